Context: an optimization exercise on an open-source flow, tuned for small area, a short achievable clock period and few clock cycles per item. The choices shown serve that exercise and are no tape-out recipe. At most, simulation tests tie the RTL to the original design; equivalence was not proved. The runs stand in the order in which they began. Some may have run side by side, so a run need not build on the results above it, and the first need not be the original design. Some runs may be left out. An edit can pass the tests and still lose a function that they never use. Only the layout flow was run in runs 3 and 4; the RTL was not checked for function there. Power figures rest on the tool's default switching activity, not on a simulated workload.

### design/flow/config.mk
export PLATFORM = sky130hd
export DESIGN_NAME = window_hit_test_move_to_front_top
export DESIGN_NICKNAME = window_hit_test_move_to_front_top
export VERILOG_FILES = /design/flow/design.v
export SDC_FILE = /design/flow/constraint.sdc
export NUM_CORES = 4
export LEC_CHECK = 0
export CAP_MARGIN = 20
export CORE_MARGIN = 2
export CORE_UTILIZATION = 40
export SLEW_MARGIN = 20
### design/flow/constraint.sdc
create_clock -name core_clock -period 6.0 [get_ports {clock}]
set_input_delay 1.2000 -clock core_clock [delete_from_list [all_inputs] [get_ports {clock}]]
set_output_delay 1.2000 -clock core_clock [all_outputs]
set_load 0.01 [all_outputs]
### design/flow/design.v
package wht_pkg;
   localparam int X_BITS = 12;
   localparam int Y_BITS = 11;
   localparam int ID_BITS = 4;
   localparam int WINDOWS_DEFAULT = 16;
   localparam logic CMD_LOAD = 1'b0;
   localparam logic CMD_CLICK = 1'b1;
   localparam int RECT_BITS = 2 * X_BITS + 2 * Y_BITS;
   localparam int ENTRY_BITS = 1 + ID_BITS + RECT_BITS;
endpackage
module wht_cell (
   input  logic                  clock,
   input  logic                  reset,
   input  logic                  capture,
   input  logic                  op_command,
   input  logic [wht_pkg::ID_BITS-1:0]    op_idx,
   input  logic [wht_pkg::X_BITS-1:0]     op_x,
   input  logic [wht_pkg::Y_BITS-1:0]     op_y,
   input  logic                  ctl_advance,
   input  logic                  ctl_load,
   input  logic                  ctl_any,
   input  logic                  above_in,
   input  logic [wht_pkg::ENTRY_BITS-1:0] prev_entry,
   output logic                  above_out,
   output logic                  pick,
   output logic [wht_pkg::ENTRY_BITS-1:0] entry
);
   logic                 valid_ff, valid_in;
   logic                 match_ff, match_in;
   logic [wht_pkg::ID_BITS-1:0]   id_ff;
   logic [wht_pkg::RECT_BITS-1:0] rect_ff;
   logic [wht_pkg::X_BITS-1:0]    rect_left, rect_right;
   logic [wht_pkg::Y_BITS-1:0]    rect_bottom, rect_top;
   logic                 same_id;
   logic                 holds;
   logic                 shift;
   assign {rect_left, rect_bottom, rect_right, rect_top} = rect_ff;
   assign same_id = valid_ff && (id_ff == op_idx);
   assign holds = valid_ff
                  && (rect_left <= op_x) && (op_x <= rect_right)
                  && (rect_bottom <= op_y) && (op_y <= rect_top);
   always_comb begin
      if (capture) begin
         match_in = (op_command == wht_pkg::CMD_LOAD) ? same_id : holds;
      end else begin
         match_in = match_ff;
      end
   end
   assign shift = ctl_advance && !above_in && (ctl_load || ctl_any);
   assign valid_in = shift ? prev_entry[wht_pkg::ENTRY_BITS-1] : valid_ff;
   always_ff @(posedge clock) begin
      if (reset) begin
         valid_ff <= 1'b0;
         match_ff <= 1'b0;
      end else begin
         valid_ff <= valid_in;
         match_ff <= match_in;
      end
   end
   always_ff @(posedge clock) begin
      if (shift) begin
         id_ff   <= prev_entry[wht_pkg::RECT_BITS +: wht_pkg::ID_BITS];
         rect_ff <= prev_entry[wht_pkg::RECT_BITS-1:0];
      end
   end
   assign pick = match_ff && !above_in;
   assign above_out = above_in || match_ff;
   assign entry = {valid_ff, id_ff, rect_ff};
endmodule
module window_hit_test_move_to_front_top #(
   parameter int WINDOWS = wht_pkg::WINDOWS_DEFAULT
) (
   input  logic                        clock,
   input  logic                        reset,
   input  logic                        req_valid,
   output logic                        req_ready,
   input  logic                        req_command,
   input  logic [wht_pkg::ID_BITS-1:0] req_window_index,
   input  logic [wht_pkg::X_BITS-1:0]  req_rect_left,
   input  logic [wht_pkg::Y_BITS-1:0]  req_rect_bottom,
   input  logic [wht_pkg::X_BITS-1:0]  req_rect_right,
   input  logic [wht_pkg::Y_BITS-1:0]  req_rect_top,
   input  logic [wht_pkg::X_BITS-1:0]  req_point_x,
   input  logic [wht_pkg::Y_BITS-1:0]  req_point_y,
   output logic                        rsp_valid,
   input  logic                        rsp_ready,
   output logic                        rsp_hit,
   output logic [wht_pkg::ID_BITS-1:0] rsp_selected_window
);
   typedef enum logic [1:0] {
      S_IDLE = 2'b01,
      S_BUSY = 2'b10
   } state_type;
   state_type state_ff, state_in;
   logic                        accept;
   logic                        take;
   logic                        capture;
   logic                        out_free;
   logic                        advance;
   logic                        cmd_ff;
   logic [wht_pkg::ID_BITS-1:0] idx_ff;
   logic [wht_pkg::RECT_BITS-1:0] rect_ff;
   logic                        rsp_valid_ff, rsp_valid_in;
   logic                        hit_ff;
   logic [wht_pkg::ID_BITS-1:0] sel_ff;
   logic [WINDOWS:0]            above;
   logic [WINDOWS-1:0]          pick;
   logic [wht_pkg::ENTRY_BITS-1:0] entry_q [WINDOWS];
   logic [wht_pkg::ENTRY_BITS-1:0] top_entry;
   logic [wht_pkg::ENTRY_BITS-1:0] sel_entry;
   logic [wht_pkg::ENTRY_BITS-1:0] sel_bits;
   logic [wht_pkg::ID_BITS-1:0]    sel_id;
   assign req_ready = (state_ff == S_IDLE);
   assign accept = req_valid && req_ready;
   assign take = (req_command == wht_pkg::CMD_CLICK)
                 || ({28'd0, req_window_index} < WINDOWS);
   assign capture = accept && take;
   assign out_free = !rsp_valid_ff || rsp_ready;
   assign advance = (state_ff == S_BUSY) && ((cmd_ff == wht_pkg::CMD_LOAD) || out_free);
   always_comb begin
      state_in = state_ff;
      unique case (state_ff)
         S_IDLE: if (capture) state_in = S_BUSY;
         S_BUSY: if (advance) state_in = S_IDLE;
         default: state_in = S_IDLE;
      endcase
   end
   always_comb begin
      if (advance && (cmd_ff == wht_pkg::CMD_CLICK)) begin
         rsp_valid_in = 1'b1;
      end else if (rsp_ready) begin
         rsp_valid_in = 1'b0;
      end else begin
         rsp_valid_in = rsp_valid_ff;
      end
   end
   always_ff @(posedge clock) begin
      if (reset) begin
         state_ff     <= S_IDLE;
         rsp_valid_ff <= 1'b0;
      end else begin
         state_ff     <= state_in;
         rsp_valid_ff <= rsp_valid_in;
      end
   end
   always_ff @(posedge clock) begin
      if (capture) begin
         cmd_ff  <= req_command;
         idx_ff  <= req_window_index;
         rect_ff <= {req_rect_left, req_rect_bottom, req_rect_right, req_rect_top};
      end
      if (advance && (cmd_ff == wht_pkg::CMD_CLICK)) begin
         hit_ff <= above[WINDOWS];
         sel_ff <= above[WINDOWS] ? sel_id : '0;
      end
   end
   always_comb begin
      sel_bits = '0;
      for (int k = 0; k < WINDOWS; k++) begin
         sel_bits = sel_bits | (pick[k] ? entry_q[k] : '0);
      end
   end
   assign sel_entry = sel_bits;
   assign sel_id = sel_entry[wht_pkg::RECT_BITS +: wht_pkg::ID_BITS];
   assign top_entry = (cmd_ff == wht_pkg::CMD_LOAD)
                      ? {1'b1, idx_ff, rect_ff}
                      : sel_entry;
   assign above[0] = 1'b0;
   for (genvar k = 0; k < WINDOWS; k++) begin : g_cell
      logic [wht_pkg::ENTRY_BITS-1:0] prev;
      if (k == 0) begin : g_head
         assign prev = top_entry;
      end else begin : g_body
         assign prev = entry_q[k-1];
      end
      wht_cell u_cell (
         .clock      (clock),
         .reset      (reset),
         .capture    (capture),
         .op_command (req_command),
         .op_idx     (req_window_index),
         .op_x       (req_point_x),
         .op_y       (req_point_y),
         .ctl_advance(advance),
         .ctl_load   (cmd_ff == wht_pkg::CMD_LOAD),
         .ctl_any    (above[WINDOWS]),
         .above_in   (above[k]),
         .prev_entry (prev),
         .above_out  (above[k+1]),
         .pick       (pick[k]),
         .entry      (entry_q[k])
      );
   end
   assign rsp_valid = rsp_valid_ff;
   assign rsp_hit = hit_ff;
   assign rsp_selected_window = sel_ff;
endmodule
### design/flow/run.sh
#!/bin/bash
# synth_recipe.tcl (not shown) runs the flow's synth.tcl, then flattens the netlist and writes it again
# the make line also repeats each setting of config.mk as NAME=value (left out here)
make -C /OpenROAD-flow-scripts/flow DESIGN_CONFIG=/design/flow/config.mk WORK_HOME=/design/flow/orfs CLKGATE_MAP_FILE= SYNTH_SCRIPT=/design/flow/synth_recipe.tcl finish
==> results of run 1 <==
==> synth_stat cells, types with 15 or more instances <==
| cell type | count |
|---|---|
| sky130_fd_sc_hd__and3_1 | 15 |
| sky130_fd_sc_hd__a211oi_1 | 41 |
| sky130_fd_sc_hd__ha_1 | 736 |
| sky130_fd_sc_hd__a22oi_1 | 52 |
| sky130_fd_sc_hd__nand2_1 | 221 |
| sky130_fd_sc_hd__a22o_1 | 73 |
| sky130_fd_sc_hd__and4_1 | 21 |
| sky130_fd_sc_hd__nand2b_1 | 22 |
| sky130_fd_sc_hd__dfxtp_1 | 35 |
| sky130_fd_sc_hd__nor3_1 | 65 |
| sky130_fd_sc_hd__a2111oi_0 | 21 |
| sky130_fd_sc_hd__a221o_1 | 32 |
| sky130_fd_sc_hd__nand3_1 | 70 |
| sky130_fd_sc_hd__nor2b_1 | 88 |
| sky130_fd_sc_hd__o31ai_1 | 39 |
| sky130_fd_sc_hd__o21a_1 | 48 |
| sky130_fd_sc_hd__edfxtp_1 | 856 |
| sky130_fd_sc_hd__o211ai_1 | 39 |
| sky130_fd_sc_hd__a221oi_1 | 130 |
| sky130_fd_sc_hd__nand4_1 | 193 |
| sky130_fd_sc_hd__a31oi_1 | 65 |
| sky130_fd_sc_hd__nor2_1 | 150 |
| sky130_fd_sc_hd__a21o_1 | 56 |
| sky130_fd_sc_hd__inv_1 | 428 |
| sky130_fd_sc_hd__a21oi_1 | 233 |
| sky130_fd_sc_hd__o21ai_0 | 130 |
| sky130_fd_sc_hd__buf_2 | 15 |
| sky130_fd_sc_hd__a222oi_1 | 53 |
| sky130_fd_sc_hd__xor2_1 | 43 |
| sky130_fd_sc_hd__clkbuf_1 | 111 |
==> per-stage QoR <==
step                cells  setup WS [ns]
floorplan            4263         -1.077
global placement     5962         0.9317
detailed placement   5962         0.8342
CTS                  6153          1.615
global route         6153          1.484
finish               6154          1.541
==> layer usage <==
metal  track usage  share of wire  vias up  routed length [um]
met5     0.0007399        0.00035        -                  65
met4        0.1237          0.045        8                8496
met3       0.06591           0.10      406               19700
met2        0.4388           0.45     2268               83730
met1        0.3766           0.40    19495               75870
li1              -              -    17031                   -
==> state kept, by name (all words and copies together), names as in the netlist <==
signal	flops
cmd_ff	1
idx_ff	4
rsp_valid_ff	1
g_cell.u_cell.rect_ff	736
rect_ff	46
g_cell.u_cell.match_ff	16
sel_ff	4
state_ff	2
g_cell.u_cell.valid_ff	16
g_cell.u_cell.id_ff	64
hit_ff	1
==> area by class of cell <==
cell class | instances | area (um^2) | area share
clock buffer | 133 | 2759 | 0.04791
sequential | 891 | 26420 | 0.4587
antenna | 1 | 2.502 | 0.00004345
clock inverter | 58 | 595.6 | 0.01034
timing repair buffer | 190 | 1674 | 0.02907
tap | 1650 | 2064 | 0.03585
inverter | 429 | 1613 | 0.02801
multi-input combinational | 2802 | 22460 | 0.3901
==> cells by family after synthesis <==
family          count (synthesis)  share of synthesized area
compound gates               1105                     0.1552
xor+xnor                       55                   0.009461
fa+ha+maj                     736                     0.1809
buf+inv                       570                    0.04308
flops                         891                     0.5186
mux                             8                   0.001573
simple gates                  898                    0.09124
==> worst register-to-register path: cells and delay by family, from the launching register on <==
kind                   cells  cell delay (ns)
and+or+nand+nor            3             2.44
AOI/OAI and AO/OA          2             0.56
DFF                        1             0.50
buffers and inverters      1             0.50
==> how the worst min path moves through the flow <==
stage	endpoint	startpoint	cells after the start	slack (ns)
after floorplan	g_cell[7].u_cell.rect_ff[10]	g_cell[6].u_cell.rect_ff[10]	0	0.43
after global placement	g_cell[7].u_cell.rect_ff[7]	g_cell[6].u_cell.rect_ff[7]	0	0.43
after detailed placement	g_cell[7].u_cell.rect_ff[19]	g_cell[6].u_cell.rect_ff[19]	0	0.43
after CTS	g_cell[7].u_cell.rect_ff[19]	g_cell[6].u_cell.rect_ff[19]	0	0.45
after global routing	g_cell[7].u_cell.rect_ff[19]	g_cell[6].u_cell.rect_ff[19]	0	0.45
final	g_cell[7].u_cell.rect_ff[19]	g_cell[6].u_cell.rect_ff[19]	0	0.44
==> power by group through the flow <==
stage	Clock, mW	Combinational, mW	Sequential [mW]
after floorplan	0	0.760	7.02
after global placement	0	1.33	7.05
after detailed placement	0	1.35	7.05
after CTS	6.51	1.36	6.92
after global routing	6.73	1.50	6.92
final	6.42	1.39	6.92
==> impl_table.tex, run 1 <==
\begin{tabular}{lr}
\hline
Metric & Value \\
\hline
\multicolumn{2}{l}{\textbf{Synthesis}} \\
\quad Primary FF master, synth & sky130\_fd\_sc\_hd\_\_edfxtp\_1 \\
\quad Instance count of the mapped netlist & between 4000 and 5000 \\
\quad Number of warnings reported in the yosys synthesis log & 3 \\
\quad Fraction of the yosys area taken by sequential cells & 0.5186 \\
\quad Post-synth net total & approximately 5000 \\
\quad Post-Syn Area & around 51000 um\^{}2 \\
\quad Most area-hungry cell type in the Yosys netlist & sky130\_fd\_sc\_hd\_\_edfxtp\_1 \\
\quad Synthesis-stage register bit count & around 890 \\
\quad Number of flops mapped to enable cells by yosys & about 860 \\
\quad Leading cell types by total area after synthesis & sky130\_fd\_sc\_hd\_\_edfxtp\_1 50\%, sky130\_fd\_sc\_hd\_\_ha\_1 18\%, sky130\_fd\_sc\_hd\_\_inv\_1 3.2\% \\
\quad Post-Syn Area per Cell & around 12 um\^{}2 \\
\quad Share of the synthesized area in the top cell type & 0.5049 \\
\quad Distinct cell type count of the synthesized netlist & just under 80 \\
\quad Post-synth ARST share & 0 \\
\multicolumn{2}{l}{\textbf{Clock tree}} \\
\quad Clock slew seen by the registers of the worst setup and hold paths & $\sim$0.060 ns \\
\quad Quantity of hold-fixing buffers added after cts & 0 \\
\quad TritonCTS Buffers & 102 \\
\quad Post-CTS Setup Inserts & 0 \\
\quad TritonCTS clock tree & built \\
\quad Clock latency reported for the late side of the worst-skew pair & 0.76 ns \\
\quad Max Root-Sink Buffers & 3 \\
\quad Gates resized, CTS repair & 0 \\
\quad Clock Root Buffer & sky130\_fd\_sc\_hd\_\_clkbuf\_16 \\
\quad Clock sink count & a little under 900 \\
\quad H-tree level count & 3 \\
\multicolumn{2}{l}{\textbf{GRT}} \\
\quad Pin count of the biggest net entering global routing & a little under 70 \\
\quad Total overflow reported by the global router & 0 \\
\quad Number of antenna violations at the first check in global routing & 5 \\
\quad Global-route usage over all layers & 0.2826 \\
\quad Global-route wire length before repair & between 200 and 300 mm \\
\quad Via count of the first global-routing pass & about 38000 \\
\multicolumn{2}{l}{\textbf{Layout}} \\
\quad Area added between synthesis and finish & 13.11\% \\
\quad Fraction of layout cells with a size suffix above 1 & 0.06795 \\
\quad Core occupancy in the finished layout & 0.4574 \\
\quad Filler Cell Count & approximately 11000 \\
\quad \# nets final & 5230 \\
\quad Most used cells in the layout excluding fill and tap cells & 856 x sky130\_fd\_sc\_hd\_\_edfxtp\_1, 736 x sky130\_fd\_sc\_hd\_\_ha\_1, 425 x sky130\_fd\_sc\_hd\_\_inv\_1, 233 x sky130\_fd\_sc\_hd\_\_a21oi\_1, 221 x sky130\_fd\_sc\_hd\_\_nand2\_1 \\
\quad Final Cell Area & $\sim$58000 um\^{}2 \\
\quad Most frequent standard cell in the layout excluding fill and tap cells & sky130\_fd\_sc\_hd\_\_edfxtp\_1 \\
\multicolumn{2}{l}{\textbf{Floorplanning}} \\
\quad Effective utilization at floorplan & 0.4044 \\
\quad Die W & $\sim$360 um \\
\quad Number of placement rows & 130 \\
\quad Die area & 130200 um\^{}2 \\
\quad Die height & approximately 360 um \\
\quad Core Box Area & 125900 um\^{}2 \\
\quad Number of top-level pins & between 80 and 90 \\
\multicolumn{2}{l}{\textbf{Worst setup path}} \\
\quad WP buf/inv & 3 \\
\quad Crit-path slowest cell & sky130\_fd\_sc\_hd\_\_a2111oi\_0 \\
\quad Crit-path max cell delay & a little under 0.9 ns \\
\quad Cells traversed along the worst timing path & clkdlybuf4s50\_1 -> buf\_4 -> inv\_1 -> ha\_1 -> a21oi\_1 -> a211oi\_1 -> a2111oi\_0 -> o22ai\_1 -> o41ai\_1 \\
\quad First element of the critical path & req\_point\_x[3] \\
\quad Startpoint of the lowest-slack register-to-register path & g\_cell[2].u\_cell.match\_ff \\
\quad Sort of element at the end of the critical path & flop \\
\quad Critical path required time & 6.62 ns \\
\quad Reg2Reg Setup Slack & approximately 1.8 ns \\
\quad End point of the critical path & g\_cell[13].u\_cell.match\_ff \\
\quad Endpoint of the worst register-to-register path & g\_cell[0].u\_cell.rect\_ff[30] \\
\quad Endpoint arrival time on the critical path & just over 5 ns \\
\quad Worst path top cell family by delay & compound AO/OA/AOI/OAI gates \\
\quad Critical path depth & 9 \\
\quad Startpoint class of the critical path & input port \\
\quad Cell depth of the worst flop-to-flop path & 6 \\
\quad Top fanout value on the critical path & 17 \\
\quad Crit Path Category & in2reg \\
\multicolumn{2}{l}{\textbf{Timing}} \\
\quad Final-report setup violation count & 0 \\
\quad Final hold slack & roughly 0.44 ns \\
\quad Min Tclk post-route & 4.459 ns \\
\quad TNS Setup & 0 ns \\
\quad Worst Clk Skew & between 0.03 and 0.04 ns \\
\quad Endpoints failing hold & 0 \\
\quad Peak clock frequency supported by timing & between 200 and 250 MHz \\
\quad Max transition margin & 0.2150 \\
\quad Final critical-path share of the clock period & 0.7432 \\
\quad Actual slew at the worst max-slew pin & 1.177 ns \\
\quad Setup repair after global routing missed its margin & false \\
\quad Final slew viol count & 0 \\
\multicolumn{2}{l}{\textbf{Route}} \\
\quad Count of TritonRoute iterations in the first routing pass & 10 \\
\quad Average wire length per cell after detail routing & between 30 and 40 um \\
\quad Final wirelength & 187.9 mm \\
\quad DRC viols & 0 \\
\quad Number of DRC markers in iteration 0 & between 4000 and 5000 \\
\quad Via count of the routed design & about 39000 \\
\quad Drt via density & 6.371 \\
\quad Remaining antenna violation count & 0 \\
\multicolumn{2}{l}{\textbf{Placed design}} \\
\quad Input/output buffers & 84 \\
\quad Routability cong. & approximately 0.95 \\
\quad Dpl hpwl & $\sim$130 mm \\
\quad Cell area after placement & between 50000 and 60000 um\^{}2 \\
\multicolumn{2}{l}{\textbf{Job}} \\
\quad MaxCap Viol Count & 0 \\
\multicolumn{2}{l}{\textbf{Pwr}} \\
\quad Proportion of total power due to net switching & 0.2554 \\
\quad Areal power density over the cells & between 200 and 300 nW/um\^{}2 \\
\quad Clock network fraction of design power & 0.436 \\
\quad Power share of the sequential group & 0.470 \\
\quad Internal power of the cells & $\sim$11 mW \\
\quad Proportion of power drawn by combinational gates & 0.095 \\
\quad Power dissipated by switching net loads & $\sim$3.8 mW \\
\quad Total power & 14.73 mW \\
\quad Maximum VDD drop & 0.2235 mV \\
\quad Static leakage & $\sim$22 nW \\
\multicolumn{2}{l}{\textbf{Outcome}} \\
\quad Run status & finished clean \\
\multicolumn{2}{l}{\textbf{Min path}} \\
\quad Class of the worst hold path & reg2reg \\
\hline
\end{tabular}
Testbench counts, summed over its fixed seeds: cycles 48,008, items 24,000.
==> run 2: changes to the inputs <==
==> design/flow/design.v (replaced) <==
package wht_pkg;
   localparam int X_BITS = 12;
   localparam int Y_BITS = 11;
   localparam int ID_BITS = 4;
   localparam int WINDOWS_DEFAULT = 16;
   localparam logic CMD_LOAD = 1'b0;
   localparam logic CMD_CLICK = 1'b1;
   localparam int RECT_BITS = 2 * X_BITS + 2 * Y_BITS;
   localparam int ENTRY_BITS = 1 + ID_BITS + RECT_BITS;
endpackage
module wht_cell (
   input  logic                           clock,
   input  logic                           reset,
   input  logic                           write,
   input  logic [wht_pkg::RECT_BITS-1:0]  wr_rect,
   input  logic [wht_pkg::X_BITS-1:0]     op_x,
   input  logic [wht_pkg::Y_BITS-1:0]     op_y,
   output logic                           holds
);
   logic                          valid_ff;
   logic [wht_pkg::RECT_BITS-1:0] rect_ff;
   logic [wht_pkg::X_BITS-1:0]    rect_left, rect_right;
   logic [wht_pkg::Y_BITS-1:0]    rect_bottom, rect_top;
   assign {rect_left, rect_bottom, rect_right, rect_top} = rect_ff;
   always_ff @(posedge clock) begin
      if (reset) begin
         valid_ff <= 1'b0;
      end else if (write) begin
         valid_ff <= 1'b1;
      end
   end
   always_ff @(posedge clock) begin
      if (write) begin
         rect_ff <= wr_rect;
      end
   end
   assign holds = valid_ff
                  && (rect_left <= op_x) && (op_x <= rect_right)
                  && (rect_bottom <= op_y) && (op_y <= rect_top);
endmodule
module window_hit_test_move_to_front_top #(
   parameter int WINDOWS = wht_pkg::WINDOWS_DEFAULT
) (
   input  logic                        clock,
   input  logic                        reset,
   input  logic                        req_valid,
   output logic                        req_ready,
   input  logic                        req_command,
   input  logic [wht_pkg::ID_BITS-1:0] req_window_index,
   input  logic [wht_pkg::X_BITS-1:0]  req_rect_left,
   input  logic [wht_pkg::Y_BITS-1:0]  req_rect_bottom,
   input  logic [wht_pkg::X_BITS-1:0]  req_rect_right,
   input  logic [wht_pkg::Y_BITS-1:0]  req_rect_top,
   input  logic [wht_pkg::X_BITS-1:0]  req_point_x,
   input  logic [wht_pkg::Y_BITS-1:0]  req_point_y,
   output logic                        rsp_valid,
   input  logic                        rsp_ready,
   output logic                        rsp_hit,
   output logic [wht_pkg::ID_BITS-1:0] rsp_selected_window
);
   localparam int QDEPTH = 4;
   localparam int RES_BITS = 1 + wht_pkg::ID_BITS;
   logic                          ready_ff;
   logic                          accept;
   logic                          s1_load_ff, s1_click_ff;
   logic [wht_pkg::ID_BITS-1:0]   s1_idx_ff;
   logic [wht_pkg::RECT_BITS-1:0] s1_rect_ff;
   logic [wht_pkg::X_BITS-1:0]    s1_x_ff;
   logic [wht_pkg::Y_BITS-1:0]    s1_y_ff;
   assign accept = req_valid && ready_ff;
   always_ff @(posedge clock) begin
      if (reset) begin
         s1_load_ff  <= 1'b0;
         s1_click_ff <= 1'b0;
      end else begin
         s1_load_ff  <= accept && (req_command == wht_pkg::CMD_LOAD);
         s1_click_ff <= accept && (req_command == wht_pkg::CMD_CLICK);
      end
   end
   always_ff @(posedge clock) begin
      s1_idx_ff  <= req_window_index;
      s1_rect_ff <= {req_rect_left, req_rect_bottom, req_rect_right, req_rect_top};
      s1_x_ff    <= req_point_x;
      s1_y_ff    <= req_point_y;
   end
   logic [WINDOWS-1:0] holds;
   logic [WINDOWS-1:0] s1_onehot;
   logic [WINDOWS-1:0] s2_vec_in;
   for (genvar w = 0; w < WINDOWS; w++) begin : g_win
      assign s1_onehot[w] = (s1_idx_ff == w);
      wht_cell u_cell (
         .clock  (clock),
         .reset  (reset),
         .write  (s1_load_ff && s1_onehot[w]),
         .wr_rect(s1_rect_ff),
         .op_x   (s1_x_ff),
         .op_y   (s1_y_ff),
         .holds  (holds[w])
      );
      assign s2_vec_in[w] = s1_load_ff ? s1_onehot[w] : (s1_click_ff && holds[w]);
   end
   logic               s2_click_ff;
   logic [WINDOWS-1:0] s2_vec_ff;
   always_ff @(posedge clock) begin
      if (reset) begin
         s2_click_ff <= 1'b0;
      end else begin
         s2_click_ff <= s1_click_ff;
      end
   end
   always_ff @(posedge clock) begin
      s2_vec_ff <= s2_vec_in;
   end
   logic [WINDOWS-1:0] above_ff [WINDOWS];
   logic [WINDOWS-1:0] above [WINDOWS];
   logic [WINDOWS-1:0] sel;
   always_comb begin
      for (int i = 0; i < WINDOWS; i++) begin
         for (int j = 0; j < WINDOWS; j++) begin
            if (i < j) above[i][j] = above_ff[i][j];
            else if (i > j) above[i][j] = !above_ff[j][i];
            else above[i][j] = 1'b0;
         end
      end
   end
   always_comb begin
      for (int w = 0; w < WINDOWS; w++) begin
         logic covered;
         covered = 1'b0;
         for (int v = 0; v < WINDOWS; v++) begin
            if (v != w) covered = covered | (s2_vec_ff[v] & above[v][w]);
         end
         sel[w] = s2_vec_ff[w] & !covered;
      end
   end
   always_ff @(posedge clock) begin
      for (int i = 0; i < WINDOWS; i++) begin
         for (int j = i + 1; j < WINDOWS; j++) begin
            above_ff[i][j] <= sel[i] | (above_ff[i][j] & !sel[j]);
         end
      end
   end
   logic                        res_hit;
   logic [wht_pkg::ID_BITS-1:0] res_id;
   always_comb begin
      res_id = '0;
      for (int w = 0; w < WINDOWS; w++) begin
         res_id = res_id | (sel[w] ? wht_pkg::ID_BITS'(w) : '0);
      end
   end
   assign res_hit = |s2_vec_ff;
   logic [RES_BITS-1:0] q_ff [QDEPTH];
   logic [2:0]          cnt_ff, cnt_in, cnt_pop;
   logic                rsp_valid_ff;
   logic                pop, push;
   logic [2:0]          occ;
   assign pop = rsp_valid_ff && rsp_ready;
   assign push = s2_click_ff;
   assign cnt_pop = cnt_ff - {2'b00, pop};
   assign cnt_in = cnt_pop + {2'b00, push};
   always_ff @(posedge clock) begin
      for (int k = 0; k < QDEPTH; k++) begin
         if (push && (cnt_pop == k)) begin
            q_ff[k] <= {res_hit, res_id};
         end else if (pop) begin
            q_ff[k] <= (k + 1 < QDEPTH) ? q_ff[(k + 1) % QDEPTH] : q_ff[k];
         end
      end
   end
   assign occ = cnt_in + {2'b00, s1_click_ff}
                + {2'b00, accept && (req_command == wht_pkg::CMD_CLICK)};
   always_ff @(posedge clock) begin
      if (reset) begin
         cnt_ff       <= '0;
         rsp_valid_ff <= 1'b0;
         ready_ff     <= 1'b1;
      end else begin
         cnt_ff       <= cnt_in;
         rsp_valid_ff <= (cnt_in != 0);
         ready_ff     <= (occ < QDEPTH);
      end
   end
   assign req_ready = ready_ff;
   assign rsp_valid = rsp_valid_ff;
   assign rsp_hit = q_ff[0][RES_BITS-1];
   assign rsp_selected_window = q_ff[0][wht_pkg::ID_BITS-1:0];
endmodule
==> run 2 against run 1 <==
Clock skew fell by 0.0039 ns. Still clean. Via count fell by 19%. Worst hold slack improved by 0.010 ns. Sequential power rose by 16%. Critical path type is now reg2reg. Combinational power fell by 14%. Non-clock buffer count fell by 32. Largest power group unchanged.
==> impl_table.tex, run 2 <==
\begin{tabular}{lr}
\hline
Metric & Value \\
\hline
\multicolumn{2}{l}{\textbf{Placed design}} \\
\quad Routability cong. & 0.9049 (-4.9\%) \\
\quad Input/output buffers & 84 (unchanged) \\
\quad Dpl ws & 2.389 ns (+1.554 ns) \\
\quad Dpl hpwl & 85.64 mm (-36\%) \\
\multicolumn{2}{l}{\textbf{GRT}} \\
\quad Global-route wire length before repair & 196.1 mm (-27\%) \\
\quad Number of antenna violations at the first check in global routing & 6 (+1) \\
\quad Total overflow reported by the global router & 0 (unchanged) \\
\quad Pin count of the biggest net entering global routing & 49 (-28\%) \\
\quad Via count of the first global-routing pass & 31147 (-18\%) \\
\quad Global-route usage over all layers & 0.2143 (-0.06833) \\
\multicolumn{2}{l}{\textbf{Clock tree}} \\
\quad Clock latency reported for the late side of the worst-skew pair & 0.71 ns (-0.05 ns) \\
\quad Post-CTS Setup Inserts & 0 (unchanged) \\
\quad Clock Root Buffer & sky130\_fd\_sc\_hd\_\_clkbuf\_16 \\
\quad TritonCTS clock tree & built \\
\quad Clock sink count & 989 (+11\%) \\
\quad H-tree level count & 3 (unchanged) \\
\quad Quantity of hold-fixing buffers added after cts & 0 (unchanged) \\
\quad Clock slew seen by the registers of the worst setup and hold paths & 0.06 ns (about the same) \\
\quad Max Root-Sink Buffers & 3 (unchanged) \\
\quad Gates resized, CTS repair & 0 (unchanged) \\
\quad TritonCTS Buffers & 107 (+4.9\%) \\
\multicolumn{2}{l}{\textbf{Floorplanning}} \\
\quad Number of top-level pins & 85 (unchanged) \\
\quad Die height & 351.6 um (-2.5\%) \\
\quad Die W & 351.6 um (-2.5\%) \\
\quad Effective utilization at floorplan & 0.4028 (-0.001575) \\
\quad Core Box Area & 120000 um\^{}2 (-4.7\%) \\
\quad Number of placement rows & 127 (-2.3\%) \\
\quad Die area & 123600 um\^{}2 (-5.0\%) \\
\multicolumn{2}{l}{\textbf{Timing}} \\
\quad Final critical-path share of the clock period & 0.5760 (-0.1672) \\
\quad Min Tclk post-route & 3.456 ns (-1.003 ns) \\
\quad Setup slack after layout & 2.544 ns (+1.003 ns) \\
\quad Final hold slack & 0.4552 ns (+0.01042 ns) \\
\quad Max transition margin & 0.1645 (-0.05056) \\
\quad Final slew viol count & 0 (unchanged) \\
\quad Setup repair after global routing missed its margin & false \\
\quad Peak clock frequency supported by timing & 289.3 MHz (+29\%) \\
\quad Endpoints failing hold & 0 (unchanged) \\
\quad TNS Setup & 0 ns (unchanged) \\
\quad Final-report setup violation count & 0 (unchanged) \\
\quad Actual slew at the worst max-slew pin & 1.242 ns (+0.06439 ns) \\
\quad Worst Clk Skew & 0.03525 ns (-0.003857 ns) \\
\multicolumn{2}{l}{\textbf{Worst setup path}} \\
\quad Crit-path slowest cell & sky130\_fd\_sc\_hd\_\_dfxtp\_1 \\
\quad Endpoint arrival time on the critical path & 4.06 ns (-1.01 ns) \\
\quad Worst path top cell family by delay & compound AO/OA/AOI/OAI gates \\
\quad WP buf/inv & 1 (-2) \\
\quad Startpoint class of the critical path & flop \\
\quad Cells traversed along the worst timing path & inv\_1 -> ha\_1 -> and3\_1 -> a221o\_1 -> a221o\_1 -> a41oi\_1 -> o2111ai\_1 -> o21bai\_1 \\
\quad Most frequent cell on the critical path & sky130\_fd\_sc\_hd\_\_a221o\_1 \\
\quad Sort of element at the end of the critical path & flop \\
\quad Critical path required time & 6.61 ns (about the same) \\
\quad Top fanout value on the critical path & 16 (-1) \\
\quad Crit-path max cell delay & 0.75 ns (-0.13 ns) \\
\quad Crit Path Category & reg2reg \\
\multicolumn{2}{l}{\textbf{Synthesis}} \\
\quad Distinct cell type count of the synthesized netlist & 70 (-10\%) \\
\quad Leading cell types by total area after synthesis & sky130\_fd\_sc\_hd\_\_edfxtp\_1 47\%, sky130\_fd\_sc\_hd\_\_ha\_1 19\%, sky130\_fd\_sc\_hd\_\_dfxtp\_1 9.7\% \\
\quad Post-Syn Area per Cell & 12.35 um\^{}2 (+3.4\%) \\
\quad Instance count of the mapped netlist & 3912 (-8.2\%) \\
\quad Most area-hungry cell type in the Yosys netlist & sky130\_fd\_sc\_hd\_\_edfxtp\_1 \\
\quad Share of the synthesized area in the top cell type & 0.4697 (-0.03513) \\
\quad Synthesis-stage register bit count & 989 (+11\%) \\
\quad Commonest cells in the synthesized netlist & 756 x sky130\_fd\_sc\_hd\_\_edfxtp\_1, 741 x sky130\_fd\_sc\_hd\_\_ha\_1, 443 x sky130\_fd\_sc\_hd\_\_inv\_1 \\
\quad Primary FF master, synth & sky130\_fd\_sc\_hd\_\_edfxtp\_1 \\
\quad Post-synth net total & 4731 (-6.8\%) \\
\quad Number of flops mapped to enable cells by yosys & 756 (-12\%) \\
\quad Number of warnings reported in the yosys synthesis log & 5 (+2) \\
\quad Fraction of the yosys area taken by sequential cells & 0.5662 (+0.04762) \\
\quad Dominant cell by count in the synthesized netlist & sky130\_fd\_sc\_hd\_\_edfxtp\_1 \\
\quad Post-synth ARST share & 0 (unchanged) \\
\quad Post-Syn Area & 48330 um\^{}2 (-5.1\%) \\
\multicolumn{2}{l}{\textbf{Outcome}} \\
\quad Run status & finished clean \\
\multicolumn{2}{l}{\textbf{Layout}} \\
\quad Core occupancy in the finished layout & 0.4599 (+0.002502) \\
\quad Most used cells in the layout excluding fill and tap cells & 756 x sky130\_fd\_sc\_hd\_\_edfxtp\_1, 741 x sky130\_fd\_sc\_hd\_\_ha\_1, 443 x sky130\_fd\_sc\_hd\_\_inv\_1, 363 x sky130\_fd\_sc\_hd\_\_nand2\_1, 248 x sky130\_fd\_sc\_hd\_\_a21oi\_1 \\
\quad Antenna Diode Count & 0 (-1) \\
\quad Area added between synthesis and finish & 14.17\% \\
\quad \# nets final & 4951 (-5.3\%) \\
\quad Largest registers & g\_win.u\_cell.rect\_ff: 736 flops, above\_ff: 120 flops, s1\_rect\_ff: 46 flops \\
\quad Register with the most flip-flops & g\_win.u\_cell.rect\_ff \\
\quad Most frequent standard cell in the layout excluding fill and tap cells & sky130\_fd\_sc\_hd\_\_edfxtp\_1 \\
\quad Max FFs per register & 736 (unchanged) \\
\quad Fraction of layout cells with a size suffix above 1 & 0.06982 (+0.001868) \\
\multicolumn{2}{l}{\textbf{Min path}} \\
\quad Class of the worst hold path & reg2reg \\
\multicolumn{2}{l}{\textbf{Job}} \\
\quad MaxCap Viol Count & 0 (unchanged) \\
\multicolumn{2}{l}{\textbf{Route}} \\
\quad Average wire length per cell after detail routing & 22.68 um (-26\%) \\
\quad Final wirelength & 132.4 mm (-30\%) \\
\quad Remaining antenna violation count & 0 (unchanged) \\
\quad Number of DRC markers in iteration 0 & 2767 (-44\%) \\
\quad DRC viols & 0 (unchanged) \\
\quad Count of TritonRoute iterations in the first routing pass & 6 (-4) \\
\quad Drt via density & 5.466 (-14\%) \\
\quad Via count of the routed design & 31905 (-19\%) \\
\multicolumn{2}{l}{\textbf{Pwr}} \\
\quad Static leakage & 22.97 nW (+3.2\%) \\
\quad Maximum VDD drop & 0.2728 mV (+22\%) \\
\quad Areal power density over the cells & 288.4 nW/um\^{}2 (+13\%) \\
\hline
\end{tabular}
-- run 2: cell types whose count changed after synthesis, sizes merged, moves of 42 or more --
| cell | delta |
|---|---|
| clkbuf | -93 |
| a22o | -61 |
| xor2 | -42 |
| nand2 | +142 |
| a222oi | -53 |
| nor2 | -51 |
| a221oi | -122 |
| o21ai | -48 |
| edfxtp | -100 |
| dfxtp | +198 |
| a31oi | -50 |
| nand2b | +42 |
-- run 2: kinds of logic after synthesis --
family          Yosys count  share of synthesized area
compound gates          739                     0.1015
xor+xnor                  3                  0.0005438
fa+ha+maj               741                     0.1918
buf+inv                 493                    0.03974
flops                   989                     0.5662
mux                      15                   0.003495
simple gates            932                    0.09669
-- run 2: per-layer routing --
metal | global-route usage | part of all wire
met1 | 0.2934 | 0.45
met2 | 0.3517 | 0.46
met3 | 0.02896 | 0.057
met4 | 0.06811 | 0.028
met5 | 0 | 0.00027
-- run 2: layout make-up --
type                       instances  area [um^2]
fill                           10777        64790
sequential                       989        27370
multi-input combinational       2430        19180
clock buffer                     167         3241
tap                             1612         2017
inverter                         446         1679
timing repair buffer             158         1388
clock inverter                    35        309.0
-- run 2: final timing paths --
kind / cells after the start / start / end / slack (ns)
max: 8 / s1_x_ff[7] / s2_vec_ff[8] / 2.54
min: 2 / above_ff[2][4] / above_ff[2][4] / 0.46
max reg2reg: 8 / s1_x_ff[7] / s2_vec_ff[8] / 2.54
min reg2reg: 2 / above_ff[2][4] / above_ff[2][4] / 0.46
-- run 2: through the flow --
stage	std cells	total power [mW]	cell area [um^2]
6_report	5837	15.91	55180
3_3_place_gp	5632	9.350	51600
2_1_floorplan	3912	8.779	48330
3_5_place_dp	5635	9.389	51630
4_1_cts	5837	16.04	55180
5_1_grt	5837	16.48	55180
-- run 2: worst reg2reg max path: stages, from the launching register on --
cell                        delay [ns]
sky130_fd_sc_hd__dfxtp_1          0.75
sky130_fd_sc_hd__inv_1            0.70
sky130_fd_sc_hd__ha_1             0.54
sky130_fd_sc_hd__and3_1           0.21
sky130_fd_sc_hd__a221o_1          0.35
sky130_fd_sc_hd__a221o_1          0.34
sky130_fd_sc_hd__a41oi_1          0.17
sky130_fd_sc_hd__o2111ai_1        0.15
sky130_fd_sc_hd__o21bai_1         0.18
-- run 2: report_power, final --
part           total, mW  leakage, nW  internal (mW)  switching (mW)
clock               6.66         1.76           3.88            2.78
combinational       1.20         12.5          0.511           0.686
sequential          8.06         8.74           7.68           0.375
Testbench counts for the RTL of run 2, summed over its fixed seeds: cycles 24,024, items 24,000.
==> run 3: changes to the inputs <==
--- a/design/flow/design.v
+++ b/design/flow/design.v
@@ -10,2 +10,24 @@
 endpackage
+module wht_gt #(
+   parameter int W = 12
+) (
+   input  logic [W-1:0] a,
+   input  logic [W-1:0] b_n,
+   output logic         gt
+);
+   logic [15:0] g, p;
+   always_comb begin
+      g = '0;
+      p = '1;
+      g[W-1:0] = a & b_n;
+      p[W-1:0] = a | b_n;
+      for (int lvl = 0; lvl < 4; lvl++) begin
+         for (int k = 0; k < (8 >> lvl); k++) begin
+            g[k] = g[2*k+1] | (p[2*k+1] & g[2*k]);
+            p[k] = p[2*k+1] & p[2*k];
+         end
+      end
+      gt = g[0];
+   end
+endmodule
 module wht_cell (
@@ -17,2 +39,4 @@
    input  logic [wht_pkg::Y_BITS-1:0]     op_y,
+   input  logic [wht_pkg::X_BITS-1:0]     op_x_n,
+   input  logic [wht_pkg::Y_BITS-1:0]     op_y_n,
    output logic                           holds
@@ -20,6 +44,8 @@
    logic                          valid_ff;
-   logic [wht_pkg::RECT_BITS-1:0] rect_ff;
-   logic [wht_pkg::X_BITS-1:0]    rect_left, rect_right;
-   logic [wht_pkg::Y_BITS-1:0]    rect_bottom, rect_top;
-   assign {rect_left, rect_bottom, rect_right, rect_top} = rect_ff;
+   logic [wht_pkg::X_BITS-1:0]    left_ff, right_n_ff;
+   logic [wht_pkg::Y_BITS-1:0]    bottom_ff, top_n_ff;
+   logic [wht_pkg::X_BITS-1:0]    wr_left, wr_right;
+   logic [wht_pkg::Y_BITS-1:0]    wr_bottom, wr_top;
+   logic                          left_gt, right_lt, bottom_gt, top_lt;
+   assign {wr_left, wr_bottom, wr_right, wr_top} = wr_rect;
    always_ff @(posedge clock) begin
@@ -33,8 +59,13 @@
       if (write) begin
-         rect_ff <= wr_rect;
-      end
-   end
-   assign holds = valid_ff
-                  && (rect_left <= op_x) && (op_x <= rect_right)
-                  && (rect_bottom <= op_y) && (op_y <= rect_top);
+         left_ff    <= wr_left;
+         bottom_ff  <= wr_bottom;
+         right_n_ff <= ~wr_right;
+         top_n_ff   <= ~wr_top;
+      end
+   end
+   wht_gt #(.W(wht_pkg::X_BITS)) u_left   (.a(left_ff),   .b_n(op_x_n),     .gt(left_gt));
+   wht_gt #(.W(wht_pkg::X_BITS)) u_right  (.a(op_x),      .b_n(right_n_ff), .gt(right_lt));
+   wht_gt #(.W(wht_pkg::Y_BITS)) u_bottom (.a(bottom_ff), .b_n(op_y_n),     .gt(bottom_gt));
+   wht_gt #(.W(wht_pkg::Y_BITS)) u_top    (.a(op_y),      .b_n(top_n_ff),   .gt(top_lt));
+   assign holds = valid_ff && !left_gt && !right_lt && !bottom_gt && !top_lt;
 endmodule
@@ -97,2 +128,4 @@
          .op_y   (s1_y_ff),
+         .op_x_n (~s1_x_ff),
+         .op_y_n (~s1_y_ff),
          .holds  (holds[w])
==> run 3 against run 2 <==
Still clean on timing, DRC and antenna. Worst hold slack improved by 0.0079 ns. Clock skew increased by 0.0064 ns. Synthesized cell count decreased by 15%. Final cell count down 17%. Fmax is 5.3% lower. Count of clock-buffer cells in the layout is 7 lower. Critical path type unchanged. Critical endpoint is now s2_vec_ff[13]. Largest cell class unchanged. Largest power group unchanged.
==> impl_table.tex, run 3 <==
\begin{tabular}{lr}
\hline
Metric & Value \\
\hline
\multicolumn{2}{l}{\textbf{Route}} \\
\quad Count of TritonRoute iterations in the first routing pass & 6 (unchanged) \\
\quad Via count of the routed design & 28743 (-9.9\%) \\
\quad Number of DRC markers in iteration 0 & 3720 (+34\%) \\
\quad Remaining antenna violation count & 0 (unchanged) \\
\quad DRC viols & 0 (unchanged) \\
\quad Final wirelength & 126.9 mm (-4.2\%) \\
\quad Drt via density & 5.930 (+8.5\%) \\
\quad Average wire length per cell after detail routing & 26.18 um (+15\%) \\
\multicolumn{2}{l}{\textbf{Worst setup path}} \\
\quad Crit Path Category & reg2reg \\
\quad Endpoint arrival time on the critical path & 4.25 ns (+0.19 ns) \\
\quad Top fanout value on the critical path & 25 (+9) \\
\quad Startpoint class of the critical path & flop \\
\quad WP buf/inv & 1 (unchanged) \\
\quad Crit-path slowest cell & sky130\_fd\_sc\_hd\_\_dfxtp\_1 \\
\quad Critical path depth & 7 (-1) \\
\quad First element of the critical path & s1\_x\_ff[1] \\
\quad End point of the critical path & s2\_vec\_ff[13] \\
\quad Sort of element at the end of the critical path & flop \\
\quad Startpoint of the lowest-slack register-to-register path & s1\_x\_ff[1] \\
\quad Reg2Reg Setup Slack & 2.35 ns (-0.19 ns) \\
\quad Endpoint of the worst register-to-register path & s2\_vec\_ff[13] \\
\quad Cell depth of the worst flop-to-flop path & 7 (-1) \\
\quad Most frequent cell on the critical path & sky130\_fd\_sc\_hd\_\_maj3\_2 \\
\quad Critical path required time & 6.60 ns (about the same) \\
\quad Crit-path max cell delay & 1.00 ns (+0.25 ns) \\
\quad Cells traversed along the worst timing path & inv\_2 -> maj3\_2 -> maj3\_2 -> maj3\_2 -> a21bo\_1 -> a2111oi\_2 -> a21o\_1 \\
\quad Worst path top cell family by delay & compound AO/OA/AOI/OAI gates \\
\multicolumn{2}{l}{\textbf{Clock tree}} \\
\quad Max Root-Sink Buffers & 3 (unchanged) \\
\quad TritonCTS clock tree & built \\
\quad H-tree level count & 3 (unchanged) \\
\quad Post-CTS Setup Inserts & 0 (unchanged) \\
\quad Clock latency reported for the late side of the worst-skew pair & 0.71 ns (about the same) \\
\quad TritonCTS Buffers & 106 (-0.93\%) \\
\quad Gates resized, CTS repair & 0 (unchanged) \\
\quad Quantity of hold-fixing buffers added after cts & 0 (unchanged) \\
\quad Clock sink count & 989 (unchanged) \\
\quad Clock Root Buffer & sky130\_fd\_sc\_hd\_\_clkbuf\_16 \\
\quad Clock slew seen by the registers of the worst setup and hold paths & 0.06 ns (about the same) \\
\multicolumn{2}{l}{\textbf{Synthesis}} \\
\quad Post-synth ARST share & 0 (unchanged) \\
\quad Post-Syn Area per Cell & 12.46 um\^{}2 (+0.82\%) \\
\quad Instance count of the mapped netlist & 3321 (-15\%) \\
\quad Distinct cell type count of the synthesized netlist & 84 (+20\%) \\
\quad Primary FF master, synth & sky130\_fd\_sc\_hd\_\_edfxtp\_1 \\
\quad Post-Syn Area & 41360 um\^{}2 (-14\%) \\
\quad Synthesis-stage register bit count & 989 (unchanged) \\
\quad Most area-hungry cell type in the Yosys netlist & sky130\_fd\_sc\_hd\_\_edfxtp\_1 \\
\quad Commonest cells in the synthesized netlist & 756 x sky130\_fd\_sc\_hd\_\_edfxtp\_1, 304 x sky130\_fd\_sc\_hd\_\_nand2\_1, 233 x sky130\_fd\_sc\_hd\_\_dfxtp\_1 \\
\quad Share of the synthesized area in the top cell type & 0.5488 (+0.07910) \\
\quad Number of flops mapped to enable cells by yosys & 756 (unchanged) \\
\quad Post-synth net total & 3404 (-28\%) \\
\quad Dominant cell by count in the synthesized netlist & sky130\_fd\_sc\_hd\_\_edfxtp\_1 \\
\quad Number of warnings reported in the yosys synthesis log & 7 (+2) \\
\quad Leading cell types by total area after synthesis & sky130\_fd\_sc\_hd\_\_edfxtp\_1 55\%, sky130\_fd\_sc\_hd\_\_dfxtp\_1 11\%, sky130\_fd\_sc\_hd\_\_maj3\_1 3.0\% \\
\quad Fraction of the yosys area taken by sequential cells & 0.6616 (+0.09535) \\
\multicolumn{2}{l}{\textbf{Timing}} \\
\quad Max transition margin & 0.2472 (+0.08273) \\
\quad Actual slew at the worst max-slew pin & 1.119 ns (-0.1230 ns) \\
\quad Endpoints failing hold & 0 (unchanged) \\
\quad Final hold slack & 0.4631 ns (+0.007854 ns) \\
\quad Final critical-path share of the clock period & 0.6084 (+0.03233) \\
\quad Worst Clk Skew & 0.04161 ns (+0.006367 ns) \\
\quad Final slew viol count & 0 (unchanged) \\
\quad Setup repair after global routing missed its margin & false \\
\quad Peak clock frequency supported by timing & 274.0 MHz (-5.3\%) \\
\quad Final-report setup violation count & 0 (unchanged) \\
\quad TNS Setup & 0 ns (unchanged) \\
\quad Min Tclk post-route & 3.650 ns (+0.1940 ns) \\
\multicolumn{2}{l}{\textbf{GRT}} \\
\quad Via count of the first global-routing pass & 27179 (-13\%) \\
\quad Pin count of the biggest net entering global routing & 57 (+16\%) \\
\quad Global-route usage over all layers & 0.2346 (+0.02034) \\
\quad Total overflow reported by the global router & 0 (unchanged) \\
\quad Global-route wire length before repair & 184.6 mm (-5.8\%) \\
\quad Number of antenna violations at the first check in global routing & 2 (-4) \\
\multicolumn{2}{l}{\textbf{Layout}} \\
\quad Final Cell Area & 47280 um\^{}2 (-14\%) \\
\quad \# nets final & 3469 (-30\%) \\
\quad Most frequent standard cell in the layout excluding fill and tap cells & sky130\_fd\_sc\_hd\_\_edfxtp\_1 \\
\quad Most used cells in the layout excluding fill and tap cells & 756 x sky130\_fd\_sc\_hd\_\_edfxtp\_1, 304 x sky130\_fd\_sc\_hd\_\_nand2\_1, 222 x sky130\_fd\_sc\_hd\_\_dfxtp\_1, 179 x sky130\_fd\_sc\_hd\_\_nor2\_1, 169 x sky130\_fd\_sc\_hd\_\_a21oi\_1 \\
\quad Largest registers & g\_win.u\_cell.left\_ff: 192 flops, g\_win.u\_cell.right\_n\_ff: 192 flops \\
\quad Antenna Diode Count & 0 (unchanged) \\
\quad Fraction of layout cells with a size suffix above 1 & 0.09457 (+0.02474) \\
\quad Area added between synthesis and finish & 14.31\% \\
\multicolumn{2}{l}{\textbf{Floorplanning}} \\
\quad Number of placement rows & 117 (-7.9\%) \\
\quad Core Box Area & 102200 um\^{}2 (-15\%) \\
\quad Die W & 325.6 um (-7.4\%) \\
\quad Die area & 106000 um\^{}2 (-14\%) \\
\quad Number of top-level pins & 85 (unchanged) \\
\quad Effective utilization at floorplan & 0.4048 (+0.001972) \\
\quad Die height & 325.6 um (-7.4\%) \\
\multicolumn{2}{l}{\textbf{Job}} \\
\quad MaxCap Viol Count & 0 (unchanged) \\
\multicolumn{2}{l}{\textbf{Pwr}} \\
\quad Areal power density over the cells & 330.7 nW/um\^{}2 (+15\%) \\
\quad Proportion of total power due to net switching & 0.2369 (-0.004258) \\
\quad Clock network fraction of design power & 0.425 (+0.007) \\
\quad Internal power of the cells & 11.93 mW (-1.2\%) \\
\quad Power dissipated by switching net loads & 3.704 mW (-3.5\%) \\
\quad Power share of the sequential group & 0.512 (+0.006) \\
\quad Proportion of power drawn by combinational gates & 0.063 (-0.012) \\
\quad Static leakage & 16.19 nW (-30\%) \\
\quad Maximum VDD drop & 0.2222 mV (-19\%) \\
\multicolumn{2}{l}{\textbf{Outcome}} \\
\quad Run status & finished clean \\
\multicolumn{2}{l}{\textbf{Placed design}} \\
\quad Cell area after placement & 43700 um\^{}2 (-15\%) \\
\quad Input/output buffers & 84 (unchanged) \\
\quad Routability cong. & 0.8987 (-0.69\%) \\
\quad Dpl hpwl & 80.67 mm (-5.8\%) \\
\multicolumn{2}{l}{\textbf{Min path}} \\
\quad Min-Delay Startpoint & above\_ff[8][11] \\
\quad Class of the worst hold path & reg2reg \\
\hline
\end{tabular}
## run 3: cell count changes after synthesis, sizes merged, moves of 34 or more
cell	previous run	this run
nand4	158	17
clkbuf	19	107
o22ai	15	116
o21ai	83	156
nand2	363	304
ha	741	5
nor2	99	191
o221ai	6	40
inv	446	136
buf	28	77
a21oi	248	169
maj3	0	171
a31oi	15	60
## run 3: stage by stage
stage	std cells	power [mW]	util	setup WS, ns
finish	4847	15.64	0.4627	2.350
global route	4847	16.14	0.4627	2.177
CTS	4847	15.74	0.4627	2.246
detailed placement	4646	9.122	0.4276	2.298
global placement	4646	9.102	0.4276	1.934
floorplan	3321	8.625	-	1.388
## run 3: kinds of logic after synthesis
family | synth area share
flip-flops | 0.6616
buffers and inverters | 0.03197
multiplexers | 0.007229
AND/OR/NAND/NOR | 0.1008
XOR/XNOR | 0.0006353
AO/OA/AOI/OAI | 0.1535
adder cells (fa/ha/maj) | 0.04425
## run 3: how the worst min path moves through the flow
stage | end | slack, ns | depth (start not counted)
2_1_floorplan | above_ff[4][7] | 0.42 | 2
3_3_place_gp | above_ff[4][7] | 0.43 | 2
3_5_place_dp | above_ff[8][11] | 0.45 | 2
4_1_cts | above_ff[8][11] | 0.46 | 2
5_1_grt | above_ff[10][11] | 0.48 | 2
6_report | above_ff[8][11] | 0.46 | 2
## run 3: routing by layer
| metal | track usage | part of all wire | vias up |
|---|---|---|---|
| met5 | 0 | 0 | - |
| met4 | 0.1055 | 0.048 | 0 |
| met3 | 0.03459 | 0.083 | 272 |
| met2 | 0.3696 | 0.46 | 1384 |
| met1 | 0.3220 | 0.41 | 14220 |
| li1 | - | - | 12867 |
## run 3: power by group through the flow
stage	sequential [mW]	combinational (mW)	clock, mW
final	8.00	0.989	6.65
after global routing	8.04	1.08	7.02
after CTS	8.00	0.986	6.76
after detailed placement	8.14	0.981	0
after global placement	8.14	0.960	0
after floorplan	7.98	0.645	0
## run 3: area by class of cell
| cell class | count | area [um^2] |
|---|---|---|
| fill | 9183 | 54900 |
| sequential | 989 | 27380 |
| multi-input combinational | 2003 | 12790 |
| clock buffer | 160 | 3133 |
| tap | 1368 | 1712 |
| timing repair buffer | 141 | 1269 |
| inverter | 145 | 544.3 |
| clock inverter | 41 | 452.9 |
## run 3: worst register-to-register path, delay by kind of cell, from the launching register on
kind / cells / cell delay (ns)
AOI/OAI and AO/OA: 3 / 1.15
adders and majority gates: 3 / 1.05
buffers and inverters: 1 / 0.35
DFF: 1 / 1.00
==> run 4: changes to the inputs <==
--- a/design/flow/config.mk
+++ b/design/flow/config.mk
@@ -10,2 +10,3 @@
 export CORE_UTILIZATION = 40
+export SETUP_SLACK_MARGIN = 3.5
 export SLEW_MARGIN = 20
==> run 4 against run 3 <==
Sequential share of layout area fell by 3.3 points. Clock power rose by 4.5%. Register-to-register slack improved by 0.87 ns. Clock skew rose by 0.0089 ns. Count of clock-buffer cells in the layout fell by 25. Synthesized cell count did not move. Sequential power barely moved. Final area rose by 6.5%. Final cell count rose by 2.9%. Non-clock buffer count rose by 139. Fmax rose by 31%.
==> impl_table.tex, run 4 <==
\begin{tabular}{lr}
\hline
Metric & Value \\
\hline
\multicolumn{2}{l}{\textbf{Synthesis}} \\
\quad Post-Syn Area & 41360 um\^{}2 (unchanged) \\
\quad Synthesis-stage register bit count & 989 (unchanged) \\
\quad Largest family of logic cells by synthesized area & compound AO/OA/AOI/OAI gates \\
\quad Number of flops mapped to enable cells by yosys & 756 (unchanged) \\
\quad Dominant cell by count in the synthesized netlist & sky130\_fd\_sc\_hd\_\_edfxtp\_1 \\
\quad Most area-hungry cell type in the Yosys netlist & sky130\_fd\_sc\_hd\_\_edfxtp\_1 \\
\quad Synthesized-area fraction occupied by and/or/nand/nor cells & 0.1008 (unchanged) \\
\quad Leading cell types by total area after synthesis & sky130\_fd\_sc\_hd\_\_edfxtp\_1 55\%, sky130\_fd\_sc\_hd\_\_dfxtp\_1 11\%, sky130\_fd\_sc\_hd\_\_maj3\_1 3.0\% \\
\quad Instance count of the mapped netlist & 3321 (unchanged) \\
\quad Multiplexer fraction of the synthesized cell area & 0.007229 (unchanged) \\
\quad Post-synth ARST share & 0 (unchanged) \\
\quad Post-synth net total & 3404 (unchanged) \\
\quad Fraction of the yosys area taken by sequential cells & 0.6616 (unchanged) \\
\quad Number of warnings reported in the yosys synthesis log & 7 (unchanged) \\
\quad Share of the synthesized area in the top cell type & 0.5488 (unchanged) \\
\quad Xor and xnor area share after synthesis & 0.0006352 (unchanged) \\
\quad Distinct cell type count of the synthesized netlist & 84 (unchanged) \\
\quad Post-synthesis compound-gate area fraction & 0.1535 (unchanged) \\
\quad Post-Syn Area per Cell & 12.46 um\^{}2 (unchanged) \\
\quad Commonest cells in the synthesized netlist & 756 x sky130\_fd\_sc\_hd\_\_edfxtp\_1, 304 x sky130\_fd\_sc\_hd\_\_nand2\_1, 233 x sky130\_fd\_sc\_hd\_\_dfxtp\_1 \\
\quad Adder and majority gate portion of the synthesized area & 0.04425 (unchanged) \\
\quad Primary FF master, synth & sky130\_fd\_sc\_hd\_\_edfxtp\_1 \\
\multicolumn{2}{l}{\textbf{Pwr}} \\
\quad Maximum VDD drop & 0.2385 mV (+7.3\%) \\
\quad Static leakage & 17.45 nW (+7.8\%) \\
\quad Total power & 16.18 mW (+3.5\%) \\
\quad Areal power density over the cells & 321.3 nW/um\^{}2 (-2.8\%) \\
\multicolumn{2}{l}{\textbf{Clock tree}} \\
\quad TritonCTS clock tree & built \\
\quad Max Root-Sink Buffers & 3 (unchanged) \\
\quad Clock sink count & 989 (unchanged) \\
\quad H-tree level count & 3 (unchanged) \\
\quad Clock latency reported for the late side of the worst-skew pair & 0.71 ns (about the same) \\
\quad TritonCTS Buffers & 105 (-0.94\%) \\
\quad Quantity of hold-fixing buffers added after cts & 0 (unchanged) \\
\quad Clock slew seen by the registers of the worst setup and hold paths & 0.06 ns (about the same) \\
\quad Clock Root Buffer & sky130\_fd\_sc\_hd\_\_clkbuf\_16 \\
\multicolumn{2}{l}{\textbf{Placed design}} \\
\quad Dpl hpwl & 81.20 mm (+0.65\%) \\
\quad Routability cong. & 0.9219 (+2.6\%) \\
\quad Cell area after placement & 43780 um\^{}2 (+0.20\%) \\
\quad Input/output buffers & 84 (unchanged) \\
\quad Dpl ws & 2.053 ns (-0.2450 ns) \\
\multicolumn{2}{l}{\textbf{Route}} \\
\quad Top layer in use & met5 \\
\quad Final wirelength & 135.6 mm (+6.9\%) \\
\quad Via count of the routed design & 29858 (+3.9\%) \\
\quad DRC viols & 0 (unchanged) \\
\quad Wire length on met2 & 62.10 mm (+7.6\%) \\
\quad Remaining antenna violation count & 0 (unchanged) \\
\quad Count of TritonRoute iterations in the first routing pass & 6 (unchanged) \\
\quad Post-route met1 wirelength & 54.50 mm (+3.9\%) \\
\quad Drt via density & 5.987 (+0.96\%) \\
\quad Number of DRC markers in iteration 0 & 3850 (+3.5\%) \\
\quad Average wire length per cell after detail routing & 27.19 um (+3.9\%) \\
\quad Met3 wire length & 12.24 mm (+16\%) \\
\multicolumn{2}{l}{\textbf{Layout}} \\
\quad Most used cells in the layout excluding fill and tap cells & 756 x sky130\_fd\_sc\_hd\_\_edfxtp\_1, 300 x sky130\_fd\_sc\_hd\_\_nand2\_1, 194 x sky130\_fd\_sc\_hd\_\_dfxtp\_1, 170 x sky130\_fd\_sc\_hd\_\_nor2\_1, 165 x sky130\_fd\_sc\_hd\_\_a21oi\_1 \\
\quad Final Cell Area & 50370 um\^{}2 (+6.5\%) \\
\quad Antenna Diode Count & 0 (unchanged) \\
\quad \# nets final & 3610 (+4.1\%) \\
\quad Fraction of layout cells with a size suffix above 1 & 0.1810 (+0.08642) \\
\quad Largest registers & g\_win.u\_cell.left\_ff: 192 flops, g\_win.u\_cell.right\_n\_ff: 192 flops \\
\quad Most frequent standard cell in the layout excluding fill and tap cells & sky130\_fd\_sc\_hd\_\_edfxtp\_1 \\
\quad Filler Cell Count & 8911 (-3.0\%) \\
\quad Area added between synthesis and finish & 21.76\% \\
\multicolumn{2}{l}{\textbf{GRT}} \\
\quad Global-route wire length before repair & 191.2 mm (+3.6\%) \\
\quad Total overflow reported by the global router & 0 (unchanged) \\
\quad Via count of the first global-routing pass & 27772 (+2.2\%) \\
\quad Pin count of the biggest net entering global routing & 56 (-1.8\%) \\
\quad Global-route usage over all layers & 0.2445 (+0.009857) \\
\quad Number of antenna violations at the first check in global routing & 4 (+2) \\
\multicolumn{2}{l}{\textbf{Timing}} \\
\quad Final-report setup violation count & 0 (unchanged) \\
\quad Max transition margin & 0.3454 (+0.09817) \\
\quad TNS Setup & 0 ns (unchanged) \\
\quad Min Tclk post-route & 2.776 ns (-0.8743 ns) \\
\quad Actual slew at the worst max-slew pin & 0.9820 ns (-0.1369 ns) \\
\quad Setup slack after layout & 3.224 ns (+0.8743 ns) \\
\quad Endpoints failing hold & 0 (unchanged) \\
\quad Final slew viol count & 0 (unchanged) \\
\quad Worst Clk Skew & 0.05047 ns (+0.008860 ns) \\
\quad Peak clock frequency supported by timing & 360.3 MHz (+31\%) \\
\quad Setup repair after global routing missed its margin & true \\
\quad Final critical-path share of the clock period & 0.4626 (-0.1457) \\
\multicolumn{2}{l}{\textbf{Worst setup path}} \\
\quad Crit Path Category & reg2reg \\
\quad Sort of element at the end of the critical path & flop \\
\quad Critical path required time & 6.63 ns (+0.03 ns) \\
\quad Crit-path max cell delay & 0.46 ns (-0.54 ns) \\
\quad Top fanout value on the critical path & 11 (-56\%) \\
\quad Endpoint arrival time on the critical path & 3.41 ns (-0.84 ns) \\
\quad Crit-path slowest cell & sky130\_fd\_sc\_hd\_\_dfxtp\_2 \\
\quad Reg2Reg Setup Slack & 3.22 ns (+0.87 ns) \\
\quad First element of the critical path & s1\_x\_ff[9] \\
\quad Startpoint of the lowest-slack register-to-register path & s1\_x\_ff[9] \\
\quad Cells traversed along the worst timing path & buf\_12 -> clkinvlp\_4 -> buf\_4 -> o221ai\_4 -> a21oi\_1 -> nor4\_4 -> nand4b\_1 -> a31oi\_4 -> a2bb2oi\_1 \\
\quad Startpoint class of the critical path & flop \\
\multicolumn{2}{l}{\textbf{Floorplanning}} \\
\quad Die area & 106000 um\^{}2 (unchanged) \\
\quad Core Box Area & 102200 um\^{}2 (unchanged) \\
\quad Die W & 325.6 um (unchanged) \\
\quad Die height & 325.6 um (unchanged) \\
\quad Number of top-level pins & 85 (unchanged) \\
\quad Effective utilization at floorplan & 0.4048 (unchanged) \\
\quad Number of placement rows & 117 (unchanged) \\
\multicolumn{2}{l}{\textbf{Outcome}} \\
\quad Run status & finished clean \\
\multicolumn{2}{l}{\textbf{Min path}} \\
\quad Class of the worst hold path & reg2reg \\
\quad Min-Delay Startpoint & above\_ff[4][7] \\
\multicolumn{2}{l}{\textbf{Job}} \\
\quad MaxCap Viol Count & 0 (unchanged) \\
\hline
\end{tabular}
[run 4: cell counts after synthesis]
Identical to the previous run, type by type.
[run 4: worst paths after layout]
check / end / depth (start not counted)
hold reg to reg: above_ff[4][7] / 2
hold / removal: above_ff[4][7] / 2
setup reg to reg: s2_vec_ff[8] / 9
setup / recovery: s2_vec_ff[8] / 9
[run 4: final cells by class]
| class | count | area, um^2 | area share |
|---|---|---|---|
| well taps | 1368 | 1712 | 0.03398 |
| repair buffers | 280 | 3109 | 0.06173 |
| repair inverters | 2 | 15.01 | 0.0002981 |
| clock buffers | 135 | 2884 | 0.05726 |
| clock inverters | 64 | 842.1 | 0.01672 |
| multi-input cells | 2004 | 13680 | 0.2717 |
| inverters | 145 | 638.1 | 0.01267 |
| flip-flops and latches | 989 | 27480 | 0.5457 |
[run 4: logic make-up after synthesis]
kind of cell	Yosys count
buffers and inverters	329
adders and majority gates	176
and+or+nand+nor	871
AOI/OAI and AO/OA	925
xor gates and xnor gates	3
muxes	28
DFF	989
[run 4: critical path, delay by kind of cell (launching register included)]
kind                   cells  cell delay [ns]
DFF                        1             0.46
AOI/OAI and AO/OA          4             1.01
buffers and inverters      3             0.51
and+or+nand+nor            2             0.76
[run 4: report_power, final]
part	switching (mW)	internal (mW)	total [mW]	leakage, nW
logic	0.711	0.514	1.22	6.86
registers	0.344	7.67	8.01	8.76
clock network	2.80	4.15	6.95	1.83
total	3.85	12.3	16.2	17.4
[run 4: repair_timing]
action / 4_1_cts / 5_1_grt
gates resized for setup: 224 / 121
gates cloned: 15 / 9
endpoints found under the setup margin: 185 / 172
setup buffers: 65 / 57
pin swaps: 48 / 51
[run 4: per-stage QoR]
| step | hold slack, ns | util | std cells |
|---|---|---|---|
| after floorplan | 0.4225 | - | 3321 |
| after global placement | 0.4323 | 0.4285 | 4642 |
| after detailed placement | 0.4410 | 0.4285 | 4642 |
| after CTS | 0.4484 | 0.4816 | 4921 |
| after global routing | 0.4733 | 0.4929 | 4987 |
| final | 0.4464 | 0.4929 | 4987 |
[run 4: layer usage]
layer,GRT usage,up-vias
met2,0.3845,1615
li1,-,13188
met4,0.1132,4
met5,0,-
met3,0.04202,322
met1,0.3309,14729
==> run 5: changes to the inputs <==
--- a/design/flow/design.v
+++ b/design/flow/design.v
@@ -97,3 +97,2 @@
    logic [wht_pkg::ID_BITS-1:0]   s1_idx_ff;
-   logic [wht_pkg::RECT_BITS-1:0] s1_rect_ff;
    logic [wht_pkg::X_BITS-1:0]    s1_x_ff;
@@ -112,3 +111,2 @@
       s1_idx_ff  <= req_window_index;
-      s1_rect_ff <= {req_rect_left, req_rect_bottom, req_rect_right, req_rect_top};
       s1_x_ff    <= req_point_x;
@@ -119,2 +117,4 @@
    logic [WINDOWS-1:0] s2_vec_in;
+   logic               load_now;
+   assign load_now = accept && (req_command == wht_pkg::CMD_LOAD);
    for (genvar w = 0; w < WINDOWS; w++) begin : g_win
@@ -124,4 +124,4 @@
          .reset  (reset),
-         .write  (s1_load_ff && s1_onehot[w]),
-         .wr_rect(s1_rect_ff),
+         .write  (load_now && (req_window_index == w)),
+         .wr_rect({req_rect_left, req_rect_bottom, req_rect_right, req_rect_top}),
          .op_x   (s1_x_ff),
--- a/design/flow/config.mk
+++ b/design/flow/config.mk
@@ -7,2 +7,3 @@
 export LEC_CHECK = 0
+export ABC_CLOCK_PERIOD_IN_PS = 2000
 export CAP_MARGIN = 20
==> run 5 against run 4 <==
Critical path depth decreased by 2. Global-route usage is 0.80 points higher. Register-to-register slack better by 0.31 ns. Area after synthesis fell by 2.8%. Total power is 5.1% lower. Via count grew 0.52%. Die area down 2.8%. Final cell count shrank 2.7%. Utilization shrank 1.1 points. Final area shrank 4.5%. Largest cell class unchanged.
==> impl_table.tex, run 5 <==
\begin{tabular}{lr}
\hline
Metric & Value \\
\hline
\multicolumn{2}{l}{\textbf{Outcome}} \\
\quad Run status & finished clean \\
\multicolumn{2}{l}{\textbf{Synthesis}} \\
\quad Fraction of the yosys area taken by sequential cells & 0.6577 (-0.003901) \\
\quad Instance count of the mapped netlist & 3299 (-0.66\%) \\
\quad Synthesis-stage register bit count & 943 (-4.7\%) \\
\quad Post-synth ARST share & 0 (unchanged) \\
\quad Distinct cell type count of the synthesized netlist & 85 (+1.2\%) \\
\quad Post-Syn Area & 40210 um\^{}2 (-2.8\%) \\
\quad Primary FF master, synth & sky130\_fd\_sc\_hd\_\_edfxtp\_1 \\
\quad Share of the synthesized area in the top cell type & 0.5646 (+0.01576) \\
\quad Post-synth net total & 3382 (-0.65\%) \\
\quad Number of flops mapped to enable cells by yosys & 756 (unchanged) \\
\quad Commonest cells in the synthesized netlist & 756 x sky130\_fd\_sc\_hd\_\_edfxtp\_1, 322 x sky130\_fd\_sc\_hd\_\_nand2\_1, 294 x sky130\_fd\_sc\_hd\_\_a21oi\_1 \\
\quad Number of warnings reported in the yosys synthesis log & 7 (unchanged) \\
\quad Most area-hungry cell type in the Yosys netlist & sky130\_fd\_sc\_hd\_\_edfxtp\_1 \\
\quad Leading cell types by total area after synthesis & sky130\_fd\_sc\_hd\_\_edfxtp\_1 56\%, sky130\_fd\_sc\_hd\_\_dfxtp\_1 9.3\%, sky130\_fd\_sc\_hd\_\_a21oi\_1 3.7\% \\
\quad Dominant cell by count in the synthesized netlist & sky130\_fd\_sc\_hd\_\_edfxtp\_1 \\
\quad Post-Syn Area per Cell & 12.19 um\^{}2 (-2.1\%) \\
\multicolumn{2}{l}{\textbf{Layout}} \\
\quad Largest registers & g\_win.u\_cell.left\_ff: 192 flops, g\_win.u\_cell.right\_n\_ff: 192 flops \\
\quad Area added between synthesis and finish & 19.58\% \\
\quad Most used cells in the layout excluding fill and tap cells & 756 x sky130\_fd\_sc\_hd\_\_edfxtp\_1, 315 x sky130\_fd\_sc\_hd\_\_nand2\_1, 294 x sky130\_fd\_sc\_hd\_\_a21oi\_1, 181 x sky130\_fd\_sc\_hd\_\_nor2\_1, 151 x sky130\_fd\_sc\_hd\_\_dfxtp\_1 \\
\quad Most frequent standard cell in the layout excluding fill and tap cells & sky130\_fd\_sc\_hd\_\_edfxtp\_1 \\
\quad \# nets final & 3546 (-1.8\%) \\
\quad Filler Cell Count & 8741 (-1.9\%) \\
\quad Fraction of layout cells with a size suffix above 1 & 0.1459 (-0.03511) \\
\multicolumn{2}{l}{\textbf{Timing}} \\
\quad Max transition margin & 0.2355 (-0.1099) \\
\quad Final slew viol count & 0 (unchanged) \\
\quad Endpoints failing hold & 0 (unchanged) \\
\quad Final critical-path share of the clock period & 0.4157 (-0.04692) \\
\quad TNS Setup & 0 ns (unchanged) \\
\quad Final hold slack & 0.4536 ns (+0.007227 ns) \\
\quad Final-report setup violation count & 0 (unchanged) \\
\quad Peak clock frequency supported by timing & 400.9 MHz (+11\%) \\
\quad Setup repair after global routing missed its margin & true \\
\quad Worst Clk Skew & 0.04139 ns (-0.009078 ns) \\
\quad Actual slew at the worst max-slew pin & 1.143 ns (+0.1612 ns) \\
\quad Min Tclk post-route & 2.494 ns (-0.2815 ns) \\
\multicolumn{2}{l}{\textbf{Clock tree}} \\
\quad Quantity of hold-fixing buffers added after cts & 0 (unchanged) \\
\quad TritonCTS clock tree & built \\
\quad Clock Root Buffer & sky130\_fd\_sc\_hd\_\_clkbuf\_16 \\
\quad Clock sink count & 943 (-4.7\%) \\
\quad Max Root-Sink Buffers & 3 (unchanged) \\
\quad Clock latency reported for the late side of the worst-skew pair & 0.70 ns (about the same) \\
\quad H-tree level count & 3 (unchanged) \\
\quad Clock slew seen by the registers of the worst setup and hold paths & 0.06 ns (about the same) \\
\quad TritonCTS Buffers & 104 (-0.95\%) \\
\multicolumn{2}{l}{\textbf{Route}} \\
\quad Final wirelength & 134.7 mm (-0.66\%) \\
\quad Count of TritonRoute iterations in the first routing pass & 8 (+2) \\
\quad Number of DRC markers in iteration 0 & 3470 (-9.9\%) \\
\quad Average wire length per cell after detail routing & 27.75 um (+2.1\%) \\
\quad DRC viols & 0 (unchanged) \\
\quad Via count of the routed design & 30012 (+0.52\%) \\
\quad Remaining antenna violation count & 0 (unchanged) \\
\quad Drt via density & 6.184 (+3.3\%) \\
\multicolumn{2}{l}{\textbf{Min path}} \\
\quad Worst hold path cell count & 2 (unchanged) \\
\quad Min-Delay Startpoint & above\_ff[6][12] \\
\quad Class of the worst hold path & reg2reg \\
\quad Worst Hold End & above\_ff[6][12] \\
\multicolumn{2}{l}{\textbf{Pwr}} \\
\quad Areal power density over the cells & 319.2 nW/um\^{}2 (-0.65\%) \\
\quad Maximum VDD drop & 0.2143 mV (-10\%) \\
\quad Static leakage & 16.56 nW (-5.1\%) \\
\multicolumn{2}{l}{\textbf{Floorplanning}} \\
\quad Number of top-level pins & 85 (unchanged) \\
\quad Die area & 103100 um\^{}2 (-2.8\%) \\
\quad Die height & 321.1 um (-1.4\%) \\
\quad Effective utilization at floorplan & 0.4027 (-0.002141) \\
\quad Die W & 321.1 um (-1.4\%) \\
\quad Core Box Area & 99860 um\^{}2 (-2.3\%) \\
\quad Number of placement rows & 116 (-0.85\%) \\
\multicolumn{2}{l}{\textbf{Placed design}} \\
\quad Routability cong. & 0.9010 (-2.3\%) \\
\quad Dpl hpwl & 79.44 mm (-2.2\%) \\
\quad Input/output buffers & 84 (unchanged) \\
\multicolumn{2}{l}{\textbf{Worst setup path}} \\
\quad Crit Path Category & in2reg \\
\quad Crit-path slowest cell & sky130\_fd\_sc\_hd\_\_or3\_4 \\
\quad Startpoint of the lowest-slack register-to-register path & s2\_vec\_ff[7] \\
\quad Critical path required time & 6.40 ns (-0.23 ns) \\
\quad Endpoint of the worst register-to-register path & q\_ff[0][0] \\
\quad Reg2Reg Setup Slack & 3.53 ns (+0.31 ns) \\
\quad Top fanout value on the critical path & 6 (-5) \\
\quad Cells traversed along the worst timing path & dlygate4sd2\_1 -> or2\_4 -> or3\_4 -> nor3\_4 -> buf\_12 -> buf\_4 -> buf\_16 \\
\quad Startpoint class of the critical path & input port \\
\quad Sort of element at the end of the critical path & flop \\
\quad Worst path top cell family by delay & simple AND/OR/NAND/NOR gates \\
\quad WP buf/inv & 4 (+1) \\
\quad Cell depth of the worst flop-to-flop path & 7 (-2) \\
\quad Endpoint arrival time on the critical path & 2.89 ns (-0.52 ns) \\
\quad Crit-path max cell delay & 0.45 ns (about the same) \\
\multicolumn{2}{l}{\textbf{GRT}} \\
\quad Via count of the first global-routing pass & 28260 (+1.8\%) \\
\quad Total overflow reported by the global router & 0 (unchanged) \\
\quad Number of antenna violations at the first check in global routing & 1 (-3) \\
\quad Global-route wire length before repair & 190.1 mm (-0.58\%) \\
\quad Global-route usage over all layers & 0.2524 (+0.007958) \\
\quad Pin count of the biggest net entering global routing & 52 (-7.1\%) \\
\multicolumn{2}{l}{\textbf{Job}} \\
\quad MaxCap Viol Count & 0 (unchanged) \\
\hline
\end{tabular}
run 5: cell count changes after synthesis, sizes merged, moves of 20 or more:
cell and change:
maj3 -40, buf +35, a21oi +125, clkbuf -33, nand2b -37, dfxtp -46
o21ai -30, o22ai +32, a31oi -21, nor3 -20
run 5: stage by stage:
step | instances | setup WS, ns | power (mW) | utilization | area, um^2
3_5_place_dp | 4559 | 1.956 | 8.920 | 0.4262 | 42560
3_3_place_gp | 4559 | 1.973 | 8.901 | 0.4262 | 42560
4_1_cts | 4814 | 3.377 | 15.35 | 0.4749 | 47420
5_1_grt | 4849 | 3.458 | 15.80 | 0.4814 | 48070
6_report | 4853 | 3.506 | 15.35 | 0.4815 | 48080
2_1_floorplan | 3299 | 2.497 | 8.371 | - | 40470
run 5: area by class of cell:
class | instances | area, um^2 | area share
Sequential cell | 943 | 26550 | 0.5521
Antenna cell | 4 | 10.01 | 0.0002082
Clock buffer | 150 | 2999 | 0.06237
Multi-Input combinational cell | 2017 | 13000 | 0.2703
Timing Repair Buffer | 240 | 2786 | 0.05795
Inverter | 157 | 670.6 | 0.01395
Tap cell | 1298 | 1624 | 0.03377
Clock inverter | 44 | 452.9 | 0.009419
run 5: metal layers:
layer | up-vias | wire (um) | track usage
met5 | - | 0 | 0
met4 | 0 | 6804 | 0.1188
met3 | 329 | 11840 | 0.03948
met2 | 1622 | 62510 | 0.4080
met1 | 15041 | 53520 | 0.3337
li1 | 13020 | - | -
run 5: cell families after synthesis:
logic type	synth area share
AOI/OAI and AO/OA	0.1691
xor gates and xnor gates	0.0006536
adders and majority gates	0.03466
buffers and inverters	0.03641
DFF	0.6577
muxes	0.005943
and+or+nand+nor	0.09559
run 5: worst register-to-register path, delay by kind of cell, from the launching register on:
family	cells	cell delay, ns
compound gates	1	0.31
mux	1	0.31
buf+inv	2	0.43
simple gates	3	0.59
flops	1	0.57
run 5: what timing repair did:
item / in CTS / in global routing
pin swaps: 24 / 17
hold endpoints to repair: 0 / 0
setup buffers: 47 / 28
resized for setup: 216 / 77
setup endpoints to repair: 853 / 217
gates cloned: 14 / 7
run 5: power breakdown:
group	leakage, nW	internal, mW	switching, mW
sequential	8.37	7.37	0.291
clock	1.69	3.77	2.65
combinational	6.49	0.479	0.788
run 5: how the worst max path moves through the flow:
| stage | cells after the start | startpoint | to |
|---|---|---|---|
| 2_1_floorplan | 4 | req_valid | g_win[0].u_cell.bottom_ff[0] |
| 3_3_place_gp | 6 | req_valid | g_win[12].u_cell.left_ff[0] |
| 3_5_place_dp | 4 | req_window_index[2] | g_win[7].u_cell.left_ff[0] |
| 4_1_cts | 7 | s2_vec_ff[13] | q_ff[0][1] |
| 5_1_grt | 8 | s2_vec_ff[5] | q_ff[0][0] |
| 6_report | 7 | req_command | g_win[0].u_cell.right_n_ff[5] |
Testbench counts for the RTL of run 5, summed over its fixed seeds: cycles 24,024, items 24,000.
==> run 6: changes to the inputs <==
--- a/design/flow/config.mk
+++ b/design/flow/config.mk
@@ -7,3 +7,2 @@
 export LEC_CHECK = 0
-export ABC_CLOCK_PERIOD_IN_PS = 2000
 export CAP_MARGIN = 20
@@ -11,2 +10,4 @@
 export CORE_UTILIZATION = 40
+export CTS_CLUSTER_DIAMETER = 60
+export CTS_CLUSTER_SIZE = 30
 export SETUP_SLACK_MARGIN = 3.5
==> run 6 against run 5 <==
Critical endpoint is now g_win[14].u_cell.left_ff[8]. Utilization down 0.45 points. Sequential power about the same. Combinational power about the same. Die area unchanged. Synthesized cell count unchanged. Critical path type unchanged. Final area down 0.93%.
==> impl_table.tex, run 6 <==
\begin{tabular}{lr}
\hline
Metric & Value \\
\hline
\multicolumn{2}{l}{\textbf{Outcome}} \\
\quad Run status & finished clean \\
\multicolumn{2}{l}{\textbf{Synthesis}} \\
\quad Post-Syn Area & 40210 um\^{}2 (unchanged) \\
\quad Most area-hungry cell type in the Yosys netlist & sky130\_fd\_sc\_hd\_\_edfxtp\_1 \\
\quad Number of warnings reported in the yosys synthesis log & 7 (unchanged) \\
\quad Post-synth net total & 3382 (unchanged) \\
\quad Post-synth ARST share & 0 (unchanged) \\
\quad Post-Syn Area per Cell & 12.19 um\^{}2 (unchanged) \\
\quad Distinct cell type count of the synthesized netlist & 85 (unchanged) \\
\quad Fraction of the yosys area taken by sequential cells & 0.6577 (unchanged) \\
\quad Leading cell types by total area after synthesis & sky130\_fd\_sc\_hd\_\_edfxtp\_1 56\%, sky130\_fd\_sc\_hd\_\_dfxtp\_1 9.3\%, sky130\_fd\_sc\_hd\_\_a21oi\_1 3.7\% \\
\quad Share of the synthesized area in the top cell type & 0.5646 (unchanged) \\
\quad Commonest cells in the synthesized netlist & 756 x sky130\_fd\_sc\_hd\_\_edfxtp\_1, 322 x sky130\_fd\_sc\_hd\_\_nand2\_1, 294 x sky130\_fd\_sc\_hd\_\_a21oi\_1 \\
\quad Dominant cell by count in the synthesized netlist & sky130\_fd\_sc\_hd\_\_edfxtp\_1 \\
\quad Number of flops mapped to enable cells by yosys & 756 (unchanged) \\
\quad Instance count of the mapped netlist & 3299 (unchanged) \\
\quad Synthesis-stage register bit count & 943 (unchanged) \\
\quad Primary FF master, synth & sky130\_fd\_sc\_hd\_\_edfxtp\_1 \\
\multicolumn{2}{l}{\textbf{Route}} \\
\quad Number of DRC markers in iteration 0 & 3814 (+9.9\%) \\
\quad Final wirelength & 134.8 mm (about the same) \\
\quad DRC viols & 0 (unchanged) \\
\quad Via count of the routed design & 29905 (-0.36\%) \\
\quad Remaining antenna violation count & 0 (unchanged) \\
\quad Drt via density & 6.212 (+0.45\%) \\
\quad Average wire length per cell after detail routing & 28.00 um (+0.89\%) \\
\quad Count of TritonRoute iterations in the first routing pass & 8 (unchanged) \\
\multicolumn{2}{l}{\textbf{Clock tree}} \\
\quad TritonCTS clock tree & built \\
\quad Clock Root Buffer & sky130\_fd\_sc\_hd\_\_clkbuf\_16 \\
\quad H-tree level count & 3 (unchanged) \\
\quad Max Root-Sink Buffers & 3 (unchanged) \\
\quad TritonCTS Buffers & 84 (-19\%) \\
\quad Clock slew seen by the registers of the worst setup and hold paths & 0.07 ns (about the same) \\
\quad Clock latency reported for the late side of the worst-skew pair & 0.68 ns (-0.02 ns) \\
\quad Clock sink count & 943 (unchanged) \\
\quad Quantity of hold-fixing buffers added after cts & 0 (unchanged) \\
\multicolumn{2}{l}{\textbf{Min path}} \\
\quad Worst hold path cell count & 2 (unchanged) \\
\quad Class of the worst hold path & reg2reg \\
\multicolumn{2}{l}{\textbf{GRT}} \\
\quad Total overflow reported by the global router & 0 (unchanged) \\
\quad Via count of the first global-routing pass & 27961 (-1.1\%) \\
\quad Number of antenna violations at the first check in global routing & 3 (+2) \\
\quad Global-route usage over all layers & 0.2522 (about the same) \\
\quad Global-route wire length before repair & 189.7 mm (-0.22\%) \\
\quad Pin count of the biggest net entering global routing & 52 (unchanged) \\
\multicolumn{2}{l}{\textbf{Worst setup path}} \\
\quad Endpoint arrival time on the critical path & 2.83 ns (-0.06 ns) \\
\quad Critical path depth & 4 (-3) \\
\quad Sort of element at the end of the critical path & flop \\
\quad Critical path required time & 6.31 ns (-0.09 ns) \\
\quad WP buf/inv & 2 (-2) \\
\quad Worst path top cell family by delay & buffers and inverters \\
\quad Crit-path max cell delay & 0.54 ns (+0.09 ns) \\
\quad Startpoint class of the critical path & input port \\
\quad Crit-path slowest cell & sky130\_fd\_sc\_hd\_\_clkdlybuf4s15\_1 \\
\quad Cell depth of the worst flop-to-flop path & 7 (unchanged) \\
\quad Cells traversed along the worst timing path & clkdlybuf4s15\_1 -> nand2\_2 -> nor2\_4 -> buf\_6 \\
\quad Top fanout value on the critical path & 47 (+41) \\
\quad Crit Path Category & in2reg \\
\multicolumn{2}{l}{\textbf{Timing}} \\
\quad Actual slew at the worst max-slew pin & 1.180 ns (+0.03644 ns) \\
\quad Max transition margin & 0.2111 (-0.02437) \\
\quad Final hold slack & 0.4561 ns (+0.002497 ns) \\
\quad Endpoints failing hold & 0 (unchanged) \\
\quad Worst Clk Skew & 0.03505 ns (-0.006347 ns) \\
\quad Final slew viol count & 0 (unchanged) \\
\quad Setup repair after global routing missed its margin & true \\
\quad Peak clock frequency supported by timing & 396.1 MHz (-1.2\%) \\
\quad Min Tclk post-route & 2.525 ns (+0.03052 ns) \\
\quad Final-report setup violation count & 0 (unchanged) \\
\quad Final critical-path share of the clock period & 0.4208 (+0.005087) \\
\quad TNS Setup & 0 ns (unchanged) \\
\multicolumn{2}{l}{\textbf{Layout}} \\
\quad Most frequent standard cell in the layout excluding fill and tap cells & sky130\_fd\_sc\_hd\_\_edfxtp\_1 \\
\quad \# nets final & 3526 (-0.56\%) \\
\quad Largest registers & g\_win.u\_cell.left\_ff: 192 flops, g\_win.u\_cell.right\_n\_ff: 192 flops \\
\quad Filler Cell Count & 8794 (+0.61\%) \\
\quad Final Cell Area & 47640 um\^{}2 (-0.93\%) \\
\quad Multi-input combinational cell area & 12980 um\^{}2 (-0.13\%) \\
\quad Core occupancy in the finished layout & 0.4771 (-0.004473) \\
\quad Area added between synthesis and finish & 18.47\% \\
\quad Most used cells in the layout excluding fill and tap cells & 756 x sky130\_fd\_sc\_hd\_\_edfxtp\_1, 314 x sky130\_fd\_sc\_hd\_\_nand2\_1, 294 x sky130\_fd\_sc\_hd\_\_a21oi\_1, 181 x sky130\_fd\_sc\_hd\_\_nor2\_1, 152 x sky130\_fd\_sc\_hd\_\_dfxtp\_1 \\
\quad Fraction of layout cells with a size suffix above 1 & 0.1454 (-0.0004974) \\
\quad Total area of sequential cells & 26540 um\^{}2 (about the same) \\
\multicolumn{2}{l}{\textbf{Floorplanning}} \\
\quad Number of top-level pins & 85 (unchanged) \\
\quad Core Box Area & 99860 um\^{}2 (unchanged) \\
\quad Die W & 321.1 um (unchanged) \\
\quad Number of placement rows & 116 (unchanged) \\
\quad Die height & 321.1 um (unchanged) \\
\quad Die area & 103100 um\^{}2 (unchanged) \\
\quad Effective utilization at floorplan & 0.4027 (unchanged) \\
\multicolumn{2}{l}{\textbf{Placed design}} \\
\quad Input/output buffers & 84 (unchanged) \\
\quad Routability cong. & 0.9010 (unchanged) \\
\quad Cell area after placement & 42560 um\^{}2 (unchanged) \\
\quad Dpl hpwl & 79.44 mm (unchanged) \\
\multicolumn{2}{l}{\textbf{Job}} \\
\quad MaxCap Viol Count & 0 (unchanged) \\
\multicolumn{2}{l}{\textbf{Pwr}} \\
\quad Total power & 14.77 mW (-3.8\%) \\
\quad Areal power density over the cells & 310.1 nW/um\^{}2 (-2.9\%) \\
\quad Static leakage & 16.32 nW (-1.5\%) \\
\quad Maximum VDD drop & 0.2143 mV (about the same) \\
\hline
\end{tabular}
[run 6: cell counts after synthesis]
No cell type changed its count.
[run 6: area by class of cell]
| type | count | share of cell area |
|---|---|---|
| multi-input combinational | 2017 | 0.2724 |
| antenna | 1 | 0.00005253 |
| timing repair inverter | 2 | 0.0003414 |
| tap | 1298 | 0.03409 |
| sequential | 943 | 0.5572 |
| clock buffer | 90 | 0.04549 |
| clock inverter | 68 | 0.01831 |
| inverter | 157 | 0.01405 |
| timing repair buffer | 238 | 0.05802 |
[run 6: repair_timing]
item,CTS,global route
setup endpoints to repair,853,218
pin swaps,22,14
setup buffers,43,31
cloned,14,8
gates resized for setup,203,78
[run 6: stage by stage]
step | worst slack (ns) | cells
2_1_floorplan | 2.497 | 3299
3_3_place_gp | 1.973 | 4559
3_5_place_dp | 1.956 | 4559
4_1_cts | 3.255 | 4774
5_1_grt | 3.440 | 4813
6_report | 3.475 | 4814
[run 6: final timing paths]
path | start | end | slack (ns)
min | above_ff[6][12] | above_ff[6][12] | 0.46
min reg2reg | above_ff[6][12] | above_ff[6][12] | 0.46
max reg2reg | s2_vec_ff[6] | q_ff[0][2] | 3.48
max | req_window_index[3] | g_win[14].u_cell.left_ff[8] | 3.48
[run 6: power breakdown]
group / internal (mW) / total [mW] / switching, mW
Clock: 2.99 / 5.85 / 2.86
Sequential: 7.36 / 7.66 / 0.293
Combinational: 0.478 / 1.27 / 0.791
Total: 10.8 / 14.8 / 3.94
[run 6: worst reg2reg max path, cell delays in order (launching register included)]
cell                        delay [ns]
sky130_fd_sc_hd__dfxtp_2          0.58
sky130_fd_sc_hd__inv_1            0.24
sky130_fd_sc_hd__o21ai_0          0.37
sky130_fd_sc_hd__a2111oi_0        0.11
sky130_fd_sc_hd__nand4_1          0.26
sky130_fd_sc_hd__and3_1           0.23
sky130_fd_sc_hd__nand3_1          0.15
sky130_fd_sc_hd__mux2_2           0.30
[run 6: metal layers]
metal / global-route usage / routed length [um]
met1: 0.3383 / 53390
met4: 0.1059 / 6307
met2: 0.4112 / 62760
met5: 0 / 0
met3: 0.03513 / 12340
[run 6: kinds of logic (layout without fill, tap and decap cells)]
logic type	count (synthesis)	count (layout)	synth area share
buffers and inverters	343	555	0.03641
and+or+nand+nor	831	835	0.09559
AOI/OAI and AO/OA	1021	1021	0.1691
muxes	22	22	0.005943
other	0	1	0
adders and majority gates	136	136	0.03466
DFF	943	943	0.6577
xor gates and xnor gates	3	3	0.0006536
==> run 7: changes to the inputs <==
--- a/design/flow/config.mk
+++ b/design/flow/config.mk
@@ -9,5 +9,3 @@
 export CORE_MARGIN = 2
-export CORE_UTILIZATION = 40
-export CTS_CLUSTER_DIAMETER = 60
-export CTS_CLUSTER_SIZE = 30
+export CORE_UTILIZATION = 60
 export SETUP_SLACK_MARGIN = 3.5
==> run 7 against run 6 <==
Area after synthesis stayed put. Clock skew fell by 0.013 ns. Die area fell by 33%. Fmax shrank 0.51%. Register-to-register slack about the same. Combinational power up 4%. Clock power increased by 5.8%. Sequential cell count is the same. Still clean. Critical endpoint is now s2_vec_ff[3]. Worst hold slack got worse by 0.010 ns.
==> impl_table.tex, run 7 <==
\begin{tabular}{lr}
\hline
Metric & Value \\
\hline
\multicolumn{2}{l}{\textbf{Outcome}} \\
\quad Run status & finished clean \\
\multicolumn{2}{l}{\textbf{Worst setup path}} \\
\quad Startpoint class of the critical path & flop \\
\quad Cell depth of the worst flop-to-flop path & 8 (+1) \\
\quad Endpoint arrival time on the critical path & 3.08 ns (+0.25 ns) \\
\quad Top fanout value on the critical path & 32 (-32\%) \\
\quad Crit Path Category & reg2reg \\
\quad Crit-path slowest cell & sky130\_fd\_sc\_hd\_\_dfxtp\_4 \\
\quad End point of the critical path & s2\_vec\_ff[3] \\
\quad First element of the critical path & s1\_x\_ff[4] \\
\quad Startpoint of the lowest-slack register-to-register path & s1\_x\_ff[4] \\
\quad Critical path required time & 6.54 ns (+0.23 ns) \\
\quad Sort of element at the end of the critical path & flop \\
\quad Cells traversed along the worst timing path & buf\_8 -> o22ai\_1 -> a211oi\_1 -> a221oi\_2 -> nor3\_1 -> o221ai\_2 -> nand4\_1 -> o21ai\_1 \\
\quad Crit-path max cell delay & 0.52 ns (-0.02 ns) \\
\quad Reg2Reg Setup Slack & 3.46 ns (about the same) \\
\quad Endpoint of the worst register-to-register path & s2\_vec\_ff[3] \\
\multicolumn{2}{l}{\textbf{Route}} \\
\quad DRC viols & 0 (unchanged) \\
\quad Via count of the routed design & 31317 (+4.7\%) \\
\quad Final wirelength & 140.5 mm (+4.3\%) \\
\quad Drt via density & 7.069 (+14\%) \\
\quad Count of TritonRoute iterations in the first routing pass & 7 (-1) \\
\quad Number of DRC markers in iteration 0 & 5245 (+38\%) \\
\quad Remaining antenna violation count & 0 (unchanged) \\
\quad Average wire length per cell after detail routing & 31.72 um (+13\%) \\
\multicolumn{2}{l}{\textbf{GRT}} \\
\quad Pin count of the biggest net entering global routing & 68 (+31\%) \\
\quad Via count of the first global-routing pass & 29442 (+5.3\%) \\
\quad Global-route wire length before repair & 196.4 mm (+3.5\%) \\
\quad Number of antenna violations at the first check in global routing & 11 (+8) \\
\quad Global-route usage over all layers & 0.3927 (+0.1405) \\
\quad Total overflow reported by the global router & 0 (unchanged) \\
\multicolumn{2}{l}{\textbf{Synthesis}} \\
\quad Primary FF master, synth & sky130\_fd\_sc\_hd\_\_edfxtp\_1 \\
\quad Share of the synthesized area in the top cell type & 0.5646 (unchanged) \\
\quad Post-synth ARST share & 0 (unchanged) \\
\quad Number of flops mapped to enable cells by yosys & 756 (unchanged) \\
\quad Post-Syn Area & 40210 um\^{}2 (unchanged) \\
\quad Instance count of the mapped netlist & 3299 (unchanged) \\
\quad Post-synth net total & 3382 (unchanged) \\
\quad Synthesis-stage register bit count & 943 (unchanged) \\
\quad Distinct cell type count of the synthesized netlist & 85 (unchanged) \\
\quad Leading cell types by total area after synthesis & sky130\_fd\_sc\_hd\_\_edfxtp\_1 56\%, sky130\_fd\_sc\_hd\_\_dfxtp\_1 9.3\%, sky130\_fd\_sc\_hd\_\_a21oi\_1 3.7\% \\
\quad Fraction of the yosys area taken by sequential cells & 0.6577 (unchanged) \\
\quad Number of warnings reported in the yosys synthesis log & 7 (unchanged) \\
\quad Commonest cells in the synthesized netlist & 756 x sky130\_fd\_sc\_hd\_\_edfxtp\_1, 322 x sky130\_fd\_sc\_hd\_\_nand2\_1, 294 x sky130\_fd\_sc\_hd\_\_a21oi\_1 \\
\quad Dominant cell by count in the synthesized netlist & sky130\_fd\_sc\_hd\_\_edfxtp\_1 \\
\quad Post-Syn Area per Cell & 12.19 um\^{}2 (unchanged) \\
\quad Most area-hungry cell type in the Yosys netlist & sky130\_fd\_sc\_hd\_\_edfxtp\_1 \\
\multicolumn{2}{l}{\textbf{Clock tree}} \\
\quad Quantity of hold-fixing buffers added after cts & 0 (unchanged) \\
\quad Clock latency reported for the late side of the worst-skew pair & 0.67 ns (about the same) \\
\quad H-tree level count & 3 (unchanged) \\
\quad Clock slew seen by the registers of the worst setup and hold paths & 0.06 ns (about the same) \\
\quad Clock sink count & 943 (unchanged) \\
\quad TritonCTS clock tree & built \\
\quad Clock Root Buffer & sky130\_fd\_sc\_hd\_\_clkbuf\_16 \\
\quad Max Root-Sink Buffers & 3 (unchanged) \\
\quad TritonCTS Buffers & 96 (+14\%) \\
\multicolumn{2}{l}{\textbf{Job}} \\
\quad MaxCap Viol Count & 0 (unchanged) \\
\multicolumn{2}{l}{\textbf{Floorplanning}} \\
\quad Die W & 262.9 um (-18\%) \\
\quad Number of placement rows & 94 (-19\%) \\
\quad Effective utilization at floorplan & 0.6083 (+0.2057) \\
\quad Die area & 69100 um\^{}2 (-33\%) \\
\quad Die height & 262.9 um (-18\%) \\
\quad Number of top-level pins & 85 (unchanged) \\
\quad Core Box Area & 66100 um\^{}2 (-34\%) \\
\multicolumn{2}{l}{\textbf{Timing}} \\
\quad Max transition margin & 0.1779 (-0.03319) \\
\quad Peak clock frequency supported by timing & 394.0 MHz (-0.51\%) \\
\quad Min Tclk post-route & 2.538 ns (+0.01302 ns) \\
\quad Worst Clk Skew & 0.02160 ns (-0.01345 ns) \\
\quad TNS Setup & 0 ns (unchanged) \\
\quad Actual slew at the worst max-slew pin & 1.229 ns (+0.04963 ns) \\
\quad Final-report setup violation count & 0 (unchanged) \\
\quad Endpoints failing hold & 0 (unchanged) \\
\quad Final critical-path share of the clock period & 0.4230 (+0.002170) \\
\quad Final slew viol count & 0 (unchanged) \\
\quad Setup repair after global routing missed its margin & true \\
\multicolumn{2}{l}{\textbf{Placed design}} \\
\quad Routability cong. & 0.9735 (+8.0\%) \\
\quad Dpl hpwl & 81.49 mm (+2.6\%) \\
\quad Input/output buffers & 84 (unchanged) \\
\multicolumn{2}{l}{\textbf{Layout}} \\
\quad Most frequent standard cell in the layout excluding fill and tap cells & sky130\_fd\_sc\_hd\_\_edfxtp\_1 \\
\quad Most used cells in the layout excluding fill and tap cells & 756 x sky130\_fd\_sc\_hd\_\_edfxtp\_1, 315 x sky130\_fd\_sc\_hd\_\_nand2\_1, 294 x sky130\_fd\_sc\_hd\_\_a21oi\_1, 183 x sky130\_fd\_sc\_hd\_\_nor2\_1, 155 x sky130\_fd\_sc\_hd\_\_dfxtp\_1 \\
\quad Fraction of layout cells with a size suffix above 1 & 0.1453 (about the same) \\
\quad \# nets final & 3556 (+0.85\%) \\
\quad Area added between synthesis and finish & 17.77\% \\
\quad Largest registers & g\_win.u\_cell.left\_ff: 192 flops, g\_win.u\_cell.right\_n\_ff: 192 flops \\
\quad Filler Cell Count & 4552 (-48\%) \\
\multicolumn{2}{l}{\textbf{Pwr}} \\
\quad Areal power density over the cells & 320.4 nW/um\^{}2 (+3.3\%) \\
\quad Static leakage & 16.44 nW (+0.77\%) \\
\quad Total power & 15.17 mW (+2.7\%) \\
\quad Maximum VDD drop & 0.2732 mV (+27\%) \\
\multicolumn{2}{l}{\textbf{Min path}} \\
\quad Class of the worst hold path & reg2reg \\
\hline
\end{tabular}
run 7: cell types whose count changed in the layout (fill, tap and decap cells not counted), moves of 5 or more:
cell                              change
sky130_fd_sc_hd__buf_4               +16
sky130_fd_sc_hd__bufinv_16            +7
sky130_fd_sc_hd__clkbuf_1            +34
sky130_fd_sc_hd__clkbuf_16           +12
sky130_fd_sc_hd__clkbuf_8            +14
sky130_fd_sc_hd__clkdlybuf4s50_1      -5
sky130_fd_sc_hd__clkinv_2             +5
sky130_fd_sc_hd__clkinv_4             -7
sky130_fd_sc_hd__clkinv_8            -20
sky130_fd_sc_hd__diode_2              +8
sky130_fd_sc_hd__inv_6               -10
sky130_fd_sc_hd__inv_8               -10
sky130_fd_sc_hd__nor2_4               +6
run 7: cell families after synthesis:
family / share of synthesized area
flip-flops: 0.6577
multiplexers: 0.005943
XOR/XNOR: 0.0006536
AO/OA/AOI/OAI: 0.1691
AND/OR/NAND/NOR: 0.09559
buffers and inverters: 0.03641
adder cells (fa/ha/maj): 0.03466
run 7: final cells by class:
class,count,area (um^2),area share
flip-flops and latches,943,26540,0.5603
multi-input cells,2023,13030,0.2751
repair buffers,251,2786,0.05884
clock buffers,147,2735,0.05776
well taps,864,1081,0.02283
inverters,157,661.9,0.01398
clock inverters,35,496.7,0.01049
diodes,9,22.52,0.0004756
repair inverters,1,7.507,0.0001585
run 7: per-stage QoR:
| stage | area, um^2 | hold WS [ns] | std cells | setup slack (ns) | util |
|---|---|---|---|---|---|
| finish | 47360 | 0.4460 | 4430 | 3.462 | 0.7165 |
| global route | 47340 | 0.4680 | 4422 | 3.450 | 0.7162 |
| CTS | 46650 | 0.4499 | 4381 | 3.477 | 0.7058 |
| detailed placement | 42110 | 0.4406 | 4137 | 1.856 | 0.6370 |
| global placement | 42090 | 0.4334 | 4135 | 1.926 | 0.6367 |
| floorplan | 40470 | 0.4225 | 3299 | 2.497 | - |
run 7: worst min path at each step:
| stage | startpoint | slack (ns) | endpoint | cells after the start |
|---|---|---|---|---|
| 6_report | above_ff[6][12] | 0.45 | above_ff[6][12] | 2 |
| 5_1_grt | above_ff[6][12] | 0.47 | above_ff[6][12] | 2 |
| 4_1_cts | above_ff[6][12] | 0.45 | above_ff[6][12] | 2 |
| 3_5_place_dp | above_ff[6][12] | 0.44 | above_ff[6][12] | 2 |
| 3_3_place_gp | above_ff[6][12] | 0.43 | above_ff[6][12] | 2 |
| 2_1_floorplan | above_ff[6][12] | 0.42 | above_ff[6][12] | 2 |
run 7: report_power, final:
part | internal, mW | switching, mW
clock | 3.63 | 2.57
sequential | 7.37 | 0.293
combinational | 0.482 | 0.836
total | 11.5 | 3.69
run 7: critical path, delay by kind of cell, from the launching register on:
kind,cells,cell delay (ns)
buffers and inverters,1,0.32
and+or+nand+nor,2,0.65
DFF,1,0.52
AOI/OAI and AO/OA,5,0.89
run 7: timing repair:
item	CTS	global route
gates resized for setup	201	84
pin swaps	25	19
setup buffers	44	31
hold endpoints to repair	0	0
gates cloned	18	8
setup endpoints to repair	840	239
run 7: routing by layer:
metal,GRT usage,part of all wire
met4,0.1768,0.055
met5,0,0.00016
met2,0.6004,0.44
met1,0.5343,0.36
met3,0.09970,0.15
==> run 8: changes to the inputs <==
--- a/design/flow/design.v
+++ b/design/flow/design.v
@@ -91,3 +91,3 @@
 );
-   localparam int QDEPTH = 4;
+   localparam int QDEPTH = 3;
    localparam int RES_BITS = 1 + wht_pkg::ID_BITS;
@@ -95,28 +95,10 @@
    logic                          accept;
-   logic                          s1_load_ff, s1_click_ff;
-   logic [wht_pkg::ID_BITS-1:0]   s1_idx_ff;
-   logic [wht_pkg::X_BITS-1:0]    s1_x_ff;
-   logic [wht_pkg::Y_BITS-1:0]    s1_y_ff;
+   logic                          load_now;
+   logic                          click_now;
    assign accept = req_valid && ready_ff;
-   always_ff @(posedge clock) begin
-      if (reset) begin
-         s1_load_ff  <= 1'b0;
-         s1_click_ff <= 1'b0;
-      end else begin
-         s1_load_ff  <= accept && (req_command == wht_pkg::CMD_LOAD);
-         s1_click_ff <= accept && (req_command == wht_pkg::CMD_CLICK);
-      end
-   end
-   always_ff @(posedge clock) begin
-      s1_idx_ff  <= req_window_index;
-      s1_x_ff    <= req_point_x;
-      s1_y_ff    <= req_point_y;
-   end
+   assign load_now = accept && (req_command == wht_pkg::CMD_LOAD);
+   assign click_now = accept && (req_command == wht_pkg::CMD_CLICK);
    logic [WINDOWS-1:0] holds;
-   logic [WINDOWS-1:0] s1_onehot;
    logic [WINDOWS-1:0] s2_vec_in;
-   logic               load_now;
-   assign load_now = accept && (req_command == wht_pkg::CMD_LOAD);
    for (genvar w = 0; w < WINDOWS; w++) begin : g_win
-      assign s1_onehot[w] = (s1_idx_ff == w);
       wht_cell u_cell (
@@ -126,9 +108,9 @@
          .wr_rect({req_rect_left, req_rect_bottom, req_rect_right, req_rect_top}),
-         .op_x   (s1_x_ff),
-         .op_y   (s1_y_ff),
-         .op_x_n (~s1_x_ff),
-         .op_y_n (~s1_y_ff),
+         .op_x   (req_point_x),
+         .op_y   (req_point_y),
+         .op_x_n (~req_point_x),
+         .op_y_n (~req_point_y),
          .holds  (holds[w])
       );
-      assign s2_vec_in[w] = s1_load_ff ? s1_onehot[w] : (s1_click_ff && holds[w]);
+      assign s2_vec_in[w] = load_now ? (req_window_index == w) : (click_now && holds[w]);
    end
@@ -140,3 +122,3 @@
       end else begin
-         s2_click_ff <= s1_click_ff;
+         s2_click_ff <= click_now;
       end
@@ -185,10 +167,10 @@
    logic [RES_BITS-1:0] q_ff [QDEPTH];
-   logic [2:0]          cnt_ff, cnt_in, cnt_pop;
+   logic [1:0]          cnt_ff, cnt_in, cnt_pop;
    logic                rsp_valid_ff;
    logic                pop, push;
-   logic [2:0]          occ;
+   logic [1:0]          occ;
    assign pop = rsp_valid_ff && rsp_ready;
    assign push = s2_click_ff;
-   assign cnt_pop = cnt_ff - {2'b00, pop};
-   assign cnt_in = cnt_pop + {2'b00, push};
+   assign cnt_pop = cnt_ff - {1'b0, pop};
+   assign cnt_in = cnt_pop + {1'b0, push};
    always_ff @(posedge clock) begin
@@ -202,4 +184,2 @@
    end
-   assign occ = cnt_in + {2'b00, s1_click_ff}
-                + {2'b00, accept && (req_command == wht_pkg::CMD_CLICK)};
    always_ff @(posedge clock) begin
@@ -212,3 +192,3 @@
          rsp_valid_ff <= (cnt_in != 0);
-         ready_ff     <= (occ < QDEPTH);
+         ready_ff     <= ({1'b0, cnt_in} + {2'b00, click_now}) < 3'(QDEPTH);
       end
==> run 8 against run 7 <==
Sequential cell count down 35. Critical path depth up 2. Final cell count down 3.0%. Via count down 3.9%. Utilization up 1.8 points. Count of clock-buffer cells in the layout down 18. Synthesized cell count down 4.8%. Combinational power up 13%. First-iteration DRC count down 8.4%.
==> impl_table.tex, run 8 <==
\begin{tabular}{lr}
\hline
Metric & Value \\
\hline
\multicolumn{2}{l}{\textbf{Worst setup path}} \\
\quad Startpoint class of the critical path & input port \\
\quad Endpoint arrival time on the critical path & 3.46 ns (+0.38 ns) \\
\quad Sort of element at the end of the critical path & flop \\
\quad Crit Path Category & in2reg \\
\quad Cell depth of the worst flop-to-flop path & 8 (unchanged) \\
\quad Top fanout value on the critical path & 47 (+47\%) \\
\quad Endpoint of the worst register-to-register path & s2\_vec\_ff[12] \\
\quad Critical path required time & 6.54 ns (about the same) \\
\quad Startpoint of the lowest-slack register-to-register path & g\_win[12].u\_cell.left\_ff[0] \\
\quad Reg2Reg Setup Slack & 3.45 ns (about the same) \\
\quad End point of the critical path & s2\_vec\_ff[4] \\
\quad First element of the critical path & req\_point\_x[11] \\
\multicolumn{2}{l}{\textbf{Clock tree}} \\
\quad Quantity of hold-fixing buffers added after cts & 0 (unchanged) \\
\quad Clock sink count & 908 (-3.7\%) \\
\quad Max Root-Sink Buffers & 3 (unchanged) \\
\quad Clock latency reported for the late side of the worst-skew pair & 0.67 ns (about the same) \\
\quad TritonCTS Buffers & 92 (-4.2\%) \\
\quad TritonCTS clock tree & built \\
\quad Clock slew seen by the registers of the worst setup and hold paths & 0.06 ns (about the same) \\
\quad Clock Root Buffer & sky130\_fd\_sc\_hd\_\_clkbuf\_16 \\
\quad H-tree level count & 3 (unchanged) \\
\multicolumn{2}{l}{\textbf{Timing}} \\
\quad Worst Clk Skew & 0.02661 ns (+0.005015 ns) \\
\quad Final critical-path share of the clock period & 0.4871 (+0.06410) \\
\quad Actual slew at the worst max-slew pin & 0.9625 ns (-0.2667 ns) \\
\quad Setup repair after global routing missed its margin & true \\
\quad Min Tclk post-route & 2.922 ns (+0.3846 ns) \\
\quad Final slew viol count & 0 (unchanged) \\
\quad TNS Setup & 0 ns (unchanged) \\
\quad Max transition margin & 0.3563 (+0.1784) \\
\quad Final-report setup violation count & 0 (unchanged) \\
\quad Setup slack after layout & 3.078 ns (-0.3846 ns) \\
\quad Peak clock frequency supported by timing & 342.2 MHz (-13\%) \\
\quad Endpoints failing hold & 0 (unchanged) \\
\multicolumn{2}{l}{\textbf{Layout}} \\
\quad \# nets final & 3450 (-3.0\%) \\
\quad Most frequent standard cell in the layout excluding fill and tap cells & sky130\_fd\_sc\_hd\_\_edfxtp\_1 \\
\quad Final cell count without fillers & 4297 (-3.0\%) \\
\quad Filler Cell Count & 4243 (-6.8\%) \\
\quad Largest registers & g\_win.u\_cell.left\_ff: 192 flops, g\_win.u\_cell.right\_n\_ff: 192 flops \\
\quad Fraction of layout cells with a size suffix above 1 & 0.2084 (+0.06302) \\
\quad Area added between synthesis and finish & 21.43\% \\
\quad Most used cells in the layout excluding fill and tap cells & 751 x sky130\_fd\_sc\_hd\_\_edfxtp\_1, 296 x sky130\_fd\_sc\_hd\_\_nand2\_1, 194 x sky130\_fd\_sc\_hd\_\_a21oi\_1, 183 x sky130\_fd\_sc\_hd\_\_nor2\_1, 143 x sky130\_fd\_sc\_hd\_\_dfxtp\_1 \\
\multicolumn{2}{l}{\textbf{Placed design}} \\
\quad Input/output buffers & 84 (unchanged) \\
\quad Dpl hpwl & 85.94 mm (+5.5\%) \\
\quad Dpl ws & 1.330 ns (-0.5259 ns) \\
\quad Routability cong. & 1.036 (+6.4\%) \\
\quad Cell count after placement & 3975 (-3.9\%) \\
\multicolumn{2}{l}{\textbf{GRT}} \\
\quad Global-route wire length before repair & 194.9 mm (-0.76\%) \\
\quad Global-route usage over all layers & 0.4054 (+0.01275) \\
\quad Number of antenna violations at the first check in global routing & 3 (-8) \\
\quad Via count of the first global-routing pass & 28232 (-4.1\%) \\
\quad Pin count of the biggest net entering global routing & 52 (-24\%) \\
\quad Total overflow reported by the global router & 0 (unchanged) \\
\multicolumn{2}{l}{\textbf{Synthesis}} \\
\quad Leading cell types by total area after synthesis & sky130\_fd\_sc\_hd\_\_edfxtp\_1 58\%, sky130\_fd\_sc\_hd\_\_dfxtp\_1 8.1\%, sky130\_fd\_sc\_hd\_\_maj3\_1 3.9\% \\
\quad Post-synth ARST share & 0 (unchanged) \\
\quad Distinct cell type count of the synthesized netlist & 78 (-8.2\%) \\
\quad Dominant cell by count in the synthesized netlist & sky130\_fd\_sc\_hd\_\_edfxtp\_1 \\
\quad Post-synth net total & 3222 (-4.7\%) \\
\quad Primary FF master, synth & sky130\_fd\_sc\_hd\_\_edfxtp\_1 \\
\quad Instance count of the mapped netlist & 3140 (-4.8\%) \\
\quad Post-Syn Area & 38840 um\^{}2 (-3.4\%) \\
\quad Commonest cells in the synthesized netlist & 751 x sky130\_fd\_sc\_hd\_\_edfxtp\_1, 301 x sky130\_fd\_sc\_hd\_\_nand2\_1, 208 x sky130\_fd\_sc\_hd\_\_a21oi\_1 \\
\quad Post-Syn Area per Cell & 12.37 um\^{}2 (+1.5\%) \\
\quad Share of the synthesized area in the top cell type & 0.5806 (+0.01599) \\
\quad Number of flops mapped to enable cells by yosys & 751 (-0.66\%) \\
\quad Number of warnings reported in the yosys synthesis log & 7 (unchanged) \\
\quad Fraction of the yosys area taken by sequential cells & 0.6615 (+0.003807) \\
\quad Most area-hungry cell type in the Yosys netlist & sky130\_fd\_sc\_hd\_\_edfxtp\_1 \\
\quad Synthesis-stage register bit count & 908 (-3.7\%) \\
\multicolumn{2}{l}{\textbf{Route}} \\
\quad Final wirelength & 138.2 mm (-1.7\%) \\
\quad Average wire length per cell after detail routing & 32.16 um (+1.4\%) \\
\quad Number of DRC markers in iteration 0 & 4805 (-8.4\%) \\
\quad Remaining antenna violation count & 0 (unchanged) \\
\quad DRC viols & 0 (unchanged) \\
\quad Via count of the routed design & 30091 (-3.9\%) \\
\quad Count of TritonRoute iterations in the first routing pass & 6 (-1) \\
\quad Drt via density & 7.003 (-0.94\%) \\
\multicolumn{2}{l}{\textbf{Floorplanning}} \\
\quad Die W & 258.4 um (-1.7\%) \\
\quad Die area & 66790 um\^{}2 (-3.3\%) \\
\quad Number of placement rows & 93 (-1.1\%) \\
\quad Effective utilization at floorplan & 0.6047 (-0.003591) \\
\quad Core Box Area & 64230 um\^{}2 (-2.8\%) \\
\quad Number of top-level pins & 85 (unchanged) \\
\quad Die height & 258.4 um (-1.7\%) \\
\multicolumn{2}{l}{\textbf{Pwr}} \\
\quad Proportion of power drawn by combinational gates & 0.102 (+0.015) \\
\quad Power share of the sequential group & 0.517 (+0.012) \\
\quad Static leakage & 16.25 nW (-1.2\%) \\
\quad Total power & 14.63 mW (-3.6\%) \\
\quad Internal power of the cells & 10.96 mW (-4.5\%) \\
\quad Maximum VDD drop & 0.2989 mV (+9.4\%) \\
\quad Power dissipated by switching net loads & 3.668 mW (-0.72\%) \\
\quad Proportion of total power due to net switching & 0.2508 (+0.007302) \\
\quad Clock network fraction of design power & 0.381 (-0.027) \\
\quad Areal power density over the cells & 310.1 nW/um\^{}2 (-3.2\%) \\
\multicolumn{2}{l}{\textbf{Min path}} \\
\quad Class of the worst hold path & reg2reg \\
\multicolumn{2}{l}{\textbf{Outcome}} \\
\quad Run status & finished clean \\
\multicolumn{2}{l}{\textbf{Job}} \\
\quad MaxCap Viol Count & 0 (unchanged) \\
\hline
\end{tabular}
==> run 8: cell count changes after synthesis, moves of 30 or more <==
cell,before,now
sky130_fd_sc_hd__buf_2,61,11
sky130_fd_sc_hd__a21oi_1,294,208
sky130_fd_sc_hd__maj3_1,115,153
sky130_fd_sc_hd__inv_1,140,110
sky130_fd_sc_hd__clkbuf_1,73,130
sky130_fd_sc_hd__dfxtp_1,187,157
==> run 8: worst min path at each step <==
stage | startpoint | endpoint | slack [ns] | cells after the start
finish | above_ff[3][9] | above_ff[3][9] | 0.45 | 2
global route | above_ff[10][14] | above_ff[10][14] | 0.47 | 2
CTS | above_ff[3][9] | above_ff[3][9] | 0.45 | 2
detailed placement | above_ff[3][9] | above_ff[3][9] | 0.44 | 2
global placement | above_ff[3][9] | above_ff[3][9] | 0.43 | 2
floorplan | above_ff[3][9] | above_ff[3][9] | 0.42 | 2
==> run 8: kinds of logic (layout without fill, tap and decap cells) <==
logic type,after synthesis,count (layout),synth area share
simple gates,793,799,0.09338
buf+inv,302,597,0.02992
flops,908,908,0.6615
fa+ha+maj,188,188,0.04970
mux,21,21,0.005669
compound gates,926,926,0.1594
xor+xnor,2,2,0.0004510
other cells,0,1,0
==> run 8: repair_timing <==
item | 4_1_cts | 5_1_grt
resized for setup | 375 | 120
endpoints found under the setup margin | 894 | 427
setup buffers | 106 | 24
gates cloned | 18 | 6
pin swaps | 121 | 74
==> run 8: routing by layer <==
| layer | track usage | up-vias | wire, um |
|---|---|---|---|
| met2 | 0.5958 | 2220 | 60140 |
| met4 | 0.2017 | 4 | 8361 |
| met5 | 0 | - | 26 |
| met1 | 0.5623 | 14846 | 50720 |
| met3 | 0.1086 | 420 | 18940 |
| li1 | - | 12601 | - |
==> run 8: per-stage QoR <==
stage	hold slack [ns]	instance area [um^2]	util
CTS	0.4487	46440	0.7230
global route	0.4730	47160	0.7343
floorplan	0.4225	39490	-
global placement	0.4326	41010	0.6384
detailed placement	0.4392	41040	0.6389
finish	0.4506	47170	0.7343
==> run 8: layout make-up <==
cell class / instances / area [um^2] / share of cell area
repair inverters: 3 / 25.02 / 0.0005305
clock inverters: 38 / 319.1 / 0.006764
repair buffers: 307 / 3462 / 0.07340
well taps: 855 / 1070 / 0.02268
diodes: 1 / 2.502 / 0.00005305
inverters: 120 / 574.3 / 0.01218
flip-flops and latches: 908 / 25730 / 0.5455
clock buffers: 129 / 2564 / 0.05435
multi-input cells: 1936 / 13420 / 0.2846
==> run 8: power groups by stage <==
stage          Combinational, mW  Clock (mW)  Sequential, mW
3_5_place_dp                1.24           0            7.68
3_3_place_gp                1.21           0            7.67
2_1_floorplan              0.801           0            7.55
4_1_cts                     1.40        5.56            7.55
5_1_grt                     1.58        5.80            7.60
6_report                    1.49        5.57            7.57
==> run 8: critical path, stage by stage <==
cell and delay [ns]:
sky130_fd_sc_hd__buf_2 0.13, sky130_fd_sc_hd__buf_8 0.30, sky130_fd_sc_hd__o22ai_1 0.14, sky130_fd_sc_hd__nor2_1 0.49
sky130_fd_sc_hd__o211ai_1 0.32, sky130_fd_sc_hd__o221ai_1 0.32, sky130_fd_sc_hd__a221oi_2 0.08, sky130_fd_sc_hd__o311ai_1 0.14
sky130_fd_sc_hd__a31oi_1 0.09, sky130_fd_sc_hd__a21o_1 0.21
Testbench counts for the RTL of run 8, summed over its fixed seeds: cycles 24,016, items 24,000.
==> run 9: changes to the inputs <==
==> design/flow/design.v: back to that of run 5 <==
==> design/flow/flow/run.sh (new file) <==
#!/bin/bash
# The standard layout with two changes: clock tree synthesis adds no dummy loads to balance
# the leaf buffers, and the ports are buffered with buf_2 rather than the delay buffer that
# buffer_ports picks by itself. The ORFS output goes to standard.log.
set -euo pipefail
export CTS_ARGS="-sink_clustering_enable -repair_clock_nets -dont_use_dummy_load -sink_clustering_size 30 -sink_clustering_max_diameter 60"
export BUFFER_PORTS_ARGS="-buffer_cell sky130_fd_sc_hd__buf_2"
bash standard.sh > standard.log 2>&1
==> design/flow/standard.sh (new file) <==
#!/bin/bash
# synth_recipe.tcl (not shown) runs the flow's synth.tcl, then flattens the netlist and writes it again
# the make line also repeats each setting of config.mk as NAME=value (left out here)
make -C /OpenROAD-flow-scripts/flow DESIGN_CONFIG=/design/flow/config.mk WORK_HOME=/design/flow/orfs CLKGATE_MAP_FILE= SYNTH_SCRIPT=/design/flow/synth_recipe.tcl "${@:-finish}"
--- a/design/flow/config.mk
+++ b/design/flow/config.mk
@@ -10,2 +10,4 @@
 export CORE_UTILIZATION = 60
+export CTS_CLUSTER_DIAMETER = 60
+export CTS_CLUSTER_SIZE = 30
 export SETUP_SLACK_MARGIN = 3.5
removed: design/flow/run.sh
==> run 9 against run 8 <==
Utilization is 5.3 points lower. Critical endpoint is now g_win[9].u_cell.bottom_ff[6]. Final area down 4.6%. Clock skew up 0.016 ns. Clock power down 33%. Area after synthesis increased by 3.5%. Combinational power down 17%. Via count down 0.31%.
==> impl_table.tex, run 9 <==
\begin{tabular}{lr}
\hline
Metric & Value \\
\hline
\multicolumn{2}{l}{\textbf{Clock tree}} \\
\quad TritonCTS Buffers & 58 (-37\%) \\
\quad Clock sink count & 943 (+3.9\%) \\
\quad H-tree level count & 2 (-1) \\
\quad Clock slew seen by the registers of the worst setup and hold paths & 0.07 ns (about the same) \\
\quad TritonCTS clock tree & built \\
\quad Max Root-Sink Buffers & 3 (unchanged) \\
\quad Clock latency reported for the late side of the worst-skew pair & 0.65 ns (-0.02 ns) \\
\quad Quantity of hold-fixing buffers added after cts & 0 (unchanged) \\
\quad Clock Root Buffer & sky130\_fd\_sc\_hd\_\_clkbuf\_16 \\
\multicolumn{2}{l}{\textbf{Worst setup path}} \\
\quad Cells traversed along the worst timing path & buf\_2 -> nand2b\_1 -> nor2\_2 \\
\quad Endpoint of the worst register-to-register path & s2\_vec\_ff[12] \\
\quad Sort of element at the end of the critical path & flop \\
\quad Startpoint of the lowest-slack register-to-register path & s1\_x\_ff[5] \\
\quad Crit-path slowest cell & sky130\_fd\_sc\_hd\_\_nor2\_2 \\
\quad Startpoint class of the critical path & input port \\
\quad Crit-path max cell delay & 0.89 ns (+0.40 ns) \\
\quad Top fanout value on the critical path & 13 (-72\%) \\
\quad Crit Path Category & in2reg \\
\quad Critical path required time & 6.26 ns (-0.28 ns) \\
\quad Cell depth of the worst flop-to-flop path & 9 (+1) \\
\quad Reg2Reg Setup Slack & 3.26 ns (-0.19 ns) \\
\quad Endpoint arrival time on the critical path & 3.01 ns (-0.45 ns) \\
\multicolumn{2}{l}{\textbf{Floorplanning}} \\
\quad Number of placement rows & 94 (+1.1\%) \\
\quad Effective utilization at floorplan & 0.6083 (+0.003591) \\
\quad Core Box Area & 66100 um\^{}2 (+2.9\%) \\
\quad Die W & 262.9 um (+1.7\%) \\
\quad Die height & 262.9 um (+1.7\%) \\
\quad Number of top-level pins & 85 (unchanged) \\
\quad Die area & 69100 um\^{}2 (+3.5\%) \\
\multicolumn{2}{l}{\textbf{GRT}} \\
\quad Via count of the first global-routing pass & 28322 (+0.32\%) \\
\quad Pin count of the biggest net entering global routing & 51 (-1.9\%) \\
\quad Global-route wire length before repair & 188.4 mm (-3.3\%) \\
\quad Total overflow reported by the global router & 0 (unchanged) \\
\quad Global-route usage over all layers & 0.3700 (-0.03546) \\
\quad Number of antenna violations at the first check in global routing & 3 (unchanged) \\
\multicolumn{2}{l}{\textbf{Route}} \\
\quad Average wire length per cell after detail routing & 30.97 um (-3.7\%) \\
\quad Number of DRC markers in iteration 0 & 4251 (-12\%) \\
\quad Via count of the routed design & 29999 (-0.31\%) \\
\quad Count of TritonRoute iterations in the first routing pass & 6 (unchanged) \\
\quad Final wirelength & 132.7 mm (-4.0\%) \\
\quad DRC viols & 0 (unchanged) \\
\quad Remaining antenna violation count & 0 (unchanged) \\
\quad Drt via density & 7.003 (about the same) \\
\multicolumn{2}{l}{\textbf{Placed design}} \\
\quad Dpl hpwl & 83.19 mm (-3.2\%) \\
\quad Dpl ws & 2.172 ns (+0.8417 ns) \\
\quad Routability cong. & 0.9736 (-6.0\%) \\
\quad Cell count after placement & 4116 (+3.5\%) \\
\quad Cell area after placement & 41530 um\^{}2 (+1.2\%) \\
\quad Input/output buffers & 84 (unchanged) \\
\multicolumn{2}{l}{\textbf{Synthesis}} \\
\quad Number of flops mapped to enable cells by yosys & 756 (+0.67\%) \\
\quad Post-synth ARST share & 0 (unchanged) \\
\quad Most area-hungry cell type in the Yosys netlist & sky130\_fd\_sc\_hd\_\_edfxtp\_1 \\
\quad Leading cell types by total area after synthesis & sky130\_fd\_sc\_hd\_\_edfxtp\_1 56\%, sky130\_fd\_sc\_hd\_\_dfxtp\_1 9.3\%, sky130\_fd\_sc\_hd\_\_a21oi\_1 3.7\% \\
\quad Synthesis-stage register bit count & 943 (+3.9\%) \\
\quad Dominant cell by count in the synthesized netlist & sky130\_fd\_sc\_hd\_\_edfxtp\_1 \\
\quad Instance count of the mapped netlist & 3299 (+5.1\%) \\
\quad Share of the synthesized area in the top cell type & 0.5646 (-0.01599) \\
\quad Post-Syn Area per Cell & 12.19 um\^{}2 (-1.5\%) \\
\quad Post-Syn Area & 40210 um\^{}2 (+3.5\%) \\
\quad Commonest cells in the synthesized netlist & 756 x sky130\_fd\_sc\_hd\_\_edfxtp\_1, 322 x sky130\_fd\_sc\_hd\_\_nand2\_1, 294 x sky130\_fd\_sc\_hd\_\_a21oi\_1 \\
\quad Primary FF master, synth & sky130\_fd\_sc\_hd\_\_edfxtp\_1 \\
\quad Number of warnings reported in the yosys synthesis log & 7 (unchanged) \\
\quad Post-synth net total & 3382 (+5.0\%) \\
\quad Fraction of the yosys area taken by sequential cells & 0.6577 (-0.003807) \\
\quad Distinct cell type count of the synthesized netlist & 85 (+9.0\%) \\
\multicolumn{2}{l}{\textbf{Pwr}} \\
\quad Total power & 12.64 mW (-14\%) \\
\quad Maximum VDD drop & 0.3203 mV (+7.2\%) \\
\quad Static leakage & 15.47 nW (-4.8\%) \\
\quad Areal power density over the cells & 280.8 nW/um\^{}2 (-9.5\%) \\
\multicolumn{2}{l}{\textbf{Min path}} \\
\quad Min-Delay Startpoint & above\_ff[6][12] \\
\quad Worst hold path cell count & 2 (unchanged) \\
\quad Worst Hold End & above\_ff[6][12] \\
\quad Class of the worst hold path & reg2reg \\
\multicolumn{2}{l}{\textbf{Layout}} \\
\quad Final Cell Area & 45020 um\^{}2 (-4.6\%) \\
\quad Area added between synthesis and finish & 11.95\% \\
\quad Most used cells in the layout excluding fill and tap cells & 756 x sky130\_fd\_sc\_hd\_\_edfxtp\_1, 315 x sky130\_fd\_sc\_hd\_\_nand2\_1, 293 x sky130\_fd\_sc\_hd\_\_a21oi\_1, 184 x sky130\_fd\_sc\_hd\_\_nor2\_1, 162 x sky130\_fd\_sc\_hd\_\_dfxtp\_1 \\
\quad Fraction of layout cells with a size suffix above 1 & 0.1505 (-0.05786) \\
\quad Most frequent standard cell in the layout excluding fill and tap cells & sky130\_fd\_sc\_hd\_\_edfxtp\_1 \\
\quad Core occupancy in the finished layout & 0.6810 (-0.05328) \\
\quad \# nets final & 3500 (+1.4\%) \\
\quad Largest registers & g\_win.u\_cell.left\_ff: 192 flops, g\_win.u\_cell.right\_n\_ff: 192 flops \\
\quad Final cell count without fillers & 4284 (-0.30\%) \\
\multicolumn{2}{l}{\textbf{Timing}} \\
\quad Worst Clk Skew & 0.04275 ns (+0.01614 ns) \\
\quad Final-report setup violation count & 0 (unchanged) \\
\quad Endpoints failing hold & 0 (unchanged) \\
\quad Actual slew at the worst max-slew pin & 1.332 ns (+0.3691 ns) \\
\quad TNS Setup & 0 ns (unchanged) \\
\quad Setup repair after global routing missed its margin & true \\
\quad Peak clock frequency supported by timing & 362.7 MHz (+6.0\%) \\
\quad Setup slack after layout & 3.243 ns (+0.1656 ns) \\
\quad Min Tclk post-route & 2.757 ns (-0.1656 ns) \\
\quad Final critical-path share of the clock period & 0.4595 (-0.02761) \\
\quad Max transition margin & 0.1029 (-0.2535) \\
\quad Final hold slack & 0.4474 ns (-0.003276 ns) \\
\quad Final slew viol count & 0 (unchanged) \\
\multicolumn{2}{l}{\textbf{Job}} \\
\quad MaxCap Viol Count & 0 (unchanged) \\
\multicolumn{2}{l}{\textbf{Outcome}} \\
\quad Run status & finished clean \\
\hline
\end{tabular}
-- run 9: changes by cell type after synthesis, moves of 21 or more --
cell / previous run / this run
sky130_fd_sc_hd__maj3_1: 153 / 115
sky130_fd_sc_hd__dfxtp_1: 157 / 187
sky130_fd_sc_hd__a21oi_1: 208 / 294
sky130_fd_sc_hd__clkbuf_1: 130 / 73
sky130_fd_sc_hd__nor2b_1: 61 / 86
sky130_fd_sc_hd__o21ai_0: 137 / 111
sky130_fd_sc_hd__nand2_1: 301 / 322
sky130_fd_sc_hd__buf_2: 11 / 61
sky130_fd_sc_hd__inv_1: 110 / 140
-- run 9: power by group --
part | total, mW | leakage, nW | switching (mW) | internal, mW
registers | 7.65 | 8.37 | 0.293 | 7.36
clock network | 3.75 | 0.715 | 2.04 | 1.70
logic | 1.24 | 6.39 | 0.796 | 0.447
total | 12.6 | 15.5 | 3.13 | 9.51
-- run 9: what timing repair did --
item	in CTS	in global routing
pin swaps	20	28
setup buffers	46	35
cloned	12	11
gates resized for setup	158	92
setup endpoints to repair	503	381
-- run 9: cell type report --
class,instances,area [um^2]
timing repair buffer,234,2093
antenna,5,12.51
timing repair inverter,3,20.02
sequential,943,26510
fill,4733,21080
inverter,157,693.2
tap,864,1081
clock buffer,58,1451
multi-input combinational,2020,13150
-- run 9: cell families after synthesis --
| group | synth area share |
|---|---|
| simple gates | 0.09559 |
| flops | 0.6577 |
| xor+xnor | 0.0006536 |
| fa+ha+maj | 0.03466 |
| mux | 0.005943 |
| buf+inv | 0.03641 |
| compound gates | 0.1691 |
-- run 9: how the worst max path moves through the flow --
stage	startpoint	slack [ns]	endpoint	cells after the start
4_1_cts	req_window_index[3]	3.14	g_win[9].u_cell.right_n_ff[10]	4
3_3_place_gp	req_valid	2.27	g_win[6].u_cell.right_n_ff[10]	6
5_1_grt	s1_x_ff[2]	3.19	s2_vec_ff[12]	8
3_5_place_dp	req_valid	2.17	g_win[6].u_cell.right_n_ff[11]	6
2_1_floorplan	req_valid	2.50	g_win[0].u_cell.bottom_ff[0]	4
6_report	req_window_index[3]	3.24	g_win[9].u_cell.bottom_ff[6]	3
-- run 9: critical path, delay by kind of cell --
family | cells | cell delay (ns)
AND/OR/NAND/NOR | 2 | 1.51
buffers and inverters | 1 | 0.29
-- run 9: routing by layer --
| metal | vias to the layer above | global-route usage | share of wire |
|---|---|---|---|
| met5 | - | 0 | 0 |
| met4 | 0 | 0.1476 | 0.048 |
| met3 | 330 | 0.08780 | 0.12 |
| met2 | 2003 | 0.5646 | 0.45 |
| met1 | 14836 | 0.5167 | 0.38 |
| li1 | 12830 | - | - |
Testbench counts for the RTL of run 9, summed over its fixed seeds: cycles 24,024, items 24,000.
==> run 10: changes to the inputs <==
==> design/flow/run.sh (new file) <==
#!/bin/bash
# synth_recipe.tcl (not shown) runs the flow's synth.tcl, then flattens the netlist and writes it again
# the make line also repeats each setting of config.mk as NAME=value (left out here)
make -C /OpenROAD-flow-scripts/flow DESIGN_CONFIG=/design/flow/config.mk WORK_HOME=/design/flow/orfs CLKGATE_MAP_FILE= SYNTH_SCRIPT=/design/flow/synth_recipe.tcl finish
removed: design/flow/flow/run.sh
removed: design/flow/standard.sh
==> run 10 against run 9 <==
Count of clock-buffer cells in the layout is 7 higher. Wire length is 4.7% higher. Combinational power is 6% higher. First-iteration DRC count is 17% higher. Final cell count is 1.6% higher. Via count is 3.2% higher. Area after synthesis stayed put. Final area is 2.7% higher. Sequential share of layout area is 1.5 points lower. Synthesized cell count stayed put. Sequential cell count stayed put. Sequential power hardly changed. Still clean on timing, DRC and antenna. Critical path type is now reg2reg.
==> impl_table.tex, run 10 <==
\begin{tabular}{lr}
\hline
Metric & Value \\
\hline
\multicolumn{2}{l}{\textbf{Outcome}} \\
\quad Run status & finished clean \\
\multicolumn{2}{l}{\textbf{Timing}} \\
\quad Setup repair after global routing missed its margin & true \\
\quad Final critical-path share of the clock period & 0.4191 (-0.04032) \\
\quad Worst Clk Skew & 0.04224 ns (-0.0005061 ns) \\
\quad Final hold slack & 0.4516 ns (+0.004277 ns) \\
\quad Final slew viol count & 0 (unchanged) \\
\quad Actual slew at the worst max-slew pin & 1.291 ns (-0.04020 ns) \\
\quad Setup slack after layout & 3.485 ns (+0.2419 ns) \\
\quad Endpoints failing hold & 0 (unchanged) \\
\quad Peak clock frequency supported by timing & 397.6 MHz (+9.6\%) \\
\quad TNS Setup & 0 ns (unchanged) \\
\quad Min Tclk post-route & 2.515 ns (-0.2419 ns) \\
\quad Final-report setup violation count & 0 (unchanged) \\
\quad Max transition margin & 0.1363 (+0.03348) \\
\multicolumn{2}{l}{\textbf{Route}} \\
\quad Final wirelength & 138.9 mm (+4.7\%) \\
\quad Drt via density & 7.113 (+1.6\%) \\
\quad Count of TritonRoute iterations in the first routing pass & 7 (+1) \\
\quad Number of DRC markers in iteration 0 & 4965 (+17\%) \\
\quad Average wire length per cell after detail routing & 31.92 um (+3.1\%) \\
\quad Remaining antenna violation count & 0 (unchanged) \\
\quad DRC viols & 0 (unchanged) \\
\quad Via count of the routed design & 30963 (+3.2\%) \\
\multicolumn{2}{l}{\textbf{Floorplanning}} \\
\quad Core Box Area & 66100 um\^{}2 (unchanged) \\
\quad Number of placement rows & 94 (unchanged) \\
\quad Die W & 262.9 um (unchanged) \\
\quad Effective utilization at floorplan & 0.6083 (unchanged) \\
\quad Number of top-level pins & 85 (unchanged) \\
\quad Die height & 262.9 um (unchanged) \\
\quad Die area & 69100 um\^{}2 (unchanged) \\
\multicolumn{2}{l}{\textbf{Job}} \\
\quad MaxCap Viol Count & 0 (unchanged) \\
\multicolumn{2}{l}{\textbf{Synthesis}} \\
\quad Fraction of the yosys area taken by sequential cells & 0.6577 (unchanged) \\
\quad Instance count of the mapped netlist & 3299 (unchanged) \\
\quad Dominant cell by count in the synthesized netlist & sky130\_fd\_sc\_hd\_\_edfxtp\_1 \\
\quad Synthesis-stage register bit count & 943 (unchanged) \\
\quad Commonest cells in the synthesized netlist & 756 x sky130\_fd\_sc\_hd\_\_edfxtp\_1, 322 x sky130\_fd\_sc\_hd\_\_nand2\_1, 294 x sky130\_fd\_sc\_hd\_\_a21oi\_1 \\
\quad Number of flops mapped to enable cells by yosys & 756 (unchanged) \\
\quad Primary FF master, synth & sky130\_fd\_sc\_hd\_\_edfxtp\_1 \\
\quad Post-Syn Area & 40210 um\^{}2 (unchanged) \\
\quad Share of the synthesized area in the top cell type & 0.5646 (unchanged) \\
\quad Number of warnings reported in the yosys synthesis log & 7 (unchanged) \\
\quad Distinct cell type count of the synthesized netlist & 85 (unchanged) \\
\quad Post-synth net total & 3382 (unchanged) \\
\quad Leading cell types by total area after synthesis & sky130\_fd\_sc\_hd\_\_edfxtp\_1 56\%, sky130\_fd\_sc\_hd\_\_dfxtp\_1 9.3\%, sky130\_fd\_sc\_hd\_\_a21oi\_1 3.7\% \\
\quad Post-synth ARST share & 0 (unchanged) \\
\quad Most area-hungry cell type in the Yosys netlist & sky130\_fd\_sc\_hd\_\_edfxtp\_1 \\
\quad Post-Syn Area per Cell & 12.19 um\^{}2 (unchanged) \\
\multicolumn{2}{l}{\textbf{Worst setup path}} \\
\quad Crit Path Category & reg2reg \\
\quad Endpoint of the worst register-to-register path & s2\_vec\_ff[0] \\
\quad Cell depth of the worst flop-to-flop path & 8 (-1) \\
\quad Critical path required time & 6.58 ns (+0.32 ns) \\
\quad Endpoint arrival time on the critical path & 3.09 ns (+0.08 ns) \\
\quad Startpoint class of the critical path & flop \\
\quad Reg2Reg Setup Slack & 3.49 ns (+0.23 ns) \\
\quad Sort of element at the end of the critical path & flop \\
\quad Top fanout value on the critical path & 24 (+11) \\
\quad Startpoint of the lowest-slack register-to-register path & s1\_y\_ff[0] \\
\multicolumn{2}{l}{\textbf{Min path}} \\
\quad Class of the worst hold path & reg2reg \\
\quad Min-Delay Startpoint & above\_ff[6][12] \\
\quad Worst Hold End & above\_ff[6][12] \\
\quad Worst hold path cell count & 2 (unchanged) \\
\multicolumn{2}{l}{\textbf{Layout}} \\
\quad Largest registers & g\_win.u\_cell.left\_ff: 192 flops, g\_win.u\_cell.right\_n\_ff: 192 flops \\
\quad Area added between synthesis and finish & 15.01\% \\
\quad Final cell count without fillers & 4353 (+1.6\%) \\
\quad Most used cells in the layout excluding fill and tap cells & 756 x sky130\_fd\_sc\_hd\_\_edfxtp\_1, 315 x sky130\_fd\_sc\_hd\_\_nand2\_1, 294 x sky130\_fd\_sc\_hd\_\_a21oi\_1, 183 x sky130\_fd\_sc\_hd\_\_nor2\_1, 156 x sky130\_fd\_sc\_hd\_\_dfxtp\_1 \\
\quad Fraction of layout cells with a size suffix above 1 & 0.1401 (-0.01040) \\
\quad \# nets final & 3513 (+0.37\%) \\
\quad Most frequent standard cell in the layout excluding fill and tap cells & sky130\_fd\_sc\_hd\_\_edfxtp\_1 \\
\quad Filler Cell Count & 4669 (-1.4\%) \\
\multicolumn{2}{l}{\textbf{Placed design}} \\
\quad Cell count after placement & 4137 (+0.51\%) \\
\quad Routability cong. & 0.9735 (about the same) \\
\quad Input/output buffers & 84 (unchanged) \\
\quad Dpl ws & 1.856 ns (-0.3159 ns) \\
\quad Dpl hpwl & 81.49 mm (-2.1\%) \\
\multicolumn{2}{l}{\textbf{GRT}} \\
\quad Met3 GRT Util & 0.08639 (-0.001406) \\
\quad Via count of the first global-routing pass & 28922 (+2.1\%) \\
\quad Global-route wire length before repair & 194.5 mm (+3.3\%) \\
\quad Peak-usage layer in the global routing report & met2 \\
\quad Pin count of the biggest net entering global routing & 68 (+33\%) \\
\quad Total overflow reported by the global router & 0 (unchanged) \\
\quad Global-route usage over all layers & 0.3881 (+0.01816) \\
\quad Met2 usage & 0.5988 (+0.03427) \\
\quad Number of antenna violations at the first check in global routing & 11 (+8) \\
\quad Met1 layer usage reported by global route & 0.5341 (+0.01740) \\
\multicolumn{2}{l}{\textbf{Clock tree}} \\
\quad Clock Root Buffer & sky130\_fd\_sc\_hd\_\_clkbuf\_16 \\
\quad TritonCTS clock tree & built \\
\quad Clock sink count & 943 (unchanged) \\
\quad H-tree level count & 2 (unchanged) \\
\quad Clock latency reported for the late side of the worst-skew pair & 0.69 ns (+0.04 ns) \\
\quad Clock slew seen by the registers of the worst setup and hold paths & 0.09 ns (+0.02 ns) \\
\quad Max Root-Sink Buffers & 3 (unchanged) \\
\quad TritonCTS Buffers & 61 (+5.2\%) \\
\quad Quantity of hold-fixing buffers added after cts & 0 (unchanged) \\
\multicolumn{2}{l}{\textbf{Pwr}} \\
\quad Static leakage & 15.89 nW (+2.7\%) \\
\quad Maximum VDD drop & 0.2860 mV (-11\%) \\
\quad Areal power density over the cells & 297.2 nW/um\^{}2 (+5.8\%) \\
\quad Total power & 13.75 mW (+8.7\%) \\
\hline
\end{tabular}
==> run 10: cell counts after synthesis <==
No cell type changed its count.
==> run 10: worst max-delay path by stage <==
stage | cells past startpoint | slack (ns) | start | to
after floorplan | 4 | 2.50 | req_valid | g_win[0].u_cell.bottom_ff[0]
after global placement | 6 | 1.93 | req_valid | g_win[10].u_cell.left_ff[0]
after detailed placement | 6 | 1.86 | req_valid | g_win[6].u_cell.bottom_ff[3]
after CTS | 9 | 3.48 | s1_x_ff[8] | s2_vec_ff[12]
after global routing | 9 | 3.44 | s1_y_ff[1] | s2_vec_ff[12]
final | 8 | 3.49 | s1_y_ff[0] | s2_vec_ff[0]
==> run 10: final cells by class <==
cell class              count  area, um^2  area share
diodes                      6       15.01   0.0003247
clock buffers              65        1627     0.03517
clock inverters            51       631.9     0.01366
inverters                 157       664.4     0.01437
multi-input cells        2023       13030      0.2817
flip-flops and latches    943       26530      0.5738
well taps                 864        1081     0.02338
repair buffers            242        2648     0.05725
repair inverters            2       15.01   0.0003247
==> run 10: repair_timing <==
action | in CTS | in global routing
setup buffers | 38 | 31
cloned | 19 | 6
pin swaps | 26 | 17
gates resized for setup | 202 | 80
endpoints found under the hold margin | 0 | 0
setup endpoints to repair | 842 | 302
==> run 10: cells by family (layout without fill, tap and decap cells) <==
group,count (synthesis),in the layout,share of synthesized area
compound gates,1021,1021,0.1691
flops,943,943,0.6577
simple gates,831,841,0.09559
buf+inv,343,517,0.03641
fa+ha+maj,136,136,0.03466
mux,22,22,0.005943
xor+xnor,3,3,0.0006536
other cells,0,6,0
==> run 10: per-stage QoR <==
| stage | util | area (um^2) |
|---|---|---|
| floorplan | - | 40470 |
| global placement | 0.6367 | 42090 |
| detailed placement | 0.6370 | 42110 |
| CTS | 0.6902 | 45620 |
| global route | 0.6994 | 46230 |
| finish | 0.6996 | 46240 |
==> run 10: layer usage <==
layer,vias up,share of wire
met5,-,0.00033
met3,451,0.14
met1,15159,0.36
met2,2409,0.44
li1,12938,-
met4,6,0.053
==> run 10: power by group <==
part,internal (mW),leakage [nW],switching (mW)
clock,2.16,1.09,2.62
sequential,7.36,8.37,0.293
combinational,0.478,6.43,0.833
==> run 10: critical path: stages (launching register included) <==
cell and delay (ns):
sky130_fd_sc_hd__dfxtp_4 0.40, sky130_fd_sc_hd__bufbuf_16 0.32, sky130_fd_sc_hd__a31oi_2 0.19, sky130_fd_sc_hd__nor2_1 0.07
sky130_fd_sc_hd__maj3_1 0.36, sky130_fd_sc_hd__maj3_2 0.35, sky130_fd_sc_hd__o2111ai_2 0.13, sky130_fd_sc_hd__nand4_1 0.35
sky130_fd_sc_hd__o21ai_1 0.24
==> run 11: changes to the inputs <==
--- a/design/flow/design.v
+++ b/design/flow/design.v
@@ -97,4 +97,7 @@
    logic [wht_pkg::ID_BITS-1:0]   s1_idx_ff;
+   logic [wht_pkg::RECT_BITS-1:0] s1_rect_ff;
    logic [wht_pkg::X_BITS-1:0]    s1_x_ff;
    logic [wht_pkg::Y_BITS-1:0]    s1_y_ff;
+   logic [wht_pkg::X_BITS-1:0]    s1_x_n_ff;
+   logic [wht_pkg::Y_BITS-1:0]    s1_y_n_ff;
    assign accept = req_valid && ready_ff;
@@ -111,4 +114,7 @@
       s1_idx_ff  <= req_window_index;
+      s1_rect_ff <= {req_rect_left, req_rect_bottom, req_rect_right, req_rect_top};
       s1_x_ff    <= req_point_x;
       s1_y_ff    <= req_point_y;
+      s1_x_n_ff  <= ~req_point_x;
+      s1_y_n_ff  <= ~req_point_y;
    end
@@ -117,4 +123,2 @@
    logic [WINDOWS-1:0] s2_vec_in;
-   logic               load_now;
-   assign load_now = accept && (req_command == wht_pkg::CMD_LOAD);
    for (genvar w = 0; w < WINDOWS; w++) begin : g_win
@@ -124,8 +128,8 @@
          .reset  (reset),
-         .write  (load_now && (req_window_index == w)),
-         .wr_rect({req_rect_left, req_rect_bottom, req_rect_right, req_rect_top}),
+         .write  (s1_load_ff && s1_onehot[w]),
+         .wr_rect(s1_rect_ff),
          .op_x   (s1_x_ff),
          .op_y   (s1_y_ff),
-         .op_x_n (~s1_x_ff),
-         .op_y_n (~s1_y_ff),
+         .op_x_n (s1_x_n_ff),
+         .op_y_n (s1_y_n_ff),
          .holds  (holds[w])
==> design/flow/flow/run.sh (new file) <==
#!/bin/bash
# The standard layout with two changes: clock tree synthesis adds no dummy loads to balance
# the leaf buffers, and the ports are buffered with buf_2 rather than the delay buffer that
# buffer_ports picks by itself. The ORFS output goes to standard.log.
set -euo pipefail
export CTS_ARGS="-sink_clustering_enable -repair_clock_nets -dont_use_dummy_load -sink_clustering_size 30 -sink_clustering_max_diameter 60"
export BUFFER_PORTS_ARGS="-buffer_cell sky130_fd_sc_hd__buf_2"
bash standard.sh > standard.log 2>&1
==> design/flow/standard.sh (new file) <==
#!/bin/bash
# synth_recipe.tcl (not shown) runs the flow's synth.tcl, then flattens the netlist and writes it again
# the make line also repeats each setting of config.mk as NAME=value (left out here)
make -C /OpenROAD-flow-scripts/flow DESIGN_CONFIG=/design/flow/config.mk WORK_HOME=/design/flow/orfs CLKGATE_MAP_FILE= SYNTH_SCRIPT=/design/flow/synth_recipe.tcl "${@:-finish}"
removed: design/flow/run.sh
==> run 11 against run 10 <==
Largest power group unchanged. Count of clock-buffer cells in the layout down 7. Via count down 5.7%. Highest routed layer is now met4. Synthesized cell count down 0.48%. Area after synthesis up 1.1%.
==> impl_table.tex, run 11 <==
\begin{tabular}{lr}
\hline
Metric & Value \\
\hline
\multicolumn{2}{l}{\textbf{Placed design}} \\
\quad Routability cong. & 1.011 (+3.9\%) \\
\quad Dpl hpwl & 79.61 mm (-2.3\%) \\
\quad Cell count after placement & 4112 (-0.60\%) \\
\quad Input/output buffers & 84 (unchanged) \\
\multicolumn{2}{l}{\textbf{Layout}} \\
\quad Core occupancy in the finished layout & 0.6706 (-0.02898) \\
\quad Filler Cell Count & 4913 (+5.2\%) \\
\quad Fraction of layout cells with a size suffix above 1 & 0.1491 (+0.008954) \\
\quad Total area of sequential cells & 27900 um\^{}2 (+5.1\%) \\
\quad Area added between synthesis and finish & 10.77\% \\
\quad Most frequent standard cell in the layout excluding fill and tap cells & sky130\_fd\_sc\_hd\_\_edfxtp\_1 \\
\quad Most used cells in the layout excluding fill and tap cells & 756 x sky130\_fd\_sc\_hd\_\_edfxtp\_1, 318 x sky130\_fd\_sc\_hd\_\_nand2\_1, 267 x sky130\_fd\_sc\_hd\_\_nor2\_1, 227 x sky130\_fd\_sc\_hd\_\_dfxtp\_1, 218 x sky130\_fd\_sc\_hd\_\_a21oi\_1 \\
\quad \# nets final & 3446 (-1.9\%) \\
\quad Final cell count without fillers & 4238 (-2.6\%) \\
\quad Multi-input combinational cell area & 12640 um\^{}2 (-2.9\%) \\
\quad Largest registers & g\_win.u\_cell.left\_ff: 192 flops, g\_win.u\_cell.right\_n\_ff: 192 flops \\
\multicolumn{2}{l}{\textbf{Timing}} \\
\quad Max transition margin & 0.2539 (+0.1175) \\
\quad Min Tclk post-route & 2.661 ns (+0.1464 ns) \\
\quad Actual slew at the worst max-slew pin & 1.107 ns (-0.1840 ns) \\
\quad Endpoints failing hold & 0 (unchanged) \\
\quad Final-report setup violation count & 0 (unchanged) \\
\quad Final slew viol count & 0 (unchanged) \\
\quad Worst Clk Skew & 0.05092 ns (+0.008673 ns) \\
\quad TNS Setup & 0 ns (unchanged) \\
\quad Setup repair after global routing missed its margin & true \\
\quad Final critical-path share of the clock period & 0.4435 (+0.02439) \\
\quad Peak clock frequency supported by timing & 375.8 MHz (-5.5\%) \\
\multicolumn{2}{l}{\textbf{Route}} \\
\quad Drt via density & 6.891 (-3.1\%) \\
\quad Final wirelength & 123.2 mm (-11\%) \\
\quad DRC viols & 0 (unchanged) \\
\quad Remaining antenna violation count & 0 (unchanged) \\
\quad Count of TritonRoute iterations in the first routing pass & 8 (+1) \\
\quad Number of DRC markers in iteration 0 & 3885 (-22\%) \\
\quad Via count of the routed design & 29206 (-5.7\%) \\
\quad Average wire length per cell after detail routing & 29.07 um (-8.9\%) \\
\multicolumn{2}{l}{\textbf{Pwr}} \\
\quad Total power & 13.04 mW (-5.1\%) \\
\quad Static leakage & 15.33 nW (-3.5\%) \\
\quad Maximum VDD drop & 0.3402 mV (+19\%) \\
\quad Areal power density over the cells & 289.5 nW/um\^{}2 (-2.6\%) \\
\multicolumn{2}{l}{\textbf{Synthesis}} \\
\quad Dominant cell by count in the synthesized netlist & sky130\_fd\_sc\_hd\_\_edfxtp\_1 \\
\quad Commonest cells in the synthesized netlist & 756 x sky130\_fd\_sc\_hd\_\_edfxtp\_1, 323 x sky130\_fd\_sc\_hd\_\_nand2\_1, 280 x sky130\_fd\_sc\_hd\_\_nor2\_1 \\
\quad Instance count of the mapped netlist & 3283 (-0.48\%) \\
\quad Synthesis-stage register bit count & 1012 (+7.3\%) \\
\quad Number of flops mapped to enable cells by yosys & 756 (unchanged) \\
\quad Post-synth ARST share & 0 (unchanged) \\
\quad Post-Syn Area & 40660 um\^{}2 (+1.1\%) \\
\quad Share of the synthesized area in the top cell type & 0.5583 (-0.006272) \\
\quad Number of warnings reported in the yosys synthesis log & 7 (unchanged) \\
\quad Primary FF master, synth & sky130\_fd\_sc\_hd\_\_edfxtp\_1 \\
\quad Post-Syn Area per Cell & 12.39 um\^{}2 (+1.6\%) \\
\quad Fraction of the yosys area taken by sequential cells & 0.6843 (+0.02667) \\
\quad Most area-hungry cell type in the Yosys netlist & sky130\_fd\_sc\_hd\_\_edfxtp\_1 \\
\quad Post-synth net total & 3366 (-0.47\%) \\
\quad Distinct cell type count of the synthesized netlist & 71 (-16\%) \\
\quad Leading cell types by total area after synthesis & sky130\_fd\_sc\_hd\_\_edfxtp\_1 56\%, sky130\_fd\_sc\_hd\_\_dfxtp\_1 13\%, sky130\_fd\_sc\_hd\_\_nand2\_1 3.0\% \\
\multicolumn{2}{l}{\textbf{Clock tree}} \\
\quad Quantity of hold-fixing buffers added after cts & 0 (unchanged) \\
\quad Clock sink count & 1012 (+7.3\%) \\
\quad H-tree level count & 2 (unchanged) \\
\quad Clock slew seen by the registers of the worst setup and hold paths & 0.09 ns (about the same) \\
\quad Max Root-Sink Buffers & 3 (unchanged) \\
\quad TritonCTS Buffers & 58 (-4.9\%) \\
\quad Clock Root Buffer & sky130\_fd\_sc\_hd\_\_clkbuf\_16 \\
\quad Clock latency reported for the late side of the worst-skew pair & 0.67 ns (-0.02 ns) \\
\quad TritonCTS clock tree & built \\
\multicolumn{2}{l}{\textbf{Job}} \\
\quad MaxCap Viol Count & 0 (unchanged) \\
\multicolumn{2}{l}{\textbf{GRT}} \\
\quad Global-route usage over all layers & 0.3449 (-0.04322) \\
\quad Peak-usage layer in the global routing report & met2 \\
\quad Total overflow reported by the global router & 0 (unchanged) \\
\quad Met1 layer usage reported by global route & 0.4568 (-0.07729) \\
\quad Global-route wire length before repair & 177.1 mm (-9.0\%) \\
\quad Number of antenna violations at the first check in global routing & 4 (-7) \\
\quad Pin count of the biggest net entering global routing & 50 (-26\%) \\
\quad Via count of the first global-routing pass & 27512 (-4.9\%) \\
\quad Met3 GRT Util & 0.05966 (-0.02674) \\
\quad Met2 usage & 0.5587 (-0.04008) \\
\multicolumn{2}{l}{\textbf{Worst setup path}} \\
\quad Endpoint arrival time on the critical path & 3.22 ns (+0.13 ns) \\
\quad Most frequent cell on the critical path & sky130\_fd\_sc\_hd\_\_maj3\_1 \\
\quad Crit-path slowest cell & sky130\_fd\_sc\_hd\_\_nor4\_4 \\
\quad Top fanout value on the critical path & 6 (-75\%) \\
\quad Sort of element at the end of the critical path & flop \\
\quad Startpoint class of the critical path & flop \\
\quad Critical path required time & 6.56 ns (-0.02 ns) \\
\quad Crit-path max cell delay & 0.51 ns (+0.11 ns) \\
\quad Cells traversed along the worst timing path & buf\_4 -> a31oi\_1 -> nor2\_1 -> maj3\_1 -> maj3\_1 -> o21ai\_1 -> a21oi\_2 -> nor4\_4 -> a2bb2oi\_1 \\
\quad Crit Path Category & reg2reg \\
\multicolumn{2}{l}{\textbf{Floorplanning}} \\
\quad Core Box Area & 67160 um\^{}2 (+1.6\%) \\
\quad Die height & 264.3 um (+0.55\%) \\
\quad Die area & 69870 um\^{}2 (+1.1\%) \\
\quad Number of top-level pins & 85 (unchanged) \\
\quad Die W & 264.3 um (+0.55\%) \\
\quad Number of placement rows & 95 (+1.1\%) \\
\quad Effective utilization at floorplan & 0.6055 (-0.002874) \\
\multicolumn{2}{l}{\textbf{Outcome}} \\
\quad Run status & finished clean \\
\multicolumn{2}{l}{\textbf{Min path}} \\
\quad Class of the worst hold path & reg2reg \\
\hline
\end{tabular}
-- run 11: layout make-up --
type,count,share of cell area
sequential,1012,0.6194
multi-input combinational,1987,0.2807
timing repair buffer,211,0.03470
clock buffer,58,0.03222
tap,873,0.02425
inverter,91,0.008112
timing repair inverter,2,0.0003334
antenna,4,0.0002222
-- run 11: power breakdown --
group,total (mW),internal (mW),leakage (nW),switching (mW)
Clock,3.83,1.71,0.715,2.12
Sequential,8.19,7.81,8.94,0.375
Combinational,1.03,0.390,5.67,0.636
Total,13.0,9.91,15.3,3.13
-- run 11: critical path: cells and delay by family (launching register included) --
kind | cells | cell delay (ns)
AND/OR/NAND/NOR | 2 | 0.60
AO/OA/AOI/OAI | 4 | 0.61
buffers and inverters | 1 | 0.15
adder cells (fa/ha/maj) | 2 | 0.79
flip-flops | 1 | 0.38
-- run 11: worst paths after layout --
path         slack, ns       startpoint  depth (start not counted)               to
max               3.34       s1_y_ff[0]                          9     s2_vec_ff[1]
min               0.45  above_ff[7][10]                          2  above_ff[7][10]
max reg2reg       3.34       s1_y_ff[0]                          9     s2_vec_ff[1]
min reg2reg       0.45  above_ff[7][10]                          2  above_ff[7][10]
-- run 11: cell families after synthesis --
| logic type | after synthesis | share of synthesized area |
|---|---|---|
| and+or+nand+nor | 826 | 0.08770 |
| xor gates and xnor gates | 3 | 0.0006463 |
| AOI/OAI and AO/OA | 1016 | 0.1643 |
| buffers and inverters | 285 | 0.02711 |
| DFF | 1012 | 0.6843 |
| muxes | 15 | 0.004154 |
| adders and majority gates | 126 | 0.03176 |
-- run 11: routing by layer --
layer	wire, um	vias up	part of all wire
met5	0	-	0
met4	6517	0	0.053
met3	12140	304	0.099
met2	57990	1635	0.47
met1	46540	14495	0.38
li1	-	12772	-
-- run 11: repair_timing --
action,in CTS,in global routing
cloned,1,4
resized for setup,130,100
setup buffers,29,29
pin swaps,40,48
setup endpoints to repair,134,118
-- run 11: through the flow --
| step | setup slack, ns | area, um^2 | hold WS, ns |
|---|---|---|---|
| 6_report | 3.339 | 45040 | 0.4491 |
| 5_1_grt | 3.314 | 45030 | 0.4683 |
| 4_1_cts | 3.411 | 44340 | 0.4523 |
| 3_5_place_dp | 2.685 | 42160 | 0.4445 |
| 3_3_place_gp | 2.534 | 42150 | 0.4346 |
| 2_1_floorplan | 2.845 | 40810 | 0.4225 |
Testbench counts for the RTL of run 11, summed over its fixed seeds: cycles 24,024, items 24,000.
==> run 12: changes to the inputs <==
--- a/design/flow/design.v
+++ b/design/flow/design.v
@@ -97,3 +97,2 @@
    logic [wht_pkg::ID_BITS-1:0]   s1_idx_ff;
-   logic [wht_pkg::RECT_BITS-1:0] s1_rect_ff;
    logic [wht_pkg::X_BITS-1:0]    s1_x_ff;
@@ -114,3 +113,2 @@
       s1_idx_ff  <= req_window_index;
-      s1_rect_ff <= {req_rect_left, req_rect_bottom, req_rect_right, req_rect_top};
       s1_x_ff    <= req_point_x;
@@ -123,2 +121,4 @@
    logic [WINDOWS-1:0] s2_vec_in;
+   logic               load_now;
+   assign load_now = accept && (req_command == wht_pkg::CMD_LOAD);
    for (genvar w = 0; w < WINDOWS; w++) begin : g_win
@@ -128,4 +128,4 @@
          .reset  (reset),
-         .write  (s1_load_ff && s1_onehot[w]),
-         .wr_rect(s1_rect_ff),
+         .write  (load_now && (req_window_index == w)),
+         .wr_rect({req_rect_left, req_rect_bottom, req_rect_right, req_rect_top}),
          .op_x   (s1_x_ff),
==> run 12 against run 11 <==
Sequential cell count is 46 lower. Critical path depth stayed put. Final area is 1.1% lower. First-iteration DRC count is 2.2% lower. Total power is 2.0% lower. Highest routed layer unchanged. Via count is 1.4% higher. Utilization is 0.45 points higher. Sequential share of layout area is 1.4 points lower. Still clean. Combinational power is 12% higher. Clock skew is 0.019 ns higher. Fmax is 0.76% lower. Register-to-register slack worse by 0.02 ns.
==> impl_table.tex, run 12 <==
\begin{tabular}{lr}
\hline
Metric & Value \\
\hline
\multicolumn{2}{l}{\textbf{Synthesis}} \\
\quad Dominant cell by count in the synthesized netlist & sky130\_fd\_sc\_hd\_\_edfxtp\_1 \\
\quad Share of the synthesized area in the top cell type & 0.5660 (+0.007716) \\
\quad Primary FF master, synth & sky130\_fd\_sc\_hd\_\_edfxtp\_1 \\
\quad Post-synth net total & 3405 (+1.2\%) \\
\quad Number of warnings reported in the yosys synthesis log & 7 (unchanged) \\
\quad Instance count of the mapped netlist & 3322 (+1.2\%) \\
\quad Number of flops mapped to enable cells by yosys & 756 (unchanged) \\
\quad Commonest cells in the synthesized netlist & 756 x sky130\_fd\_sc\_hd\_\_edfxtp\_1, 355 x sky130\_fd\_sc\_hd\_\_nand2\_1, 296 x sky130\_fd\_sc\_hd\_\_nor2\_1 \\
\quad Post-synth ARST share & 0 (unchanged) \\
\quad Most area-hungry cell type in the Yosys netlist & sky130\_fd\_sc\_hd\_\_edfxtp\_1 \\
\quad Distinct cell type count of the synthesized netlist & 73 (+2.8\%) \\
\quad Leading cell types by total area after synthesis & sky130\_fd\_sc\_hd\_\_edfxtp\_1 57\%, sky130\_fd\_sc\_hd\_\_dfxtp\_1 10\%, sky130\_fd\_sc\_hd\_\_nand2\_1 3.3\% \\
\quad Fraction of the yosys area taken by sequential cells & 0.6708 (-0.01350) \\
\quad Synthesis-stage register bit count & 966 (-4.5\%) \\
\quad Post-Syn Area per Cell & 12.07 um\^{}2 (-2.5\%) \\
\quad Post-Syn Area & 40110 um\^{}2 (-1.4\%) \\
\multicolumn{2}{l}{\textbf{Route}} \\
\quad DRC viols & 0 (unchanged) \\
\quad Remaining antenna violation count & 0 (unchanged) \\
\quad Count of TritonRoute iterations in the first routing pass & 6 (-2) \\
\quad Via count of the routed design & 29623 (+1.4\%) \\
\quad Number of DRC markers in iteration 0 & 3800 (-2.2\%) \\
\quad Final wirelength & 122.8 mm (-0.31\%) \\
\quad Drt via density & 6.939 (+0.69\%) \\
\quad Average wire length per cell after detail routing & 28.77 um (-1.0\%) \\
\multicolumn{2}{l}{\textbf{Placed design}} \\
\quad Dpl hpwl & 77.06 mm (-3.2\%) \\
\quad Cell count after placement & 4144 (+0.78\%) \\
\quad Dpl ws & 2.236 ns (-0.4488 ns) \\
\quad Routability cong. & 0.9762 (-3.5\%) \\
\quad Input/output buffers & 84 (unchanged) \\
\multicolumn{2}{l}{\textbf{Clock tree}} \\
\quad Clock sink count & 966 (-4.5\%) \\
\quad TritonCTS Buffers & 60 (+3.4\%) \\
\quad TritonCTS clock tree & built \\
\quad Clock Root Buffer & sky130\_fd\_sc\_hd\_\_clkbuf\_16 \\
\quad H-tree level count & 2 (unchanged) \\
\quad Clock slew seen by the registers of the worst setup and hold paths & 0.08 ns (about the same) \\
\quad Max Root-Sink Buffers & 3 (unchanged) \\
\quad Clock latency reported for the late side of the worst-skew pair & 0.69 ns (+0.02 ns) \\
\multicolumn{2}{l}{\textbf{GRT}} \\
\quad Global-route usage over all layers & 0.3488 (+0.003853) \\
\quad Global-route wire length before repair & 179.6 mm (+1.4\%) \\
\quad Total overflow reported by the global router & 0 (unchanged) \\
\quad Via count of the first global-routing pass & 27693 (+0.66\%) \\
\quad Number of antenna violations at the first check in global routing & 0 (-4) \\
\quad Pin count of the biggest net entering global routing & 48 (-4.0\%) \\
\multicolumn{2}{l}{\textbf{Layout}} \\
\quad Most used cells in the layout excluding fill and tap cells & 756 x sky130\_fd\_sc\_hd\_\_edfxtp\_1, 347 x sky130\_fd\_sc\_hd\_\_nand2\_1, 283 x sky130\_fd\_sc\_hd\_\_nor2\_1, 205 x sky130\_fd\_sc\_hd\_\_a21oi\_1, 187 x sky130\_fd\_sc\_hd\_\_dfxtp\_1 \\
\quad Most frequent standard cell in the layout excluding fill and tap cells & sky130\_fd\_sc\_hd\_\_edfxtp\_1 \\
\quad Area added between synthesis and finish & 11.07\% \\
\quad Fraction of layout cells with a size suffix above 1 & 0.1419 (-0.007213) \\
\quad Largest registers & g\_win.u\_cell.left\_ff: 192 flops, g\_win.u\_cell.right\_n\_ff: 192 flops \\
\quad \# nets final & 3490 (+1.3\%) \\
\quad Antenna Diode Count & 0 (-4) \\
\quad Final cell count without fillers & 4269 (+0.73\%) \\
\quad Filler Cell Count & 4731 (-3.7\%) \\
\multicolumn{2}{l}{\textbf{Worst setup path}} \\
\quad Endpoint arrival time on the critical path & 3.27 ns (+0.05 ns) \\
\quad Crit Path Category & reg2reg \\
\quad Startpoint class of the critical path & flop \\
\quad Sort of element at the end of the critical path & flop \\
\quad Critical path required time & 6.59 ns (+0.03 ns) \\
\quad Top fanout value on the critical path & 32 (+26) \\
\multicolumn{2}{l}{\textbf{Timing}} \\
\quad Peak clock frequency supported by timing & 372.9 MHz (-0.76\%) \\
\quad TNS Setup & 0 ns (unchanged) \\
\quad Max transition margin & 0.3596 (+0.1057) \\
\quad Setup slack after layout & 3.318 ns (-0.02040 ns) \\
\quad Final slew viol count & 0 (unchanged) \\
\quad Final-report setup violation count & 0 (unchanged) \\
\quad Min Tclk post-route & 2.682 ns (+0.02040 ns) \\
\quad Endpoints failing hold & 0 (unchanged) \\
\quad Worst Clk Skew & 0.07018 ns (+0.01926 ns) \\
\quad Setup repair after global routing missed its margin & true \\
\quad Final critical-path share of the clock period & 0.4469 (+0.003400) \\
\quad Actual slew at the worst max-slew pin & 0.9596 ns (-0.1479 ns) \\
\multicolumn{2}{l}{\textbf{Floorplanning}} \\
\quad Core Box Area & 65980 um\^{}2 (-1.8\%) \\
\quad Die height & 262.5 um (-0.67\%) \\
\quad Die area & 68930 um\^{}2 (-1.3\%) \\
\quad Effective utilization at floorplan & 0.6079 (+0.002403) \\
\quad Die W & 262.5 um (-0.67\%) \\
\quad Number of placement rows & 94 (-1.1\%) \\
\quad Number of top-level pins & 85 (unchanged) \\
\multicolumn{2}{l}{\textbf{Pwr}} \\
\quad Areal power density over the cells & 287.0 nW/um\^{}2 (-0.88\%) \\
\quad Maximum VDD drop & 0.2739 mV (-20\%) \\
\quad Static leakage & 15.26 nW (-0.44\%) \\
\multicolumn{2}{l}{\textbf{Job}} \\
\quad MaxCap Viol Count & 0 (unchanged) \\
\multicolumn{2}{l}{\textbf{Outcome}} \\
\quad Run status & finished clean \\
\multicolumn{2}{l}{\textbf{Min path}} \\
\quad Class of the worst hold path & reg2reg \\
\hline
\end{tabular}
[run 12: cell type report]
cell class | instances | area, um^2 | share of cell area
inverter | 94 | 399.1 | 0.008960
sequential | 966 | 26960 | 0.6052
multi-input combinational | 2070 | 12820 | 0.2878
tap | 864 | 1081 | 0.02427
clock buffer | 60 | 1501 | 0.03371
timing repair buffer | 215 | 1785 | 0.04008
[run 12: kinds of logic after synthesis]
group                      Yosys count  share of synthesized area
buffers and inverters              290                    0.02898
adders and majority gates           94                    0.02461
AOI/OAI and AO/OA                 1059                     0.1738
DFF                                966                     0.6708
muxes                               15                   0.004211
and+or+nand+nor                    895                    0.09693
xor gates and xnor gates             3                  0.0006552
[run 12: power breakdown]
part           internal [mW]  switching, mW  leakage, nW
combinational          0.410          0.744         5.96
clock                   1.76           2.06        0.739
sequential              7.52          0.290         8.56
[run 12: worst paths after layout]
path	start	endpoint	slack, ns	depth (start not counted)
max	s1_y_n_ff[10]	s2_vec_ff[15]	3.32	9
min	above_ff[6][10]	above_ff[6][10]	0.45	2
max reg2reg	s1_y_n_ff[10]	s2_vec_ff[15]	3.32	9
min reg2reg	above_ff[6][10]	above_ff[6][10]	0.45	2
[run 12: timing repair]
action,in CTS,in global routing
hold buffers,0,0
setup buffers,28,29
gates cloned,4,4
pin swaps,18,32
endpoints found under the setup margin,331,435
resized for setup,86,122
[run 12: metal layers]
| layer | GRT usage | vias to the layer above | share of wire |
|---|---|---|---|
| met5 | 0 | - | 0 |
| met4 | 0.1614 | 0 | 0.050 |
| met3 | 0.06269 | 281 | 0.10 |
| met2 | 0.5390 | 1756 | 0.46 |
| met1 | 0.4856 | 14637 | 0.39 |
| li1 | - | 12949 | - |
[run 12: critical path: stages, from the launching register on]
cell and delay (ns):
sky130_fd_sc_hd__dfxtp_1 0.35, sky130_fd_sc_hd__buf_6 0.21, sky130_fd_sc_hd__a222oi_1 0.40, sky130_fd_sc_hd__o2111ai_1 0.21, sky130_fd_sc_hd__a31oi_1 0.18, sky130_fd_sc_hd__o211ai_1 0.20
sky130_fd_sc_hd__a211o_1 0.33, sky130_fd_sc_hd__o32ai_2 0.30, sky130_fd_sc_hd__o211ai_1 0.23, sky130_fd_sc_hd__a21oi_1 0.20
[run 12: per-stage QoR]
step	power, mW	hold WS (ns)	util	cell area, um^2
after detailed placement	9.014	0.4346	0.6306	41610
after global placement	8.972	0.4349	0.6302	41580
after floorplan	8.537	0.4225	-	40360
after global routing	13.17	0.4722	0.6751	44550
after CTS	12.73	0.4451	0.6623	43700
final	12.78	0.4454	0.6751	44550
Testbench counts for the RTL of run 12, summed over its fixed seeds: cycles 24,024, items 24,000.
==> run 13: changes to the inputs <==
--- a/design/flow/design.v
+++ b/design/flow/design.v
@@ -97,2 +97,3 @@
    logic [wht_pkg::ID_BITS-1:0]   s1_idx_ff;
+   logic [wht_pkg::RECT_BITS-1:0] s1_rect_ff;
    logic [wht_pkg::X_BITS-1:0]    s1_x_ff;
@@ -113,2 +114,3 @@
       s1_idx_ff  <= req_window_index;
+      s1_rect_ff <= {req_rect_left, req_rect_bottom, req_rect_right, req_rect_top};
       s1_x_ff    <= req_point_x;
@@ -121,4 +123,2 @@
    logic [WINDOWS-1:0] s2_vec_in;
-   logic               load_now;
-   assign load_now = accept && (req_command == wht_pkg::CMD_LOAD);
    for (genvar w = 0; w < WINDOWS; w++) begin : g_win
@@ -128,4 +128,4 @@
          .reset  (reset),
-         .write  (load_now && (req_window_index == w)),
-         .wr_rect({req_rect_left, req_rect_bottom, req_rect_right, req_rect_top}),
+         .write  (s1_load_ff && s1_onehot[w]),
+         .wr_rect(s1_rect_ff),
          .op_x   (s1_x_ff),
==> design/flow/flow/run.sh (replaced) <==
#!/bin/bash
# The standard layout with three changes: clock tree synthesis adds no dummy loads to balance
# the leaf buffers and may use clkbuf_8 as well as clkbuf_16, and the ports are buffered with
# buf_2 rather than the delay buffer that buffer_ports picks by itself. The ORFS output goes to
# standard.log.
set -euo pipefail
export CTS_ARGS="-sink_clustering_enable -repair_clock_nets -dont_use_dummy_load -sink_clustering_size 30 -sink_clustering_max_diameter 60 -root_buf sky130_fd_sc_hd__clkbuf_16 -buf_list {sky130_fd_sc_hd__clkbuf_8 sky130_fd_sc_hd__clkbuf_16}"
export BUFFER_PORTS_ARGS="-buffer_cell sky130_fd_sc_hd__buf_2"
bash standard.sh > standard.log 2>&1
==> run 13 against run 12 <==
Count of clock-buffer cells in the layout down 2. Still clean on timing, DRC and antenna. Via count down 1.4%. Area after synthesis up 1.4%. Critical endpoint is now s2_vec_ff[1]. Fmax up 0.77%. Sequential power up 4.9%. Final area up 1.1%.
==> impl_table.tex, run 13 <==
\begin{tabular}{lr}
\hline
Metric & Value \\
\hline
\multicolumn{2}{l}{\textbf{Outcome}} \\
\quad Run status & finished clean \\
\multicolumn{2}{l}{\textbf{Clock tree}} \\
\quad Clock sink count & 1012 (+4.8\%) \\
\quad Clock slew seen by the registers of the worst setup and hold paths & 0.09 ns (about the same) \\
\quad H-tree level count & 2 (unchanged) \\
\quad TritonCTS Buffers & 58 (-3.3\%) \\
\quad Quantity of hold-fixing buffers added after cts & 0 (unchanged) \\
\quad Max Root-Sink Buffers & 3 (unchanged) \\
\quad Clock Root Buffer & sky130\_fd\_sc\_hd\_\_clkbuf\_16 \\
\quad TritonCTS clock tree & built \\
\quad Clock latency reported for the late side of the worst-skew pair & 0.67 ns (-0.02 ns) \\
\multicolumn{2}{l}{\textbf{Synthesis}} \\
\quad Share of the synthesized area in the top cell type & 0.5583 (-0.007716) \\
\quad Most area-hungry cell type in the Yosys netlist & sky130\_fd\_sc\_hd\_\_edfxtp\_1 \\
\quad Commonest cells in the synthesized netlist & 756 x sky130\_fd\_sc\_hd\_\_edfxtp\_1, 323 x sky130\_fd\_sc\_hd\_\_nand2\_1, 280 x sky130\_fd\_sc\_hd\_\_nor2\_1 \\
\quad Instance count of the mapped netlist & 3283 (-1.2\%) \\
\quad Number of flops mapped to enable cells by yosys & 756 (unchanged) \\
\quad Leading cell types by total area after synthesis & sky130\_fd\_sc\_hd\_\_edfxtp\_1 56\%, sky130\_fd\_sc\_hd\_\_dfxtp\_1 13\%, sky130\_fd\_sc\_hd\_\_nand2\_1 3.0\% \\
\quad Dominant cell by count in the synthesized netlist & sky130\_fd\_sc\_hd\_\_edfxtp\_1 \\
\quad Post-synth net total & 3366 (-1.1\%) \\
\quad Synthesis-stage register bit count & 1012 (+4.8\%) \\
\quad Post-Syn Area & 40660 um\^{}2 (+1.4\%) \\
\quad Distinct cell type count of the synthesized netlist & 71 (-2.7\%) \\
\quad Post-synth ARST share & 0 (unchanged) \\
\quad Post-Syn Area per Cell & 12.39 um\^{}2 (+2.6\%) \\
\quad Number of warnings reported in the yosys synthesis log & 7 (unchanged) \\
\quad Fraction of the yosys area taken by sequential cells & 0.6843 (+0.01350) \\
\quad Primary FF master, synth & sky130\_fd\_sc\_hd\_\_edfxtp\_1 \\
\multicolumn{2}{l}{\textbf{GRT}} \\
\quad Total overflow reported by the global router & 0 (unchanged) \\
\quad Met2 usage & 0.5587 (+0.01978) \\
\quad Global-route usage over all layers & 0.3449 (-0.003853) \\
\quad Global-route wire length before repair & 177.1 mm (-1.4\%) \\
\quad Via count of the first global-routing pass & 27512 (-0.65\%) \\
\quad Number of antenna violations at the first check in global routing & 4 (+4) \\
\quad Met3 GRT Util & 0.05966 (-0.003030) \\
\quad Pin count of the biggest net entering global routing & 50 (+4.2\%) \\
\quad Peak-usage layer in the global routing report & met2 \\
\quad Met1 layer usage reported by global route & 0.4568 (-0.02883) \\
\multicolumn{2}{l}{\textbf{Min path}} \\
\quad Worst hold path cell count & 2 (unchanged) \\
\quad Class of the worst hold path & reg2reg \\
\multicolumn{2}{l}{\textbf{Timing}} \\
\quad Setup repair after global routing missed its margin & true \\
\quad Final-report setup violation count & 0 (unchanged) \\
\quad Peak clock frequency supported by timing & 375.8 MHz (+0.77\%) \\
\quad Actual slew at the worst max-slew pin & 1.107 ns (+0.1479 ns) \\
\quad TNS Setup & 0 ns (unchanged) \\
\quad Final critical-path share of the clock period & 0.4435 (-0.003400) \\
\quad Final slew viol count & 0 (unchanged) \\
\quad Worst Clk Skew & 0.05092 ns (-0.01926 ns) \\
\quad Min Tclk post-route & 2.661 ns (-0.02040 ns) \\
\quad Final hold slack & 0.4491 ns (+0.003746 ns) \\
\quad Endpoints failing hold & 0 (unchanged) \\
\quad Max transition margin & 0.2539 (-0.1057) \\
\multicolumn{2}{l}{\textbf{Placed design}} \\
\quad Input/output buffers & 84 (unchanged) \\
\quad Routability cong. & 1.011 (+3.6\%) \\
\quad Dpl hpwl & 79.61 mm (+3.3\%) \\
\multicolumn{2}{l}{\textbf{Layout}} \\
\quad \# nets final & 3446 (-1.3\%) \\
\quad Most used cells in the layout excluding fill and tap cells & 756 x sky130\_fd\_sc\_hd\_\_edfxtp\_1, 318 x sky130\_fd\_sc\_hd\_\_nand2\_1, 267 x sky130\_fd\_sc\_hd\_\_nor2\_1, 227 x sky130\_fd\_sc\_hd\_\_dfxtp\_1, 218 x sky130\_fd\_sc\_hd\_\_a21oi\_1 \\
\quad Largest registers & g\_win.u\_cell.left\_ff: 192 flops, g\_win.u\_cell.right\_n\_ff: 192 flops \\
\quad Fraction of layout cells with a size suffix above 1 & 0.1491 (+0.007213) \\
\quad Area added between synthesis and finish & 10.77\% \\
\quad Most frequent standard cell in the layout excluding fill and tap cells & sky130\_fd\_sc\_hd\_\_edfxtp\_1 \\
\multicolumn{2}{l}{\textbf{Route}} \\
\quad Remaining antenna violation count & 0 (unchanged) \\
\quad DRC viols & 0 (unchanged) \\
\quad Via count of the routed design & 29206 (-1.4\%) \\
\quad Drt via density & 6.891 (-0.69\%) \\
\quad Number of DRC markers in iteration 0 & 3885 (+2.2\%) \\
\quad Final wirelength & 123.2 mm (+0.31\%) \\
\quad Average wire length per cell after detail routing & 29.07 um (+1.0\%) \\
\quad Count of TritonRoute iterations in the first routing pass & 8 (+2) \\
\multicolumn{2}{l}{\textbf{Floorplanning}} \\
\quad Effective utilization at floorplan & 0.6055 (-0.002403) \\
\quad Number of top-level pins & 85 (unchanged) \\
\quad Die W & 264.3 um (+0.68\%) \\
\quad Die height & 264.3 um (+0.68\%) \\
\quad Core Box Area & 67160 um\^{}2 (+1.8\%) \\
\quad Die area & 69870 um\^{}2 (+1.4\%) \\
\quad Number of placement rows & 95 (+1.1\%) \\
\multicolumn{2}{l}{\textbf{Job}} \\
\quad MaxCap Viol Count & 0 (unchanged) \\
\multicolumn{2}{l}{\textbf{Worst setup path}} \\
\quad Crit Path Category & reg2reg \\
\quad Critical path required time & 6.56 ns (-0.03 ns) \\
\quad Cell depth of the worst flop-to-flop path & 9 (unchanged) \\
\quad Sort of element at the end of the critical path & flop \\
\quad Top fanout value on the critical path & 6 (-81\%) \\
\quad Endpoint arrival time on the critical path & 3.22 ns (-0.05 ns) \\
\quad Startpoint class of the critical path & flop \\
\multicolumn{2}{l}{\textbf{Pwr}} \\
\quad Areal power density over the cells & 289.5 nW/um\^{}2 (+0.89\%) \\
\quad Static leakage & 15.33 nW (+0.44\%) \\
\quad Total power & 13.04 mW (+2.0\%) \\
\quad Maximum VDD drop & 0.3402 mV (+24\%) \\
\hline
\end{tabular}
-- run 13: cell types whose count changed in the layout (fill, tap and decap cells not counted), moves of 10 or more --
cell                       previous run  this run
sky130_fd_sc_hd__a21oi_2              5        16
sky130_fd_sc_hd__o21ai_0            151       126
sky130_fd_sc_hd__o22ai_1            145       134
sky130_fd_sc_hd__buf_4               85        95
sky130_fd_sc_hd__a21oi_1            205       218
sky130_fd_sc_hd__dfxtp_1            187       227
sky130_fd_sc_hd__maj3_1              58        83
sky130_fd_sc_hd__a211oi_1            27        14
sky130_fd_sc_hd__and3_1              14         4
sky130_fd_sc_hd__o21a_1              19         8
sky130_fd_sc_hd__nand2_1            347       318
sky130_fd_sc_hd__nor2_1             283       267
-- run 13: power breakdown --
part | leakage [nW] | internal, mW | switching, mW
registers | 8.94 | 7.81 | 0.375
logic | 5.67 | 0.390 | 0.636
clock network | 0.715 | 1.71 | 2.12
total | 15.3 | 9.91 | 3.13
-- run 13: critical path: stages, from the launching register on --
cell,delay (ns)
sky130_fd_sc_hd__dfxtp_4,0.38
sky130_fd_sc_hd__buf_4,0.15
sky130_fd_sc_hd__a31oi_1,0.14
sky130_fd_sc_hd__nor2_1,0.09
sky130_fd_sc_hd__maj3_1,0.36
sky130_fd_sc_hd__maj3_1,0.43
sky130_fd_sc_hd__o21ai_1,0.17
sky130_fd_sc_hd__a21oi_2,0.11
sky130_fd_sc_hd__nor4_4,0.51
sky130_fd_sc_hd__a2bb2oi_1,0.19
-- run 13: layer usage --
layer  vias up  part of all wire
li1      12772                 -
met1     14495              0.38
met2      1635              0.47
met3       304             0.099
met4         0             0.053
met5         -                 0
-- run 13: cell families after synthesis --
family,after synthesis,share of synthesized area
multiplexers,15,0.004154
buffers and inverters,285,0.02711
adder cells (fa/ha/maj),126,0.03176
XOR/XNOR,3,0.0006463
AO/OA/AOI/OAI,1016,0.1643
AND/OR/NAND/NOR,826,0.08770
flip-flops,1012,0.6843
-- run 13: cell type report --
cell class	count	area [um^2]
well taps	873	1092
flip-flops and latches	1012	27900
multi-input cells	1987	12640
fillers	4913	22120
clock buffers	58	1451
diodes	4	10.01
inverters	91	365.4
repair buffers	211	1563
repair inverters	2	15.01
-- run 13: what timing repair did --
| action | CTS | global route |
|---|---|---|
| setup buffers | 29 | 29 |
| gates resized for setup | 130 | 100 |
| pin swaps | 40 | 48 |
| gates cloned | 1 | 4 |
| setup endpoints to repair | 134 | 118 |
-- run 13: worst paths after layout --
| kind | slack (ns) | endpoint | startpoint |
|---|---|---|---|
| hold reg to reg | 0.45 | above_ff[7][10] | above_ff[7][10] |
| setup reg to reg | 3.34 | s2_vec_ff[1] | s1_y_ff[0] |
| hold / removal | 0.45 | above_ff[7][10] | above_ff[7][10] |
| setup / recovery | 3.34 | s2_vec_ff[1] | s1_y_ff[0] |
-- run 13: through the flow --
step                instance area [um^2]  utilization  std cells  setup slack (ns)
global route                       45030       0.6705       4235             3.314
detailed placement                 42160       0.6277       4112             2.685
floorplan                          40810            -       3283             2.845
finish                             45040       0.6706       4238             3.339
CTS                                44340       0.6603       4200             3.411
global placement                   42150       0.6276       4112             2.534
Testbench counts for the RTL of run 13, summed over its fixed seeds: cycles 24,024, items 24,000.
==> run 14: changes to the inputs <==
==> design/flow/run.sh (new file) <==
#!/bin/bash
# synth_recipe.tcl (not shown) runs the flow's synth.tcl, then flattens the netlist and writes it again
# the make line also repeats each setting of config.mk as NAME=value (left out here)
make -C /OpenROAD-flow-scripts/flow DESIGN_CONFIG=/design/flow/config.mk WORK_HOME=/design/flow/orfs CLKGATE_MAP_FILE= SYNTH_SCRIPT=/design/flow/synth_recipe.tcl finish
removed: design/flow/flow/run.sh
removed: design/flow/standard.sh
==> run 14 against run 13 <==
Total power increased by 7.2%. Via count is 0.49% higher. First-iteration DRC count decreased by 7.4%. Non-clock buffer count grew 4. Sequential power hardly changed. Fmax is 0.33% lower. Sequential cell count unchanged. Area after synthesis is the same. Synthesized cell count is the same. Final area grew 3.2%. Sequential share of layout area fell by 1.9 points. Highest routed layer is now met5.
==> impl_table.tex, run 14 <==
\begin{tabular}{lr}
\hline
Metric & Value \\
\hline
\multicolumn{2}{l}{\textbf{Outcome}} \\
\quad Run status & finished clean \\
\multicolumn{2}{l}{\textbf{Clock tree}} \\
\quad H-tree level count & 2 (unchanged) \\
\quad Clock Root Buffer & sky130\_fd\_sc\_hd\_\_clkbuf\_16 \\
\quad Clock slew seen by the registers of the worst setup and hold paths & 0.10 ns (about the same) \\
\quad TritonCTS Buffers & 59 (+1.7\%) \\
\quad Max Root-Sink Buffers & 3 (unchanged) \\
\quad Quantity of hold-fixing buffers added after cts & 0 (unchanged) \\
\quad Clock sink count & 1012 (unchanged) \\
\quad Clock latency reported for the late side of the worst-skew pair & 0.68 ns (about the same) \\
\quad TritonCTS clock tree & built \\
\multicolumn{2}{l}{\textbf{GRT}} \\
\quad Number of antenna violations at the first check in global routing & 3 (-1) \\
\quad Global-route wire length before repair & 179.4 mm (+1.3\%) \\
\quad Via count of the first global-routing pass & 27828 (+1.1\%) \\
\quad Global-route usage over all layers & 0.3485 (+0.003607) \\
\quad Total overflow reported by the global router & 0 (unchanged) \\
\quad Pin count of the biggest net entering global routing & 50 (unchanged) \\
\multicolumn{2}{l}{\textbf{Layout}} \\
\quad Most frequent standard cell in the layout excluding fill and tap cells & sky130\_fd\_sc\_hd\_\_edfxtp\_1 \\
\quad Most used cells in the layout excluding fill and tap cells & 756 x sky130\_fd\_sc\_hd\_\_edfxtp\_1, 317 x sky130\_fd\_sc\_hd\_\_nand2\_1, 266 x sky130\_fd\_sc\_hd\_\_nor2\_1, 220 x sky130\_fd\_sc\_hd\_\_dfxtp\_1, 208 x sky130\_fd\_sc\_hd\_\_a21oi\_1 \\
\quad Antenna Diode Count & 0 (-4) \\
\quad Fraction of layout cells with a size suffix above 1 & 0.1539 (+0.004873) \\
\quad Filler Cell Count & 4660 (-5.1\%) \\
\quad \# nets final & 3449 (+0.087\%) \\
\quad Largest registers & g\_win.u\_cell.left\_ff: 192 flops, g\_win.u\_cell.right\_n\_ff: 192 flops \\
\quad Area added between synthesis and finish & 14.35\% \\
\quad Core occupancy in the finished layout & 0.6924 (+0.02170) \\
\multicolumn{2}{l}{\textbf{Route}} \\
\quad DRC viols & 0 (unchanged) \\
\quad Average wire length per cell after detail routing & 28.89 um (-0.61\%) \\
\quad Count of TritonRoute iterations in the first routing pass & 8 (unchanged) \\
\quad Final wirelength & 123.9 mm (+0.61\%) \\
\quad Number of DRC markers in iteration 0 & 3598 (-7.4\%) \\
\quad Remaining antenna violation count & 0 (unchanged) \\
\quad Via count of the routed design & 29348 (+0.49\%) \\
\quad Drt via density & 6.841 (-0.73\%) \\
\multicolumn{2}{l}{\textbf{Floorplanning}} \\
\quad Core Box Area & 67160 um\^{}2 (unchanged) \\
\quad Die height & 264.3 um (unchanged) \\
\quad Die area & 69870 um\^{}2 (unchanged) \\
\quad Number of top-level pins & 85 (unchanged) \\
\quad Die W & 264.3 um (unchanged) \\
\quad Effective utilization at floorplan & 0.6055 (unchanged) \\
\quad Number of placement rows & 95 (unchanged) \\
\multicolumn{2}{l}{\textbf{Synthesis}} \\
\quad Distinct cell type count of the synthesized netlist & 71 (unchanged) \\
\quad Commonest cells in the synthesized netlist & 756 x sky130\_fd\_sc\_hd\_\_edfxtp\_1, 323 x sky130\_fd\_sc\_hd\_\_nand2\_1, 280 x sky130\_fd\_sc\_hd\_\_nor2\_1 \\
\quad Post-Syn Area & 40660 um\^{}2 (unchanged) \\
\quad Share of the synthesized area in the top cell type & 0.5583 (unchanged) \\
\quad Post-synth ARST share & 0 (unchanged) \\
\quad Number of flops mapped to enable cells by yosys & 756 (unchanged) \\
\quad Post-synth net total & 3366 (unchanged) \\
\quad Primary FF master, synth & sky130\_fd\_sc\_hd\_\_edfxtp\_1 \\
\quad Most area-hungry cell type in the Yosys netlist & sky130\_fd\_sc\_hd\_\_edfxtp\_1 \\
\quad Synthesis-stage register bit count & 1012 (unchanged) \\
\quad Post-Syn Area per Cell & 12.39 um\^{}2 (unchanged) \\
\quad Dominant cell by count in the synthesized netlist & sky130\_fd\_sc\_hd\_\_edfxtp\_1 \\
\quad Number of warnings reported in the yosys synthesis log & 7 (unchanged) \\
\quad Fraction of the yosys area taken by sequential cells & 0.6843 (unchanged) \\
\quad Leading cell types by total area after synthesis & sky130\_fd\_sc\_hd\_\_edfxtp\_1 56\%, sky130\_fd\_sc\_hd\_\_dfxtp\_1 13\%, sky130\_fd\_sc\_hd\_\_nand2\_1 3.0\% \\
\quad Instance count of the mapped netlist & 3283 (unchanged) \\
\multicolumn{2}{l}{\textbf{Pwr}} \\
\quad Static leakage & 15.77 nW (+2.9\%) \\
\quad Power dissipated by switching net loads & 3.580 mW (+14\%) \\
\quad Clock network fraction of design power & 0.338 (+0.044) \\
\quad Areal power density over the cells & 300.5 nW/um\^{}2 (+3.8\%) \\
\quad Maximum VDD drop & 0.3258 mV (-4.2\%) \\
\quad Internal power of the cells & 10.39 mW (+4.9\%) \\
\quad Power share of the sequential group & 0.586 (-0.042) \\
\quad Proportion of total power due to net switching & 0.2562 (+0.01584) \\
\quad Proportion of power drawn by combinational gates & 0.076 (-0.003) \\
\multicolumn{2}{l}{\textbf{Timing}} \\
\quad TNS Setup & 0 ns (unchanged) \\
\quad Actual slew at the worst max-slew pin & 0.9095 ns (-0.1980 ns) \\
\quad Worst Clk Skew & 0.03778 ns (-0.01314 ns) \\
\quad Endpoints failing hold & 0 (unchanged) \\
\quad Peak clock frequency supported by timing & 374.5 MHz (-0.33\%) \\
\quad Min Tclk post-route & 2.670 ns (+0.008810 ns) \\
\quad Final critical-path share of the clock period & 0.4450 (+0.001468) \\
\quad Final slew viol count & 0 (unchanged) \\
\quad Final-report setup violation count & 0 (unchanged) \\
\quad Setup repair after global routing missed its margin & true \\
\quad Max transition margin & 0.3873 (+0.1334) \\
\multicolumn{2}{l}{\textbf{Worst setup path}} \\
\quad Sort of element at the end of the critical path & flop \\
\quad Endpoint arrival time on the critical path & 3.28 ns (+0.06 ns) \\
\quad Startpoint class of the critical path & flop \\
\quad Crit Path Category & reg2reg \\
\quad Critical path required time & 6.61 ns (+0.05 ns) \\
\quad Top fanout value on the critical path & 6 (unchanged) \\
\multicolumn{2}{l}{\textbf{Job}} \\
\quad MaxCap Viol Count & 0 (unchanged) \\
\multicolumn{2}{l}{\textbf{Placed design}} \\
\quad Routability cong. & 1.015 (+0.37\%) \\
\quad Input/output buffers & 84 (unchanged) \\
\quad Dpl hpwl & 79.76 mm (+0.18\%) \\
\multicolumn{2}{l}{\textbf{Min path}} \\
\quad Class of the worst hold path & reg2reg \\
\hline
\end{tabular}
==> run 14: cell counts after synthesis <==
Identical to the previous run, type by type.
==> run 14: what timing repair did <==
| action | 4_1_cts | 5_1_grt |
|---|---|---|
| setup buffers | 43 | 27 |
| setup endpoints to repair | 236 | 176 |
| gates resized for setup | 188 | 144 |
| gates cloned | 2 | 1 |
| pin swaps | 46 | 90 |
==> run 14: worst max-delay path, stage by stage (launching register included) <==
cell and delay [ns]:
sky130_fd_sc_hd__dfxtp_4 0.38, sky130_fd_sc_hd__buf_6 0.12, sky130_fd_sc_hd__buf_6 0.11, sky130_fd_sc_hd__a31oi_1 0.16, sky130_fd_sc_hd__nor2_1 0.07, sky130_fd_sc_hd__maj3_2 0.29
sky130_fd_sc_hd__maj3_2 0.30, sky130_fd_sc_hd__maj3_2 0.29, sky130_fd_sc_hd__maj3_2 0.34, sky130_fd_sc_hd__a211o_1 0.36, sky130_fd_sc_hd__a21oi_2 0.16
==> run 14: area by class of cell <==
| type | instances | area, um^2 | share of cell area |
|---|---|---|---|
| clock buffer | 64 | 1548 | 0.03329 |
| clock inverter | 48 | 601.8 | 0.01294 |
| inverter | 91 | 371.6 | 0.007992 |
| multi-input combinational | 1987 | 12900 | 0.2774 |
| sequential | 1012 | 27920 | 0.6004 |
| tap | 873 | 1092 | 0.02349 |
| timing repair buffer | 215 | 2071 | 0.04453 |
==> run 14: per-layer routing <==
| layer | up-vias | share of wire | global-route usage |
|---|---|---|---|
| met3 | 327 | 0.097 | 0.06003 |
| met5 | - | 0.00020 | 0 |
| met4 | 4 | 0.053 | 0.1612 |
| met2 | 1659 | 0.47 | 0.5607 |
| met1 | 14511 | 0.38 | 0.4671 |
| li1 | 12847 | - | - |
==> run 14: worst paths after layout <==
path              slack, ns        endpoint  cells after the start           start
setup / recovery       3.33    s2_vec_ff[4]                     10      s1_x_ff[0]
hold / removal         0.47  above_ff[1][9]                      2  above_ff[1][9]
setup reg to reg       3.33    s2_vec_ff[4]                     10      s1_x_ff[0]
hold reg to reg        0.47  above_ff[1][9]                      2  above_ff[1][9]
==> run 14: cells by family after synthesis <==
logic type / count (synthesis) / share of synthesized area
adder cells (fa/ha/maj): 126 / 0.03176
AO/OA/AOI/OAI: 1016 / 0.1643
XOR/XNOR: 3 / 0.0006463
AND/OR/NAND/NOR: 826 / 0.08770
multiplexers: 15 / 0.004154
buffers and inverters: 285 / 0.02711
flip-flops: 1012 / 0.6843
==> run 14: power by group through the flow <==
stage / clock network, mW / registers (mW) / logic [mW]
floorplan: 0 / 8.14 / 0.652
CTS: 4.75 / 8.18 / 0.997
global route: 5.00 / 8.22 / 1.15
detailed placement: 0 / 8.34 / 0.946
finish: 4.72 / 8.19 / 1.06
global placement: 0 / 8.35 / 0.918
==> run 14: through the flow <==
step | instance area [um^2] | hold WS [ns] | setup WS [ns] | power [mW] | std cells
final | 46500 | 0.4663 | 3.330 | 13.97 | 4290
after global routing | 46500 | 0.4787 | 3.316 | 14.36 | 4290
after CTS | 45680 | 0.4674 | 3.276 | 13.93 | 4262
after detailed placement | 42520 | 0.4540 | 2.588 | 9.290 | 4105
after global placement | 42520 | 0.4357 | 2.259 | 9.264 | 4105
after floorplan | 40810 | 0.4225 | 2.845 | 8.787 | 3283
==> run 15: changes to the inputs <==
--- a/design/flow/design.v
+++ b/design/flow/design.v
@@ -97,7 +97,4 @@
    logic [wht_pkg::ID_BITS-1:0]   s1_idx_ff;
-   logic [wht_pkg::RECT_BITS-1:0] s1_rect_ff;
    logic [wht_pkg::X_BITS-1:0]    s1_x_ff;
    logic [wht_pkg::Y_BITS-1:0]    s1_y_ff;
-   logic [wht_pkg::X_BITS-1:0]    s1_x_n_ff;
-   logic [wht_pkg::Y_BITS-1:0]    s1_y_n_ff;
    assign accept = req_valid && ready_ff;
@@ -114,7 +111,4 @@
       s1_idx_ff  <= req_window_index;
-      s1_rect_ff <= {req_rect_left, req_rect_bottom, req_rect_right, req_rect_top};
       s1_x_ff    <= req_point_x;
       s1_y_ff    <= req_point_y;
-      s1_x_n_ff  <= ~req_point_x;
-      s1_y_n_ff  <= ~req_point_y;
    end
@@ -123,2 +117,4 @@
    logic [WINDOWS-1:0] s2_vec_in;
+   logic               load_now;
+   assign load_now = accept && (req_command == wht_pkg::CMD_LOAD);
    for (genvar w = 0; w < WINDOWS; w++) begin : g_win
@@ -128,8 +124,8 @@
          .reset  (reset),
-         .write  (s1_load_ff && s1_onehot[w]),
-         .wr_rect(s1_rect_ff),
+         .write  (load_now && (req_window_index == w)),
+         .wr_rect({req_rect_left, req_rect_bottom, req_rect_right, req_rect_top}),
          .op_x   (s1_x_ff),
          .op_y   (s1_y_ff),
-         .op_x_n (s1_x_n_ff),
-         .op_y_n (s1_y_n_ff),
+         .op_x_n (~s1_x_ff),
+         .op_y_n (~s1_y_ff),
          .holds  (holds[w])
--- a/design/flow/config.mk
+++ b/design/flow/config.mk
@@ -14 +14,2 @@
 export SLEW_MARGIN = 20
+export TNS_END_PERCENT = 10
==> run 15 against run 14 <==
First-iteration DRC count up 22%. Count of clock-buffer cells in the layout decreased by 2. Sequential power down 6.7%. Worst hold slack got worse by 0.0081 ns. Critical endpoint is now s2_vec_ff[13]. Critical path type unchanged. Still clean on timing, DRC and antenna.
==> impl_table.tex, run 15 <==
\begin{tabular}{lr}
\hline
Metric & Value \\
\hline
\multicolumn{2}{l}{\textbf{Synthesis}} \\
\quad Primary FF master, synth & sky130\_fd\_sc\_hd\_\_edfxtp\_1 \\
\quad Fraction of the yosys area taken by sequential cells & 0.6577 (-0.02667) \\
\quad Instance count of the mapped netlist & 3299 (+0.49\%) \\
\quad Post-Syn Area & 40210 um\^{}2 (-1.1\%) \\
\quad Dominant cell by count in the synthesized netlist & sky130\_fd\_sc\_hd\_\_edfxtp\_1 \\
\quad Distinct cell type count of the synthesized netlist & 85 (+20\%) \\
\quad Most area-hungry cell type in the Yosys netlist & sky130\_fd\_sc\_hd\_\_edfxtp\_1 \\
\quad Share of the synthesized area in the top cell type & 0.5646 (+0.006272) \\
\quad Post-synth net total & 3382 (+0.48\%) \\
\quad Leading cell types by total area after synthesis & sky130\_fd\_sc\_hd\_\_edfxtp\_1 56\%, sky130\_fd\_sc\_hd\_\_dfxtp\_1 9.3\%, sky130\_fd\_sc\_hd\_\_a21oi\_1 3.7\% \\
\quad Post-Syn Area per Cell & 12.19 um\^{}2 (-1.6\%) \\
\quad Synthesis-stage register bit count & 943 (-6.8\%) \\
\quad Post-synth ARST share & 0 (unchanged) \\
\quad Number of warnings reported in the yosys synthesis log & 7 (unchanged) \\
\quad Number of flops mapped to enable cells by yosys & 756 (unchanged) \\
\quad Commonest cells in the synthesized netlist & 756 x sky130\_fd\_sc\_hd\_\_edfxtp\_1, 322 x sky130\_fd\_sc\_hd\_\_nand2\_1, 294 x sky130\_fd\_sc\_hd\_\_a21oi\_1 \\
\multicolumn{2}{l}{\textbf{Floorplanning}} \\
\quad Core Box Area & 66100 um\^{}2 (-1.6\%) \\
\quad Die area & 69100 um\^{}2 (-1.1\%) \\
\quad Die W & 262.9 um (-0.55\%) \\
\quad Die height & 262.9 um (-0.55\%) \\
\quad Number of placement rows & 94 (-1.1\%) \\
\quad Effective utilization at floorplan & 0.6083 (+0.002874) \\
\quad Number of top-level pins & 85 (unchanged) \\
\multicolumn{2}{l}{\textbf{Layout}} \\
\quad Filler Cell Count & 4733 (+1.6\%) \\
\quad Largest registers & g\_win.u\_cell.left\_ff: 192 flops, g\_win.u\_cell.right\_n\_ff: 192 flops \\
\quad Fraction of layout cells with a size suffix above 1 & 0.1290 (-0.02492) \\
\quad Core occupancy in the finished layout & 0.6930 (about the same) \\
\quad Area added between synthesis and finish & 13.91\% \\
\quad \# nets final & 3492 (+1.2\%) \\
\quad Final cell count without fillers & 4327 (+0.86\%) \\
\quad Most used cells in the layout excluding fill and tap cells & 756 x sky130\_fd\_sc\_hd\_\_edfxtp\_1, 318 x sky130\_fd\_sc\_hd\_\_nand2\_1, 291 x sky130\_fd\_sc\_hd\_\_a21oi\_1, 181 x sky130\_fd\_sc\_hd\_\_nor2\_1, 156 x sky130\_fd\_sc\_hd\_\_dfxtp\_1 \\
\quad Multi-input combinational cell area & 13080 um\^{}2 (+1.5\%) \\
\quad Total area of sequential cells & 26530 um\^{}2 (-5.0\%) \\
\quad Most frequent standard cell in the layout excluding fill and tap cells & sky130\_fd\_sc\_hd\_\_edfxtp\_1 \\
\multicolumn{2}{l}{\textbf{Route}} \\
\quad Average wire length per cell after detail routing & 30.85 um (+6.8\%) \\
\quad Number of DRC markers in iteration 0 & 4388 (+22\%) \\
\quad Drt via density & 7.011 (+2.5\%) \\
\quad Remaining antenna violation count & 0 (unchanged) \\
\quad Count of TritonRoute iterations in the first routing pass & 8 (unchanged) \\
\quad Final wirelength & 133.5 mm (+7.7\%) \\
\quad DRC viols & 0 (unchanged) \\
\quad Via count of the routed design & 30335 (+3.4\%) \\
\multicolumn{2}{l}{\textbf{Timing}} \\
\quad Min Tclk post-route & 2.668 ns (-0.002170 ns) \\
\quad Final critical-path share of the clock period & 0.4446 (about the same) \\
\quad Endpoints failing hold & 0 (unchanged) \\
\quad Setup repair after global routing missed its margin & true \\
\quad Final slew viol count & 0 (unchanged) \\
\quad TNS Setup & 0 ns (unchanged) \\
\quad Actual slew at the worst max-slew pin & 1.256 ns (+0.3460 ns) \\
\quad Final hold slack & 0.4582 ns (-0.008098 ns) \\
\quad Max transition margin & 0.1604 (-0.2269) \\
\quad Final-report setup violation count & 0 (unchanged) \\
\quad Peak clock frequency supported by timing & 374.8 MHz (about the same) \\
\quad Worst Clk Skew & 0.03059 ns (-0.007186 ns) \\
\multicolumn{2}{l}{\textbf{Worst setup path}} \\
\quad Top fanout value on the critical path & 19 (+13) \\
\quad Critical path required time & 6.54 ns (-0.07 ns) \\
\quad First element of the critical path & s1\_x\_ff[8] \\
\quad Crit-path max cell delay & 0.41 ns (+0.03 ns) \\
\quad Most frequent cell on the critical path & sky130\_fd\_sc\_hd\_\_o21ai\_0 \\
\quad Startpoint of the lowest-slack register-to-register path & s1\_x\_ff[8] \\
\quad Startpoint class of the critical path & flop \\
\quad Cells traversed along the worst timing path & buf\_12 -> and2\_2 -> a21oi\_1 -> o21ai\_0 -> a22oi\_2 -> o21ai\_0 -> a211o\_1 -> o32ai\_4 \\
\quad Crit Path Category & reg2reg \\
\quad Critical path depth & 8 (-2) \\
\quad Reg2Reg Setup Slack & 3.33 ns (about the same) \\
\quad Sort of element at the end of the critical path & flop \\
\quad WP buf/inv & 1 (-1) \\
\quad Cell depth of the worst flop-to-flop path & 8 (-2) \\
\quad Worst path top cell family by delay & compound AO/OA/AOI/OAI gates \\
\quad Endpoint arrival time on the critical path & 3.21 ns (-0.07 ns) \\
\quad Endpoint of the worst register-to-register path & s2\_vec\_ff[13] \\
\quad End point of the critical path & s2\_vec\_ff[13] \\
\quad Crit-path slowest cell & sky130\_fd\_sc\_hd\_\_o32ai\_4 \\
\multicolumn{2}{l}{\textbf{Clock tree}} \\
\quad H-tree level count & 2 (unchanged) \\
\quad Quantity of hold-fixing buffers added after cts & 0 (unchanged) \\
\quad Clock latency reported for the late side of the worst-skew pair & 0.68 ns (about the same) \\
\quad Max Root-Sink Buffers & 3 (unchanged) \\
\quad TritonCTS Buffers & 57 (-3.4\%) \\
\quad Clock Root Buffer & sky130\_fd\_sc\_hd\_\_clkbuf\_16 \\
\quad Clock sink count & 943 (-6.8\%) \\
\quad TritonCTS clock tree & built \\
\quad Clock slew seen by the registers of the worst setup and hold paths & 0.09 ns (about the same) \\
\multicolumn{2}{l}{\textbf{Job}} \\
\quad MaxCap Viol Count & 0 (unchanged) \\
\multicolumn{2}{l}{\textbf{Outcome}} \\
\quad Run status & finished clean \\
\multicolumn{2}{l}{\textbf{Pwr}} \\
\quad Static leakage & 15.65 nW (-0.79\%) \\
\quad Maximum VDD drop & 0.4216 mV (+29\%) \\
\quad Total power & 13.42 mW (-4.0\%) \\
\quad Areal power density over the cells & 292.9 nW/um\^{}2 (-2.5\%) \\
\multicolumn{2}{l}{\textbf{GRT}} \\
\quad Global-route usage over all layers & 0.3762 (+0.02765) \\
\quad Pin count of the biggest net entering global routing & 60 (+20\%) \\
\quad Via count of the first global-routing pass & 28426 (+2.1\%) \\
\quad Number of antenna violations at the first check in global routing & 9 (+6) \\
\quad Global-route wire length before repair & 189.6 mm (+5.6\%) \\
\quad Total overflow reported by the global router & 0 (unchanged) \\
\multicolumn{2}{l}{\textbf{Placed design}} \\
\quad Input/output buffers & 84 (unchanged) \\
\quad Cell count after placement & 4130 (+0.61\%) \\
\quad Dpl hpwl & 81.47 mm (+2.1\%) \\
\quad Routability cong. & 0.9333 (-8.0\%) \\
\multicolumn{2}{l}{\textbf{Min path}} \\
\quad Class of the worst hold path & reg2reg \\
\quad Worst hold path cell count & 2 (unchanged) \\
\hline
\end{tabular}
-- run 15: changes by cell type after synthesis, moves of 60 or more --
| cell | previous run | this run |
|---|---|---|
| sky130_fd_sc_hd__a21oi_1 | 234 | 294 |
| sky130_fd_sc_hd__a31oi_1 | 146 | 39 |
| sky130_fd_sc_hd__clkbuf_1 | 156 | 73 |
| sky130_fd_sc_hd__dfxtp_1 | 256 | 187 |
| sky130_fd_sc_hd__nor2_1 | 280 | 198 |
| sky130_fd_sc_hd__nor2b_1 | 6 | 86 |
-- run 15: layer usage --
metal,share of wire,wire length [um],GRT usage
met1,0.38,50620,0.5249
met2,0.44,59220,0.5793
met3,0.12,16450,0.06859
met4,0.053,7138,0.1733
met5,0.00022,29,0
-- run 15: timing repair --
action	in CTS	in global routing
gates cloned	14	3
endpoints found under the hold margin	0	0
pin swaps	36	13
endpoints found under the setup margin	892	724
setup buffers	56	11
resized for setup	220	56
-- run 15: final cells by class --
| class | count | share of cell area |
|---|---|---|
| Tap cell | 864 | 0.02360 |
| Clock inverter | 45 | 0.01267 |
| Multi-Input combinational cell | 2022 | 0.2856 |
| Inverter | 157 | 0.01461 |
| Timing Repair Buffer | 226 | 0.05166 |
| Timing Repair inverter | 2 | 0.0003278 |
| Antenna cell | 6 | 0.0003278 |
| Sequential cell | 943 | 0.5791 |
| Clock buffer | 62 | 0.03201 |
-- run 15: worst register-to-register path: stages (launching register included) --
cell	delay (ns)
sky130_fd_sc_hd__dfxtp_4	0.38
sky130_fd_sc_hd__buf_12	0.17
sky130_fd_sc_hd__and2_2	0.39
sky130_fd_sc_hd__a21oi_1	0.22
sky130_fd_sc_hd__o21ai_0	0.13
sky130_fd_sc_hd__a22oi_2	0.32
sky130_fd_sc_hd__o21ai_0	0.15
sky130_fd_sc_hd__a211o_1	0.35
sky130_fd_sc_hd__o32ai_4	0.42
-- run 15: logic make-up after synthesis --
family | Yosys count | synth area share
adders and majority gates | 136 | 0.03466
xor gates and xnor gates | 3 | 0.0006536
DFF | 943 | 0.6577
muxes | 22 | 0.005943
AOI/OAI and AO/OA | 1021 | 0.1691
and+or+nand+nor | 831 | 0.09559
buffers and inverters | 343 | 0.03641
-- run 15: metrics by stage --
stage / worst slack [ns] / area, um^2
final: 3.332 / 45800
after global routing: 3.322 / 45790
after CTS: 3.420 / 45450
after detailed placement: 1.699 / 41950
after global placement: 1.728 / 41950
after floorplan: 2.495 / 40320
-- run 15: how the worst min path moves through the flow --
| stage | slack (ns) | from | to |
|---|---|---|---|
| final | 0.46 | above_ff[6][12] | above_ff[6][12] |
| after global routing | 0.47 | above_ff[9][13] | above_ff[9][13] |
| after detailed placement | 0.44 | above_ff[6][12] | above_ff[6][12] |
| after global placement | 0.44 | above_ff[6][12] | above_ff[6][12] |
| after CTS | 0.46 | above_ff[6][12] | above_ff[6][12] |
| after floorplan | 0.42 | above_ff[6][12] | above_ff[6][12] |
-- run 15: where the power goes --
group | total [mW] | switching (mW) | internal (mW)
logic | 1.26 | 0.801 | 0.457
clock network | 4.51 | 2.49 | 2.02
registers | 7.64 | 0.284 | 7.36
total | 13.4 | 3.58 | 9.84
Testbench counts for the RTL of run 15, summed over its fixed seeds: cycles 24,024, items 24,000.
==> run 16: changes to the inputs <==
--- a/design/flow/design.v
+++ b/design/flow/design.v
@@ -99,2 +99,4 @@
    logic [wht_pkg::Y_BITS-1:0]    s1_y_ff;
+   logic [wht_pkg::X_BITS-1:0]    s1_x_n_ff;
+   logic [wht_pkg::Y_BITS-1:0]    s1_y_n_ff;
    assign accept = req_valid && ready_ff;
@@ -113,2 +115,4 @@
       s1_y_ff    <= req_point_y;
+      s1_x_n_ff  <= ~req_point_x;
+      s1_y_n_ff  <= ~req_point_y;
    end
@@ -128,4 +132,4 @@
          .op_y   (s1_y_ff),
-         .op_x_n (~s1_x_ff),
-         .op_y_n (~s1_y_ff),
+         .op_x_n (s1_x_n_ff),
+         .op_y_n (s1_y_n_ff),
          .holds  (holds[w])
==> run 16 against run 15 <==
First-iteration DRC count shrank 3.7%. Non-clock buffer count grew 9. Utilization is essentially flat. Synthesized cell count grew 0.70%. Total power grew 1.1%. Combinational power shrank 3%. Sequential power grew 2%. Still clean. Sequential share of layout area grew 1.1 points. Final area shrank 0.24%. Clock power is essentially flat. Wire length shrank 3.8%. Largest power group unchanged.
==> impl_table.tex, run 16 <==
\begin{tabular}{lr}
\hline
Metric & Value \\
\hline
\multicolumn{2}{l}{\textbf{Layout}} \\
\quad Final Cell Area & 45690 um\^{}2 (-0.24\%) \\
\quad Largest registers & g\_win.u\_cell.left\_ff: 192 flops, g\_win.u\_cell.right\_n\_ff: 192 flops \\
\quad Final cell count without fillers & 4338 (+0.25\%) \\
\quad Core occupancy in the finished layout & 0.6925 (about the same) \\
\quad Area added between synthesis and finish & 13.93\% (about the same) \\
\quad Most frequent standard cell in the layout excluding fill and tap cells & sky130\_fd\_sc\_hd\_\_edfxtp\_1 \\
\quad \# nets final & 3507 (+0.43\%) \\
\quad Multi-input combinational cell area & 12780 um\^{}2 (-2.3\%) \\
\quad Fraction of layout cells with a size suffix above 1 & 0.1362 (+0.007180) \\
\quad Total area of sequential cells & 26960 um\^{}2 (+1.6\%) \\
\quad Most used cells in the layout excluding fill and tap cells & 756 x sky130\_fd\_sc\_hd\_\_edfxtp\_1, 351 x sky130\_fd\_sc\_hd\_\_nand2\_1, 282 x sky130\_fd\_sc\_hd\_\_nor2\_1, 200 x sky130\_fd\_sc\_hd\_\_a21oi\_1, 183 x sky130\_fd\_sc\_hd\_\_dfxtp\_1 \\
\quad Filler Cell Count & 4636 (-2.0\%) \\
\multicolumn{2}{l}{\textbf{Clock tree}} \\
\quad Max Root-Sink Buffers & 3 (unchanged) \\
\quad Clock latency reported for the late side of the worst-skew pair & 0.67 ns (about the same) \\
\quad Clock slew seen by the registers of the worst setup and hold paths & 0.10 ns (about the same) \\
\quad TritonCTS Buffers & 57 (unchanged) \\
\quad TritonCTS clock tree & built \\
\quad Clock Root Buffer & sky130\_fd\_sc\_hd\_\_clkbuf\_16 \\
\quad Clock sink count & 966 (+2.4\%) \\
\quad Quantity of hold-fixing buffers added after cts & 0 (unchanged) \\
\quad H-tree level count & 2 (unchanged) \\
\multicolumn{2}{l}{\textbf{Worst setup path}} \\
\quad Cells traversed along the worst timing path & clkdlybuf4s50\_1 \\
\quad Critical path required time & 4.80 ns (-1.74 ns) \\
\quad Worst path top cell family by delay & buffers and inverters \\
\quad End point of the critical path & rsp\_valid \\
\quad Cell depth of the worst flop-to-flop path & 9 (+1) \\
\quad WP buf/inv & 1 (unchanged) \\
\quad Crit Path Category & reg2out \\
\quad Reg2Reg Setup Slack & 3.32 ns (about the same) \\
\quad Crit-path max cell delay & 0.55 ns (+0.14 ns) \\
\quad Startpoint class of the critical path & flop \\
\quad Endpoint arrival time on the critical path & 1.55 ns (-1.66 ns) \\
\quad Sort of element at the end of the critical path & output port \\
\quad Critical path depth & 1 (-7) \\
\quad Top fanout value on the critical path & 2 (-17) \\
\quad First element of the critical path & rsp\_valid\_ff \\
\quad Endpoint of the worst register-to-register path & s2\_vec\_ff[15] \\
\quad Startpoint of the lowest-slack register-to-register path & s1\_x\_n\_ff[11] \\
\quad Crit-path slowest cell & sky130\_fd\_sc\_hd\_\_clkdlybuf4s50\_1 \\
\multicolumn{2}{l}{\textbf{Floorplanning}} \\
\quad Number of top-level pins & 85 (unchanged) \\
\quad Number of placement rows & 94 (unchanged) \\
\quad Die height & 262.5 um (-0.13\%) \\
\quad Die area & 68930 um\^{}2 (-0.25\%) \\
\quad Effective utilization at floorplan & 0.6079 (about the same) \\
\quad Core Box Area & 65980 um\^{}2 (-0.18\%) \\
\quad Die W & 262.5 um (-0.13\%) \\
\multicolumn{2}{l}{\textbf{Route}} \\
\quad Via count of the routed design & 29994 (-1.1\%) \\
\quad DRC viols & 0 (unchanged) \\
\quad Count of TritonRoute iterations in the first routing pass & 8 (unchanged) \\
\quad Number of DRC markers in iteration 0 & 4224 (-3.7\%) \\
\quad Drt via density & 6.914 (-1.4\%) \\
\quad Final wirelength & 128.4 mm (-3.8\%) \\
\quad Remaining antenna violation count & 0 (unchanged) \\
\quad Average wire length per cell after detail routing & 29.61 um (-4.0\%) \\
\multicolumn{2}{l}{\textbf{Timing}} \\
\quad Min Tclk post-route & 2.752 ns (+0.08414 ns) \\
\quad Final critical-path share of the clock period & 0.4587 (+0.01402) \\
\quad Endpoints failing hold & 0 (unchanged) \\
\quad Final slew viol count & 0 (unchanged) \\
\quad Max transition margin & 0.1772 (+0.01682) \\
\quad TNS Setup & 0 ns (unchanged) \\
\quad Worst Clk Skew & 0.02678 ns (-0.003808 ns) \\
\quad Setup slack after layout & 3.248 ns (-0.08414 ns) \\
\quad Final-report setup violation count & 0 (unchanged) \\
\quad Peak clock frequency supported by timing & 363.4 MHz (-3.1\%) \\
\quad Setup repair after global routing missed its margin & true \\
\quad Final hold slack & 0.4494 ns (-0.008747 ns) \\
\quad Actual slew at the worst max-slew pin & 1.230 ns (-0.02516 ns) \\
\multicolumn{2}{l}{\textbf{Synthesis}} \\
\quad Dominant cell by count in the synthesized netlist & sky130\_fd\_sc\_hd\_\_edfxtp\_1 \\
\quad Distinct cell type count of the synthesized netlist & 73 (-14\%) \\
\quad Number of warnings reported in the yosys synthesis log & 7 (unchanged) \\
\quad Most area-hungry cell type in the Yosys netlist & sky130\_fd\_sc\_hd\_\_edfxtp\_1 \\
\quad Commonest cells in the synthesized netlist & 756 x sky130\_fd\_sc\_hd\_\_edfxtp\_1, 355 x sky130\_fd\_sc\_hd\_\_nand2\_1, 296 x sky130\_fd\_sc\_hd\_\_nor2\_1 \\
\quad Post-Syn Area per Cell & 12.07 um\^{}2 (-0.95\%) \\
\quad Instance count of the mapped netlist & 3322 (+0.70\%) \\
\quad Fraction of the yosys area taken by sequential cells & 0.6708 (+0.01316) \\
\quad Post-synth net total & 3405 (+0.68\%) \\
\quad Leading cell types by total area after synthesis & sky130\_fd\_sc\_hd\_\_edfxtp\_1 57\%, sky130\_fd\_sc\_hd\_\_dfxtp\_1 10\%, sky130\_fd\_sc\_hd\_\_nand2\_1 3.3\% \\
\quad Number of flops mapped to enable cells by yosys & 756 (unchanged) \\
\quad Share of the synthesized area in the top cell type & 0.5660 (+0.001444) \\
\quad Synthesis-stage register bit count & 966 (+2.4\%) \\
\quad Post-synth ARST share & 0 (unchanged) \\
\quad Primary FF master, synth & sky130\_fd\_sc\_hd\_\_edfxtp\_1 \\
\quad Post-Syn Area & 40110 um\^{}2 (-0.26\%) \\
\multicolumn{2}{l}{\textbf{GRT}} \\
\quad Number of antenna violations at the first check in global routing & 3 (-6) \\
\quad Global-route usage over all layers & 0.3600 (-0.01614) \\
\quad Global-route wire length before repair & 182.7 mm (-3.6\%) \\
\quad Pin count of the biggest net entering global routing & 48 (-20\%) \\
\quad Via count of the first global-routing pass & 27546 (-3.1\%) \\
\quad Total overflow reported by the global router & 0 (unchanged) \\
\multicolumn{2}{l}{\textbf{Min path}} \\
\quad Class of the worst hold path & reg2reg \\
\multicolumn{2}{l}{\textbf{Pwr}} \\
\quad Areal power density over the cells & 296.9 nW/um\^{}2 (+1.3\%) \\
\quad Power share of the sequential group & 0.576 (+0.006) \\
\quad Total power & 13.57 mW (+1.1\%) \\
\quad Proportion of total power due to net switching & 0.2609 (-0.005776) \\
\quad Power dissipated by switching net loads & 3.539 mW (-1.1\%) \\
\quad Clock network fraction of design power & 0.334 (-0.003) \\
\quad Static leakage & 15.67 nW (+0.15\%) \\
\quad Proportion of power drawn by combinational gates & 0.090 (-0.004) \\
\quad Internal power of the cells & 10.03 mW (+1.9\%) \\
\quad Maximum VDD drop & 0.3075 mV (-27\%) \\
\multicolumn{2}{l}{\textbf{Placed design}} \\
\quad Cell area after placement & 42010 um\^{}2 (+0.15\%) \\
\quad Dpl ws & 1.883 ns (+0.1840 ns) \\
\quad Dpl hpwl & 78.35 mm (-3.8\%) \\
\quad Routability cong. & 0.9642 (+3.3\%) \\
\quad Cell count after placement & 4149 (+0.46\%) \\
\quad Input/output buffers & 84 (unchanged) \\
\multicolumn{2}{l}{\textbf{Job}} \\
\quad MaxCap Viol Count & 0 (unchanged) \\
\multicolumn{2}{l}{\textbf{Outcome}} \\
\quad Run status & finished clean \\
\hline
\end{tabular}
run 16: cell count changes after synthesis, sizes merged, moves of 15 or more:
cell / previous run / this run
dfxtp: 187 / 210
nor2b: 86 / 7
nor2: 198 / 296
a31oi: 39 / 140
o21ai: 126 / 174
buf: 112 / 58
nand2: 323 / 355
a21oi: 294 / 212
o21a: 4 / 19
nand2b: 43 / 10
nor3: 40 / 60
inv: 147 / 93
clkbuf: 74 / 138
maj3: 131 / 89
run 16: repair_timing:
| item | CTS | global route |
|---|---|---|
| setup endpoints to repair | 827 | 861 |
| setup buffers | 17 | 52 |
| gates cloned | 5 | 6 |
| pin swaps | 10 | 41 |
| resized for setup | 25 | 214 |
run 16: routing by layer:
layer | vias to the layer above | wire length [um] | global-route usage
met3 | 360 | 14140 | 0.06690
li1 | 13046 | - | -
met1 | 14652 | 47800 | 0.4855
met5 | - | 26 | 0
met2 | 1932 | 59970 | 0.5786
met4 | 4 | 6499 | 0.1527
run 16: how the worst min path moves through the flow:
stage	start	endpoint	slack, ns	depth (start not counted)
2_1_floorplan	above_ff[6][10]	above_ff[6][10]	0.42	2
3_3_place_gp	above_ff[6][10]	above_ff[6][10]	0.43	2
3_5_place_dp	above_ff[6][10]	above_ff[6][10]	0.44	2
4_1_cts	above_ff[6][10]	above_ff[6][10]	0.45	2
5_1_grt	above_ff[11][14]	above_ff[11][14]	0.48	2
6_report	above_ff[6][10]	above_ff[6][10]	0.45	2
run 16: layout make-up:
cell class | count | share of cell area
diodes | 1 | 0.00005477
clock buffers | 65 | 0.03395
clock inverters | 43 | 0.01114
inverters | 94 | 0.008461
multi-input cells | 2070 | 0.2797
flip-flops and latches | 966 | 0.5900
well taps | 864 | 0.02366
repair buffers | 235 | 0.05304
run 16: logic make-up (layout without fill, tap and decap cells):
logic type      Yosys count  after routing  synth area share
mux                      15             15          0.004211
xor+xnor                  3              3         0.0006552
fa+ha+maj                94             94           0.02461
buf+inv                 290            437           0.02898
compound gates         1059           1059            0.1738
simple gates            895            899           0.09693
other cells               0              1                 0
flops                   966            966            0.6708
run 16: power by group through the flow:
stage | clock (mW) | combinational [mW] | sequential [mW]
floorplan | 0 | 0.667 | 7.83
global placement | 0 | 1.07 | 7.94
detailed placement | 0 | 1.10 | 7.94
CTS | 4.56 | 1.12 | 7.79
global route | 4.79 | 1.30 | 7.84
finish | 4.54 | 1.22 | 7.81
Testbench counts for the RTL of run 16, summed over its fixed seeds: cycles 24,024, items 24,000.
==> run 17: changes to the inputs <==
--- a/design/flow/design.v
+++ b/design/flow/design.v
@@ -99,4 +99,2 @@
    logic [wht_pkg::Y_BITS-1:0]    s1_y_ff;
-   logic [wht_pkg::X_BITS-1:0]    s1_x_n_ff;
-   logic [wht_pkg::Y_BITS-1:0]    s1_y_n_ff;
    assign accept = req_valid && ready_ff;
@@ -115,4 +113,2 @@
       s1_y_ff    <= req_point_y;
-      s1_x_n_ff  <= ~req_point_x;
-      s1_y_n_ff  <= ~req_point_y;
    end
@@ -132,4 +128,4 @@
          .op_y   (s1_y_ff),
-         .op_x_n (s1_x_n_ff),
-         .op_y_n (s1_y_n_ff),
+         .op_x_n (~s1_x_ff),
+         .op_y_n (~s1_y_ff),
          .holds  (holds[w])
--- a/design/flow/config.mk
+++ b/design/flow/config.mk
@@ -12,4 +12,3 @@
 export CTS_CLUSTER_SIZE = 30
-export SETUP_SLACK_MARGIN = 3.5
+export SETUP_SLACK_MARGIN = 3.7
 export SLEW_MARGIN = 20
-export TNS_END_PERCENT = 10
==> run 17 against run 16 <==
Still clean on timing, DRC and antenna. Via count is 3.8% higher. Sequential cell count is 23 lower. Synthesized cell count is 0.69% lower. Register-to-register slack better by 0.19 ns. Wire length is 11% higher.
==> impl_table.tex, run 17 <==
\begin{tabular}{lr}
\hline
Metric & Value \\
\hline
\multicolumn{2}{l}{\textbf{Synthesis}} \\
\quad Commonest cells in the synthesized netlist & 756 x sky130\_fd\_sc\_hd\_\_edfxtp\_1, 322 x sky130\_fd\_sc\_hd\_\_nand2\_1, 294 x sky130\_fd\_sc\_hd\_\_a21oi\_1 \\
\quad Primary FF master, synth & sky130\_fd\_sc\_hd\_\_edfxtp\_1 \\
\quad Instance count of the mapped netlist & 3299 (-0.69\%) \\
\quad Dominant cell by count in the synthesized netlist & sky130\_fd\_sc\_hd\_\_edfxtp\_1 \\
\quad Distinct cell type count of the synthesized netlist & 85 (+16\%) \\
\quad Post-synth net total & 3382 (-0.68\%) \\
\quad Post-Syn Area & 40210 um\^{}2 (+0.26\%) \\
\quad Synthesis-stage register bit count & 943 (-2.4\%) \\
\quad Number of flops mapped to enable cells by yosys & 756 (unchanged) \\
\quad Number of warnings reported in the yosys synthesis log & 7 (unchanged) \\
\quad Most area-hungry cell type in the Yosys netlist & sky130\_fd\_sc\_hd\_\_edfxtp\_1 \\
\quad Fraction of the yosys area taken by sequential cells & 0.6577 (-0.01316) \\
\quad Leading cell types by total area after synthesis & sky130\_fd\_sc\_hd\_\_edfxtp\_1 56\%, sky130\_fd\_sc\_hd\_\_dfxtp\_1 9.3\%, sky130\_fd\_sc\_hd\_\_a21oi\_1 3.7\% \\
\quad Post-Syn Area per Cell & 12.19 um\^{}2 (+0.95\%) \\
\quad Post-synth ARST share & 0 (unchanged) \\
\quad Share of the synthesized area in the top cell type & 0.5646 (-0.001444) \\
\multicolumn{2}{l}{\textbf{Floorplanning}} \\
\quad Core Box Area & 66100 um\^{}2 (+0.18\%) \\
\quad Die height & 262.9 um (+0.13\%) \\
\quad Effective utilization at floorplan & 0.6083 (about the same) \\
\quad Die area & 69100 um\^{}2 (+0.25\%) \\
\quad Die W & 262.9 um (+0.13\%) \\
\quad Number of top-level pins & 85 (unchanged) \\
\quad Number of placement rows & 94 (unchanged) \\
\multicolumn{2}{l}{\textbf{Clock tree}} \\
\quad Clock slew seen by the registers of the worst setup and hold paths & 0.09 ns (about the same) \\
\quad Max Root-Sink Buffers & 3 (unchanged) \\
\quad Clock Root Buffer & sky130\_fd\_sc\_hd\_\_clkbuf\_16 \\
\quad H-tree level count & 2 (unchanged) \\
\quad Clock latency reported for the late side of the worst-skew pair & 0.68 ns (about the same) \\
\quad TritonCTS Buffers & 58 (+1.8\%) \\
\quad Clock sink count & 943 (-2.4\%) \\
\quad Quantity of hold-fixing buffers added after cts & 0 (unchanged) \\
\quad TritonCTS clock tree & built \\
\multicolumn{2}{l}{\textbf{Layout}} \\
\quad Fraction of layout cells with a size suffix above 1 & 0.1805 (+0.04429) \\
\quad Most frequent standard cell in the layout excluding fill and tap cells & sky130\_fd\_sc\_hd\_\_edfxtp\_1 \\
\quad Largest registers & g\_win.u\_cell.left\_ff: 192 flops, g\_win.u\_cell.right\_n\_ff: 192 flops \\
\quad Final Cell Area & 47910 um\^{}2 (+4.9\%) \\
\quad \# nets final & 3569 (+1.8\%) \\
\quad Area added between synthesis and finish & 19.16\% \\
\quad Total area of sequential cells & 26530 um\^{}2 (-1.6\%) \\
\quad Multi-input combinational cell area & 13610 um\^{}2 (+6.5\%) \\
\quad Most used cells in the layout excluding fill and tap cells & 756 x sky130\_fd\_sc\_hd\_\_edfxtp\_1, 314 x sky130\_fd\_sc\_hd\_\_nand2\_1, 287 x sky130\_fd\_sc\_hd\_\_a21oi\_1, 180 x sky130\_fd\_sc\_hd\_\_nor2\_1, 153 x sky130\_fd\_sc\_hd\_\_dfxtp\_1 \\
\quad Filler Cell Count & 4448 (-4.1\%) \\
\multicolumn{2}{l}{\textbf{Worst setup path}} \\
\quad Top fanout value on the critical path & 25 (+23) \\
\quad Worst path top cell family by delay & adder cells \\
\quad Critical path required time & 6.56 ns (+1.76 ns) \\
\quad Endpoint arrival time on the critical path & 3.06 ns (+1.51 ns) \\
\quad Startpoint class of the critical path & flop \\
\quad Crit-path max cell delay & 0.43 ns (-0.12 ns) \\
\quad WP buf/inv & 2 (+1) \\
\quad Most frequent cell on the critical path & sky130\_fd\_sc\_hd\_\_maj3\_1 \\
\quad Crit Path Category & reg2reg \\
\quad Cells traversed along the worst timing path & inv\_4 -> nor2\_1 -> maj3\_1 -> maj3\_1 -> a221oi\_4 -> a2111oi\_2 -> buf\_4 -> a21o\_1 \\
\quad Crit-path slowest cell & sky130\_fd\_sc\_hd\_\_a221oi\_4 \\
\quad Sort of element at the end of the critical path & flop \\
\multicolumn{2}{l}{\textbf{Pwr}} \\
\quad Maximum VDD drop & 0.3025 mV (-1.6\%) \\
\quad Static leakage & 16.56 nW (+5.7\%) \\
\quad Areal power density over the cells & 286.4 nW/um\^{}2 (-3.5\%) \\
\multicolumn{2}{l}{\textbf{Timing}} \\
\quad Worst Clk Skew & 0.03443 ns (+0.007646 ns) \\
\quad Final critical-path share of the clock period & 0.4154 (-0.04326) \\
\quad TNS Setup & 0 ns (unchanged) \\
\quad Peak clock frequency supported by timing & 401.2 MHz (+10\%) \\
\quad Actual slew at the worst max-slew pin & 1.281 ns (+0.05024 ns) \\
\quad Final slew viol count & 0 (unchanged) \\
\quad Min Tclk post-route & 2.492 ns (-0.2596 ns) \\
\quad Final-report setup violation count & 0 (unchanged) \\
\quad Setup repair after global routing missed its margin & true \\
\quad Max transition margin & 0.1436 (-0.03360) \\
\quad Endpoints failing hold & 0 (unchanged) \\
\multicolumn{2}{l}{\textbf{Route}} \\
\quad Number of DRC markers in iteration 0 & 5408 (+28\%) \\
\quad Average wire length per cell after detail routing & 32.35 um (+9.3\%) \\
\quad Drt via density & 7.065 (+2.2\%) \\
\quad Remaining antenna violation count & 0 (unchanged) \\
\quad Final wirelength & 142.6 mm (+11\%) \\
\quad Via count of the routed design & 31137 (+3.8\%) \\
\quad DRC viols & 0 (unchanged) \\
\quad Count of TritonRoute iterations in the first routing pass & 8 (unchanged) \\
\multicolumn{2}{l}{\textbf{Placed design}} \\
\quad Input/output buffers & 84 (unchanged) \\
\quad Routability cong. & 0.9718 (+0.79\%) \\
\quad Cell area after placement & 42050 um\^{}2 (about the same) \\
\quad Dpl hpwl & 80.40 mm (+2.6\%) \\
\multicolumn{2}{l}{\textbf{GRT}} \\
\quad Via count of the first global-routing pass & 28980 (+5.2\%) \\
\quad Total overflow reported by the global router & 0 (unchanged) \\
\quad Global-route usage over all layers & 0.3982 (+0.03818) \\
\quad Number of antenna violations at the first check in global routing & 11 (+8) \\
\quad Global-route wire length before repair & 198.9 mm (+8.8\%) \\
\quad Pin count of the biggest net entering global routing & 51 (+6.3\%) \\
\multicolumn{2}{l}{\textbf{Min path}} \\
\quad Class of the worst hold path & reg2reg \\
\multicolumn{2}{l}{\textbf{Outcome}} \\
\quad Run status & finished clean \\
\multicolumn{2}{l}{\textbf{Job}} \\
\quad MaxCap Viol Count & 0 (unchanged) \\
\hline
\end{tabular}
[run 17: worst paths after layout]
path / slack, ns / depth (start not counted) / end / from
hold / removal: 0.45 / 2 / above_ff[6][12] / above_ff[6][12]
setup / recovery: 3.51 / 8 / s2_vec_ff[12] / s1_y_ff[7]
hold reg to reg: 0.45 / 2 / above_ff[6][12] / above_ff[6][12]
setup reg to reg: 3.51 / 8 / s2_vec_ff[12] / s1_y_ff[7]
[run 17: power breakdown]
part	internal [mW]	switching, mW	leakage [nW]
Sequential	7.36	0.288	8.37
Combinational	0.557	0.890	7.16
Clock	2.01	2.61	1.03
[run 17: kinds of logic after synthesis]
family / after synthesis / share of synthesized area
adders and majority gates: 136 / 0.03466
and+or+nand+nor: 831 / 0.09559
AOI/OAI and AO/OA: 1021 / 0.1691
muxes: 22 / 0.005943
buffers and inverters: 343 / 0.03641
xor gates and xnor gates: 3 / 0.0006536
DFF: 943 / 0.6577
[run 17: what timing repair did]
item                                    CTS  global route
endpoints found under the setup margin  893           345
endpoints found under the hold margin     0             0
gates resized for setup                 362           112
pin swaps                                74            43
cloned                                   27            12
setup buffers                            88            35
[run 17: cell type report]
class | count | area share
clock buffer | 59 | 0.03081
clock inverter | 50 | 0.01381
timing repair buffer | 306 | 0.07959
antenna | 8 | 0.0004178
inverter | 157 | 0.01449
sequential | 943 | 0.5538
multi-input combinational | 2017 | 0.2841
tap | 864 | 0.02256
timing repair inverter | 3 | 0.0004178
[run 17: layer usage]
| layer | vias to the layer above | wire length (um) | track usage |
|---|---|---|---|
| met4 | 6 | 8602 | 0.1938 |
| met5 | - | 37 | 0 |
| li1 | 13054 | - | - |
| met3 | 486 | 19360 | 0.09492 |
| met2 | 2398 | 64190 | 0.6215 |
| met1 | 15193 | 50400 | 0.5287 |
[run 17: per-stage QoR]
step	worst slack, ns	total power, mW	hold slack (ns)	std cells	util
after floorplan	2.497	8.380	0.4225	3299	-
after global placement	2.017	8.910	0.4355	4128	0.6363
after detailed placement	1.946	8.942	0.4355	4128	0.6361
after CTS	3.449	13.61	0.4491	4352	0.7101
after global routing	3.477	14.03	0.4694	4399	0.7246
final	3.508	13.72	0.4481	4407	0.7249
[run 17: tightest hold or removal path: cells and delay by family, from the launching register on]
| family | cells | cell delay, ns |
|---|---|---|
| simple gates | 2 | 0.09 |
| flops | 1 | 0.32 |
Testbench counts for the RTL of run 17, summed over its fixed seeds: cycles 24,024, items 24,000.
==> run 18: changes to the inputs <==
--- a/design/flow/config.mk
+++ b/design/flow/config.mk
@@ -9,6 +9,6 @@
 export CORE_MARGIN = 2
-export CORE_UTILIZATION = 60
+export CORE_UTILIZATION = 50
 export CTS_CLUSTER_DIAMETER = 60
 export CTS_CLUSTER_SIZE = 30
-export SETUP_SLACK_MARGIN = 3.7
+export SETUP_SLACK_MARGIN = 3.5
 export SLEW_MARGIN = 20
==> run 18 against run 17 <==
Fmax decreased by 5.4%. Sequential power about the same. Clock power increased by 14%. Via count decreased by 2.3%. Sequential share of layout area increased by 0.57 points. Sequential cell count unchanged. Final area decreased by 1.1%. Worst setup slack got worse by 0.14 ns. Combinational power decreased by 8%. Count of clock-buffer cells in the layout increased by 27.
==> impl_table.tex, run 18 <==
\begin{tabular}{lr}
\hline
Metric & Value \\
\hline
\multicolumn{2}{l}{\textbf{Outcome}} \\
\quad Run status & finished clean \\
\multicolumn{2}{l}{\textbf{Pwr}} \\
\quad Maximum VDD drop & 0.2205 mV (-27\%) \\
\quad Static leakage & 16.34 nW (-1.3\%) \\
\quad Total power & 14.27 mW (+4.0\%) \\
\quad Areal power density over the cells & 301.0 nW/um\^{}2 (+5.1\%) \\
\multicolumn{2}{l}{\textbf{Worst setup path}} \\
\quad Critical path required time & 6.54 ns (-0.02 ns) \\
\quad Startpoint class of the critical path & flop \\
\quad Endpoint arrival time on the critical path & 3.17 ns (+0.11 ns) \\
\quad Crit-path slowest cell & sky130\_fd\_sc\_hd\_\_maj3\_1 \\
\quad Top fanout value on the critical path & 20 (-20\%) \\
\quad Crit Path Category & reg2reg \\
\quad Sort of element at the end of the critical path & flop \\
\quad Cells traversed along the worst timing path & inv\_1 -> maj3\_1 -> maj3\_1 -> nand3b\_1 -> nand4\_1 -> o21ai\_2 \\
\quad Most frequent cell on the critical path & sky130\_fd\_sc\_hd\_\_maj3\_1 \\
\quad Crit-path max cell delay & 0.60 ns (+0.17 ns) \\
\multicolumn{2}{l}{\textbf{Placed design}} \\
\quad Cell count after placement & 4309 (+4.4\%) \\
\quad Routability cong. & 0.9664 (-0.56\%) \\
\quad Dpl ws & 1.743 ns (-0.2028 ns) \\
\quad Cell area after placement & 42230 um\^{}2 (+0.44\%) \\
\quad Dpl hpwl & 81.95 mm (+1.9\%) \\
\quad Input/output buffers & 84 (unchanged) \\
\multicolumn{2}{l}{\textbf{Route}} \\
\quad Average wire length per cell after detail routing & 30.81 um (-4.8\%) \\
\quad Remaining antenna violation count & 0 (unchanged) \\
\quad Final wirelength & 141.0 mm (-1.1\%) \\
\quad Via count of the routed design & 30424 (-2.3\%) \\
\quad DRC viols & 0 (unchanged) \\
\quad Count of TritonRoute iterations in the first routing pass & 6 (-2) \\
\quad Number of DRC markers in iteration 0 & 3835 (-29\%) \\
\quad Drt via density & 6.647 (-5.9\%) \\
\multicolumn{2}{l}{\textbf{Timing}} \\
\quad Setup repair after global routing missed its margin & true \\
\quad TNS Setup & 0 ns (unchanged) \\
\quad Final-report setup violation count & 0 (unchanged) \\
\quad Final critical-path share of the clock period & 0.4389 (+0.02349) \\
\quad Worst Clk Skew & 0.03183 ns (-0.002594 ns) \\
\quad Peak clock frequency supported by timing & 379.7 MHz (-5.4\%) \\
\quad Min Tclk post-route & 2.633 ns (+0.1409 ns) \\
\quad Setup slack after layout & 3.367 ns (-0.1409 ns) \\
\quad Actual slew at the worst max-slew pin & 1.250 ns (-0.03049 ns) \\
\quad Max transition margin & 0.1640 (+0.02039) \\
\quad Final hold slack & 0.4525 ns (+0.004402 ns) \\
\quad Endpoints failing hold & 0 (unchanged) \\
\quad Final slew viol count & 0 (unchanged) \\
\multicolumn{2}{l}{\textbf{Floorplanning}} \\
\quad Core Box Area & 79260 um\^{}2 (+20\%) \\
\quad Number of placement rows & 103 (+9.6\%) \\
\quad Die area & 82710 um\^{}2 (+20\%) \\
\quad Die height & 287.6 um (+9.4\%) \\
\quad Effective utilization at floorplan & 0.5073 (-0.1010) \\
\quad Number of top-level pins & 85 (unchanged) \\
\quad Die W & 287.6 um (+9.4\%) \\
\multicolumn{2}{l}{\textbf{GRT}} \\
\quad Global-route wire length before repair & 197.7 mm (-0.59\%) \\
\quad Via count of the first global-routing pass & 29108 (+0.44\%) \\
\quad Global-route usage over all layers & 0.3315 (-0.06673) \\
\quad Total overflow reported by the global router & 0 (unchanged) \\
\quad Pin count of the biggest net entering global routing & 56 (+9.8\%) \\
\quad Number of antenna violations at the first check in global routing & 2 (-9) \\
\multicolumn{2}{l}{\textbf{Min path}} \\
\quad Class of the worst hold path & reg2reg \\
\multicolumn{2}{l}{\textbf{Synthesis}} \\
\quad Dominant cell by count in the synthesized netlist & sky130\_fd\_sc\_hd\_\_edfxtp\_1 \\
\quad Distinct cell type count of the synthesized netlist & 85 (unchanged) \\
\quad Primary FF master, synth & sky130\_fd\_sc\_hd\_\_edfxtp\_1 \\
\quad Leading cell types by total area after synthesis & sky130\_fd\_sc\_hd\_\_edfxtp\_1 56\%, sky130\_fd\_sc\_hd\_\_dfxtp\_1 9.3\%, sky130\_fd\_sc\_hd\_\_a21oi\_1 3.7\% \\
\quad Post-synth net total & 3382 (unchanged) \\
\quad Instance count of the mapped netlist & 3299 (unchanged) \\
\quad Commonest cells in the synthesized netlist & 756 x sky130\_fd\_sc\_hd\_\_edfxtp\_1, 322 x sky130\_fd\_sc\_hd\_\_nand2\_1, 294 x sky130\_fd\_sc\_hd\_\_a21oi\_1 \\
\quad Post-synth ARST share & 0 (unchanged) \\
\quad Number of flops mapped to enable cells by yosys & 756 (unchanged) \\
\quad Post-Syn Area & 40210 um\^{}2 (unchanged) \\
\quad Number of warnings reported in the yosys synthesis log & 7 (unchanged) \\
\quad Post-Syn Area per Cell & 12.19 um\^{}2 (unchanged) \\
\quad Most area-hungry cell type in the Yosys netlist & sky130\_fd\_sc\_hd\_\_edfxtp\_1 \\
\quad Fraction of the yosys area taken by sequential cells & 0.6577 (unchanged) \\
\quad Synthesis-stage register bit count & 943 (unchanged) \\
\quad Share of the synthesized area in the top cell type & 0.5646 (unchanged) \\
\multicolumn{2}{l}{\textbf{Layout}} \\
\quad \# nets final & 3548 (-0.59\%) \\
\quad Multi-input combinational cell area & 13230 um\^{}2 (-2.8\%) \\
\quad Core occupancy in the finished layout & 0.5982 (-0.1267) \\
\quad Final Cell Area & 47410 um\^{}2 (-1.1\%) \\
\quad Final cell count without fillers & 4577 (+3.9\%) \\
\quad Largest registers & g\_win.u\_cell.left\_ff: 192 flops, g\_win.u\_cell.right\_n\_ff: 192 flops \\
\quad Total area of sequential cells & 26520 um\^{}2 (about the same) \\
\quad Most frequent standard cell in the layout excluding fill and tap cells & sky130\_fd\_sc\_hd\_\_edfxtp\_1 \\
\quad Area added between synthesis and finish & 17.91\% \\
\quad Fraction of layout cells with a size suffix above 1 & 0.1509 (-0.02956) \\
\quad Filler Cell Count & 6276 (+41\%) \\
\quad Most used cells in the layout excluding fill and tap cells & 756 x sky130\_fd\_sc\_hd\_\_edfxtp\_1, 315 x sky130\_fd\_sc\_hd\_\_nand2\_1, 293 x sky130\_fd\_sc\_hd\_\_a21oi\_1, 182 x sky130\_fd\_sc\_hd\_\_nor2\_1, 154 x sky130\_fd\_sc\_hd\_\_dfxtp\_1 \\
\multicolumn{2}{l}{\textbf{Job}} \\
\quad MaxCap Viol Count & 0 (unchanged) \\
\multicolumn{2}{l}{\textbf{Clock tree}} \\
\quad Max Root-Sink Buffers & 3 (unchanged) \\
\quad TritonCTS clock tree & built \\
\quad Quantity of hold-fixing buffers added after cts & 0 (unchanged) \\
\quad Clock Root Buffer & sky130\_fd\_sc\_hd\_\_clkbuf\_16 \\
\quad Clock sink count & 943 (unchanged) \\
\quad Clock slew seen by the registers of the worst setup and hold paths & 0.08 ns (about the same) \\
\quad Clock latency reported for the late side of the worst-skew pair & 0.65 ns (-0.03 ns) \\
\quad TritonCTS Buffers & 73 (+26\%) \\
\quad H-tree level count & 3 (+1) \\
\hline
\end{tabular}
[run 18: changes by cell type in the layout (fill, tap and decap cells not counted), moves of 7 or more]
cell                        change
sky130_fd_sc_hd__buf_4         -10
sky130_fd_sc_hd__inv_12         -8
sky130_fd_sc_hd__clkbuf_1       +7
sky130_fd_sc_hd__inv_8         -11
sky130_fd_sc_hd__o21ai_0        +7
sky130_fd_sc_hd__maj3_1         +7
sky130_fd_sc_hd__buf_16        -10
sky130_fd_sc_hd__buf_6         -13
sky130_fd_sc_hd__maj3_2         -7
sky130_fd_sc_hd__clkbuf_16     +17
[run 18: cell type report]
cell class | count | area share
Sequential cell | 943 | 0.5595
Clock buffer | 86 | 0.04201
Inverter | 157 | 0.01388
Antenna cell | 2 | 0.0001056
Timing Repair inverter | 1 | 0.0001583
Timing Repair Buffer | 265 | 0.06526
Multi-Input combinational cell | 2024 | 0.2790
Clock inverter | 49 | 0.01238
Tap cell | 1050 | 0.02771
[run 18: where the power goes]
part / switching, mW / internal, mW
Clock: 2.55 / 2.71
Sequential: 0.315 / 7.36
Combinational: 0.837 / 0.497
Total: 3.70 / 10.6
[run 18: critical path: cells and delay by family (launching register included)]
kind	cells	cell delay [ns]
DFF	1	0.35
adders and majority gates	2	0.97
and+or+nand+nor	2	0.40
AOI/OAI and AO/OA	1	0.34
buffers and inverters	1	0.48
[run 18: worst paths after layout]
kind              startpoint              end  slack, ns  cells after the start
max               s1_y_ff[8]     s2_vec_ff[8]       3.37                      6
min          above_ff[6][12]  above_ff[6][12]       0.45                      2
max reg2reg       s1_y_ff[8]     s2_vec_ff[8]       3.37                      6
min reg2reg  above_ff[6][12]  above_ff[6][12]       0.45                      2
[run 18: logic make-up after synthesis]
kind of cell               count (synthesis)  synth area share
AOI/OAI and AO/OA                       1021            0.1691
buffers and inverters                    343           0.03641
adders and majority gates                136           0.03466
DFF                                      943            0.6577
and+or+nand+nor                          831           0.09559
muxes                                     22          0.005943
xor gates and xnor gates                   3         0.0006536
[run 18: metal layers]
layer | GRT usage | vias up | part of all wire
met1 | 0.4374 | 15129 | 0.38
met4 | 0.1487 | 0 | 0.051
met2 | 0.5398 | 1899 | 0.47
li1 | - | 13017 | -
met5 | 0 | - | 0
met3 | 0.05531 | 379 | 0.10
[run 18: what timing repair did]
item	4_1_cts	5_1_grt
pin swaps	44	32
cloned	22	8
setup endpoints to repair	893	169
gates resized for setup	252	73
setup buffers	66	35
==> run 19: changes to the inputs <==
==> design/flow/flow/run.sh (new file) <==
#!/bin/bash
# The standard layout with two changes: clock tree synthesis adds no dummy loads to balance
# the leaf buffers, and the ports are buffered with buf_2 rather than the delay buffer that
# buffer_ports picks by itself. The ORFS output goes to standard.log.
set -euo pipefail
export CTS_ARGS="-sink_clustering_enable -repair_clock_nets -dont_use_dummy_load -sink_clustering_size 30 -sink_clustering_max_diameter 60"
export BUFFER_PORTS_ARGS="-buffer_cell sky130_fd_sc_hd__buf_2"
bash standard.sh > standard.log 2>&1
==> design/flow/standard.sh (new file) <==
#!/bin/bash
# synth_recipe.tcl (not shown) runs the flow's synth.tcl, then flattens the netlist and writes it again
# the make line also repeats each setting of config.mk as NAME=value (left out here)
make -C /OpenROAD-flow-scripts/flow DESIGN_CONFIG=/design/flow/config.mk WORK_HOME=/design/flow/orfs CLKGATE_MAP_FILE= SYNTH_SCRIPT=/design/flow/synth_recipe.tcl "${@:-finish}"
--- a/design/flow/config.mk
+++ b/design/flow/config.mk
@@ -9,6 +9,6 @@
 export CORE_MARGIN = 2
-export CORE_UTILIZATION = 50
+export CORE_UTILIZATION = 60
 export CTS_CLUSTER_DIAMETER = 60
 export CTS_CLUSTER_SIZE = 30
-export SETUP_SLACK_MARGIN = 3.5
+export SETUP_SLACK_MARGIN = 3.7
 export SLEW_MARGIN = 20
removed: design/flow/run.sh
==> run 19 against run 18 <==
Sequential share of layout area down 0.22 points. Critical endpoint is now s2_vec_ff[15]. Largest cell class unchanged. Non-clock buffer count up 67. Clock power down 28%. Critical path type unchanged. Area after synthesis unchanged.
==> impl_table.tex, run 19 <==
\begin{tabular}{lr}
\hline
Metric & Value \\
\hline
\multicolumn{2}{l}{\textbf{Pwr}} \\
\quad Areal power density over the cells & 270.6 nW/um\^{}2 (-10\%) \\
\quad Static leakage & 16.52 nW (+1.1\%) \\
\quad Maximum VDD drop & 0.3024 mV (+37\%) \\
\multicolumn{2}{l}{\textbf{Floorplanning}} \\
\quad Die W & 262.9 um (-8.6\%) \\
\quad Number of placement rows & 94 (-8.7\%) \\
\quad Effective utilization at floorplan & 0.6083 (+0.1010) \\
\quad Die area & 69100 um\^{}2 (-16\%) \\
\quad Number of top-level pins & 85 (unchanged) \\
\quad Core Box Area & 66100 um\^{}2 (-17\%) \\
\quad Die height & 262.9 um (-8.6\%) \\
\multicolumn{2}{l}{\textbf{Clock tree}} \\
\quad Max Root-Sink Buffers & 3 (unchanged) \\
\quad Clock Root Buffer & sky130\_fd\_sc\_hd\_\_clkbuf\_16 \\
\quad H-tree level count & 2 (-1) \\
\quad TritonCTS Buffers & 58 (-21\%) \\
\quad Clock latency reported for the late side of the worst-skew pair & 0.69 ns (+0.04 ns) \\
\quad Clock slew seen by the registers of the worst setup and hold paths & 0.08 ns (about the same) \\
\quad Clock sink count & 943 (unchanged) \\
\quad TritonCTS clock tree & built \\
\multicolumn{2}{l}{\textbf{Worst setup path}} \\
\quad Critical path required time & 6.49 ns (-0.05 ns) \\
\quad Startpoint class of the critical path & flop \\
\quad Top fanout value on the critical path & 48 (+140\%) \\
\quad Sort of element at the end of the critical path & flop \\
\quad First element of the critical path & s1\_x\_ff[11] \\
\quad WP buf/inv & 1 (unchanged) \\
\quad Startpoint of the lowest-slack register-to-register path & s1\_x\_ff[11] \\
\quad Worst path top cell family by delay & compound AO/OA/AOI/OAI gates \\
\quad Crit Path Category & reg2reg \\
\quad Cells traversed along the worst timing path & buf\_8 -> o22a\_1 -> o21ai\_0 -> a2111oi\_2 -> or4\_4 -> o22ai\_1 \\
\quad Crit-path slowest cell & sky130\_fd\_sc\_hd\_\_a2111oi\_2 \\
\quad Crit-path max cell delay & 0.65 ns (+0.05 ns) \\
\quad Endpoint arrival time on the critical path & 3.07 ns (-0.10 ns) \\
\multicolumn{2}{l}{\textbf{Route}} \\
\quad Number of DRC markers in iteration 0 & 4847 (+26\%) \\
\quad Via count of the routed design & 31470 (+3.4\%) \\
\quad DRC viols & 0 (unchanged) \\
\quad Average wire length per cell after detail routing & 32.75 um (+6.3\%) \\
\quad Remaining antenna violation count & 0 (unchanged) \\
\quad Count of TritonRoute iterations in the first routing pass & 6 (unchanged) \\
\quad Final wirelength & 143.6 mm (+1.8\%) \\
\quad Drt via density & 7.177 (+8.0\%) \\
\multicolumn{2}{l}{\textbf{GRT}} \\
\quad Global-route wire length before repair & 200.8 mm (+1.5\%) \\
\quad Pin count of the biggest net entering global routing & 56 (unchanged) \\
\quad Global-route usage over all layers & 0.3983 (+0.06680) \\
\quad Via count of the first global-routing pass & 29237 (+0.44\%) \\
\quad Total overflow reported by the global router & 0 (unchanged) \\
\quad Number of antenna violations at the first check in global routing & 7 (+5) \\
\multicolumn{2}{l}{\textbf{Synthesis}} \\
\quad Primary FF master, synth & sky130\_fd\_sc\_hd\_\_edfxtp\_1 \\
\quad Fraction of the yosys area taken by sequential cells & 0.6577 (unchanged) \\
\quad Synthesis-stage register bit count & 943 (unchanged) \\
\quad Number of flops mapped to enable cells by yosys & 756 (unchanged) \\
\quad Most area-hungry cell type in the Yosys netlist & sky130\_fd\_sc\_hd\_\_edfxtp\_1 \\
\quad Leading cell types by total area after synthesis & sky130\_fd\_sc\_hd\_\_edfxtp\_1 56\%, sky130\_fd\_sc\_hd\_\_dfxtp\_1 9.3\%, sky130\_fd\_sc\_hd\_\_a21oi\_1 3.7\% \\
\quad Commonest cells in the synthesized netlist & 756 x sky130\_fd\_sc\_hd\_\_edfxtp\_1, 322 x sky130\_fd\_sc\_hd\_\_nand2\_1, 294 x sky130\_fd\_sc\_hd\_\_a21oi\_1 \\
\quad Share of the synthesized area in the top cell type & 0.5646 (unchanged) \\
\quad Post-synth ARST share & 0 (unchanged) \\
\quad Distinct cell type count of the synthesized netlist & 85 (unchanged) \\
\quad Post-Syn Area per Cell & 12.19 um\^{}2 (unchanged) \\
\quad Post-Syn Area & 40210 um\^{}2 (unchanged) \\
\quad Post-synth net total & 3382 (unchanged) \\
\quad Number of warnings reported in the yosys synthesis log & 7 (unchanged) \\
\quad Instance count of the mapped netlist & 3299 (unchanged) \\
\quad Dominant cell by count in the synthesized netlist & sky130\_fd\_sc\_hd\_\_edfxtp\_1 \\
\multicolumn{2}{l}{\textbf{Min path}} \\
\quad Min-Delay Startpoint & above\_ff[6][12] \\
\quad Class of the worst hold path & reg2reg \\
\multicolumn{2}{l}{\textbf{Timing}} \\
\quad Max transition margin & 0.1962 (+0.03224) \\
\quad Final-report setup violation count & 0 (unchanged) \\
\quad Peak clock frequency supported by timing & 387.8 MHz (+2.1\%) \\
\quad Setup repair after global routing missed its margin & true \\
\quad Worst Clk Skew & 0.08197 ns (+0.05013 ns) \\
\quad Min Tclk post-route & 2.578 ns (-0.05493 ns) \\
\quad Setup slack after layout & 3.422 ns (+0.05493 ns) \\
\quad TNS Setup & 0 ns (unchanged) \\
\quad Actual slew at the worst max-slew pin & 1.193 ns (-0.05706 ns) \\
\quad Endpoints failing hold & 0 (unchanged) \\
\quad Final critical-path share of the clock period & 0.4297 (-0.009155) \\
\quad Final slew viol count & 0 (unchanged) \\
\multicolumn{2}{l}{\textbf{Placed design}} \\
\quad Input/output buffers & 84 (unchanged) \\
\quad Dpl ws & 2.305 ns (+0.5627 ns) \\
\quad Routability cong. & 0.9801 (+1.4\%) \\
\quad Dpl hpwl & 82.31 mm (+0.44\%) \\
\multicolumn{2}{l}{\textbf{Layout}} \\
\quad Filler Cell Count & 4403 (-30\%) \\
\quad Fraction of layout cells with a size suffix above 1 & 0.2103 (+0.05942) \\
\quad Multi-input combinational cell area & 13880 um\^{}2 (+4.9\%) \\
\quad \# nets final & 3603 (+1.6\%) \\
\quad Largest registers & g\_win.u\_cell.left\_ff: 192 flops, g\_win.u\_cell.right\_n\_ff: 192 flops \\
\quad Area added between synthesis and finish & 18.48\% \\
\quad Total area of sequential cells & 26550 um\^{}2 (about the same) \\
\quad Most used cells in the layout excluding fill and tap cells & 756 x sky130\_fd\_sc\_hd\_\_edfxtp\_1, 311 x sky130\_fd\_sc\_hd\_\_nand2\_1, 274 x sky130\_fd\_sc\_hd\_\_a21oi\_1, 184 x sky130\_fd\_sc\_hd\_\_nor2\_1, 150 x sky130\_fd\_sc\_hd\_\_dfxtp\_1 \\
\quad Most frequent standard cell in the layout excluding fill and tap cells & sky130\_fd\_sc\_hd\_\_edfxtp\_1 \\
\multicolumn{2}{l}{\textbf{Outcome}} \\
\quad Run status & finished clean \\
\multicolumn{2}{l}{\textbf{Job}} \\
\quad MaxCap Viol Count & 0 (unchanged) \\
\hline
\end{tabular}
run 19: cell counts after synthesis:
Identical to the previous run, type by type.
run 19: kinds of logic after synthesis:
| logic type | Yosys count | synth area share |
|---|---|---|
| compound gates | 1021 | 0.1691 |
| fa+ha+maj | 136 | 0.03466 |
| simple gates | 831 | 0.09559 |
| mux | 22 | 0.005943 |
| buf+inv | 343 | 0.03641 |
| xor+xnor | 3 | 0.0006536 |
| flops | 943 | 0.6577 |
run 19: repair_timing:
item	in CTS	in global routing
resized for setup	354	153
gates cloned	44	11
hold buffers	0	0
pin swaps	77	83
setup endpoints to repair	860	498
setup buffers	114	42
run 19: power by group:
group	leakage (nW)	internal [mW]	switching (mW)	total [mW]
Sequential	8.37	7.36	0.301	7.66
Clock	0.715	1.70	2.08	3.78
Combinational	7.43	0.562	0.884	1.45
run 19: tightest hold or removal path: stages, from the launching register on:
cell,delay (ns)
sky130_fd_sc_hd__dfxtp_1,0.31
sky130_fd_sc_hd__nand2_1,0.06
sky130_fd_sc_hd__nand2_1,0.04
run 19: worst paths after layout:
kind / end / slack, ns / cells after the start
hold / removal: above_ff[6][12] / 0.45 / 2
setup / recovery: s2_vec_ff[15] / 3.42 / 6
hold reg to reg: above_ff[6][12] / 0.45 / 2
setup reg to reg: s2_vec_ff[15] / 3.42 / 6
run 19: area by class of cell:
type	instances	share of cell area
diodes	3	0.0001576
inverters	157	0.01510
multi-input cells	2021	0.2914
repair inverters	7	0.001103
flip-flops and latches	943	0.5573
clock buffers	58	0.03047
well taps	864	0.02269
repair buffers	332	0.08184
run 19: metal layers:
layer,up-vias,track usage,routed length (um)
met5,-,0,53
met2,2507,0.6102,63340
met4,8,0.1583,7679
met1,15430,0.5543,52030
met3,478,0.09398,20510
li1,13047,-,-
run 19: through the flow:
step / std cells / total power [mW] / cell area [um^2] / utilization / hold slack [ns]
3_3_place_gp: 4113 / 8.837 / 41530 / 0.6283 / 0.4359
6_report: 4385 / 12.89 / 47640 / 0.7208 / 0.4534
2_1_floorplan: 3299 / 8.380 / 40490 / - / 0.4225
4_1_cts: 4329 / 12.72 / 46420 / 0.7023 / 0.4540
5_1_grt: 4382 / 13.17 / 47630 / 0.7206 / 0.4643
3_5_place_dp: 4113 / 8.865 / 41530 / 0.6284 / 0.4454
==> run 20: changes to the inputs <==
--- a/design/flow/design.v
+++ b/design/flow/design.v
@@ -97,4 +97,7 @@
    logic [wht_pkg::ID_BITS-1:0]   s1_idx_ff;
+   logic [wht_pkg::RECT_BITS-1:0] s1_rect_ff;
    logic [wht_pkg::X_BITS-1:0]    s1_x_ff;
    logic [wht_pkg::Y_BITS-1:0]    s1_y_ff;
+   logic [wht_pkg::X_BITS-1:0]    s1_x_n_ff;
+   logic [wht_pkg::Y_BITS-1:0]    s1_y_n_ff;
    assign accept = req_valid && ready_ff;
@@ -111,4 +114,7 @@
       s1_idx_ff  <= req_window_index;
+      s1_rect_ff <= {req_rect_left, req_rect_bottom, req_rect_right, req_rect_top};
       s1_x_ff    <= req_point_x;
       s1_y_ff    <= req_point_y;
+      s1_x_n_ff  <= ~req_point_x;
+      s1_y_n_ff  <= ~req_point_y;
    end
@@ -117,4 +123,2 @@
    logic [WINDOWS-1:0] s2_vec_in;
-   logic               load_now;
-   assign load_now = accept && (req_command == wht_pkg::CMD_LOAD);
    for (genvar w = 0; w < WINDOWS; w++) begin : g_win
@@ -124,8 +128,8 @@
          .reset  (reset),
-         .write  (load_now && (req_window_index == w)),
-         .wr_rect({req_rect_left, req_rect_bottom, req_rect_right, req_rect_top}),
+         .write  (s1_load_ff && s1_onehot[w]),
+         .wr_rect(s1_rect_ff),
          .op_x   (s1_x_ff),
          .op_y   (s1_y_ff),
-         .op_x_n (~s1_x_ff),
-         .op_y_n (~s1_y_ff),
+         .op_x_n (s1_x_n_ff),
+         .op_y_n (s1_y_n_ff),
          .holds  (holds[w])
==> run 20 against run 19 <==
Still clean. Via count fell by 7.5%. Critical path depth grew 3. First-iteration DRC count fell by 22%. Largest power group unchanged.
==> impl_table.tex, run 20 <==
\begin{tabular}{lr}
\hline
Metric & Value \\
\hline
\multicolumn{2}{l}{\textbf{Synthesis}} \\
\quad Post-synth net total & 3366 (-0.47\%) \\
\quad Number of warnings reported in the yosys synthesis log & 7 (unchanged) \\
\quad Fraction of the yosys area taken by sequential cells & 0.6843 (+0.02667) \\
\quad Most area-hungry cell type in the Yosys netlist & sky130\_fd\_sc\_hd\_\_edfxtp\_1 \\
\quad Commonest cells in the synthesized netlist & 756 x sky130\_fd\_sc\_hd\_\_edfxtp\_1, 323 x sky130\_fd\_sc\_hd\_\_nand2\_1, 280 x sky130\_fd\_sc\_hd\_\_nor2\_1 \\
\quad Instance count of the mapped netlist & 3283 (-0.48\%) \\
\quad Number of flops mapped to enable cells by yosys & 756 (unchanged) \\
\quad Distinct cell type count of the synthesized netlist & 71 (-16\%) \\
\quad Leading cell types by total area after synthesis & sky130\_fd\_sc\_hd\_\_edfxtp\_1 56\%, sky130\_fd\_sc\_hd\_\_dfxtp\_1 13\%, sky130\_fd\_sc\_hd\_\_nand2\_1 3.0\% \\
\quad Dominant cell by count in the synthesized netlist & sky130\_fd\_sc\_hd\_\_edfxtp\_1 \\
\quad Post-Syn Area & 40660 um\^{}2 (+1.1\%) \\
\quad Share of the synthesized area in the top cell type & 0.5583 (-0.006272) \\
\quad Post-Syn Area per Cell & 12.39 um\^{}2 (+1.6\%) \\
\quad Synthesis-stage register bit count & 1012 (+7.3\%) \\
\quad Primary FF master, synth & sky130\_fd\_sc\_hd\_\_edfxtp\_1 \\
\quad Post-synth ARST share & 0 (unchanged) \\
\multicolumn{2}{l}{\textbf{Placed design}} \\
\quad Routability cong. & 0.9777 (-0.24\%) \\
\quad Dpl ws & 2.606 ns (+0.3003 ns) \\
\quad Dpl hpwl & 79.25 mm (-3.7\%) \\
\quad Input/output buffers & 84 (unchanged) \\
\multicolumn{2}{l}{\textbf{Timing}} \\
\quad Setup repair after global routing missed its margin & true \\
\quad Max transition margin & 0.3851 (+0.1888) \\
\quad Min Tclk post-route & 2.675 ns (+0.09676 ns) \\
\quad Worst Clk Skew & 0.06849 ns (-0.01348 ns) \\
\quad Final critical-path share of the clock period & 0.4459 (+0.01613) \\
\quad Actual slew at the worst max-slew pin & 0.9127 ns (-0.2803 ns) \\
\quad Final-report setup violation count & 0 (unchanged) \\
\quad Final slew viol count & 0 (unchanged) \\
\quad Endpoints failing hold & 0 (unchanged) \\
\quad TNS Setup & 0 ns (unchanged) \\
\quad Setup slack after layout & 3.325 ns (-0.09676 ns) \\
\quad Peak clock frequency supported by timing & 373.8 MHz (-3.6\%) \\
\multicolumn{2}{l}{\textbf{Clock tree}} \\
\quad Max Root-Sink Buffers & 3 (unchanged) \\
\quad Clock slew seen by the registers of the worst setup and hold paths & 0.09 ns (about the same) \\
\quad Quantity of hold-fixing buffers added after cts & 0 (unchanged) \\
\quad TritonCTS clock tree & built \\
\quad Clock latency reported for the late side of the worst-skew pair & 0.69 ns (about the same) \\
\quad Clock Root Buffer & sky130\_fd\_sc\_hd\_\_clkbuf\_16 \\
\quad Clock sink count & 1012 (+7.3\%) \\
\quad H-tree level count & 2 (unchanged) \\
\quad TritonCTS Buffers & 61 (+5.2\%) \\
\multicolumn{2}{l}{\textbf{Layout}} \\
\quad Largest registers & g\_win.u\_cell.left\_ff: 192 flops, g\_win.u\_cell.right\_n\_ff: 192 flops \\
\quad Multi-input combinational cell area & 12920 um\^{}2 (-6.9\%) \\
\quad Antenna Diode Count & 0 (-3) \\
\quad Total area of sequential cells & 27910 um\^{}2 (+5.1\%) \\
\quad Fraction of layout cells with a size suffix above 1 & 0.1749 (-0.03549) \\
\quad Most frequent standard cell in the layout excluding fill and tap cells & sky130\_fd\_sc\_hd\_\_edfxtp\_1 \\
\quad Area added between synthesis and finish & 12.61\% \\
\quad \# nets final & 3482 (-3.4\%) \\
\quad Most used cells in the layout excluding fill and tap cells & 756 x sky130\_fd\_sc\_hd\_\_edfxtp\_1, 318 x sky130\_fd\_sc\_hd\_\_nand2\_1, 262 x sky130\_fd\_sc\_hd\_\_nor2\_1, 225 x sky130\_fd\_sc\_hd\_\_dfxtp\_1, 210 x sky130\_fd\_sc\_hd\_\_a21oi\_1 \\
\quad Filler Cell Count & 4695 (+6.6\%) \\
\multicolumn{2}{l}{\textbf{Route}} \\
\quad Via count of the routed design & 29115 (-7.5\%) \\
\quad Number of DRC markers in iteration 0 & 3798 (-22\%) \\
\quad Count of TritonRoute iterations in the first routing pass & 6 (unchanged) \\
\quad Remaining antenna violation count & 0 (unchanged) \\
\quad Drt via density & 6.819 (-5.0\%) \\
\quad DRC viols & 0 (unchanged) \\
\quad Average wire length per cell after detail routing & 28.87 um (-12\%) \\
\quad Final wirelength & 123.3 mm (-14\%) \\
\multicolumn{2}{l}{\textbf{Pwr}} \\
\quad Power dissipated by switching net loads & 3.161 mW (-3.2\%) \\
\quad Clock network fraction of design power & 0.298 (+0.005) \\
\quad Static leakage & 15.63 nW (-5.3\%) \\
\quad Areal power density over the cells & 287.9 nW/um\^{}2 (+6.4\%) \\
\quad Power share of the sequential group & 0.621 (+0.027) \\
\quad Internal power of the cells & 10.02 mW (+4.1\%) \\
\quad Maximum VDD drop & 0.3289 mV (+8.8\%) \\
\quad Proportion of total power due to net switching & 0.2398 (-0.01355) \\
\quad Proportion of power drawn by combinational gates & 0.081 (-0.031) \\
\multicolumn{2}{l}{\textbf{Worst setup path}} \\
\quad Top fanout value on the critical path & 8 (-83\%) \\
\quad Startpoint class of the critical path & flop \\
\quad Critical path required time & 6.50 ns (about the same) \\
\quad Crit Path Category & reg2reg \\
\quad Endpoint arrival time on the critical path & 3.18 ns (+0.11 ns) \\
\quad Sort of element at the end of the critical path & flop \\
\multicolumn{2}{l}{\textbf{Floorplanning}} \\
\quad Number of top-level pins & 85 (unchanged) \\
\quad Core Box Area & 67160 um\^{}2 (+1.6\%) \\
\quad Die height & 264.3 um (+0.55\%) \\
\quad Number of placement rows & 95 (+1.1\%) \\
\quad Die area & 69870 um\^{}2 (+1.1\%) \\
\quad Effective utilization at floorplan & 0.6055 (-0.002874) \\
\quad Die W & 264.3 um (+0.55\%) \\
\multicolumn{2}{l}{\textbf{GRT}} \\
\quad Pin count of the biggest net entering global routing & 50 (-11\%) \\
\quad Total overflow reported by the global router & 0 (unchanged) \\
\quad Global-route wire length before repair & 181.2 mm (-9.8\%) \\
\quad Via count of the first global-routing pass & 27912 (-4.5\%) \\
\quad Number of antenna violations at the first check in global routing & 5 (-2) \\
\quad Global-route usage over all layers & 0.3513 (-0.04698) \\
\multicolumn{2}{l}{\textbf{Outcome}} \\
\quad Run status & finished clean \\
\multicolumn{2}{l}{\textbf{Min path}} \\
\quad Class of the worst hold path & reg2reg \\
\multicolumn{2}{l}{\textbf{Job}} \\
\quad MaxCap Viol Count & 0 (unchanged) \\
\hline
\end{tabular}
-- run 20: changes by cell type after synthesis, sizes merged, moves of 14 or more --
cell    previous run  this run
a31oi             39       146
clkbuf            74       156
nor2             198       280
nor2b             86         6
buf              112        38
dfxtp            187       256
a21oi            294       235
inv              147        89
nand2b            43         5
nor3              40        59
nor4              22        40
o31ai              7        22
o21ai            126       140
-- run 20: power groups by stage --
| stage | clock network [mW] | registers (mW) | logic [mW] |
|---|---|---|---|
| 2_1_floorplan | 0 | 8.14 | 0.664 |
| 3_3_place_gp | 0 | 8.33 | 0.906 |
| 3_5_place_dp | 0 | 8.33 | 0.934 |
| 4_1_cts | 3.96 | 8.17 | 1.03 |
| 5_1_grt | 4.18 | 8.21 | 1.16 |
| 6_report | 3.93 | 8.18 | 1.07 |
-- run 20: critical path, stage by stage (launching register included) --
cell and delay, ns:
sky130_fd_sc_hd__dfxtp_4 0.39, sky130_fd_sc_hd__buf_16 0.14, sky130_fd_sc_hd__a31oi_1 0.16, sky130_fd_sc_hd__nor2_1 0.08
sky130_fd_sc_hd__maj3_2 0.32, sky130_fd_sc_hd__maj3_2 0.31, sky130_fd_sc_hd__maj3_2 0.33, sky130_fd_sc_hd__o21ai_2 0.09
sky130_fd_sc_hd__a31oi_4 0.17, sky130_fd_sc_hd__o41ai_4 0.51
-- run 20: cell families (layout without fill, tap and decap cells) --
kind of cell | count (synthesis) | in the layout | synth area share
xor gates and xnor gates | 3 | 3 | 0.0006463
muxes | 15 | 15 | 0.004154
and+or+nand+nor | 826 | 826 | 0.08770
AOI/OAI and AO/OA | 1016 | 1016 | 0.1643
buffers and inverters | 285 | 399 | 0.02711
adders and majority gates | 126 | 126 | 0.03176
DFF | 1012 | 1012 | 0.6843
-- run 20: per-layer routing --
metal  GRT usage  vias up  wire length (um)
met5           0        -                13
met4      0.1712        2              7480
met3     0.04884      297             11440
met2      0.5720     1566             58140
met1      0.4690    14422             46200
li1            -    12828                 -
-- run 20: layout make-up --
type | count | area share
Timing Repair inverter | 2 | 0.0003279
Clock buffer | 61 | 0.03334
Multi-Input combinational cell | 1986 | 0.2821
Timing Repair Buffer | 245 | 0.04238
Sequential cell | 1012 | 0.6095
Tap cell | 873 | 0.02386
Inverter | 91 | 0.008416
-- run 20: path summary, 6_finish.rpt --
| path | from | endpoint | cells after the start | slack (ns) |
|---|---|---|---|---|
| min reg2reg | above_ff[7][10] | above_ff[7][10] | 2 | 0.46 |
| max reg2reg | s1_x_n_ff[0] | s2_vec_ff[10] | 9 | 3.32 |
| max | s1_x_n_ff[0] | s2_vec_ff[10] | 9 | 3.32 |
| min | above_ff[7][10] | above_ff[7][10] | 2 | 0.46 |
-- run 20: what timing repair did --
item,CTS,global route
resized for setup,248,104
setup buffers,63,26
setup endpoints to repair,324,323
cloned,5,0
pin swaps,94,76
endpoints found under the hold margin,0,0
-- run 20: per-stage QoR --
stage | power [mW] | instance area (um^2) | hold WS, ns | utilization | instances
2_1_floorplan | 8.800 | 40910 | 0.4225 | - | 3283
3_3_place_gp | 9.237 | 42180 | 0.4344 | 0.6281 | 4115
3_5_place_dp | 9.267 | 42180 | 0.4482 | 0.6281 | 4115
4_1_cts | 13.16 | 45200 | 0.4590 | 0.6730 | 4244
5_1_grt | 13.55 | 45790 | 0.4846 | 0.6818 | 4270
6_report | 13.18 | 45790 | 0.4589 | 0.6818 | 4270
Testbench counts for the RTL of run 20, summed over its fixed seeds: cycles 24,024, items 24,000.

==> separate check: timing with driven ports <==
The flow's constraints put no driver on any port. The routed layouts listed below were extracted and timed again, unchanged, in two steps.
Step 1 sets driving cells, clkbuf_16 on the clock port and buf_2 on the other inputs (assumed; they add their load-dependent delay and slew).
Step 2, shift: input delay + t, output delay - t, t = (earliest + latest rising clock arrival at the registers) / 2. This alone moves slack from input paths to output paths.
a / b / c = no drivers / after step 1 / after step 2; a / b = the first two.
run	shift t [ns]	slack for setup (ns)	worst setup path after step 2	worst slew at a driven data input, ns	pins driven straight from the clock port
run 1	0.809	1.541 / 1.586 / 0.777	input to register	0.05	1
run 2	0.764	2.544 / 2.544 / 2.403	input to register	0.04	1
run 3	0.758	2.350 / 2.350 / 2.329	input to register	0.04	1
run 4	0.761	3.224 / 3.224 / 3.097	input to register	0.04	1
run 5	0.750	3.506 / 3.505 / 2.782	input to register	0.07	1
run 6	0.739	3.475 / 3.478 / 2.742	input to register	0.07	1
run 7	0.730	3.462 / 3.430 / 2.700	input to register	0.14	1
run 8	0.720	3.078 / 3.028 / 2.308	input to register	0.16	1
run 9	0.706	3.243 / 3.234 / 2.529	input to register	0.09	1
run 10	0.736	3.485 / 3.453 / 2.717	input to register	0.13	1
run 11	0.720	3.339 / 3.339 / 2.945	input to register	0.05	1
run 12	0.723	3.318 / 3.318 / 2.867	input to register	0.08	1
run 13	0.720	3.339 / 3.339 / 2.945	input to register	0.05	1
run 14	0.733	3.330 / 3.330 / 2.965	input to register	0.08	1
run 15	0.736	3.332 / 3.297 / 2.561	input to register	0.13	1
run 16	0.722	3.248 / 3.177 / 2.603	input to register	0.07	1
run 17	0.730	3.508 / 3.508 / 2.871	input to register	0.12	1
run 18	0.700	3.367 / 3.367 / 2.874	input to register	0.08	1
run 19	0.727	3.422 / 3.422 / 2.877	input to register	0.11	1
run 20	0.721	3.325 / 3.325 / 3.136	input to register	0.07	1
After both steps setup and hold are still met in every run listed. For run 15, which loses most, drivers alone change the setup slack by -0.035 ns; drivers and shift together by -0.771 ns.
